Background: an optimization exercise with open tools, aiming at a short achievable clock period and few clock cycles. Do not read the settings as production practice.
RTL that was checked went through simulation tests only; none was proved equivalent to the original.
Runs are listed by start time; runs that overlapped did not see each other's results, and the first one shown may already differ from the original design.
The series may have gaps, and a smaller design here may also do less where the tests do not look.
No functional check of the RTL was part of runs 4 to 6 and 10.
No activity file was given, so power comes from the tool's default toggle rates.

[flow/config.mk]
export PLATFORM = sky130hd
export DESIGN_NAME = srt_div_top
export DESIGN_NICKNAME = srt_div_top
export VERILOG_FILES = /design/flow/design.v
export SDC_FILE = /design/flow/constraint.sdc
export NUM_CORES = 4
export LEC_CHECK = 0
export ABC_CLOCK_PERIOD_IN_PS = 3000
export CAP_MARGIN = 20
export CORE_MARGIN = 2
export CORE_UTILIZATION = 45
export PLACE_DENSITY = 0.6
export SETUP_SLACK_MARGIN = 5
export SLEW_MARGIN = 20
[flow/constraint.sdc]
create_clock -name core_clock -period 10.0 [get_ports {clk}]
set_input_delay 2.0000 -clock core_clock [delete_from_list [all_inputs] [get_ports {clk}]]
set_output_delay 2.0000 -clock core_clock [all_outputs]
set_load 0.01 [all_outputs]
[flow/design.v]
`default_nettype none
package srt_pkg;
	parameter int APB_DATA_W = 32;	 
	parameter int EST_W = 5;	 
	typedef enum logic [2:0] {
		QD_ZERO = 3'b000,
		QD_POS1 = 3'b001,
		QD_POS2 = 3'b010,
		QD_NEG2 = 3'b110,
		QD_NEG1 = 3'b111
	} qdigit_e;
	typedef enum logic [7:0] {
		ADDR_DIVIDEND = 8'h00,
		ADDR_DIVISOR = 8'h04,	 
		ADDR_STATUS = 8'h08,
		ADDR_RESULT = 8'h0C	 
	} reg_addr_e;
endpackage
`default_nettype wire
`timescale 1ns/10ps
`default_nettype none
module srt_stage #(
	parameter int J = 1
) (
	input logic [15:0] in_rem,
	input logic [1:0] in_bits,	 
	input logic [15:0] in_div,
	input logic [17:0] in_div3,	 
	output logic [15:0] out_rem,
	output logic [1:0] out_q
);
	localparam int W = 2 * J;
	logic [W-1:0] r;
	logic [17:0] m1, m2, m3;
	logic ge1, ge2, ge3;
	logic [W-1:0] t1, t2, t3;
	if (J == 1) begin : g_first
		assign r = in_bits;
	end else begin : g_rest
		assign r = {in_rem[W-3:0], in_bits};
	end
	assign m1 = {2'b0, in_div};
	assign m2 = {1'b0, in_div, 1'b0};
	assign m3 = in_div3;
	if (W < 18) begin : g_hz
		assign ge1 = (m1[17:W] == '0) && (r >= m1[W-1:0]);
		assign ge2 = (m2[17:W] == '0) && (r >= m2[W-1:0]);
		assign ge3 = (m3[17:W] == '0) && (r >= m3[W-1:0]);
	end else begin : g_full
		assign ge1 = (r >= m1[W-1:0]);
		assign ge2 = (r >= m2[W-1:0]);
		assign ge3 = (r >= m3[W-1:0]);
	end
	assign t1 = r - m1[W-1:0];
	assign t2 = r - m2[W-1:0];
	assign t3 = r - m3[W-1:0];
	always_comb begin
		out_rem = '0;
		if (ge3) begin
			out_rem[W-1:0] = t3;
			out_q = 2'd3;
		end else if (ge2) begin
			out_rem[W-1:0] = t2;
			out_q = 2'd2;
		end else if (ge1) begin
			out_rem[W-1:0] = t1;
			out_q = 2'd1;
		end else begin
			out_rem[W-1:0] = r;
			out_q = 2'd0;
		end
	end
endmodule
`default_nettype wire
`timescale 1ns/10ps
`default_nettype none
import srt_pkg::*;
module srt_apb_regs #(
	parameter int FIFO_DEPTH = 4
) (
	input logic clk,
	input logic arst_n,
	input logic psel,
	input logic penable,
	input logic pwrite,
	input logic [7:0] paddr,
	input logic [srt_pkg::APB_DATA_W-1:0] pwdata,
	output logic [srt_pkg::APB_DATA_W-1:0] prdata,
	output logic pready,
	output logic pslverr,
	output logic launch,
	output logic [15:0] dividend,
	input logic res_valid,
	input logic [32:0] res
);
	localparam int CNT_W = $clog2(FIFO_DEPTH + 1);
	localparam int PTR_W = $clog2(FIFO_DEPTH);
	logic setup;
	logic a_dvd_wr;		 
	logic a_dvs_wr;		 
	logic a_res_rd;		 
	logic access;
	logic full;		 
	logic pop;
	logic [CNT_W-1:0] outst;
	logic [CNT_W-1:0] count;
	logic [CNT_W-1:0] count_nx;
	logic [PTR_W-1:0] wr_ptr;
	logic [PTR_W-1:0] rd_ptr;
	logic [32:0] mem [FIFO_DEPTH];
	logic [32:0] head_nx;
	logic empty_nx;
	logic [31:0] prdata_nx;
	logic pslverr_nx;
	assign setup = psel & ~penable;
	assign access = psel & penable;
	always_ff @(posedge clk or negedge arst_n) begin
		if (!arst_n) begin
			a_dvd_wr <= 1'b0;
			a_dvs_wr <= 1'b0;
			a_res_rd <= 1'b0;
		end else begin
			a_dvd_wr <= setup & pwrite & (paddr == ADDR_DIVIDEND);
			a_dvs_wr <= setup & pwrite & (paddr == ADDR_DIVISOR);
			a_res_rd <= setup & ~pwrite & (paddr == ADDR_RESULT);
		end
	end
	assign launch = a_dvs_wr & access & ~full;
	assign pop = a_res_rd & access & (count != '0);
	assign pready = 1'b1;
	assign count_nx = count + CNT_W'(res_valid) - CNT_W'(pop);
	always_ff @(posedge clk) begin
		if (a_dvd_wr & access)
			dividend <= pwdata[15:0];
		if (res_valid)
			mem[wr_ptr] <= res;
	end
	always_ff @(posedge clk or negedge arst_n) begin
		if (!arst_n) begin
			outst <= '0;
			full <= 1'b0;
			count <= '0;
			wr_ptr <= '0;
			rd_ptr <= '0;
		end else begin
			outst <= outst + CNT_W'(launch) - CNT_W'(pop);
			full <= (outst + CNT_W'(launch) - CNT_W'(pop)) == CNT_W'(FIFO_DEPTH);
			count <= count_nx;
			if (res_valid)
				wr_ptr <= (wr_ptr == PTR_W'(FIFO_DEPTH - 1)) ? '0 : wr_ptr + 1'b1;
			if (pop)
				rd_ptr <= (rd_ptr == PTR_W'(FIFO_DEPTH - 1)) ? '0 : rd_ptr + 1'b1;
		end
	end
	assign head_nx = (count == '0) ? res : mem[rd_ptr];
	assign empty_nx = (count == '0) & ~res_valid;
	always_comb begin
		prdata_nx = '0;
		case (paddr)
			ADDR_DIVIDEND: prdata_nx = {16'b0, dividend};
			ADDR_STATUS: prdata_nx = {24'b0, 4'(count_nx), 2'b0, head_nx[32] & ~empty_nx, ~empty_nx};
			ADDR_RESULT: if (!empty_nx) prdata_nx = head_nx[31:0];
			default: prdata_nx = '0;
		endcase
		if (pwrite)
			prdata_nx = '0;
	end
	assign pslverr_nx = pwrite ? ((paddr == ADDR_DIVISOR) & full)
	                           : ((paddr == ADDR_RESULT) & empty_nx);
	always_ff @(posedge clk or negedge arst_n) begin
		if (!arst_n) begin
			prdata <= '0;
			pslverr <= 1'b0;
		end else begin
			prdata <= prdata_nx;
			pslverr <= pslverr_nx;
		end
	end
endmodule
`default_nettype wire
`timescale 1ns/10ps
`default_nettype none
import srt_pkg::*;
module srt_div_top #(
	parameter int DATA_WIDTH = 16,
	parameter int FIFO_DEPTH = 4,
	parameter logic [6:0] REG_AFTER = 7'b0101100
) (
	input logic clk,
	input logic arst_n,
	input logic psel,
	input logic penable,
	input logic pwrite,
	input logic [7:0] paddr,
	input logic [srt_pkg::APB_DATA_W-1:0] pwdata,
	output logic [srt_pkg::APB_DATA_W-1:0] prdata,
	output logic pready,
	output logic pslverr
);
	localparam int NSTEP = 8;
	function automatic int count_regs(input logic [6:0] m);
		count_regs = 0;
		for (int i = 0; i < 7; i++)
			count_regs += int'(m[i]);
	endfunction
	localparam int NREG = count_regs(REG_AFTER);
	logic launch;
	logic [15:0] dividend;
	logic res_valid;
	logic [32:0] res;		 
	srt_apb_regs #(.FIFO_DEPTH(FIFO_DEPTH)) u_apb_regs (
		.clk(clk), .arst_n(arst_n),
		.psel(psel), .penable(penable), .pwrite(pwrite), .paddr(paddr),
		.pwdata(pwdata), .prdata(prdata), .pready(pready), .pslverr(pslverr),
		.launch(launch), .dividend(dividend),
		.res_valid(res_valid), .res(res)
	);
	logic [15:0] p1_d;
	logic [15:0] p1_a;
	always_ff @(posedge clk) begin
		p1_d <= pwdata[15:0];
		p1_a <= dividend;
	end
	logic [17:0] p1_d3;
	assign p1_d3 = {2'b0, p1_d} + {1'b0, p1_d, 1'b0};
	for (genvar j = 1; j <= NSTEP; j++) begin : g_step
		logic [15:0] i_rem, i_q, i_a, i_d;
		logic [17:0] i_d3;
		logic i_dbz;
		logic [15:0] o_rem, o_q, o_a, o_d;
		logic [17:0] o_d3;
		logic o_dbz;
		logic [1:0] qd;
		if (j == 1) begin : g_src
			assign i_rem = '0;
			assign i_q = '0;
			assign i_a = p1_a;
			assign i_d = p1_d;
			assign i_d3 = p1_d3;
			assign i_dbz = (p1_d == '0);
		end else if (REG_AFTER[j-2]) begin : g_reg
			always_ff @(posedge clk) begin
				i_rem <= g_step[j-1].o_rem;
				i_q <= g_step[j-1].o_q;
				i_a <= g_step[j-1].o_a;
				i_d <= g_step[j-1].o_d;
				i_d3 <= g_step[j-1].o_d3;
				i_dbz <= g_step[j-1].o_dbz;
			end
		end else begin : g_wire
			assign i_rem = g_step[j-1].o_rem;
			assign i_q = g_step[j-1].o_q;
			assign i_a = g_step[j-1].o_a;
			assign i_d = g_step[j-1].o_d;
			assign i_d3 = g_step[j-1].o_d3;
			assign i_dbz = g_step[j-1].o_dbz;
		end
		srt_stage #(.J(j)) u_stage (
			.in_rem(i_rem), .in_bits(i_a[15:14]),
			.in_div(i_d), .in_div3(i_d3),
			.out_rem(o_rem), .out_q(qd)
		);
		assign o_q = {i_q[13:0], qd};
		assign o_a = {i_a[13:0], 2'b00};
		assign o_d = i_d;
		assign o_d3 = i_d3;
		assign o_dbz = i_dbz;
	end
	logic [NREG:1] v;
	always_ff @(posedge clk or negedge arst_n) begin
		if (!arst_n)
			v <= '0;
		else
			v <= {v[NREG-1:1], launch};
	end
	assign res_valid = v[NREG];
	assign res = {g_step[NSTEP].o_dbz, g_step[NSTEP].o_rem, g_step[NSTEP].o_q};
endmodule
`default_nettype wire
[flow/run.sh]
#!/bin/bash
# synth_recipe.tcl (not shown) runs the flow's synth.tcl, then flattens the netlist and writes it again
# the make line also repeats each setting of config.mk as NAME=value (left out here)
make -C /OpenROAD-flow-scripts/flow DESIGN_CONFIG=/design/flow/config.mk WORK_HOME=/design/flow/orfs CLKGATE_MAP_FILE= SYNTH_SCRIPT=/design/flow/synth_recipe.tcl finish
==> results of run 1 <==
## final cells by class
cell class                 instances  area share
multi-input combinational       1661       0.486
sequential                       406       0.318
timing repair buffer             337      0.0995
clock buffer                      62      0.0394
tap                              680      0.0273
inverter                         186      0.0238
clock inverter                    17     0.00611
## what timing repair did
action | CTS | global route
pin swaps | 130 | 125
hold endpoints to repair | 0 | 0
setup buffers | 183 | 68
gates cloned | 6 | 0
resized for setup | 359 | 160
setup endpoints to repair | 114 | 112
## layer usage
metal,track usage,wire length [um]
met1,0.340,31300
met3,0.0316,2980
met5,0,0
met2,0.427,34200
met4,0.0858,2370
## sequential cells by signal (all words and copies together) (netlist names), 2 cells and up
name                 cells
g_step.i_d3             54
g_step.i_a              22
p1_a                    16
u_apb_regs.prdata       32
u_apb_regs.wr_ptr        2
g_step.i_d              45
u_apb_regs.dividend     16
p1_d                    16
g_step.i_rem            26
u_apb_regs.mem         132
g_step.i_q              26
u_apb_regs.outst         3
v                        3
g_step.i_dbz             3
u_apb_regs.count         3
u_apb_regs.rd_ptr        2
## synthesized netlist by cell type, drive strengths merged, types with 40 or more instances
cell type	n	area share
nor2	140	0.023
dfrtp	50	0.053
dfxtp	208	0.18
inv	186	0.030
edfxtp	148	0.19
nand2	148	0.024
xor2	56	0.021
a21o	76	0.024
ha	241	0.13
o21ai	109	0.023
xnor2	89	0.033
clkbuf	40	0.0064
a21oi	182	0.039
## cells in the final DEF (no fill, tap or decap), types with 30 or more instances in the layout
| master | Yosys | layout |
|---|---|---|
| a21oi_1 | 182 | 125 |
| nand2_1 | 148 | 137 |
| xor2_1 | 56 | 55 |
| dfrtp_1 | 50 | 49 |
| dfxtp_1 | 208 | 186 |
| ha_4 | 0 | 45 |
| nor2_1 | 139 | 119 |
| buf_6 | 1 | 65 |
| a21o_1 | 76 | 71 |
| nor3_1 | 37 | 30 |
| a21oi_2 | 0 | 44 |
| ha_1 | 241 | 185 |
| mux2i_1 | 36 | 30 |
| buf_4 | 1 | 196 |
| inv_1 | 186 | 157 |
| nor2b_1 | 38 | 31 |
| o21a_1 | 35 | 34 |
| nand4_1 | 30 | 30 |
| edfxtp_1 | 148 | 148 |
| clkbuf_16 | 0 | 43 |
| mux4_2 | 33 | 33 |
| clkdlybuf4s50_1 | 0 | 60 |
| xnor2_1 | 89 | 88 |
| o21ai_0 | 103 | 64 |
## worst min path at each step
stage | cells past startpoint | end
floorplan | 0 | g_step[4].i_a[10]
global placement | 0 | g_step[5].i_a[8]
detailed placement | 0 | g_step[4].i_a[9]
CTS | 0 | g_step[4].i_a[9]
global route | 0 | g_step[4].i_a[9]
finish | 0 | g_step[7].i_a[15]
## critical path: cells and delay by family, from the launching register on
family | cells | cell delay (ns)
adders and majority gates | 4 | 1.02
AOI/OAI and AO/OA | 13 | 2.15
buffers and inverters | 4 | 0.50
and+or+nand+nor | 7 | 1.97
DFF | 1 | 0.41
xor gates and xnor gates | 1 | 0.10
muxes | 1 | 0.36
## cells by family after synthesis
group                    share of synthesized area
buffers and inverters                       0.0380
adder cells (fa/ha/maj)                      0.150
other                                     0.000159
XOR/XNOR                                    0.0537
AO/OA/AOI/OAI                                0.177
multiplexers                                0.0519
AND/OR/NAND/NOR                              0.112
flip-flops                                   0.417
## power groups by stage
| stage | Sequential (mW) | Clock [mW] | Combinational [mW] |
|---|---|---|---|
| global route | 1.87 | 1.67 | 1.67 |
| global placement | 1.90 | 0 | 1.06 |
| floorplan | 1.87 | 0 | 0.815 |
| CTS | 1.86 | 1.60 | 1.40 |
| finish | 1.87 | 1.57 | 1.55 |
| detailed placement | 1.90 | 0 | 1.08 |
==> summary.txt, run 1 <==
Horiz. Die Dim -> 233 um
Placed wire-length estimate after detailed placement -> 49,800 um
Die outline area -> 54,400 sq um
Drt first pass iters -> 5
Fraction of registers with async set or reset after synthesis -> 0.123
Headroom to the max-slew limit -> 0.355
Fill cell total of the finished layout -> 4,131
CTS max path bufs -> 3
Synth Instances -> 2,301
Post-Synthesis Net Count -> 2,613
Wire length of the first global-routing pass -> 107,000 um
Ratio of total power to cell area -> 160 nW/um^2
Post-placement worst setup slack -> 2.54 ns
CP Launch Point -> p1_d[1]
Number of buffer cells added on primary ports -> 61
Power Total -> 4.98 mW
Critical Path Fanout Max -> 6
Dpl cell area -> 25,300 sq um
Min Hold Slack -> 0.325 ns
Total number of vias -> 19,200
Maximum ir drop on the vdd rail -> 0.000159 V
Cell area after synthesis -> 23,600 sq um
Post-layout utilization of the core -> 0.603
Cts bufs inserted -> 43
Power Internal -> 3.42 mW
Grt total ovfl -> 0
Endpoints failing setup -> 0
Transition time at the pin with the least slew margin -> 0.967 ns
Cell occurring most often along the worst timing path -> ha_4
Startpoint of the worst register-to-register path -> p1_d[1]
Post-synth EDFFs -> 148
Leak pwr -> 12.8 nW
Floorplan die height -> 233 um
Setup clock skew after layout -> 0.0197 ns
Signed area change from the synthesized netlist to the final layout -> 31.7%
Antenna Violating Nets Remaining -> 0
Hold crit path type -> reg2reg
Non-filler cells, final -> 3,349
Count of max-cap constraint violations -> 0
Biggest cell delay along the critical path -> 0.53 ns
Total of warnings raised by yosys -> 10
Latest clock arrival within the worst-skew pair -> 0.57 ns
Timing endpoint of the critical path -> g_step[4].i_rem[4]
Sort of element at the start of the critical path -> flop
Core Footprint -> 51,600 sq um
Portion of total power attributed to the clock network -> 0.314
Number of global-route vias before repair -> 19,100
R2r worst-path depth -> 30
CP max stage cell -> or4b_1
Total Nets Final -> 2,947
Reg-to-reg setup timing slack -> 3.39 ns
TritonCTS clock tree -> done
Final worst slack -> 3.39 ns
Fraction of the yosys area taken by sequential cells -> 0.417
Final Instance Area -> 31,100 sq um
Startpoint-to-endpoint class of the critical path -> reg2reg
Final period utilization -> 0.661
Sequential Area -> 9910 sq um
Switching power of the nets -> 1.57 mW
Unrepaired setup endpoints after global routing -> true
Share of total power in sequential cells -> 0.374
Worst Hold Launch -> g_step[5].i_a[11]
Root Buffer Master -> clkbuf_16
Data required time of the worst path -> 10.46 ns
Post-route DRC -> 0
Setup TNS after final layout -> 0 ns
Routed WL per cell -> 21.2 um
Switching share of power -> 0.314
Fraction of final layout cells with drive strength greater than 1 -> 0.282
Overall routed net length -> 70,800 um
Average cell area after synthesis -> 10.3 sq um
Cts-stage hold buffer count -> 0
Initial antenna violation count -> 1
Multi-input combinational cell area -> 15,100 sq um
Kind of end point of the critical path -> flop
GRT Resource Usage Total -> 0.255
CTS H-tree lvls -> 2
Comb pwr share -> 0.311
Final Hold Violating Endpoints -> 0
Number of inserted diodes -> 0
Unique cell type count in the Yosys netlist -> 87
Effective utilization at floorplan -> 0.458
Flop and latch count out of synthesis -> 406
Top Ports -> 79
Arr. time, crit path -> 7.08 ns
Global placer's final weighted congestion -> 0.906
Via density -> 5.72
CTS clock-pin slew for the worst setup and hold paths -> 0.06 ns
Critical R2R Capture -> g_step[4].i_rem[4]
Max frequency -> 151 MHz
Total number of placement rows -> 83
Clock tree sinks -> 406
Pin count of the biggest net entering global routing -> 51
Most used flip-flop cell after synthesis -> dfxtp_1
Status -> no timing/DRC/antenna violations
Final critical delay including setup and external delays -> 6.61 ns
Final count of pins violating max slew -> 0
Initial DRC count -> 1,301
Cell total after placement -> 3,013
Testbench counts, summed over its fixed seeds: cycles 19,200.
==> run 2, diff against run 1 <==
--- a/flow/design.v
+++ b/flow/design.v
@@ -24,49 +24,36 @@
 ) (
 	input logic [15:0] in_rem,
-	input logic [1:0] in_bits,	 
-	input logic [15:0] in_div,
-	input logic [17:0] in_div3,	 
+	input logic [3:0] in_bits,		 
+	input logic [15:0] in_fits,		 
+	input logic [15:0][19:0] in_mul,	 
 	output logic [15:0] out_rem,
-	output logic [1:0] out_q
+	output logic [3:0] out_q
 );
-	localparam int W = 2 * J;
+	localparam int W = 4 * J;
 	logic [W-1:0] r;
-	logic [17:0] m1, m2, m3;
-	logic ge1, ge2, ge3;
-	logic [W-1:0] t1, t2, t3;
+	logic [15:0] ge;			 
+	logic [15:0] sel;			 
+	logic [15:0][W-1:0] t;
 	if (J == 1) begin : g_first
 		assign r = in_bits;
 	end else begin : g_rest
-		assign r = {in_rem[W-3:0], in_bits};
-	end
-	assign m1 = {2'b0, in_div};
-	assign m2 = {1'b0, in_div, 1'b0};
-	assign m3 = in_div3;
-	if (W < 18) begin : g_hz
-		assign ge1 = (m1[17:W] == '0) && (r >= m1[W-1:0]);
-		assign ge2 = (m2[17:W] == '0) && (r >= m2[W-1:0]);
-		assign ge3 = (m3[17:W] == '0) && (r >= m3[W-1:0]);
-	end else begin : g_full
-		assign ge1 = (r >= m1[W-1:0]);
-		assign ge2 = (r >= m2[W-1:0]);
-		assign ge3 = (r >= m3[W-1:0]);
-	end
-	assign t1 = r - m1[W-1:0];
-	assign t2 = r - m2[W-1:0];
-	assign t3 = r - m3[W-1:0];
+		assign r = {in_rem[W-5:0], in_bits};
+	end
+	assign ge[0] = 1'b1;
+	for (genvar k = 1; k < 16; k++) begin : g_k
+		assign ge[k] = in_fits[k] && (r >= in_mul[k][W-1:0]);
+		assign t[k] = r - in_mul[k][W-1:0];
+	end
+	assign t[0] = r;
+	for (genvar k = 0; k < 15; k++) begin : g_sel
+		assign sel[k] = ge[k] & ~ge[k+1];
+	end
+	assign sel[15] = ge[15];
 	always_comb begin
 		out_rem = '0;
-		if (ge3) begin
-			out_rem[W-1:0] = t3;
-			out_q = 2'd3;
-		end else if (ge2) begin
-			out_rem[W-1:0] = t2;
-			out_q = 2'd2;
-		end else if (ge1) begin
-			out_rem[W-1:0] = t1;
-			out_q = 2'd1;
-		end else begin
-			out_rem[W-1:0] = r;
-			out_q = 2'd0;
+		out_q = '0;
+		for (int k = 0; k < 16; k++) begin
+			out_rem[W-1:0] = out_rem[W-1:0] | ({W{sel[k]}} & t[k]);
+			out_q = out_q | ({4{sel[k]}} & 4'(k));
 		end
 	end
@@ -100,5 +87,4 @@
 	logic a_dvs_wr;		 
 	logic a_res_rd;		 
-	logic access;
 	logic full;		 
 	logic pop;
@@ -114,5 +100,4 @@
 	logic pslverr_nx;
 	assign setup = psel & ~penable;
-	assign access = psel & penable;
 	always_ff @(posedge clk or negedge arst_n) begin
 		if (!arst_n) begin
@@ -126,10 +111,10 @@
 		end
 	end
-	assign launch = a_dvs_wr & access & ~full;
-	assign pop = a_res_rd & access & (count != '0);
+	assign launch = a_dvs_wr & ~full;
+	assign pop = a_res_rd & (count != '0);
 	assign pready = 1'b1;
 	assign count_nx = count + CNT_W'(res_valid) - CNT_W'(pop);
 	always_ff @(posedge clk) begin
-		if (a_dvd_wr & access)
+		if (a_dvd_wr)
 			dividend <= pwdata[15:0];
 		if (res_valid)
@@ -159,5 +144,5 @@
 		case (paddr)
 			ADDR_DIVIDEND: prdata_nx = {16'b0, dividend};
-			ADDR_STATUS: prdata_nx = {24'b0, 4'(count_nx), 2'b0, head_nx[32] & ~empty_nx, ~empty_nx};
+			ADDR_STATUS: prdata_nx = {24'b0, 4'(count + CNT_W'(res_valid)), 2'b0, head_nx[32] & ~empty_nx, ~empty_nx};
 			ADDR_RESULT: if (!empty_nx) prdata_nx = head_nx[31:0];
 			default: prdata_nx = '0;
@@ -184,6 +169,5 @@
 module srt_div_top #(
 	parameter int DATA_WIDTH = 16,
-	parameter int FIFO_DEPTH = 4,
-	parameter logic [6:0] REG_AFTER = 7'b0101100
+	parameter int FIFO_DEPTH = 4
 ) (
 	input logic clk,
@@ -198,11 +182,5 @@
 	output logic pslverr
 );
-	localparam int NSTEP = 8;
-	function automatic int count_regs(input logic [6:0] m);
-		count_regs = 0;
-		for (int i = 0; i < 7; i++)
-			count_regs += int'(m[i]);
-	endfunction
-	localparam int NREG = count_regs(REG_AFTER);
+	localparam int NSTEP = 4;
 	logic launch;
 	logic [15:0] dividend;
@@ -222,14 +200,40 @@
 		p1_a <= dividend;
 	end
-	logic [17:0] p1_d3;
-	assign p1_d3 = {2'b0, p1_d} + {1'b0, p1_d, 1'b0};
+	logic [15:0][19:0] p1_mul;
+	logic [19:0] d;
+	assign d = {4'b0, p1_d};
+	assign p1_mul[0] = '0;
+	assign p1_mul[1] = d;
+	assign p1_mul[2] = d << 1;
+	assign p1_mul[3] = (d << 1) + d;
+	assign p1_mul[4] = d << 2;
+	assign p1_mul[5] = (d << 2) + d;
+	assign p1_mul[6] = (d << 2) + (d << 1);
+	assign p1_mul[7] = (d << 3) - d;
+	assign p1_mul[8] = d << 3;
+	assign p1_mul[9] = (d << 3) + d;
+	assign p1_mul[10] = (d << 3) + (d << 1);
+	assign p1_mul[11] = (d << 3) + (d << 1) + d;
+	assign p1_mul[12] = (d << 3) + (d << 2);
+	assign p1_mul[13] = (d << 3) + (d << 2) + d;
+	assign p1_mul[14] = (d << 4) - (d << 1);
+	assign p1_mul[15] = (d << 4) - d;
+	logic [NSTEP:1][15:0] p1_fits;
+	for (genvar j = 1; j <= NSTEP; j++) begin : g_fits
+		for (genvar k = 0; k < 16; k++) begin : g_k
+			if (k == 0 || (j == NSTEP && k == 1)) begin : g_all
+				assign p1_fits[j][k] = 1'b1;
+			end else begin : g_cmp
+				assign p1_fits[j][k] = (p1_d <= 16'((2 ** (4 * j) - 1) / k));
+			end
+		end
+	end
 	for (genvar j = 1; j <= NSTEP; j++) begin : g_step
 		logic [15:0] i_rem, i_q, i_a, i_d;
-		logic [17:0] i_d3;
+		logic [NSTEP*16-1:0] i_fits;
+		logic [319:0] i_mul;	 
 		logic i_dbz;
-		logic [15:0] o_rem, o_q, o_a, o_d;
-		logic [17:0] o_d3;
-		logic o_dbz;
-		logic [1:0] qd;
+		logic [15:0] o_rem, o_q, o_a;
+		logic [3:0] qd;
 		if (j == 1) begin : g_src
 			assign i_rem = '0;
@@ -237,43 +241,35 @@
 			assign i_a = p1_a;
 			assign i_d = p1_d;
-			assign i_d3 = p1_d3;
+			assign i_fits = p1_fits;
+			assign i_mul = p1_mul;
 			assign i_dbz = (p1_d == '0);
-		end else if (REG_AFTER[j-2]) begin : g_reg
+		end else begin : g_reg
 			always_ff @(posedge clk) begin
 				i_rem <= g_step[j-1].o_rem;
 				i_q <= g_step[j-1].o_q;
 				i_a <= g_step[j-1].o_a;
-				i_d <= g_step[j-1].o_d;
-				i_d3 <= g_step[j-1].o_d3;
-				i_dbz <= g_step[j-1].o_dbz;
+				i_d <= g_step[j-1].i_d;
+				i_fits <= g_step[j-1].i_fits;
+				i_mul <= g_step[j-1].i_mul;
+				i_dbz <= g_step[j-1].i_dbz;
 			end
-		end else begin : g_wire
-			assign i_rem = g_step[j-1].o_rem;
-			assign i_q = g_step[j-1].o_q;
-			assign i_a = g_step[j-1].o_a;
-			assign i_d = g_step[j-1].o_d;
-			assign i_d3 = g_step[j-1].o_d3;
-			assign i_dbz = g_step[j-1].o_dbz;
 		end
 		srt_stage #(.J(j)) u_stage (
-			.in_rem(i_rem), .in_bits(i_a[15:14]),
-			.in_div(i_d), .in_div3(i_d3),
+			.in_rem(i_rem), .in_bits(i_a[15:12]),
+			.in_fits(i_fits[16*j-1 -: 16]), .in_mul(i_mul),
 			.out_rem(o_rem), .out_q(qd)
 		);
-		assign o_q = {i_q[13:0], qd};
-		assign o_a = {i_a[13:0], 2'b00};
-		assign o_d = i_d;
-		assign o_d3 = i_d3;
-		assign o_dbz = i_dbz;
-	end
-	logic [NREG:1] v;
+		assign o_q = {i_q[11:0], qd};
+		assign o_a = {i_a[11:0], 4'b0000};
+	end
+	logic [NSTEP-1:1] v;
 	always_ff @(posedge clk or negedge arst_n) begin
 		if (!arst_n)
 			v <= '0;
 		else
-			v <= {v[NREG-1:1], launch};
-	end
-	assign res_valid = v[NREG];
-	assign res = {g_step[NSTEP].o_dbz, g_step[NSTEP].o_rem, g_step[NSTEP].o_q};
+			v <= {v[NSTEP-2:1], launch};
+	end
+	assign res_valid = v[NSTEP-1];
+	assign res = {g_step[NSTEP].i_dbz, g_step[NSTEP].o_rem, g_step[NSTEP].o_q};
 endmodule
 `default_nettype wire
==> flow/flow/run.sh (new file) <==
#!/bin/bash
bash standard.sh SETUP_SLACK_MARGIN=${MARGIN:-7.5} finish > standard.log 2>&1
==> flow/standard.sh (new file) <==
#!/bin/bash
# synth_recipe.tcl (not shown) runs the flow's synth.tcl, then flattens the netlist and writes it again
# the make line also repeats each setting of config.mk as NAME=value (left out here)
make -C /OpenROAD-flow-scripts/flow DESIGN_CONFIG=/design/flow/config.mk WORK_HOME=/design/flow/orfs CLKGATE_MAP_FILE= SYNTH_SCRIPT=/design/flow/synth_recipe.tcl "${@:-finish}"
--- a/flow/config.mk
+++ b/flow/config.mk
@@ -6,5 +6,5 @@
 export NUM_CORES = 4
 export LEC_CHECK = 0
-export ABC_CLOCK_PERIOD_IN_PS = 3000
+export ABC_CLOCK_PERIOD_IN_PS = 2500
 export CAP_MARGIN = 20
 export CORE_MARGIN = 2
removed: flow/run.sh
==> run 2 against run 1 <==
Compared with the run above:
- still clean on timing, DRC and antenna
- flip-flop and latch count up 319
- die area up 100%
- maximum frequency up 71%
- total power rose to 3.5 times the previous value
- sequential share of layout area down 5.7 points
- first-iteration DRC count rose to 4.0 times the previous value
- wire length rose to 3.0 times the previous value
- synthesized cell count up 130%
- via count up 140%
- final cell count up 120%
- critical path type unchanged
- largest cell class unchanged
==> summary.txt, run 2 <==
Unique cell type count in the Yosys netlist -> 97 (was 87)
CTS max path bufs -> 3 (unchanged)
Startpoint-to-endpoint class of the critical path -> reg2reg (unchanged)
Dominant combinational cell family by area after synthesis -> compound AO/OA/AOI/OAI gates (unchanged)
Fill cell total of the finished layout -> 9,273 (was 4,131)
CTS H-tree lvls -> 3 (was 2)
Post-route DRC -> 0 (unchanged)
Setup clock skew after layout -> 0.0559 ns (was 0.0197 ns)
Post-Synthesis Net Count -> 6,048 (was 2,613)
Mux cell area share after synthesis -> 0.0183 (was 0.0519)
Max reg flops -> 333 (was 132)
Initial DRC count -> 5,188 (was 1,301)
Synthesized-area fraction occupied by ao, oa, aoi and oai cells -> 0.218 (was 0.177)
Routed WL per cell -> 28.5 um (was 21.2 um)
Arr. time, crit path -> 4.26 ns (was 7.08 ns)
Synth cell count leaders -> ha_1 (609), dfxtp_1 (527), a21oi_1 (472) (was ha_1 (241), dfxtp_1 (208), inv_1 (186))
Floorplan die height -> 332 um (was 233 um)
Clock tree sinks -> 725 (was 406)
Cell area after synthesis -> 48,500 sq um (was 23,600 sq um)
Fraction of registers with async set or reset after synthesis -> 0.0690 (was 0.123)
CTS clock-pin slew for the worst setup and hold paths -> 0.07 ns (was 0.06 ns)
Horiz. Die Dim -> 332 um (was 233 um)
Area share of xor/xnor cells in the synthesized design -> 0.0786 (was 0.0537)
Headroom to the max-slew limit -> 0.264 (was 0.355)
GRT Resource Usage Total -> 0.368 (was 0.255)
Leak pwr -> 26.3 nW (was 12.8 nW)
Cts bufs inserted -> 78 (was 43)
Final Hold Violating Endpoints -> 0 (unchanged)
Sort of element at the start of the critical path -> flop (unchanged)
Average cell area after synthesis -> 9.04 sq um (was 10.3 sq um)
Maximum ir drop on the vdd rail -> 0.000162 V (was 0.000159 V)
Die outline area -> 110,000 sq um (was 54,400 sq um)
Kind of end point of the critical path -> flop (unchanged)
Synth Instances -> 5,361 (was 2,301)
Cell type with the highest aggregate area in the netlist -> dfxtp_1 (was edfxtp_1)
Overall routed net length -> 210,000 um (was 70,800 um)
Leading cell type in the layout, fill and taps excluded -> ha_1 (was buf_4)
Count of max-cap constraint violations -> 0 (unchanged)
Max frequency -> 258 MHz (was 151 MHz)
Setup TNS after final layout -> 0 ns (unchanged)
Initial antenna violation count -> 6 (was 1)
Total number of vias -> 45,600 (was 19,200)
Ratio of total power to cell area -> 279 nW/um^2 (was 160 nW/um^2)
Number of buffer cells added on primary ports -> 61 (unchanged)
Power Total -> 17.6 mW (was 4.98 mW)
Hold crit path type -> reg2reg (unchanged)
Global placer's final weighted congestion -> 1.03 (was 0.906)
Post-synth EDFFs -> 148 (unchanged)
Endpoints failing setup -> 0 (unchanged)
Final period utilization -> 0.387 (was 0.661)
Latest clock arrival within the worst-skew pair -> 0.68 ns (was 0.57 ns)
Most used flip-flop cell after synthesis -> dfxtp_1 (unchanged)
Grt total ovfl -> 0 (unchanged)
Most frequent cells in the layout -> ha_1 (515), dfxtp_1 (452), inv_1 (413), buf_4 (365), a21oi_1 (336) (was buf_4 (196), dfxtp_1 (186), ha_1 (185), inv_1 (157), edfxtp_1 (148))
Core Footprint -> 107,000 sq um (was 51,600 sq um)
Drt first pass iters -> 9 (was 5)
Status -> no timing/DRC/antenna violations (unchanged)
Library cell with the highest instance count after synthesis -> ha_1 (unchanged)
Final count of pins violating max slew -> 0 (unchanged)
Fraction of the yosys area taken by sequential cells -> 0.335 (was 0.417)
Total number of placement rows -> 120 (was 83)
Cts-stage hold buffer count -> 0 (unchanged)
Effective utilization at floorplan -> 0.453 (was 0.458)
Fraction of final layout cells with drive strength greater than 1 -> 0.264 (was 0.282)
Root Buffer Master -> clkbuf_16 (unchanged)
Area fraction of the dominant cell type after synthesis -> 0.218 (was 0.188)
Transition time at the pin with the least slew margin -> 1.10 ns (was 0.967 ns)
Placed wire-length estimate after detailed placement -> 156,000 um (was 49,800 um)
Flop and latch count out of synthesis -> 725 (was 406)
Post-layout utilization of the core -> 0.590 (was 0.603)
Top Ports -> 79 (unchanged)
TritonCTS clock tree -> done (unchanged)
Multi-input combinational cell area -> 34,900 sq um (was 15,100 sq um)
Signed area change from the synthesized netlist to the final layout -> 30.0% (was 31.7%)
Min Hold Slack -> 0.319 ns (was 0.325 ns)
Critical Path Fanout Max -> 5 (was 6)
Final critical delay including setup and external delays -> 3.87 ns (was 6.61 ns)
Final worst slack -> 6.13 ns (was 3.39 ns)
Synth area leaders -> dfxtp_1 (22%), ha_1 (16%), edfxtp_1 (9.2%), xnor2_1 (5.4%), a21oi_1 (4.9%) (was edfxtp_1 (19%), dfxtp_1 (18%), ha_1 (13%), dfrtp_1 (5.3%), a21oi_1 (3.9%))
Total of warnings raised by yosys -> 6 (was 10)
Data required time of the worst path -> 10.39 ns (was 10.46 ns)
Number of global-route vias before repair -> 42,800 (was 19,100)
Antenna Violating Nets Remaining -> 0 (unchanged)
Wire length of the first global-routing pass -> 296,000 um (was 107,000 um)
Pin count of the biggest net entering global routing -> 51 (unchanged)
Sequential Area -> 16,400 sq um (was 9910 sq um)
Unrepaired setup endpoints after global routing -> true (unchanged)
Post-placement worst setup slack -> 5.43 ns (was 2.54 ns)
Simple-gate share of the synthesized area -> 0.135 (was 0.112)
Via density -> 6.17 (was 5.72)
Total Nets Final -> 6,603 (was 2,947)
Adder and majority gate portion of the synthesized area -> 0.171 (was 0.150)
## run 2: cell count changes after synthesis, sizes merged, moves of 60 or more
cell	before	now
a21o	76	172
a21oi	182	475
xor2	56	136
nor2	140	347
a22oi	2	62
inv	186	463
nand2	148	326
nor3	38	98
xnor2	89	299
o21ai	109	279
dfxtp	208	527
ha	241	609
nand3	30	132
nand4	30	96
## run 2: metrics by stage
step           instances  area (sq um)
2_1_floorplan       5361         49900
3_3_place_gp        6760         51900
3_5_place_dp        6760         51900
4_1_cts             7256         60600
5_1_grt             7385         63000
6_report            7390         63000
## run 2: worst max-delay path: stages, from the launching register on
cell and delay (ns):
dfxtp_4 0.39, inv_4 0.05, ha_4 0.16, fa_2 0.40
nand2b_4 0.21, a21oi_4 0.19, o31a_1 0.31, o311ai_4 0.14
and2_4 0.21, buf_12 0.14, a222oi_1 0.72, and4_1 0.38
nand4_1 0.12, buf_6 0.17
## run 2: layout make-up
cell class	instances	share of cell area
Antenna cell	7	0.000278
Clock buffer	103	0.0351
Clock inverter	41	0.00816
Inverter	463	0.0297
Multi-Input combinational cell	4077	0.554
Sequential cell	725	0.261
Tap cell	1403	0.0279
Timing Repair Buffer	571	0.0841
## run 2: report_power, final
part / switching, mW / internal, mW / total, mW
Clock: 1.27 / 1.73 / 3.00
Combinational: 6.38 / 4.18 / 10.6
Sequential: 0.499 / 3.54 / 4.04
Total: 8.15 / 9.44 / 17.6
## run 2: layer usage
layer,track usage,share of wire,vias to the layer above
met2,0.549,0.42,2218
met4,0.218,0.071,0
met3,0.0732,0.095,545
li1,-,-,20800
met1,0.492,0.41,22000
met5,0,0,-
## run 2: final timing paths
path / startpoint / end / slack [ns] / depth (start not counted)
min in group asynchronous: arst_n / u_apb_regs.prdata[19] / 1.48 / 2
setup reg to reg: g_step[4].i_a[12] / u_apb_regs.mem[0][25] / 6.13 / 13
hold / removal: g_step[3].i_mul[214] / g_step[4].i_mul[214] / 0.32 / 0
setup / recovery: g_step[4].i_a[12] / u_apb_regs.mem[0][25] / 6.13 / 13
max in group asynchronous: arst_n / u_apb_regs.rd_ptr[0] / 7.98 / 2
hold reg to reg: g_step[3].i_mul[214] / g_step[4].i_mul[214] / 0.32 / 0
## run 2: kinds of logic after synthesis
group           count (synthesis)
other cells                     1
compound gates               1612
buf+inv                       562
fa+ha+maj                     642
simple gates                 1337
xor+xnor                      435
flops                         725
mux                            47
## run 2: what timing repair did
action,in CTS,in global routing
pin swaps,282,236
resized for setup,830,274
endpoints found under the hold margin,0,0
setup endpoints to repair,277,257
cloned,4,0
setup buffers,348,126
Testbench counts for the RTL of run 2, summed over its fixed seeds: cycles 19,200.
==> run 3, diff against run 2 <==
==> flow/flow/run.sh (replaced) <==
#!/bin/bash
bash standard.sh SETUP_SLACK_MARGIN=${MARGIN:-7} finish > standard.log 2>&1
==> run 3 against run 2 <==
Compared with the run above:
- cell area fell by 0.13%
- largest cell class unchanged
- wire length shrank 2.3%
- core utilization fell by 0.077 points
- non-clock buffer count is 23 higher
- via count fell by 0.90%
- sequential power down 3%
==> summary.txt, run 3 <==
Pin count of the biggest net entering global routing -> 51 (unchanged)
Cell family with the largest share of critical-path delay -> simple AND/OR/NAND/NOR gates (was compound AO/OA/AOI/OAI gates)
Via density -> 6.09 (was 6.17)
Final count of pins violating max slew -> 0 (unchanged)
Average cell area after synthesis -> 9.04 sq um (unchanged)
Setup TNS after final layout -> 0 ns (unchanged)
Total Nets Final -> 6,622 (was 6,603)
Sequential Area -> 16,400 sq um (about the same)
Synth area leaders -> dfxtp_1 (22%), ha_1 (16%), edfxtp_1 (9.2%), xnor2_1 (5.4%), a21oi_1 (4.9%) (unchanged)
Placed wire-length estimate after detailed placement -> 154,000 um (was 156,000 um)
Fraction of the yosys area taken by sequential cells -> 0.335 (unchanged)
Switching power of the nets -> 8.06 mW (was 8.15 mW)
Worst Hold Launch -> g_step[3].i_a[10] (was g_step[3].i_mul[214])
Switching share of power -> 0.461 (was 0.463)
Mux cell area share after synthesis -> 0.0183 (unchanged)
Post-route DRC -> 0 (unchanged)
Cell-by-cell listing of the critical path -> clkinvlp_4 > ha_4 > nand4_1 > nor4_4 > a2111oi_4 > a21oi_4 > buf_6 > nor3_4 > buf_6 > a222oi_1 > and4_1 > nand4_1 > buf_6 (was inv_4 > ha_4 > fa_2 > nand2b_4 > a21oi_4 > o31a_1 > o311ai_4 > and2_4 > buf_12 > a222oi_1 > and4_1 > nand4_1 > buf_6)
Overall routed net length -> 205,000 um (was 210,000 um)
Adder and majority gate portion of the synthesized area -> 0.171 (unchanged)
Number of global-route vias before repair -> 42,900 (was 42,800)
Setup clock skew after layout -> 0.0316 ns (was 0.0559 ns)
Fraction of registers with async set or reset after synthesis -> 0.0690 (unchanged)
Cts bufs inserted -> 76 (was 78)
Startpoint of the worst register-to-register path -> g_step[4].i_mul[248] (was g_step[4].i_a[12])
CTS H-tree lvls -> 3 (unchanged)
Core Footprint -> 107,000 sq um (unchanged)
Synthesized-area fraction occupied by ao, oa, aoi and oai cells -> 0.218 (unchanged)
Cell total after placement -> 6,773 (was 6,760)
Initial DRC count -> 4,398 (was 5,188)
Final critical delay including setup and external delays -> 3.78 ns (was 3.87 ns)
Leading cell type in the layout, fill and taps excluded -> ha_1 (unchanged)
Wire length on met2 -> 88,300 um (was 89,100 um)
Number of buffer cells added on primary ports -> 61 (unchanged)
Most frequent cells in the layout -> ha_1 (504), dfxtp_1 (463), inv_1 (413), buf_4 (387), a21oi_1 (344) (was ha_1 (515), dfxtp_1 (452), inv_1 (413), buf_4 (365), a21oi_1 (336))
Initial antenna violation count -> 13 (was 6)
Fill cell total of the finished layout -> 9,350 (was 9,273)
Area share of xor/xnor cells in the synthesized design -> 0.0786 (unchanged)
Crit path buffers/inverters -> 4 (was 3)
Routed WL per cell -> 27.7 um (was 28.5 um)
Post-Synthesis Net Count -> 6,048 (unchanged)
GRT Resource Usage Total -> 0.357 (was 0.368)
Latest clock arrival within the worst-skew pair -> 0.66 ns (was 0.68 ns)
Share of total power in sequential cells -> 0.224 (was 0.229)
Drt first pass iters -> 8 (was 9)
Critical Path Fanout Max -> 7 (was 5)
Total number of vias -> 45,200 (was 45,600)
Startpoint-to-endpoint class of the critical path -> reg2reg (unchanged)
Endpoints failing setup -> 0 (unchanged)
Total number of placement rows -> 120 (unchanged)
Biggest cell delay along the critical path -> 0.64 ns (was 0.72 ns)
Arr. time, crit path -> 4.18 ns (was 4.26 ns)
CTS clock-pin slew for the worst setup and hold paths -> 0.06 ns (was 0.07 ns)
Uppermost metal layer occupied by signal nets -> met5 (was met4)
Data required time of the worst path -> 10.40 ns (was 10.39 ns)
Antenna Violating Nets Remaining -> 0 (unchanged)
Unique cell type count in the Yosys netlist -> 97 (unchanged)
Final worst slack -> 6.22 ns (was 6.13 ns)
Clock tree sinks -> 725 (unchanged)
Ratio of total power to cell area -> 278 nW/um^2 (was 279 nW/um^2)
Non-filler cells, final -> 7,411 (was 7,390)
Signed area change from the synthesized netlist to the final layout -> 29.9% (was 30.0%)
Die outline area -> 110,000 sq um (unchanged)
Hold crit path type -> reg2reg (unchanged)
Post-synth EDFFs -> 148 (unchanged)
Cell area after synthesis -> 48,500 sq um (unchanged)
Multi-input combinational cell area -> 34,900 sq um (about the same)
Most used flip-flop cell after synthesis -> dfxtp_1 (unchanged)
Leak pwr -> 26.3 nW (about the same)
Library cell with the highest instance count after synthesis -> ha_1 (unchanged)
Unrepaired setup endpoints after global routing -> true (unchanged)
Synth Instances -> 5,361 (unchanged)
Post-layout utilization of the core -> 0.589 (was 0.590)
CP max stage cell -> a222oi_1 (unchanged)
Count of max-cap constraint violations -> 0 (unchanged)
Root Buffer Master -> clkbuf_16 (unchanged)
TritonCTS clock tree -> done (unchanged)
Maximum ir drop on the vdd rail -> 0.000194 V (was 0.000162 V)
Cell type with the highest aggregate area in the netlist -> dfxtp_1 (unchanged)
Status -> no timing/DRC/antenna violations (unchanged)
Dominant combinational cell family by area after synthesis -> compound AO/OA/AOI/OAI gates (unchanged)
Total of warnings raised by yosys -> 6 (unchanged)
CTS max path bufs -> 3 (unchanged)
Transition time at the pin with the least slew margin -> 1.06 ns (was 1.10 ns)
Comb pwr share -> 0.610 (was 0.600)
Met1 WL -> 82,200 um (was 86,200 um)
Final Hold Violating Endpoints -> 0 (unchanged)
Max reg flops -> 333 (unchanged)
Kind of end point of the critical path -> flop (unchanged)
Power Internal -> 9.43 mW (was 9.44 mW)
Synth cell count leaders -> ha_1 (609), dfxtp_1 (527), a21oi_1 (472) (unchanged)
Max frequency -> 264 MHz (was 258 MHz)
Fraction of final layout cells with drive strength greater than 1 -> 0.262 (was 0.264)
Horiz. Die Dim -> 332 um (unchanged)
Routed wire length on met3 -> 16,200 um (was 20,000 um)
CP Launch Point -> g_step[4].i_mul[248] (was g_step[4].i_a[12])
Top Ports -> 79 (unchanged)
Flop and latch count out of synthesis -> 725 (unchanged)
Floorplan die height -> 332 um (unchanged)
Sort of element at the start of the critical path -> flop (unchanged)
Cell occurring most often along the worst timing path -> buf_6
Area fraction of the dominant cell type after synthesis -> 0.218 (unchanged)
Portion of total power attributed to the clock network -> 0.166 (was 0.171)
Grt total ovfl -> 0 (unchanged)
Post-placement worst setup slack -> 5.16 ns (was 5.43 ns)
Final period utilization -> 0.378 (was 0.387)
Effective utilization at floorplan -> 0.453 (unchanged)
Simple-gate share of the synthesized area -> 0.135 (unchanged)
Headroom to the max-slew limit -> 0.296 (was 0.264)
Wire length of the first global-routing pass -> 290,000 um (was 296,000 um)
Global placer's final weighted congestion -> 1.06 (was 1.03)
## run 3: cell types whose count changed in the layout (fill, tap and decap cells not counted), sizes merged, moves of 3 or more
| cell | previous run | this run |
|---|---|---|
| buf | 547 | 567 |
| inv | 452 | 441 |
| dlygate4sd2 | 3 | 0 |
| diode | 7 | 10 |
| clkinvlp | 22 | 32 |
## run 3: worst paths after layout
kind                                         end  slack (ns)  cells past startpoint
max                        u_apb_regs.mem[1][25]        6.22                     13
min                            g_step[4].i_a[14]        0.31                      0
max reg2reg                u_apb_regs.mem[1][25]        6.22                     13
min reg2reg                    g_step[4].i_a[14]        0.31                      0
max in group asynchronous   u_apb_regs.rd_ptr[0]        7.99                      2
min in group asynchronous  u_apb_regs.prdata[25]        1.47                      2
## run 3: area by class of cell
class | instances | area share
multi-input combinational | 4075 | 0.554
sequential | 725 | 0.261
timing repair buffer | 594 | 0.0851
clock buffer | 101 | 0.0337
inverter | 463 | 0.0299
tap | 1403 | 0.0279
clock inverter | 40 | 0.00783
antenna | 10 | 0.000398
## run 3: power groups by stage
stage,Sequential (mW),Clock (mW),Combinational [mW]
after floorplan,3.80,0,5.70
after CTS,3.91,2.95,9.77
after detailed placement,4.04,0,8.34
after global placement,4.03,0,8.34
final,3.92,2.91,10.7
after global routing,3.93,3.06,11.2
## run 3: stage by stage
step                      power, mW  hold slack, ns  area [sq um]
after floorplan                9.51           0.309         49300
after global placement         12.4           0.310         51500
after detailed placement       12.4           0.312         51500
after CTS                      16.6           0.299         60200
after global routing           18.2           0.314         62900
final                          17.5           0.313         62900
## run 3: logic make-up (layout without fill, tap and decap cells)
kind of cell	Yosys count	in the layout
compound gates	1612	1612
buf+inv	562	1198
xor+xnor	435	435
other cells	1	11
flops	725	725
mux	47	47
fa+ha+maj	642	642
simple gates	1337	1338
## run 3: timing repair
item / in CTS / in global routing
setup buffers: 342 / 144
hold buffers: 0 / 0
endpoints found under the setup margin: 218 / 207
pin swaps: 280 / 242
resized for setup: 909 / 340
gates cloned: 1 / 0
## run 3: layer usage
metal / up-vias / track usage
li1: 20800 / -
met2: 2118 / 0.547
met5: - / 0
met1: 21700 / 0.456
met3: 614 / 0.0551
met4: 2 / 0.265
==> run 4, diff against run 3 <==
--- a/flow/design.v
+++ b/flow/design.v
@@ -21,41 +21,50 @@
 `default_nettype none
 module srt_stage #(
-	parameter int J = 1
+	parameter int B = 4,
+	parameter int W = 4
 ) (
 	input logic [15:0] in_rem,
-	input logic [3:0] in_bits,		 
+	input logic [B-1:0] in_bits,		 
 	input logic [15:0] in_fits,		 
 	input logic [15:0][19:0] in_mul,	 
 	output logic [15:0] out_rem,
-	output logic [3:0] out_q
+	output logic [B-1:0] out_q
 );
-	localparam int W = 4 * J;
+	localparam int N = 2 ** B;
 	logic [W-1:0] r;
-	logic [15:0] ge;			 
-	logic [15:0] sel;			 
-	logic [15:0][W-1:0] t;
-	if (J == 1) begin : g_first
+	logic [N-1:0] ge;			 
+	logic [N-1:0][W-1:0] t;
+	if (W == B) begin : g_first
 		assign r = in_bits;
 	end else begin : g_rest
-		assign r = {in_rem[W-5:0], in_bits};
+		assign r = {in_rem[W-B-1:0], in_bits};
 	end
 	assign ge[0] = 1'b1;
-	for (genvar k = 1; k < 16; k++) begin : g_k
+	assign t[0] = r;
+	for (genvar k = 1; k < N; k++) begin : g_k
 		assign ge[k] = in_fits[k] && (r >= in_mul[k][W-1:0]);
 		assign t[k] = r - in_mul[k][W-1:0];
 	end
-	assign t[0] = r;
-	for (genvar k = 0; k < 15; k++) begin : g_sel
-		assign sel[k] = ge[k] & ~ge[k+1];
-	end
-	assign sel[15] = ge[15];
+	for (genvar l = 0; l <= B; l++) begin : g_lvl
+		logic [(N >> l)*W-1:0] vr;	 
+		logic [(N >> l)*B-1:0] vq;
+		if (l == 0) begin : g_leaf
+			for (genvar k = 0; k < N; k++) begin : g_k
+				assign vr[W*k +: W] = t[k];
+				assign vq[B*k +: B] = B'(k);
+			end
+		end else begin : g_mux
+			for (genvar i = 0; i < (N >> l); i++) begin : g_i
+				localparam int SI = (2 * i + 1) * (2 ** (l - 1));	 
+				assign vr[W*i +: W] = ge[SI] ? g_lvl[l-1].vr[W*(2*i+1) +: W] : g_lvl[l-1].vr[W*2*i +: W];
+				assign vq[B*i +: B] = ge[SI] ? g_lvl[l-1].vq[B*(2*i+1) +: B] : g_lvl[l-1].vq[B*2*i +: B];
+			end
+		end
+	end
 	always_comb begin
 		out_rem = '0;
-		out_q = '0;
-		for (int k = 0; k < 16; k++) begin
-			out_rem[W-1:0] = out_rem[W-1:0] | ({W{sel[k]}} & t[k]);
-			out_q = out_q | ({4{sel[k]}} & 4'(k));
-		end
-	end
+		out_rem[W-1:0] = g_lvl[B].vr[W-1:0];
+	end
+	assign out_q = g_lvl[B].vq[B-1:0];
 endmodule
 `default_nettype wire
@@ -182,5 +191,4 @@
 	output logic pslverr
 );
-	localparam int NSTEP = 4;
 	logic launch;
 	logic [15:0] dividend;
@@ -196,79 +204,112 @@
 	logic [15:0] p1_d;
 	logic [15:0] p1_a;
+	logic [15:0][19:0] p1_mul;
+	logic [15:0][19:0] mul_in;
+	logic [19:0] d;
+	assign d = {4'b0, pwdata[15:0]};
+	assign mul_in[0] = '0;
+	assign mul_in[1] = d;
+	assign mul_in[2] = d << 1;
+	assign mul_in[3] = (d << 1) + d;
+	assign mul_in[4] = d << 2;
+	assign mul_in[5] = (d << 2) + d;
+	assign mul_in[6] = (d << 2) + (d << 1);
+	assign mul_in[7] = (d << 3) - d;
+	assign mul_in[8] = d << 3;
+	assign mul_in[9] = (d << 3) + d;
+	assign mul_in[10] = (d << 3) + (d << 1);
+	assign mul_in[11] = '0;	 
+	assign mul_in[12] = (d << 3) + (d << 2);
+	assign mul_in[13] = '0;	 
+	assign mul_in[14] = (d << 4) - (d << 1);
+	assign mul_in[15] = (d << 4) - d;
+	localparam int NSTEP = 4;
+	localparam logic [31:0] CFG_B = 32'h0000_4444;
+	localparam logic [7:0] CFG_REG = 8'b0000_1110;
+	function automatic int step_b(input int s);
+		step_b = int'(CFG_B[4*(s-1) +: 4]);
+	endfunction
+	function automatic int step_w(input int s);	 
+		step_w = 0;
+		for (int i = 1; i <= s; i++)
+			step_w += step_b(i);
+	endfunction
+	function automatic bit reg_before(input int s);
+		reg_before = CFG_REG[s-1];
+	endfunction
+	function automatic int count_regs();
+		count_regs = 0;
+		for (int i = 1; i <= NSTEP; i++)
+			count_regs += int'(reg_before(i));
+	endfunction
+	localparam int NREG = count_regs();
+	logic [NSTEP:1][15:0] fits_in;
+	for (genvar s = 1; s <= NSTEP; s++) begin : g_fits
+		for (genvar k = 0; k < 16; k++) begin : g_k
+			if (k == 0 || (step_w(s) >= 16 && k == 1)) begin : g_all
+				assign fits_in[s][k] = 1'b1;
+			end else begin : g_cmp
+				assign fits_in[s][k] = (p1_d <= 16'((2 ** step_w(s) - 1) / k));
+			end
+		end
+	end
 	always_ff @(posedge clk) begin
 		p1_d <= pwdata[15:0];
 		p1_a <= dividend;
-	end
-	logic [15:0][19:0] p1_mul;
-	logic [19:0] d;
-	assign d = {4'b0, p1_d};
-	assign p1_mul[0] = '0;
-	assign p1_mul[1] = d;
-	assign p1_mul[2] = d << 1;
-	assign p1_mul[3] = (d << 1) + d;
-	assign p1_mul[4] = d << 2;
-	assign p1_mul[5] = (d << 2) + d;
-	assign p1_mul[6] = (d << 2) + (d << 1);
-	assign p1_mul[7] = (d << 3) - d;
-	assign p1_mul[8] = d << 3;
-	assign p1_mul[9] = (d << 3) + d;
-	assign p1_mul[10] = (d << 3) + (d << 1);
-	assign p1_mul[11] = (d << 3) + (d << 1) + d;
-	assign p1_mul[12] = (d << 3) + (d << 2);
-	assign p1_mul[13] = (d << 3) + (d << 2) + d;
-	assign p1_mul[14] = (d << 4) - (d << 1);
-	assign p1_mul[15] = (d << 4) - d;
-	logic [NSTEP:1][15:0] p1_fits;
-	for (genvar j = 1; j <= NSTEP; j++) begin : g_fits
-		for (genvar k = 0; k < 16; k++) begin : g_k
-			if (k == 0 || (j == NSTEP && k == 1)) begin : g_all
-				assign p1_fits[j][k] = 1'b1;
-			end else begin : g_cmp
-				assign p1_fits[j][k] = (p1_d <= 16'((2 ** (4 * j) - 1) / k));
-			end
-		end
-	end
-	for (genvar j = 1; j <= NSTEP; j++) begin : g_step
-		logic [15:0] i_rem, i_q, i_a, i_d;
+		p1_mul <= mul_in;
+	end
+	for (genvar s = 1; s <= NSTEP; s++) begin : g_step
+		localparam int B = step_b(s);
+		localparam int W = step_w(s);
+		logic [15:0] i_rem, i_q, i_a;
 		logic [NSTEP*16-1:0] i_fits;
 		logic [319:0] i_mul;	 
 		logic i_dbz;
 		logic [15:0] o_rem, o_q, o_a;
-		logic [3:0] qd;
-		if (j == 1) begin : g_src
+		logic [B-1:0] qd;
+		if (s == 1) begin : g_src
 			assign i_rem = '0;
 			assign i_q = '0;
 			assign i_a = p1_a;
-			assign i_d = p1_d;
-			assign i_fits = p1_fits;
-			assign i_mul = p1_mul;
+			assign i_fits = fits_in;
+			always_comb begin
+				i_mul = p1_mul;
+				i_mul[20*11 +: 20] = p1_mul[8] + p1_mul[3];
+				i_mul[20*13 +: 20] = p1_mul[8] + p1_mul[5];
+			end
 			assign i_dbz = (p1_d == '0);
-		end else begin : g_reg
+		end else if (reg_before(s)) begin : g_reg
 			always_ff @(posedge clk) begin
-				i_rem <= g_step[j-1].o_rem;
-				i_q <= g_step[j-1].o_q;
-				i_a <= g_step[j-1].o_a;
-				i_d <= g_step[j-1].i_d;
-				i_fits <= g_step[j-1].i_fits;
-				i_mul <= g_step[j-1].i_mul;
-				i_dbz <= g_step[j-1].i_dbz;
-			end
-		end
-		srt_stage #(.J(j)) u_stage (
-			.in_rem(i_rem), .in_bits(i_a[15:12]),
-			.in_fits(i_fits[16*j-1 -: 16]), .in_mul(i_mul),
+				i_rem <= g_step[s-1].o_rem;
+				i_q <= g_step[s-1].o_q;
+				i_a <= g_step[s-1].o_a;
+				i_fits <= g_step[s-1].i_fits;
+				i_mul <= g_step[s-1].i_mul;
+				i_dbz <= g_step[s-1].i_dbz;
+			end
+		end else begin : g_wire
+			assign i_rem = g_step[s-1].o_rem;
+			assign i_q = g_step[s-1].o_q;
+			assign i_a = g_step[s-1].o_a;
+			assign i_fits = g_step[s-1].i_fits;
+			assign i_mul = g_step[s-1].i_mul;
+			assign i_dbz = g_step[s-1].i_dbz;
+		end
+		srt_stage #(.B(B), .W(W)) u_stage (
+			.in_rem(i_rem), .in_bits(i_a[15 -: B]),
+			.in_fits(i_fits[16*s-1 -: 16]), .in_mul(i_mul),
 			.out_rem(o_rem), .out_q(qd)
 		);
-		assign o_q = {i_q[11:0], qd};
-		assign o_a = {i_a[11:0], 4'b0000};
-	end
-	logic [NSTEP-1:1] v;
+		assign o_q = {i_q[15-B:0], qd};
+		assign o_a = {i_a[15-B:0], B'(0)};
+	end
+	logic [NREG:1] v;
 	always_ff @(posedge clk or negedge arst_n) begin
 		if (!arst_n)
 			v <= '0;
 		else
-			v <= {v[NSTEP-2:1], launch};
-	end
-	assign res_valid = v[NSTEP-1];
+			v <= {v[NREG-1:1], launch};
+	end
+	assign res_valid = v[NREG];
 	assign res = {g_step[NSTEP].i_dbz, g_step[NSTEP].o_rem, g_step[NSTEP].o_q};
 endmodule
==> run 4 against run 3 <==
Compared with the run above:
- critical path depth is 6 higher
- synthesized area up 6.4%
- first-iteration DRC count is 4.4% higher
- highest routed layer unchanged
- sequential power rose by 4%
- still clean
- maximum frequency is 0.81% lower
- die area is 6.3% higher
==> summary.txt, run 4 <==
Status -> no timing/DRC/antenna violations (unchanged)
Sort of element at the start of the critical path -> flop (unchanged)
Library cell with the highest instance count after synthesis -> dfxtp_1 (was ha_1)
Setup clock skew after layout -> 0.0572 ns (was 0.0316 ns)
CTS max path bufs -> 3 (unchanged)
CTS clock-pin slew for the worst setup and hold paths -> 0.07 ns (was 0.06 ns)
Power Internal -> 7.41 mW (was 9.43 mW)
Critical R2R Capture -> u_apb_regs.prdata[23] (was u_apb_regs.mem[1][25])
Total stage count of the critical path -> 19 (was 13)
Core Footprint -> 114,000 sq um (was 107,000 sq um)
R2r worst-path depth -> 19 (was 13)
Endpoints failing setup -> 0 (unchanged)
Most used flip-flop cell after synthesis -> dfxtp_1 (unchanged)
Wire length of the first global-routing pass -> 298,000 um (was 290,000 um)
Hold path endpoint -> g_step[4].i_q[4] (was g_step[4].i_a[14])
Min Hold Slack -> 0.304 ns (was 0.313 ns)
Headroom to the max-slew limit -> 0.333 (was 0.296)
Hold crit path type -> reg2reg (unchanged)
Switching share of power -> 0.379 (was 0.461)
Final Hold Violating Endpoints -> 0 (unchanged)
Cell-by-cell listing of the critical path -> clkinv_4 > buf_12 > ha_4 > inv_2 > fa_2 > buf_6 > a211oi_4 > o21ai_2 > a21oi_2 > a21oi_2 > a211oi_2 > buf_6 > clkinvlp_4 > buf_6 > mux2i_1 > a22oi_1 > nand4_1 > buf_6 > o31ai_4 (was clkinvlp_4 > ha_4 > nand4_1 > nor4_4 > a2111oi_4 > a21oi_4 > buf_6 > nor3_4 > buf_6 > a222oi_1 > and4_1 > nand4_1 > buf_6)
Final critical delay including setup and external delays -> 3.81 ns (was 3.78 ns)
Drt first pass iters -> 7 (was 8)
Cts bufs inserted -> 84 (was 76)
Pin count of the biggest net entering global routing -> 51 (unchanged)
Transition time at the pin with the least slew margin -> 1.00 ns (was 1.06 ns)
Post-placement worst setup slack -> 4.32 ns (was 5.16 ns)
CTS H-tree lvls -> 3 (unchanged)
Synth Instances -> 5,673 (was 5,361)
TritonCTS clock tree -> done (unchanged)
Cell area after synthesis -> 51,600 sq um (was 48,500 sq um)
Reg-to-reg setup timing slack -> 6.19 ns (was 6.22 ns)
Antenna Violating Nets Remaining -> 0 (unchanged)
Initial antenna violation count -> 24 (was 13)
Count of max-cap constraint violations -> 0 (unchanged)
Synth area leaders -> dfxtp_1 (23%), ha_1 (14%), edfxtp_1 (8.6%), xnor2_1 (4.7%), a21oi_1 (4.7%) (was dfxtp_1 (22%), ha_1 (16%), edfxtp_1 (9.2%), xnor2_1 (5.4%), a21oi_1 (4.9%))
Comb pwr share -> 0.384 (was 0.610)
Placed wire-length estimate after detailed placement -> 155,000 um (was 154,000 um)
Fraction of the yosys area taken by sequential cells -> 0.342 (was 0.335)
Unique cell type count in the Yosys netlist -> 109 (was 97)
Startpoint of the worst register-to-register path -> g_step[4].i_a[12] (was g_step[4].i_mul[248])
Latest clock arrival within the worst-skew pair -> 0.70 ns (was 0.66 ns)
Cell type with the highest aggregate area in the netlist -> dfxtp_1 (unchanged)
Clock tree sinks -> 794 (was 725)
Unrepaired setup endpoints after global routing -> true (unchanged)
Post-synth EDFFs -> 148 (unchanged)
Startpoint-to-endpoint class of the critical path -> reg2reg (unchanged)
Max reg flops -> 403 (was 333)
Leading cell type in the layout, fill and taps excluded -> dfxtp_1 (was ha_1)
Initial DRC count -> 4,593 (was 4,398)
Worst Hold Launch -> g_step[3].i_q[0] (was g_step[3].i_a[10])
Final worst slack -> 6.19 ns (was 6.22 ns)
Post-layout utilization of the core -> 0.586 (was 0.589)
Kind of end point of the critical path -> flop (unchanged)
Maximum ir drop on the vdd rail -> 0.000132 V (was 0.000194 V)
Share of total power in sequential cells -> 0.341 (was 0.224)
Cell occurring most often along the worst timing path -> buf_6 (unchanged)
Post-route DRC -> 0 (unchanged)
Root Buffer Master -> clkbuf_16 (unchanged)
Horiz. Die Dim -> 343 um (was 332 um)
Fraction of final layout cells with drive strength greater than 1 -> 0.259 (was 0.262)
Biggest cell delay along the critical path -> 0.40 ns (was 0.64 ns)
CP max stage cell -> fa_2 (was a222oi_1)
Signed area change from the synthesized netlist to the final layout -> 29.6% (was 29.9%)
Total of warnings raised by yosys -> 6 (unchanged)
Die outline area -> 117,000 sq um (was 110,000 sq um)
Routed WL per cell -> 27.2 um (was 27.7 um)
Fraction of registers with async set or reset after synthesis -> 0.0630 (was 0.0690)
Floorplan die height -> 343 um (was 332 um)
Flop and latch count out of synthesis -> 794 (was 725)
Critical Path Fanout Max -> 5 (was 7)
Cts-stage hold buffer count -> 0 (unchanged)
Total number of placement rows -> 124 (was 120)
Total number of vias -> 47,600 (was 45,200)
Number of buffer cells added on primary ports -> 61 (unchanged)
Final period utilization -> 0.381 (was 0.378)
Crit path buffers/inverters -> 8 (was 4)
Leak pwr -> 28.2 nW (was 26.3 nW)
Number of cells traversed by the worst hold path -> 0 (unchanged)
Final count of pins violating max slew -> 0 (unchanged)
Effective utilization at floorplan -> 0.452 (was 0.453)
Area fraction of the dominant cell type after synthesis -> 0.231 (was 0.218)
Cell family with the largest share of critical-path delay -> compound AO/OA/AOI/OAI gates (was simple AND/OR/NAND/NOR gates)
Max frequency -> 262 MHz (was 264 MHz)
Total Nets Final -> 6,902 (was 6,622)
Post-Synthesis Net Count -> 6,319 (was 6,048)
Synth cell count leaders -> dfxtp_1 (596), ha_1 (567), a21oi_1 (486) (was ha_1 (609), dfxtp_1 (527), a21oi_1 (472))
Overall routed net length -> 213,000 um (was 205,000 um)
Setup TNS after final layout -> 0 ns (unchanged)
Number of global-route vias before repair -> 44,900 (was 42,900)
Via density -> 6.07 (was 6.09)
Portion of total power attributed to the clock network -> 0.276 (was 0.166)
Average cell area after synthesis -> 9.09 sq um (was 9.04 sq um)
GRT Resource Usage Total -> 0.346 (was 0.357)
Data required time of the worst path -> 10.56 ns (was 10.40 ns)
Switching power of the nets -> 4.53 mW (was 8.06 mW)
Global placer's final weighted congestion -> 1.08 (was 1.06)
Grt total ovfl -> 0 (unchanged)
Ratio of total power to cell area -> 179 nW/um^2 (was 278 nW/um^2)
Arr. time, crit path -> 4.38 ns (was 4.18 ns)
Most frequent cells in the layout -> dfxtp_1 (530), ha_1 (496), inv_1 (394), buf_4 (378), nor2_1 (366) (was ha_1 (504), dfxtp_1 (463), inv_1 (413), buf_4 (387), a21oi_1 (344))
Top Ports -> 79 (unchanged)
[run 4: cell count changes in the layout (fill, tap and decap cells not counted), sizes merged, moves of 42 or more]
cell   delta
o21ai    +85
ha       -42
dfxtp    +69
nor2     +48
mux2i   +155
a22oi    -51
[run 4: final cells by class]
type	instances	area, sq um
well taps	1512	1890
clock inverters	43	613
multi-input cells	4313	36400
flip-flops and latches	794	17800
fillers	9884	47200
clock buffers	110	2360
diodes	4	10.0
repair buffers	616	5940
inverters	447	1840
[run 4: power by group through the flow]
stage	Combinational, mW	Sequential (mW)	Clock, mW
after floorplan	2.66	3.84	0
after global placement	3.68	4.11	0
after detailed placement	3.69	4.11	0
after CTS	4.22	4.04	3.34
after global routing	4.87	4.08	3.46
final	4.58	4.07	3.29
[run 4: kinds of logic after synthesis]
kind of cell / Yosys count / share of synthesized area
and+or+nand+nor: 1386 / 0.132
adders and majority gates: 601 / 0.151
buffers and inverters: 575 / 0.0431
DFF: 794 / 0.342
other: 1 / 0.0000727
muxes: 222 / 0.0516
xor gates and xnor gates: 447 / 0.0759
AOI/OAI and AO/OA: 1647 / 0.205
[run 4: what timing repair did]
action / 4_1_cts / 5_1_grt
pin swaps: 326 / 248
setup endpoints to repair: 250 / 215
cloned: 15 / 5
setup buffers: 347 / 144
gates resized for setup: 1056 / 358
[run 4: per-stage QoR]
step / total power [mW] / cell area [sq um] / cells
floorplan: 6.50 / 52200 / 5673
global placement: 7.78 / 54500 / 7170
detailed placement: 7.80 / 54500 / 7171
CTS: 11.6 / 64100 / 7686
global route: 12.4 / 66900 / 7835
finish: 11.9 / 66900 / 7839
[run 4: worst reg2reg max path, cell delays in order (launching register included)]
cell        delay, ns
dfxtp_4          0.38
clkinv_4         0.07
buf_12           0.10
ha_4             0.12
inv_2            0.03
fa_2             0.40
buf_6            0.17
a211oi_4         0.27
o21ai_2          0.11
a21oi_2          0.20
a21oi_2          0.08
a211oi_2         0.21
buf_6            0.18
clkinvlp_4       0.18
buf_6            0.17
mux2i_1          0.11
a22oi_1          0.31
nand4_1          0.21
buf_6            0.21
o31ai_4          0.20
[run 4: how the worst max path moves through the flow]
stage | slack [ns] | start | endpoint
6_report | 6.19 | g_step[4].i_a[12] | u_apb_regs.prdata[23]
5_1_grt | 6.11 | g_step[4].i_a[12] | u_apb_regs.prdata[23]
4_1_cts | 6.25 | g_step[4].i_a[13] | u_apb_regs.mem[1][27]
3_5_place_dp | 4.32 | pwdata[1] | g_step[1].i_mul[257]
3_3_place_gp | 4.32 | pwdata[1] | g_step[1].i_mul[257]
2_1_floorplan | 5.95 | pwdata[1] | g_step[1].i_mul[314]
[run 4: layer usage]
layer / global-route usage / routed length, um / up-vias
met3: 0.0762 / 19300 / 647
met4: 0.225 / 16200 / 10
li1: - / - / 21700
met2: 0.529 / 92500 / 2285
met5: 0 / 72 / -
met1: 0.441 / 85100 / 22900
==> run 5, diff against run 4 <==
--- a/flow/config.mk
+++ b/flow/config.mk
@@ -9,6 +9,6 @@
 export CAP_MARGIN = 20
 export CORE_MARGIN = 2
-export CORE_UTILIZATION = 45
-export PLACE_DENSITY = 0.6
+export CORE_UTILIZATION = 55
+export PLACE_DENSITY = 0.72
 export SETUP_SLACK_MARGIN = 5
 export SLEW_MARGIN = 20
==> run 5 against run 4 <==
Compared with the run above:
- clock skew fell by 0.012 ns
- worst hold slack improved by 0.0011 ns
- combinational power barely moved
- sequential power barely moved
- core utilization rose by 12 points
- synthesized cell count did not move
- non-clock buffer count rose by 1
- wire length rose by 2.5%
- total power rose by 0.38%
- global-route usage rose by 8.7 points
- critical path type unchanged
- largest cell class unchanged
- highest routed layer unchanged
==> summary.txt, run 5 <==
Status -> no timing/DRC/antenna violations (unchanged)
Max reg flops -> 403 (unchanged)
Fraction of the yosys area taken by sequential cells -> 0.342 (unchanged)
Total Nets Final -> 6,901 (was 6,902)
Ratio of total power to cell area -> 181 nW/um^2 (was 179 nW/um^2)
Pin count of the biggest net entering global routing -> 51 (unchanged)
Unrepaired setup endpoints after global routing -> true (unchanged)
Startpoint-to-endpoint class of the critical path -> reg2reg (unchanged)
Cts-stage hold buffer count -> 0 (unchanged)
Synth area leaders -> dfxtp_1 (23%), ha_1 (14%), edfxtp_1 (8.6%), xnor2_1 (4.7%), a21oi_1 (4.7%) (unchanged)
Post-synth EDFFs -> 148 (unchanged)
Grt total ovfl -> 0 (unchanged)
Fraction of final layout cells with drive strength greater than 1 -> 0.254 (was 0.259)
Library cell with the highest instance count after synthesis -> dfxtp_1 (unchanged)
Portion of total power attributed to the clock network -> 0.274 (was 0.276)
CTS clock-pin slew for the worst setup and hold paths -> 0.07 ns (about the same)
Number of cells traversed by the worst hold path -> 0 (unchanged)
Area share of xor/xnor cells in the synthesized design -> 0.0759 (unchanged)
Power Internal -> 7.39 mW (was 7.41 mW)
Arr. time, crit path -> 4.44 ns (was 4.38 ns)
Adder and majority gate portion of the synthesized area -> 0.151 (unchanged)
Unique cell type count in the Yosys netlist -> 109 (unchanged)
Transition time at the pin with the least slew margin -> 0.935 ns (was 1.00 ns)
Average cell area after synthesis -> 9.09 sq um (unchanged)
Via density -> 6.44 (was 6.07)
Number of global-route vias before repair -> 45,300 (was 44,900)
Cell total after placement -> 6,921 (was 7,171)
Sort of element at the start of the critical path -> flop (unchanged)
Switching share of power -> 0.383 (was 0.379)
Non-filler cells, final -> 7,587 (was 7,839)
Latest clock arrival within the worst-skew pair -> 0.69 ns (was 0.70 ns)
Routed wire length on met3 -> 25,500 um (was 19,300 um)
Total number of placement rows -> 112 (was 124)
Post-route DRC -> 0 (unchanged)
Synthesized-area fraction occupied by ao, oa, aoi and oai cells -> 0.205 (unchanged)
Headroom to the max-slew limit -> 0.376 (was 0.333)
Count of max-cap constraint violations -> 0 (unchanged)
Core Footprint -> 93,200 sq um (was 114,000 sq um)
Horiz. Die Dim -> 310 um (was 343 um)
Mux cell area share after synthesis -> 0.0516 (unchanged)
Dominant combinational cell family by area after synthesis -> compound AO/OA/AOI/OAI gates (unchanged)
Signed area change from the synthesized netlist to the final layout -> 28.2% (was 29.6%)
Wire length of the first global-routing pass -> 302,000 um (was 298,000 um)
Synth Instances -> 5,673 (unchanged)
Fraction of registers with async set or reset after synthesis -> 0.0630 (unchanged)
CTS H-tree lvls -> 3 (unchanged)
Switching power of the nets -> 4.59 mW (was 4.53 mW)
Clock tree sinks -> 794 (unchanged)
Critical Path Fanout Max -> 8 (was 5)
Met1 WL -> 82,100 um (was 85,100 um)
Total of warnings raised by yosys -> 6 (unchanged)
Fill cell total of the finished layout -> 6,956 (was 9,884)
Cts bufs inserted -> 82 (was 84)
Antenna Violating Nets Remaining -> 0 (unchanged)
Effective utilization at floorplan -> 0.554 (was 0.452)
CTS max path bufs -> 3 (unchanged)
Setup TNS after final layout -> 0 ns (unchanged)
Wire length on met2 -> 91,400 um (was 92,500 um)
R2r worst-path depth -> 14 (was 19)
Final Hold Violating Endpoints -> 0 (unchanged)
Routed WL per cell -> 28.8 um (was 27.2 um)
Flop and latch count out of synthesis -> 794 (unchanged)
Final period utilization -> 0.388 (was 0.381)
Placed wire-length estimate after detailed placement -> 152,000 um (was 155,000 um)
Number of buffer cells added on primary ports -> 61 (unchanged)
Uppermost metal layer occupied by signal nets -> met5 (unchanged)
Data required time of the worst path -> 10.55 ns (was 10.56 ns)
Die outline area -> 96,200 sq um (was 117,000 sq um)
Endpoints failing setup -> 0 (unchanged)
Total number of vias -> 48,900 (was 47,600)
Share of total power in sequential cells -> 0.341 (about the same)
Top Ports -> 79 (unchanged)
Kind of end point of the critical path -> flop (unchanged)
Overall routed net length -> 218,000 um (was 213,000 um)
Leading cell type in the layout, fill and taps excluded -> dfxtp_1 (unchanged)
Hold crit path type -> reg2reg (unchanged)
Post-Synthesis Net Count -> 6,319 (unchanged)
Cell type with the highest aggregate area in the netlist -> dfxtp_1 (unchanged)
Most frequent cells in the layout -> dfxtp_1 (538), ha_1 (503), buf_4 (397), inv_1 (396), a21oi_1 (364) (was dfxtp_1 (530), ha_1 (496), inv_1 (394), buf_4 (378), nor2_1 (366))
Simple-gate share of the synthesized area -> 0.132 (unchanged)
GRT Resource Usage Total -> 0.433 (was 0.346)
Drt first pass iters -> 7 (unchanged)
TritonCTS clock tree -> done (unchanged)
Maximum ir drop on the vdd rail -> 0.000181 V (was 0.000132 V)
Leak pwr -> 28.2 nW (about the same)
Floorplan die height -> 310 um (was 343 um)
Most used flip-flop cell after synthesis -> dfxtp_1 (unchanged)
Comb pwr share -> 0.385 (was 0.384)
Root Buffer Master -> clkbuf_16 (unchanged)
Final critical delay including setup and external delays -> 3.88 ns (was 3.81 ns)
Initial DRC count -> 5,800 (was 4,593)
Synth cell count leaders -> dfxtp_1 (596), ha_1 (567), a21oi_1 (486) (unchanged)
Setup clock skew after layout -> 0.0450 ns (was 0.0572 ns)
Final count of pins violating max slew -> 0 (unchanged)
Cell area after synthesis -> 51,600 sq um (unchanged)
Max frequency -> 258 MHz (was 262 MHz)
Initial antenna violation count -> 20 (was 24)
Global placer's final weighted congestion -> 1.09 (was 1.08)
Area fraction of the dominant cell type after synthesis -> 0.231 (unchanged)
run 5: cell types whose count changed in the layout (fill, tap and decap cells not counted), moves of 7 or more:
cell        delta
buf_4         +19
buf_12        -14
clkinvlp_4    -14
ha_4          -11
nor2_2        +11
buf_2          -8
dfxtp_1        +8
nor2_1         -8
a211oi_1       +7
buf_6          +7
ha_1           +7
run 5: repair_timing:
action	4_1_cts	5_1_grt
gates cloned	24	2
setup buffers	320	158
pin swaps	285	233
gates resized for setup	1037	353
setup endpoints to repair	252	210
run 5: power groups by stage:
| stage | Clock, mW | Combinational, mW | Sequential (mW) |
|---|---|---|---|
| 4_1_cts | 3.29 | 4.16 | 4.04 |
| 2_1_floorplan | 0 | 2.66 | 3.84 |
| 5_1_grt | 3.43 | 4.89 | 4.08 |
| 3_5_place_dp | 0 | 3.66 | 4.12 |
| 6_report | 3.28 | 4.61 | 4.09 |
| 3_3_place_gp | 0 | 3.63 | 4.11 |
run 5: worst paths after layout:
kind                                       from               endpoint  slack, ns
max                        g_step[4].i_mul[172]  u_apb_regs.prdata[28]       6.12
min                             g_step[3].i_dbz        g_step[4].i_dbz       0.30
max reg2reg                g_step[4].i_mul[172]  u_apb_regs.prdata[28]       6.12
min reg2reg                     g_step[3].i_dbz        g_step[4].i_dbz       0.30
max in group asynchronous                arst_n   u_apb_regs.rd_ptr[0]       8.04
min in group asynchronous                arst_n  u_apb_regs.prdata[27]       1.47
run 5: layout make-up:
cell class,instances,area (sq um),area share
sequential,794,17800,0.269
timing repair buffer,617,5810,0.0879
antenna,10,25.0,0.000378
multi-input combinational,4313,36200,0.548
clock inverter,41,561,0.00847
tap,1254,1570,0.0237
clock buffer,111,2340,0.0355
inverter,447,1820,0.0275
run 5: per-layer routing:
layer / up-vias / GRT usage
met1: 23300 / 0.539
met5: - / 0
met4: 14 / 0.307
li1: 21800 / -
met3: 900 / 0.131
met2: 2853 / 0.639
run 5: worst max-delay path: stages, from the launching register on:
cell and delay [ns]:
dfxtp_1 0.42, clkinvlp_4 0.33, buf_4 0.26, ha_4 0.16, a21oi_1 0.12, o21ai_0 0.11, a211o_1 0.33, a211o_1 0.35
nand2_4 0.16, clkinv_8 0.09, or3_4 0.49, a211oi_4 0.32, a2111oi_2 0.06, and4b_2 0.29, a22o_1 0.23
run 5: through the flow:
| step | total power, mW | instance area (sq um) | hold WS (ns) | utilization | worst slack, ns |
|---|---|---|---|---|---|
| 6_report | 12.0 | 66100 | 0.305 | 0.710 | 6.12 |
| 5_1_grt | 12.4 | 66100 | 0.310 | 0.709 | 6.10 |
| 4_1_cts | 11.5 | 63200 | 0.304 | 0.679 | 6.32 |
| 3_5_place_dp | 7.77 | 54200 | 0.312 | 0.582 | 4.37 |
| 3_3_place_gp | 7.73 | 54200 | 0.310 | 0.582 | 4.42 |
| 2_1_floorplan | 6.50 | 52200 | 0.309 | - | 5.95 |
run 5: cells by family after synthesis:
| group | after synthesis |
|---|---|
| multiplexers | 222 |
| flip-flops | 794 |
| AO/OA/AOI/OAI | 1647 |
| AND/OR/NAND/NOR | 1386 |
| buffers and inverters | 575 |
| other | 1 |
| XOR/XNOR | 447 |
| adder cells (fa/ha/maj) | 601 |
==> run 6, diff against run 5 <==
--- a/flow/design.v
+++ b/flow/design.v
@@ -104,5 +104,4 @@
 	logic [PTR_W-1:0] rd_ptr;
 	logic [32:0] mem [FIFO_DEPTH];
-	logic [32:0] head_nx;
 	logic empty_nx;
 	logic [31:0] prdata_nx;
@@ -124,12 +123,18 @@
 	assign pready = 1'b1;
 	assign count_nx = count + CNT_W'(res_valid) - CNT_W'(pop);
+	logic [32:0] rq;
+	logic rq_v;
+	logic [PTR_W-1:0] rq_ptr;
 	always_ff @(posedge clk) begin
 		if (a_dvd_wr)
 			dividend <= pwdata[15:0];
-		if (res_valid)
-			mem[wr_ptr] <= res;
+		rq <= res;
+		rq_ptr <= wr_ptr;
+		if (rq_v)
+			mem[rq_ptr] <= rq;
 	end
 	always_ff @(posedge clk or negedge arst_n) begin
 		if (!arst_n) begin
+			rq_v <= 1'b0;
 			outst <= '0;
 			full <= 1'b0;
@@ -138,4 +143,5 @@
 			rd_ptr <= '0;
 		end else begin
+			rq_v <= res_valid;
 			outst <= outst + CNT_W'(launch) - CNT_W'(pop);
 			full <= (outst + CNT_W'(launch) - CNT_W'(pop)) == CNT_W'(FIFO_DEPTH);
@@ -147,27 +153,32 @@
 		end
 	end
-	assign head_nx = (count == '0) ? res : mem[rd_ptr];
-	assign empty_nx = (count == '0) & ~res_valid;
+	logic [32:0] head;		 
+	logic cnt0;
+	logic bypass;			 
+	logic is_dvd, is_sts, is_res;
+	logic [31:0] rd_early;
+	assign head = (rq_v && rq_ptr == rd_ptr) ? rq : mem[rd_ptr];
+	assign cnt0 = (count == '0);
+	assign empty_nx = cnt0 & ~res_valid;
+	assign is_dvd = (paddr == ADDR_DIVIDEND);
+	assign is_sts = (paddr == ADDR_STATUS);
+	assign is_res = (paddr == ADDR_RESULT);
+	assign bypass = is_res & cnt0 & res_valid;
 	always_comb begin
-		prdata_nx = '0;
-		case (paddr)
-			ADDR_DIVIDEND: prdata_nx = {16'b0, dividend};
-			ADDR_STATUS: prdata_nx = {24'b0, 4'(count + CNT_W'(res_valid)), 2'b0, head_nx[32] & ~empty_nx, ~empty_nx};
-			ADDR_RESULT: if (!empty_nx) prdata_nx = head_nx[31:0];
-			default: prdata_nx = '0;
-		endcase
-		if (pwrite)
-			prdata_nx = '0;
+		rd_early = '0;
+		if (is_dvd)
+			rd_early = {16'b0, dividend};
+		if (is_sts)
+			rd_early = {24'b0, 4'(count + CNT_W'(res_valid)), 2'b0,
+				(cnt0 ? res[32] : head[32]) & ~empty_nx, ~empty_nx};
+		if (is_res & ~cnt0)
+			rd_early = head[31:0];
 	end
+	assign prdata_nx = rd_early | ({32{bypass}} & res[31:0]);
 	assign pslverr_nx = pwrite ? ((paddr == ADDR_DIVISOR) & full)
-	                           : ((paddr == ADDR_RESULT) & empty_nx);
-	always_ff @(posedge clk or negedge arst_n) begin
-		if (!arst_n) begin
-			prdata <= '0;
-			pslverr <= 1'b0;
-		end else begin
-			prdata <= prdata_nx;
-			pslverr <= pslverr_nx;
-		end
+	                           : (is_res & empty_nx);
+	always_ff @(posedge clk) begin
+		prdata <= prdata_nx;
+		pslverr <= pslverr_nx;
 	end
 endmodule
--- a/flow/config.mk
+++ b/flow/config.mk
@@ -9,6 +9,6 @@
 export CAP_MARGIN = 20
 export CORE_MARGIN = 2
-export CORE_UTILIZATION = 55
-export PLACE_DENSITY = 0.72
+export CORE_UTILIZATION = 45
+export PLACE_DENSITY = 0.6
 export SETUP_SLACK_MARGIN = 5
 export SLEW_MARGIN = 20
==> run 6 against run 5 <==
Compared with the run above:
- still clean on timing, DRC and antenna
- sequential power up 2%
- synthesized area up 1.2%
- worst hold slack better by 0.0092 ns
- worst setup slack better by 0.31 ns
- maximum frequency up 8.6%
- combinational power down 4.8%
- highest routed layer unchanged
==> summary.txt, run 6 <==
Status -> no timing/DRC/antenna violations (unchanged)
Cts bufs inserted -> 86 (was 82)
Pin count of the biggest net entering global routing -> 38 (was 51)
Transition time at the pin with the least slew margin -> 1.13 ns (was 0.935 ns)
Overall routed net length -> 201,000 um (was 218,000 um)
Crit path buffers/inverters -> 3 (unchanged)
Post-route DRC -> 0 (unchanged)
Synth cell count leaders -> dfxtp_1 (664), ha_1 (562), a21oi_1 (463) (was dfxtp_1 (596), ha_1 (567), a21oi_1 (486))
Kind of end point of the critical path -> flop (unchanged)
Wire length of the first global-routing pass -> 285,000 um (was 302,000 um)
Final critical delay including setup and external delays -> 3.57 ns (was 3.88 ns)
Non-filler cells, final -> 7,879 (was 7,587)
Worst Hold Launch -> g_step[2].i_a[7] (was g_step[3].i_dbz)
Horiz. Die Dim -> 345 um (was 310 um)
Total number of vias -> 47,200 (was 48,900)
Leading cell type in the layout, fill and taps excluded -> dfxtp_1 (unchanged)
Unique cell type count in the Yosys netlist -> 104 (was 109)
Die outline area -> 119,000 sq um (was 96,200 sq um)
Sort of element at the start of the critical path -> input pin (was flop)
Number of buffer cells added on primary ports -> 61 (unchanged)
Post-layout utilization of the core -> 0.587 (was 0.710)
Maximum ir drop on the vdd rail -> 0.000143 V (was 0.000181 V)
Startpoint-to-endpoint class of the critical path -> in2reg (was reg2reg)
Fraction of final layout cells with drive strength greater than 1 -> 0.254 (about the same)
Synth area leaders -> dfxtp_1 (25%), ha_1 (13%), edfxtp_1 (8.5%), xnor2_1 (4.4%), a21oi_1 (4.4%) (was dfxtp_1 (23%), ha_1 (14%), edfxtp_1 (8.6%), xnor2_1 (4.7%), a21oi_1 (4.7%))
CP max stage cell -> fa_2 (was or3_4)
Biggest cell delay along the critical path -> 0.39 ns (was 0.49 ns)
Cell family with the largest share of critical-path delay -> compound AO/OA/AOI/OAI gates (unchanged)
Post-synth EDFFs -> 148 (unchanged)
Ratio of total power to cell area -> 175 nW/um^2 (was 181 nW/um^2)
Cell occurring most often along the worst timing path -> a21oi_2 (was a211o_1)
CTS clock-pin slew for the worst setup and hold paths -> 0.07 ns (about the same)
Cell type with the highest aggregate area in the netlist -> dfxtp_1 (unchanged)
Area fraction of the dominant cell type after synthesis -> 0.255 (was 0.231)
Signed area change from the synthesized netlist to the final layout -> 28.9% (was 28.2%)
Placed wire-length estimate after detailed placement -> 146,000 um (was 152,000 um)
Met3 demand-to-capacity share in global routing -> 0.0641 (was 0.131)
Fraction of registers with async set or reset after synthesis -> 0.0217 (was 0.0630)
Core Footprint -> 115,000 sq um (was 93,200 sq um)
Fraction of the yosys area taken by sequential cells -> 0.348 (was 0.342)
TritonCTS clock tree -> done (unchanged)
Critical Path Fanout Max -> 4 (was 8)
Effective utilization at floorplan -> 0.455 (was 0.554)
Endpoints failing setup -> 0 (unchanged)
Setup clock skew after layout -> 0.0460 ns (was 0.0450 ns)
Clock tree sinks -> 830 (was 794)
Final Hold Violating Endpoints -> 0 (unchanged)
Leak pwr -> 28.5 nW (was 28.2 nW)
Cell total after placement -> 7,217 (was 6,921)
Cts-stage hold buffer count -> 0 (unchanged)
Initial DRC count -> 4,567 (was 5,800)
Power Total -> 11.8 mW (was 12.0 mW)
Number of global-route vias before repair -> 44,400 (was 45,300)
Cell area after synthesis -> 52,200 sq um (was 51,600 sq um)
CTS max path bufs -> 3 (unchanged)
Unrepaired setup endpoints after global routing -> true (unchanged)
Global placer's final weighted congestion -> 1.00 (was 1.09)
Grt total ovfl -> 0 (unchanged)
Setup TNS after final layout -> 0 ns (unchanged)
Via density -> 5.99 (was 6.44)
Total Nets Final -> 6,921 (was 6,901)
Headroom to the max-slew limit -> 0.247 (was 0.376)
Top Ports -> 79 (unchanged)
CP Launch Point -> pwdata[4] (was g_step[4].i_mul[172])
GRT Resource Usage Total -> 0.323 (was 0.433)
Hold crit path type -> reg2reg (unchanged)
Floorplan die height -> 345 um (was 310 um)
Flop and latch count out of synthesis -> 830 (was 794)
Data required time of the worst path -> 10.56 ns (was 10.55 ns)
Critical R2R Capture -> u_apb_regs.prdata[16] (was u_apb_regs.prdata[28])
Fraction of met1 tracks used by global routing -> 0.443 (was 0.539)
Final count of pins violating max slew -> 0 (unchanged)
Hold path endpoint -> g_step[3].i_a[11] (was g_step[4].i_dbz)
CTS H-tree lvls -> 3 (unchanged)
Average cell area after synthesis -> 9.17 sq um (was 9.09 sq um)
Global route hottest layer -> met2 (unchanged)
Count of max-cap constraint violations -> 0 (unchanged)
Arr. time, crit path -> 4.14 ns (was 4.44 ns)
Total of warnings raised by yosys -> 6 (unchanged)
Latest clock arrival within the worst-skew pair -> 0.69 ns (about the same)
Most used flip-flop cell after synthesis -> dfxtp_1 (unchanged)
Antenna Violating Nets Remaining -> 0 (unchanged)
Synth Instances -> 5,693 (was 5,673)
Startpoint of the worst register-to-register path -> g_step[4].i_a[12] (was g_step[4].i_mul[172])
Cell-by-cell listing of the critical path -> buf_12 > clkinvlp_4 > buf_6 > fa_2 > o21bai_1 > a21o_1 > a21oi_2 > o21bai_1 > a21oi_1 > o21ai_1 > a21oi_2 > o21ai_1 > a21oi_2 > xnor2_1 (was clkinvlp_4 > buf_4 > ha_4 > a21oi_1 > o21ai_0 > a211o_1 > a211o_1 > nand2_4 > clkinv_8 > or3_4 > a211oi_4 > a2111oi_2 > and4b_2 > a22o_1)
Max frequency -> 280 MHz (was 258 MHz)
Final period utilization -> 0.357 (was 0.388)
Library cell with the highest instance count after synthesis -> dfxtp_1 (unchanged)
Initial antenna violation count -> 19 (was 20)
Max reg flops -> 403 (unchanged)
R2r worst-path depth -> 16 (was 14)
Routed WL per cell -> 25.5 um (was 28.8 um)
Most frequent cells in the layout -> dfxtp_1 (586), ha_1 (496), inv_1 (386), buf_4 (376), a21oi_1 (357) (was dfxtp_1 (538), ha_1 (503), buf_4 (397), inv_1 (396), a21oi_1 (364))
Total number of placement rows -> 124 (was 112)
Root Buffer Master -> clkbuf_16 (unchanged)
Post-Synthesis Net Count -> 6,334 (was 6,319)
Reg-to-reg setup timing slack -> 6.46 ns (was 6.12 ns)
Drt first pass iters -> 6 (was 7)
Number of cells traversed by the worst hold path -> 0 (unchanged)
Global-route met2 utilization -> 0.486 (was 0.639)
## run 6: cell type report
class	count	area [sq um]
timing repair buffer	612	6050
inverter	428	1700
clock inverter	38	467
fill	9879	47400
multi-input combinational	4322	36300
clock buffer	122	2450
antenna	15	37.5
sequential	830	18400
tap	1512	1890
## run 6: cells by family (layout without fill, tap and decap cells)
family	Yosys count	after routing	share of synthesized area
compound gates	1623	1625	0.202
simple gates	1395	1395	0.129
flops	830	830	0.348
fa+ha+maj	596	596	0.148
buf+inv	543	1200	0.0398
xor+xnor	437	437	0.0733
mux	268	268	0.0601
other cells	1	16	0.0000718
## run 6: report_power, final
part	switching (mW)	leakage (nW)	internal, mW
Sequential	0.331	7.20	3.83
Clock	1.42	1.40	1.82
Combinational	2.58	19.9	1.81
Total	4.34	28.5	7.46
## run 6: what timing repair did
item | CTS | global route
gates resized for setup | 1061 | 407
setup buffers | 315 | 153
setup endpoints to repair | 186 | 161
pin swaps | 269 | 249
gates cloned | 15 | 4
## run 6: metal layers
metal | vias up | wire [um]
met2 | 2153 | 84800
met5 | - | 126
met3 | 550 | 19000
met4 | 22 | 11800
li1 | 21900 | -
met1 | 22600 | 85600
## run 6: per-stage QoR
stage	hold WS, ns	instance area, sq um	setup slack (ns)
global placement	0.310	55100	4.48
finish	0.314	67300	6.43
floorplan	0.309	52600	5.98
detailed placement	0.312	55100	4.44
global route	0.325	67200	6.30
CTS	0.320	64100	6.39
## run 6: worst max path at each step
| stage | end | depth (start not counted) |
|---|---|---|
| 2_1_floorplan | g_step[1].i_mul[256] | 12 |
| 3_3_place_gp | g_step[1].i_mul[257] | 13 |
| 3_5_place_dp | g_step[1].i_mul[257] | 13 |
| 4_1_cts | g_step[1].i_mul[314] | 13 |
| 5_1_grt | g_step[1].i_mul[195] | 14 |
| 6_report | g_step[1].i_mul[195] | 14 |
==> run 7, diff against run 6 <==
--- a/flow/design.v
+++ b/flow/design.v
@@ -213,26 +213,51 @@
 		.res_valid(res_valid), .res(res)
 	);
+	function automatic logic [16:0] split_sum(input logic [15:0] x, input logic [15:0] y,
+			input logic sub);
+		logic [15:0] yy;
+		logic [8:0] lo;
+		logic [7:0] hi;
+		yy = sub ? ~y : y;
+		lo = {1'b0, x[7:0]} + {1'b0, yy[7:0]} + 9'(sub);
+		hi = x[15:8] + yy[15:8];
+		split_sum = {hi, lo};	 
+	endfunction
 	logic [15:0] p1_d;
 	logic [15:0] p1_a;
-	logic [15:0][19:0] p1_mul;
-	logic [15:0][19:0] mul_in;
-	logic [19:0] d;
-	assign d = {4'b0, pwdata[15:0]};
+	logic [15:0][16:0] p1_mul;
+	logic [15:0][16:0] mul_in;
+	logic [15:0][19:0] mul_full;
+	logic [15:0] d;
+	assign d = pwdata[15:0];
 	assign mul_in[0] = '0;
-	assign mul_in[1] = d;
-	assign mul_in[2] = d << 1;
-	assign mul_in[3] = (d << 1) + d;
-	assign mul_in[4] = d << 2;
-	assign mul_in[5] = (d << 2) + d;
-	assign mul_in[6] = (d << 2) + (d << 1);
-	assign mul_in[7] = (d << 3) - d;
-	assign mul_in[8] = d << 3;
-	assign mul_in[9] = (d << 3) + d;
-	assign mul_in[10] = (d << 3) + (d << 1);
+	assign mul_in[1] = {d[15:8], 1'b0, d[7:0]};
+	assign mul_in[2] = split_sum(d << 1, 16'd0, 1'b0);
+	assign mul_in[3] = split_sum(d << 1, d, 1'b0);
+	assign mul_in[4] = split_sum(d << 2, 16'd0, 1'b0);
+	assign mul_in[5] = split_sum(d << 2, d, 1'b0);
+	assign mul_in[6] = split_sum(d << 2, d << 1, 1'b0);
+	assign mul_in[7] = split_sum(d << 3, d, 1'b1);
+	assign mul_in[8] = split_sum(d << 3, 16'd0, 1'b0);
+	assign mul_in[9] = split_sum(d << 3, d, 1'b0);
+	assign mul_in[10] = split_sum(d << 3, d << 1, 1'b0);
 	assign mul_in[11] = '0;	 
-	assign mul_in[12] = (d << 3) + (d << 2);
+	assign mul_in[12] = split_sum(d << 3, d << 2, 1'b0);
 	assign mul_in[13] = '0;	 
-	assign mul_in[14] = (d << 4) - (d << 1);
-	assign mul_in[15] = (d << 4) - d;
+	assign mul_in[14] = split_sum(d << 4, d << 1, 1'b1);
+	assign mul_in[15] = split_sum(d << 4, d, 1'b1);
+	always_ff @(posedge clk) begin
+		p1_d <= pwdata[15:0];
+		p1_a <= dividend;
+		p1_mul <= mul_in;
+	end
+	for (genvar k = 0; k < 16; k++) begin : g_mul
+		if (k == 11) begin : g_11
+			assign mul_full[k] = {4'b0, mul_full[8][15:0] + mul_full[3][15:0]};
+		end else if (k == 13) begin : g_13
+			assign mul_full[k] = {4'b0, mul_full[8][15:0] + mul_full[5][15:0]};
+		end else begin : g_cap
+			assign mul_full[k] = {4'b0, p1_mul[k][16:9] + 8'(p1_mul[k][8]), p1_mul[k][7:0]};
+		end
+	end
 	localparam int NSTEP = 4;
 	localparam logic [31:0] CFG_B = 32'h0000_4444;
@@ -265,9 +290,4 @@
 		end
 	end
-	always_ff @(posedge clk) begin
-		p1_d <= pwdata[15:0];
-		p1_a <= dividend;
-		p1_mul <= mul_in;
-	end
 	for (genvar s = 1; s <= NSTEP; s++) begin : g_step
 		localparam int B = step_b(s);
@@ -284,9 +304,5 @@
 			assign i_a = p1_a;
 			assign i_fits = fits_in;
-			always_comb begin
-				i_mul = p1_mul;
-				i_mul[20*11 +: 20] = p1_mul[8] + p1_mul[3];
-				i_mul[20*13 +: 20] = p1_mul[8] + p1_mul[5];
-			end
+			assign i_mul = mul_full;
 			assign i_dbz = (p1_d == '0);
 		end else if (reg_before(s)) begin : g_reg
==> run 7 against run 6 <==
Compared with the run above:
- global-route usage up 1.7 points
- register-to-register slack worse by 0.02 ns
- clock skew down 0.0058 ns
- critical path type is now reg2reg
==> summary.txt, run 7 <==
Cell-by-cell listing of the critical path -> buf_12 > ha_1 > a21oi_2 > o21ai_0 > nand3_1 > a31oi_2 > nor2_2 > buf_6 > o31a_1 > a21oi_1 > or4_4 > o2bb2ai_2 (was buf_12 > clkinvlp_4 > buf_6 > fa_2 > o21bai_1 > a21o_1 > a21oi_2 > o21bai_1 > a21oi_1 > o21ai_1 > a21oi_2 > o21ai_1 > a21oi_2 > xnor2_1)
Share of total power in sequential cells -> 0.364 (was 0.353)
Floorplan die height -> 357 um (was 345 um)
Die outline area -> 128,000 sq um (was 119,000 sq um)
Synth Instances -> 5,916 (was 5,693)
Synth area leaders -> dfxtp_1 (29%), ha_1 (13%), edfxtp_1 (7.9%), xnor2_1 (4.9%), a21oi_1 (3.6%) (was dfxtp_1 (25%), ha_1 (13%), edfxtp_1 (8.5%), xnor2_1 (4.4%), a21oi_1 (4.4%))
Dpl cell area -> 59,400 sq um (was 55,100 sq um)
Total of warnings raised by yosys -> 6 (unchanged)
Cts bufs inserted -> 101 (was 86)
Kind of end point of the critical path -> flop (unchanged)
CTS max path bufs -> 3 (unchanged)
Via density -> 5.94 (was 5.99)
Total number of vias -> 49,300 (was 47,200)
Average cell area after synthesis -> 9.49 sq um (was 9.17 sq um)
Arr. time, crit path -> 4.15 ns (was 4.14 ns)
Antenna Violating Nets Remaining -> 0 (unchanged)
Cell family with the largest share of critical-path delay -> compound AO/OA/AOI/OAI gates (unchanged)
Sort of element at the start of the critical path -> flop (was input pin)
Synthesized-area fraction occupied by ao, oa, aoi and oai cells -> 0.192 (was 0.202)
Synth cell count leaders -> dfxtp_1 (801), ha_1 (580), inv_1 (501) (was dfxtp_1 (664), ha_1 (562), a21oi_1 (463))
TritonCTS clock tree -> done (unchanged)
Critical Path Fanout Max -> 12 (was 4)
Drt first pass iters -> 9 (was 6)
Number of global-route vias before repair -> 46,800 (was 44,400)
Grt total ovfl -> 0 (unchanged)
Number of buffer cells added on primary ports -> 61 (unchanged)
Initial DRC count -> 4,817 (was 4,567)
Max frequency -> 281 MHz (was 280 MHz)
Post-route DRC -> 0 (unchanged)
Root Buffer Master -> clkbuf_16 (unchanged)
Fraction of registers with async set or reset after synthesis -> 0.0186 (was 0.0217)
Mux cell area share after synthesis -> 0.0551 (was 0.0601)
Adder and majority gate portion of the synthesized area -> 0.145 (was 0.148)
Area fraction of the dominant cell type after synthesis -> 0.286 (was 0.255)
Startpoint-to-endpoint class of the critical path -> reg2reg (was in2reg)
Post-synth EDFFs -> 148 (unchanged)
Final period utilization -> 0.356 (was 0.357)
Switching share of power -> 0.362 (was 0.367)
Latest clock arrival within the worst-skew pair -> 0.74 ns (was 0.69 ns)
Area share of xor/xnor cells in the synthesized design -> 0.0763 (was 0.0733)
Hold crit path type -> reg2reg (unchanged)
Crit path buffers/inverters -> 2 (was 3)
Effective utilization at floorplan -> 0.454 (was 0.455)
Dominant combinational cell family by area after synthesis -> compound AO/OA/AOI/OAI gates (unchanged)
Setup TNS after final layout -> 0 ns (unchanged)
Comb pwr share -> 0.351 (was 0.372)
Most frequent cells in the layout -> dfxtp_1 (715), ha_1 (468), inv_1 (453), buf_4 (428), nor2_1 (333) (was dfxtp_1 (586), ha_1 (496), inv_1 (386), buf_4 (376), a21oi_1 (357))
Pin count of the biggest net entering global routing -> 37 (was 38)
Most used flip-flop cell after synthesis -> dfxtp_1 (unchanged)
Placed wire-length estimate after detailed placement -> 161,000 um (was 146,000 um)
Final critical delay including setup and external delays -> 3.56 ns (was 3.57 ns)
Leading cell type in the layout, fill and taps excluded -> dfxtp_1 (unchanged)
Fraction of final layout cells with drive strength greater than 1 -> 0.265 (was 0.254)
Final worst slack -> 6.44 ns (was 6.43 ns)
Maximum ir drop on the vdd rail -> 0.000143 V (about the same)
Post-Synthesis Net Count -> 6,584 (was 6,334)
CTS H-tree lvls -> 3 (unchanged)
Min Hold Slack -> 0.296 ns (was 0.314 ns)
Cts-stage hold buffer count -> 0 (unchanged)
Cell total after placement -> 7,565 (was 7,217)
CTS clock-pin slew for the worst setup and hold paths -> 0.07 ns (about the same)
GRT Resource Usage Total -> 0.340 (was 0.323)
Power Total -> 13.6 mW (was 11.8 mW)
Initial antenna violation count -> 22 (was 19)
Signed area change from the synthesized netlist to the final layout -> 29.6% (was 28.9%)
Post-placement worst setup slack -> 4.98 ns (was 4.44 ns)
Status -> no timing/DRC/antenna violations (unchanged)
Unique cell type count in the Yosys netlist -> 109 (was 104)
Setup clock skew after layout -> 0.0402 ns (was 0.0460 ns)
Endpoints failing setup -> 0 (unchanged)
Total number of placement rows -> 129 (was 124)
Max reg flops -> 429 (was 403)
Flop and latch count out of synthesis -> 967 (was 830)
Clock tree sinks -> 967 (was 830)
Data required time of the worst path -> 10.59 ns (was 10.56 ns)
Top Ports -> 79 (unchanged)
Simple-gate share of the synthesized area -> 0.117 (was 0.129)
Library cell with the highest instance count after synthesis -> dfxtp_1 (unchanged)
CP max stage cell -> or4_4 (was fa_2)
Final Instance Area -> 72,800 sq um (was 67,300 sq um)
Portion of total power attributed to the clock network -> 0.285 (was 0.275)
Global placer's final weighted congestion -> 1.06 (was 1.00)
Core Footprint -> 124,000 sq um (was 115,000 sq um)
Leak pwr -> 31.2 nW (was 28.5 nW)
Total Nets Final -> 7,247 (was 6,921)
Cell area after synthesis -> 56,200 sq um (was 52,200 sq um)
Fraction of the yosys area taken by sequential cells -> 0.373 (was 0.348)
Transition time at the pin with the least slew margin -> 1.08 ns (was 1.13 ns)
Non-filler cells, final -> 8,307 (was 7,879)
Headroom to the max-slew limit -> 0.281 (was 0.247)
Unrepaired setup endpoints after global routing -> true (unchanged)
Horiz. Die Dim -> 357 um (was 345 um)
Post-layout utilization of the core -> 0.588 (was 0.587)
Cell type with the highest aggregate area in the netlist -> dfxtp_1 (unchanged)
Switching power of the nets -> 4.92 mW (was 4.34 mW)
Routed WL per cell -> 27.3 um (was 25.5 um)
Ratio of total power to cell area -> 187 nW/um^2 (was 175 nW/um^2)
Biggest cell delay along the critical path -> 0.62 ns (was 0.39 ns)
Wire length of the first global-routing pass -> 316,000 um (was 285,000 um)
Count of max-cap constraint violations -> 0 (unchanged)
Final Hold Violating Endpoints -> 0 (unchanged)
Power Internal -> 8.67 mW (was 7.46 mW)
Overall routed net length -> 227,000 um (was 201,000 um)
Final count of pins violating max slew -> 0 (unchanged)
## run 7: cell count changes in the layout (fill, tap and decap cells not counted), moves of 52 or more
cell     before  now
buf_4       376  428
xnor2_1     255  308
dfxtp_1     586  715
inv_1       386  453
a21oi_1     357  303
nand2_1     327  274
## run 7: cells by family after synthesis
kind of cell,count (synthesis)
flip-flops,967
buffers and inverters,623
AND/OR/NAND/NOR,1331
adder cells (fa/ha/maj),623
AO/OA/AOI/OAI,1620
XOR/XNOR,489
multiplexers,262
other,1
## run 7: power by group through the flow
stage / Clock, mW / Combinational (mW) / Sequential [mW]
after global placement: 0 / 3.86 / 5.01
after global routing: 4.09 / 5.11 / 4.98
after detailed placement: 0 / 3.87 / 5.02
after floorplan: 0 / 2.81 / 4.75
final: 3.87 / 4.77 / 4.94
after CTS: 3.93 / 4.32 / 4.92
## run 7: metal layers
layer | vias up | track usage | part of all wire
li1 | 22700 | - | -
met1 | 23600 | 0.431 | 0.41
met5 | - | 0 | 0.00035
met2 | 2224 | 0.524 | 0.43
met3 | 721 | 0.0664 | 0.080
met4 | 12 | 0.231 | 0.085
## run 7: worst paths after layout
path,startpoint,to,slack [ns],cells after the start
setup reg to reg,g_step[4].i_rem[3],u_apb_regs.prdata[25],6.44,12
setup / recovery,g_step[4].i_rem[3],u_apb_regs.prdata[25],6.44,12
hold / removal,p1_mul[260],g_step[2].i_mul[305],0.30,0
max in group asynchronous,arst_n,u_apb_regs.rd_ptr[0],7.66,1
min in group asynchronous,arst_n,u_apb_regs.a_res_rd,1.76,1
hold reg to reg,p1_mul[260],g_step[2].i_mul[305],0.30,0
## run 7: final cells by class
type,count,area [sq um]
Fill cell,10600,51000
Multi-Input combinational cell,4333,37600
Sequential cell,967,21100
Timing Repair Buffer,671,6530
Clock buffer,133,2750
Tap cell,1637,2050
Inverter,505,2010
Clock inverter,55,686
Antenna cell,6,15.0
## run 7: what timing repair did
| item | CTS | global route |
|---|---|---|
| pin swaps | 218 | 311 |
| setup endpoints to repair | 219 | 154 |
| gates cloned | 18 | 15 |
| gates resized for setup | 952 | 517 |
| setup buffers | 333 | 182 |
Testbench counts for the RTL of run 7, summed over its fixed seeds: cycles 19,200.
==> run 8, diff against run 7 <==
--- a/flow/design.v
+++ b/flow/design.v
@@ -26,6 +26,6 @@
 	input logic [15:0] in_rem,
 	input logic [B-1:0] in_bits,		 
-	input logic [15:0] in_fits,		 
-	input logic [15:0][19:0] in_mul,	 
+	input logic [31:0] in_fits,		 
+	input logic [31:0][19:0] in_mul,	 
 	output logic [15:0] out_rem,
 	output logic [B-1:0] out_q
@@ -227,5 +227,5 @@
 	logic [15:0][16:0] p1_mul;
 	logic [15:0][16:0] mul_in;
-	logic [15:0][19:0] mul_full;
+	logic [31:0][19:0] mul_full;
 	logic [15:0] d;
 	assign d = pwdata[15:0];
@@ -251,6 +251,8 @@
 		p1_mul <= mul_in;
 	end
-	for (genvar k = 0; k < 16; k++) begin : g_mul
-		if (k == 11) begin : g_11
+	for (genvar k = 0; k < 32; k++) begin : g_mul
+		if (k >= 16) begin : g_narrow
+			assign mul_full[k] = p1_d[0] ? 20'(k) : 20'd0;
+		end else if (k == 11) begin : g_11
 			assign mul_full[k] = {4'b0, mul_full[8][15:0] + mul_full[3][15:0]};
 		end else if (k == 13) begin : g_13
@@ -261,5 +263,5 @@
 	end
 	localparam int NSTEP = 4;
-	localparam logic [31:0] CFG_B = 32'h0000_4444;
+	localparam logic [31:0] CFG_B = 32'h0000_3445;
 	localparam logic [7:0] CFG_REG = 8'b0000_1110;
 	function automatic int step_b(input int s);
@@ -280,7 +282,7 @@
 	endfunction
 	localparam int NREG = count_regs();
-	logic [NSTEP:1][15:0] fits_in;
+	logic [NSTEP:1][31:0] fits_in;
 	for (genvar s = 1; s <= NSTEP; s++) begin : g_fits
-		for (genvar k = 0; k < 16; k++) begin : g_k
+		for (genvar k = 0; k < 32; k++) begin : g_k
 			if (k == 0 || (step_w(s) >= 16 && k == 1)) begin : g_all
 				assign fits_in[s][k] = 1'b1;
@@ -294,6 +296,6 @@
 		localparam int W = step_w(s);
 		logic [15:0] i_rem, i_q, i_a;
-		logic [NSTEP*16-1:0] i_fits;
-		logic [319:0] i_mul;	 
+		logic [NSTEP*32-1:0] i_fits;
+		logic [639:0] i_mul;	 
 		logic i_dbz;
 		logic [15:0] o_rem, o_q, o_a;
@@ -325,5 +327,5 @@
 		srt_stage #(.B(B), .W(W)) u_stage (
 			.in_rem(i_rem), .in_bits(i_a[15 -: B]),
-			.in_fits(i_fits[16*s-1 -: 16]), .in_mul(i_mul),
+			.in_fits(i_fits[32*s-1 -: 32]), .in_mul(i_mul),
 			.out_rem(o_rem), .out_q(qd)
 		);
--- a/flow/config.mk
+++ b/flow/config.mk
@@ -9,6 +9,6 @@
 export CAP_MARGIN = 20
 export CORE_MARGIN = 2
-export CORE_UTILIZATION = 45
-export PLACE_DENSITY = 0.6
+export CORE_UTILIZATION = 40
+export PLACE_DENSITY = 0.5
 export SETUP_SLACK_MARGIN = 5
 export SLEW_MARGIN = 20
==> run 8 against run 7 <==
Compared with the run above:
- critical path depth unchanged
- global-route usage decreased by 3.5 points
- sequential power decreased by 18%
- flip-flop and latch count decreased by 154
- worst hold slack improved by 0.012 ns
- non-clock buffer count decreased by 9
- worst setup slack improved by 0.17 ns
- synthesized cell count decreased by 8.2%
- die area increased by 0.53%
- clock skew decreased by 0.0024 ns
- cell area decreased by 9.0%
- wire length decreased by 10%
- critical endpoint is now g_step[4].i_rem[10]
==> summary.txt, run 8 <==
Unrepaired setup endpoints after global routing -> true (unchanged)
Met3 demand-to-capacity share in global routing -> 0.0392 (was 0.0664)
Arr. time, crit path -> 3.93 ns (was 4.15 ns)
Endpoints failing setup -> 0 (unchanged)
Latest clock arrival within the worst-skew pair -> 0.69 ns (was 0.74 ns)
Grt total ovfl -> 0 (unchanged)
Via density -> 5.80 (was 5.94)
Average cell area after synthesis -> 9.24 sq um (was 9.49 sq um)
Initial antenna violation count -> 9 (was 22)
Core Footprint -> 124,000 sq um (about the same)
Cts bufs inserted -> 89 (was 101)
Library cell with the highest instance count after synthesis -> dfxtp_1 (unchanged)
Synth area leaders -> dfxtp_1 (26%), ha_1 (13%), edfxtp_1 (8.9%), xnor2_1 (4.8%), a21oi_1 (4.4%) (was dfxtp_1 (29%), ha_1 (13%), edfxtp_1 (7.9%), xnor2_1 (4.9%), a21oi_1 (3.6%))
Final Hold Violating Endpoints -> 0 (unchanged)
Number of global-route vias before repair -> 42,500 (was 46,800)
Root Buffer Master -> clkbuf_16 (unchanged)
Number of buffer cells added on primary ports -> 61 (unchanged)
Effective utilization at floorplan -> 0.404 (was 0.454)
Synth Instances -> 5,432 (was 5,916)
Initial DRC count -> 4,193 (was 4,817)
Clock tree sinks -> 813 (was 967)
Kind of end point of the critical path -> flop (unchanged)
Total of warnings raised by yosys -> 6 (unchanged)
CTS max path bufs -> 3 (unchanged)
Most used flip-flop cell after synthesis -> dfxtp_1 (unchanged)
Max frequency -> 295 MHz (was 281 MHz)
Post-synth EDFFs -> 148 (unchanged)
Global-route met2 utilization -> 0.475 (was 0.524)
Maximum ir drop on the vdd rail -> 0.000144 V (was 0.000143 V)
Final critical delay including setup and external delays -> 3.39 ns (was 3.56 ns)
Total number of vias -> 45,300 (was 49,300)
Global placer's final weighted congestion -> 0.978 (was 1.06)
TritonCTS clock tree -> done (unchanged)
Wire length of the first global-routing pass -> 288,000 um (was 316,000 um)
Fraction of met1 tracks used by global routing -> 0.423 (was 0.431)
Dpl cell area -> 53,600 sq um (was 59,400 sq um)
Post-layout utilization of the core -> 0.534 (was 0.588)
Most frequent cells in the layout -> dfxtp_1 (552), buf_4 (457), ha_1 (409), inv_1 (373), nand2_1 (353) (was dfxtp_1 (715), ha_1 (468), inv_1 (453), buf_4 (428), nor2_1 (333))
Cell type with the highest aggregate area in the netlist -> dfxtp_1 (unchanged)
Ratio of total power to cell area -> 171 nW/um^2 (was 187 nW/um^2)
Horiz. Die Dim -> 358 um (was 357 um)
Post-Synthesis Net Count -> 6,040 (was 6,584)
GRT Resource Usage Total -> 0.305 (was 0.340)
Cell area after synthesis -> 50,200 sq um (was 56,200 sq um)
Fraction of final layout cells with drive strength greater than 1 -> 0.284 (was 0.265)
CTS clock-pin slew for the worst setup and hold paths -> 0.08 ns (was 0.07 ns)
Antenna Violating Nets Remaining -> 0 (unchanged)
Count of max-cap constraint violations -> 0 (unchanged)
Setup TNS after final layout -> 0 ns (unchanged)
Floorplan die height -> 358 um (was 357 um)
Hold crit path type -> reg2reg (unchanged)
Synth cell count leaders -> dfxtp_1 (647), ha_1 (517), a21oi_1 (442) (was dfxtp_1 (801), ha_1 (580), inv_1 (501))
Fraction of registers with async set or reset after synthesis -> 0.0221 (was 0.0186)
Sort of element at the start of the critical path -> flop (unchanged)
Pin count of the biggest net entering global routing -> 37 (unchanged)
Max reg flops -> 341 (was 429)
Leading cell type in the layout, fill and taps excluded -> dfxtp_1 (unchanged)
Routed WL per cell -> 26.1 um (was 27.3 um)
Headroom to the max-slew limit -> 0.257 (was 0.281)
Overall routed net length -> 204,000 um (was 227,000 um)
Cts-stage hold buffer count -> 0 (unchanged)
Post-placement worst setup slack -> 5.03 ns (was 4.98 ns)
Signed area change from the synthesized netlist to the final layout -> 32.1% (was 29.6%)
Fraction of the yosys area taken by sequential cells -> 0.356 (was 0.373)
Setup clock skew after layout -> 0.0378 ns (was 0.0402 ns)
Flop and latch count out of synthesis -> 813 (was 967)
Final period utilization -> 0.339 (was 0.356)
Total Nets Final -> 6,692 (was 7,247)
Placed wire-length estimate after detailed placement -> 146,000 um (was 161,000 um)
Unique cell type count in the Yosys netlist -> 106 (was 109)
Critical Path Fanout Max -> 4 (was 12)
Drt first pass iters -> 6 (was 9)
Startpoint-to-endpoint class of the critical path -> reg2reg (unchanged)
Final Instance Area -> 66,300 sq um (was 72,800 sq um)
CTS H-tree lvls -> 3 (unchanged)
Data required time of the worst path -> 10.54 ns (was 10.59 ns)
Final count of pins violating max slew -> 0 (unchanged)
Final worst slack -> 6.61 ns (was 6.44 ns)
Post-route DRC -> 0 (unchanged)
Area fraction of the dominant cell type after synthesis -> 0.258 (was 0.286)
Global route hottest layer -> met2 (unchanged)
Status -> no timing/DRC/antenna violations (unchanged)
Transition time at the pin with the least slew margin -> 1.11 ns (was 1.08 ns)
Leak pwr -> 27.9 nW (was 31.2 nW)
Top Ports -> 79 (unchanged)
Die outline area -> 128,000 sq um (about the same)
Total number of placement rows -> 129 (unchanged)
[run 8: changes by cell type after synthesis, sizes merged, moves of 29 or more]
cell and delta:
dfxtp -154, nand2 +79, o21ai -66, inv -65, ha -63, mux2i -45, xnor2 -40, a21oi +39
o21a -36, nor2b -30, nor2 -29, xor2 -29
[run 8: per-stage QoR]
| stage | hold slack, ns | instances | power [mW] |
|---|---|---|---|
| finish | 0.308 | 7797 | 11.3 |
| CTS | 0.297 | 7596 | 11.1 |
| global placement | 0.310 | 7086 | 7.23 |
| detailed placement | 0.312 | 7086 | 7.24 |
| floorplan | 0.310 | 5432 | 6.18 |
| global route | 0.317 | 7795 | 11.8 |
[run 8: kinds of logic after synthesis]
group / count (synthesis) / share of synthesized area
compound gates: 1508 / 0.199
xor+xnor: 420 / 0.0733
fa+ha+maj: 563 / 0.147
buf+inv: 559 / 0.0428
flops: 813 / 0.356
mux: 208 / 0.0505
other cells: 1 / 0.0000747
simple gates: 1360 / 0.132
[run 8: layout make-up]
class / instances / area (sq um)
clock buffer: 125 / 2630
fill: 11400 / 57800
sequential: 813 / 18100
multi-input combinational: 4076 / 35000
clock inverter: 40 / 513
timing repair buffer: 662 / 6230
inverter: 442 / 1800
antenna: 2 / 5.00
tap: 1637 / 2050
[run 8: worst paths after layout]
check / depth (start not counted) / slack (ns) / startpoint / to
max in group asynchronous: 1 / 7.68 / arst_n / u_apb_regs.rd_ptr[0]
min in group asynchronous: 1 / 1.78 / arst_n / u_apb_regs.wr_ptr[1]
worst min register to register: 0 / 0.31 / g_step[2].i_fits[76] / g_step[3].i_fits[76]
worst min-delay path: 0 / 0.31 / g_step[2].i_fits[76] / g_step[3].i_fits[76]
worst max register to register: 12 / 6.61 / g_step[3].i_a[12] / g_step[4].i_rem[10]
worst max-delay path: 12 / 6.61 / g_step[3].i_a[12] / g_step[4].i_rem[10]
[run 8: metal layers]
layer,vias up,wire length [um]
met5,-,0
met4,0,10500
met3,412,13200
met2,1721,89200
met1,22000,90600
li1,21100,-
[run 8: timing repair]
action | in CTS | in global routing
cloned | 20 | 11
pin swaps | 222 | 262
setup buffers | 325 | 188
gates resized for setup | 997 | 408
setup endpoints to repair | 202 | 140
[run 8: worst max-delay path, cell delays in order (launching register included)]
cell	delay, ns
dfxtp_4	0.42
clkinvlp_4	0.13
ha_4	0.19
fa_2	0.42
nor2b_4	0.22
o2111ai_4	0.17
a31oi_4	0.18
a21o_1	0.19
a21oi_2	0.07
xnor2_1	0.21
mux2i_1	0.19
a2111o_1	0.57
nand4b_1	0.28
[run 8: report_power, final]
| part | internal, mW | total [mW] | switching (mW) |
|---|---|---|---|
| logic | 1.59 | 3.78 | 2.20 |
| registers | 3.74 | 4.07 | 0.328 |
| clock network | 2.04 | 3.46 | 1.42 |
Testbench counts for the RTL of run 8, summed over its fixed seeds: cycles 19,200.
==> run 9, diff against run 8 <==
==> flow/flow/run.sh (replaced) <==
#!/bin/bash
bash standard.sh SETUP_SLACK_MARGIN=7 MATCH_CELL_FOOTPRINT=0 finish > standard.log 2>&1
--- a/flow/config.mk
+++ b/flow/config.mk
@@ -9,6 +9,6 @@
 export CAP_MARGIN = 20
 export CORE_MARGIN = 2
-export CORE_UTILIZATION = 40
-export PLACE_DENSITY = 0.5
+export CORE_UTILIZATION = 45
+export PLACE_DENSITY = 0.6
 export SETUP_SLACK_MARGIN = 5
 export SLEW_MARGIN = 20
==> run 9 against run 8 <==
Compared with the run above:
- register-to-register slack gained 0.03 ns
- core utilization rose by 5.6 points
- sequential share of layout area grew 0.39 points
- clock power decreased by 9.8%
- critical endpoint is now g_step[4].i_rem[6]
- maximum frequency grew 1.0%
- final cell count decreased by 2.5%
- cell area is 1.5% lower
- via count is 0.31% higher
- critical path type unchanged
- synthesized cell count unchanged
- first-iteration DRC count up 9.3%
- worst hold slack worse by 0.0019 ns
- still clean
==> summary.txt, run 9 <==
Effective utilization at floorplan -> 0.453 (was 0.404)
Status -> no timing/DRC/antenna violations (unchanged)
Cell area after synthesis -> 50,200 sq um (unchanged)
Floorplan die height -> 338 um (was 358 um)
Latest clock arrival within the worst-skew pair -> 0.67 ns (was 0.69 ns)
Pin count of the biggest net entering global routing -> 37 (unchanged)
Core Footprint -> 111,000 sq um (was 124,000 sq um)
TritonCTS clock tree -> done (unchanged)
Simple-gate share of the synthesized area -> 0.132 (unchanged)
Dominant combinational cell family by area after synthesis -> compound AO/OA/AOI/OAI gates (unchanged)
Total of warnings raised by yosys -> 6 (unchanged)
Routed WL per cell -> 25.4 um (was 26.1 um)
Final Hold Violating Endpoints -> 0 (unchanged)
Most used flip-flop cell after synthesis -> dfxtp_1 (unchanged)
Setup TNS after final layout -> 0 ns (unchanged)
Area share of xor/xnor cells in the synthesized design -> 0.0733 (unchanged)
Synthesized-area fraction occupied by ao, oa, aoi and oai cells -> 0.199 (unchanged)
Biggest cell delay along the critical path -> 0.39 ns (was 0.57 ns)
Non-filler cells, final -> 7,599 (was 7,797)
CP max stage cell -> ha_1 (was a2111o_1)
GRT Resource Usage Total -> 0.326 (was 0.305)
Total Nets Final -> 6,650 (was 6,692)
Hold crit path type -> reg2reg (unchanged)
Synth Instances -> 5,432 (unchanged)
CTS clock-pin slew for the worst setup and hold paths -> 0.06 ns (was 0.08 ns)
Final count of pins violating max slew -> 0 (unchanged)
Fraction of registers with async set or reset after synthesis -> 0.0221 (unchanged)
Grt total ovfl -> 0 (unchanged)
Post-synth EDFFs -> 148 (unchanged)
Critical R2R Capture -> g_step[4].i_rem[6] (was g_step[4].i_rem[10])
Data required time of the worst path -> 10.42 ns (was 10.54 ns)
Cts bufs inserted -> 83 (was 89)
Initial antenna violation count -> 17 (was 9)
Flop and latch count out of synthesis -> 813 (unchanged)
Max frequency -> 298 MHz (was 295 MHz)
Unique cell type count in the Yosys netlist -> 106 (unchanged)
Startpoint-to-endpoint class of the critical path -> reg2reg (unchanged)
CTS H-tree lvls -> 3 (unchanged)
Clock tree sinks -> 813 (unchanged)
Post-Synthesis Net Count -> 6,040 (unchanged)
CTS max path bufs -> 3 (unchanged)
Wire length of the first global-routing pass -> 276,000 um (was 288,000 um)
Signed area change from the synthesized netlist to the final layout -> 30.2% (was 32.1%)
Headroom to the max-slew limit -> 0.112 (was 0.257)
Overall routed net length -> 193,000 um (was 204,000 um)
Placed wire-length estimate after detailed placement -> 137,000 um (was 146,000 um)
Leak pwr -> 27.6 nW (was 27.9 nW)
Antenna Violating Nets Remaining -> 0 (unchanged)
Count of max-cap constraint violations -> 0 (unchanged)
Number of global-route vias before repair -> 42,500 (about the same)
Global placer's final weighted congestion -> 1.01 (was 0.978)
Worst Hold Launch -> g_step[3].i_mul[55] (was g_step[2].i_fits[76])
Cell occurring most often along the worst timing path -> buf_12
R2r worst-path depth -> 13 (was 12)
Initial DRC count -> 4,582 (was 4,193)
Setup clock skew after layout -> 0.0501 ns (was 0.0378 ns)
Fraction of the yosys area taken by sequential cells -> 0.356 (unchanged)
Root Buffer Master -> clkbuf_16 (unchanged)
Cell total after placement -> 6,921 (was 7,086)
Critical Path Fanout Max -> 6 (was 4)
Drt first pass iters -> 6 (unchanged)
Transition time at the pin with the least slew margin -> 1.32 ns (was 1.11 ns)
Average cell area after synthesis -> 9.24 sq um (unchanged)
Sort of element at the start of the critical path -> flop (unchanged)
Mux cell area share after synthesis -> 0.0505 (unchanged)
Endpoints failing setup -> 0 (unchanged)
Leading cell type in the layout, fill and taps excluded -> dfxtp_1 (unchanged)
Top Ports -> 79 (unchanged)
Total number of vias -> 45,400 (was 45,300)
Power Total -> 11.0 mW (was 11.3 mW)
Cell-by-cell listing of the critical path -> buf_12 > ha_1 > a21oi_1 > o21ai_0 > o21bai_1 > a41o_1 > a41oi_4 > buf_12 > buf_8 > and3b_1 > a211o_1 > o211ai_1 > nand4_1 (was clkinvlp_4 > ha_4 > fa_2 > nor2b_4 > o2111ai_4 > a31oi_4 > a21o_1 > a21oi_2 > xnor2_1 > mux2i_1 > a2111o_1 > nand4b_1)
Most frequent cells in the layout -> dfxtp_1 (554), buf_4 (428), ha_1 (412), inv_1 (377), nand2_1 (352) (was dfxtp_1 (552), buf_4 (457), ha_1 (409), inv_1 (373), nand2_1 (353))
Post-route DRC -> 0 (unchanged)
Max reg flops -> 341 (unchanged)
Hold path endpoint -> g_step[4].i_mul[55] (was g_step[3].i_fits[76])
Synth cell count leaders -> dfxtp_1 (647), ha_1 (517), a21oi_1 (442) (unchanged)
Final critical delay including setup and external delays -> 3.36 ns (was 3.39 ns)
Synth area leaders -> dfxtp_1 (26%), ha_1 (13%), edfxtp_1 (8.9%), xnor2_1 (4.8%), a21oi_1 (4.4%) (unchanged)
Startpoint of the worst register-to-register path -> g_step[3].i_rem[6] (was g_step[3].i_a[12])
Library cell with the highest instance count after synthesis -> dfxtp_1 (unchanged)
Horiz. Die Dim -> 338 um (was 358 um)
Number of cells traversed by the worst hold path -> 0 (unchanged)
Cell type with the highest aggregate area in the netlist -> dfxtp_1 (unchanged)
Fraction of final layout cells with drive strength greater than 1 -> 0.275 (was 0.284)
Number of buffer cells added on primary ports -> 61 (unchanged)
Ratio of total power to cell area -> 168 nW/um^2 (was 171 nW/um^2)
Final worst slack -> 6.64 ns (was 6.61 ns)
Arr. time, crit path -> 3.78 ns (was 3.93 ns)
Die outline area -> 114,000 sq um (was 128,000 sq um)
Unrepaired setup endpoints after global routing -> true (unchanged)
Final period utilization -> 0.336 (was 0.339)
Reg-to-reg setup timing slack -> 6.64 ns (was 6.61 ns)
Maximum ir drop on the vdd rail -> 0.000126 V (was 0.000144 V)
Min Hold Slack -> 0.306 ns (was 0.308 ns)
Via density -> 5.97 (was 5.80)
Kind of end point of the critical path -> flop (unchanged)
Total number of placement rows -> 122 (was 129)
Post-placement worst setup slack -> 5.00 ns (was 5.03 ns)
Area fraction of the dominant cell type after synthesis -> 0.258 (unchanged)
Adder and majority gate portion of the synthesized area -> 0.147 (unchanged)
==> run 9: cell counts after synthesis <==
No cell type changed its count.
==> run 9: power by group <==
group	internal, mW	switching (mW)	total, mW	leakage (nW)
Sequential	3.74	0.364	4.10	7.07
Combinational	1.59	2.15	3.74	19.2
Clock	1.79	1.33	3.12	1.35
Total	7.12	3.85	11.0	27.6
==> run 9: per-layer routing <==
metal  global-route usage  up-vias  share of wire
li1                     -    21100              -
met4                0.171        4          0.066
met2                0.497     1965           0.43
met5                    0        -        0.00016
met3               0.0512      505          0.077
met1                0.444    21900           0.43
==> run 9: logic make-up (layout without fill, tap and decap cells) <==
family          Yosys count  after routing
compound gates         1508           1514
simple gates           1360           1367
flops                   813            813
fa+ha+maj               563            563
buf+inv                 559           1223
xor+xnor                420            420
mux                     208            208
other cells               1              3
==> run 9: how the worst max path moves through the flow <==
stage,start,end,slack (ns)
finish,g_step[3].i_rem[6],g_step[4].i_rem[6],6.64
global route,g_step[3].i_mul[300],g_step[4].i_rem[12],6.60
CTS,g_step[3].i_mul[300],g_step[4].i_rem[12],6.74
floorplan,pwdata[9],p1_mul[135],6.57
detailed placement,pwdata[1],g_step[1].i_mul[67],5.00
global placement,pwdata[1],g_step[1].i_mul[67],5.06
==> run 9: what timing repair did <==
item | in CTS | in global routing
endpoints found under the setup margin | 202 | 128
gates cloned | 24 | 4
resized for setup | 890 | 412
setup buffers | 315 | 181
hold buffers | 0 | 0
pin swaps | 198 | 209
==> run 9: area by class of cell <==
class,count,area [sq um]
fillers,9603,45400
multi-input cells,4073,34800
flip-flops and latches,813,18100
repair buffers,629,6020
clock buffers,116,2380
well taps,1488,1860
inverters,442,1820
clock inverters,36,380
diodes,2,5.00
==> run 9: critical path, delay by kind of cell, from the launching register on <==
| family | cells | cell delay, ns |
|---|---|---|
| compound gates | 7 | 1.47 |
| simple gates | 2 | 0.51 |
| buf+inv | 3 | 0.40 |
| fa+ha+maj | 1 | 0.39 |
| flops | 1 | 0.33 |
==> run 9: metrics by stage <==
step / util / instance area [sq um]
final: 0.590 / 65300
after floorplan: - / 50900
after detailed placement: 0.482 / 53300
after CTS: 0.560 / 62000
after global routing: 0.590 / 65300
after global placement: 0.482 / 53300
==> run 10, diff against run 9 <==
--- a/flow/design.v
+++ b/flow/design.v
@@ -29,5 +29,10 @@
 	input logic [31:0][19:0] in_mul,	 
 	output logic [15:0] out_rem,
-	output logic [B-1:0] out_q
+	output logic [B-1:0] out_q,
+	output logic [15:0] out_rem_lo,
+	output logic [15:0] out_rem_hi,
+	output logic [B-1:0] out_q_lo,
+	output logic [B-1:0] out_q_hi,
+	output logic out_sel
 );
 	localparam int N = 2 ** B;
@@ -67,4 +72,13 @@
 	end
 	assign out_q = g_lvl[B].vq[B-1:0];
+	always_comb begin
+		out_rem_lo = '0;
+		out_rem_hi = '0;
+		out_rem_lo[W-1:0] = g_lvl[B-1].vr[W-1:0];
+		out_rem_hi[W-1:0] = g_lvl[B-1].vr[2*W-1:W];
+	end
+	assign out_q_lo = g_lvl[B-1].vq[B-1:0];
+	assign out_q_hi = g_lvl[B-1].vq[2*B-1:B];
+	assign out_sel = ge[N/2];
 endmodule
 `default_nettype wire
@@ -282,4 +296,5 @@
 	endfunction
 	localparam int NREG = count_regs();
+	localparam int SPLIT = 3;
 	logic [NSTEP:1][31:0] fits_in;
 	for (genvar s = 1; s <= NSTEP; s++) begin : g_fits
@@ -296,4 +311,6 @@
 		localparam int W = step_w(s);
 		logic [15:0] i_rem, i_q, i_a;
+		logic [15:0] i_rem_lo, i_rem_hi, i_q_lo, i_q_hi;	 
+		logic i_sel;
 		logic [NSTEP*32-1:0] i_fits;
 		logic [639:0] i_mul;	 
@@ -301,4 +318,7 @@
 		logic [15:0] o_rem, o_q, o_a;
 		logic [B-1:0] qd;
+		logic [15:0] o_rem_lo, o_rem_hi, o_q_lo, o_q_hi;
+		logic [B-1:0] qd_lo, qd_hi;
+		logic o_sel;
 		if (s == 1) begin : g_src
 			assign i_rem = '0;
@@ -308,4 +328,18 @@
 			assign i_mul = mul_full;
 			assign i_dbz = (p1_d == '0);
+		end else if (reg_before(s) && s == SPLIT + 1) begin : g_reg_split
+			always_ff @(posedge clk) begin
+				i_rem_lo <= g_step[s-1].o_rem_lo;
+				i_rem_hi <= g_step[s-1].o_rem_hi;
+				i_q_lo <= g_step[s-1].o_q_lo;
+				i_q_hi <= g_step[s-1].o_q_hi;
+				i_sel <= g_step[s-1].o_sel;
+				i_a <= g_step[s-1].o_a;
+				i_fits <= g_step[s-1].i_fits;
+				i_mul <= g_step[s-1].i_mul;
+				i_dbz <= g_step[s-1].i_dbz;
+			end
+			assign i_rem = i_sel ? i_rem_hi : i_rem_lo;
+			assign i_q = i_sel ? i_q_hi : i_q_lo;
 		end else if (reg_before(s)) begin : g_reg
 			always_ff @(posedge clk) begin
@@ -325,9 +359,37 @@
 			assign i_dbz = g_step[s-1].i_dbz;
 		end
-		srt_stage #(.B(B), .W(W)) u_stage (
-			.in_rem(i_rem), .in_bits(i_a[15 -: B]),
-			.in_fits(i_fits[32*s-1 -: 32]), .in_mul(i_mul),
-			.out_rem(o_rem), .out_q(qd)
-		);
+		if (s == SPLIT + 1) begin : g_dual
+			logic [15:0] rem_l, rem_h;
+			logic [B-1:0] q_l, q_h;
+			srt_stage #(.B(B), .W(W)) u_stage_lo (
+				.in_rem(i_rem_lo), .in_bits(i_a[15 -: B]),
+				.in_fits(i_fits[32*s-1 -: 32]), .in_mul(i_mul),
+				.out_rem(rem_l), .out_q(q_l),
+				.out_rem_lo(), .out_rem_hi(), .out_q_lo(), .out_q_hi(), .out_sel()
+			);
+			srt_stage #(.B(B), .W(W)) u_stage_hi (
+				.in_rem(i_rem_hi), .in_bits(i_a[15 -: B]),
+				.in_fits(i_fits[32*s-1 -: 32]), .in_mul(i_mul),
+				.out_rem(rem_h), .out_q(q_h),
+				.out_rem_lo(), .out_rem_hi(), .out_q_lo(), .out_q_hi(), .out_sel()
+			);
+			assign o_rem = i_sel ? rem_h : rem_l;
+			assign qd = i_sel ? q_h : q_l;
+			assign o_rem_lo = '0;
+			assign o_rem_hi = '0;
+			assign qd_lo = '0;
+			assign qd_hi = '0;
+			assign o_sel = 1'b0;
+		end else begin : g_single
+			srt_stage #(.B(B), .W(W)) u_stage (
+				.in_rem(i_rem), .in_bits(i_a[15 -: B]),
+				.in_fits(i_fits[32*s-1 -: 32]), .in_mul(i_mul),
+				.out_rem(o_rem), .out_q(qd),
+				.out_rem_lo(o_rem_lo), .out_rem_hi(o_rem_hi),
+				.out_q_lo(qd_lo), .out_q_hi(qd_hi), .out_sel(o_sel)
+			);
+		end
+		assign o_q_lo = {i_q[15-B:0], qd_lo};
+		assign o_q_hi = {i_q[15-B:0], qd_hi};
 		assign o_q = {i_q[15-B:0], qd};
 		assign o_a = {i_a[15-B:0], B'(0)};
==> flow/flow/run.sh (replaced) <==
#!/bin/bash
bash standard.sh SETUP_SLACK_MARGIN=${MARGIN:-7} finish > standard.log 2>&1
==> run 10 against run 9 <==
Compared with the run above:
- still clean
- final cell count rose by 11%
- synthesized area up 10%
- clock skew grew 0.0040 ns
- combinational power rose by 34%
- worst setup slack worse by 0.21 ns
- wire length rose by 14%
- sequential share of layout area is 2.2 points lower
- total power increased by 16%
- cell area rose by 11%
- first-iteration DRC count is 15% higher
- core utilization up 0.29 points
- clock power grew 13%
- largest cell class unchanged
- highest routed layer unchanged
==> summary.txt, run 10 <==
Status -> no timing/DRC/antenna violations (unchanged)
Floorplan die height -> 355 um (was 338 um)
Overall routed net length -> 219,000 um (was 193,000 um)
Hold path endpoint -> g_step[2].g_single.u_stage.in_mul[286] (was g_step[4].i_mul[55])
Global-route met2 utilization -> 0.516 (was 0.497)
Unrepaired setup endpoints after global routing -> true (unchanged)
GRT Resource Usage Total -> 0.332 (was 0.326)
Fraction of final layout cells with drive strength greater than 1 -> 0.273 (was 0.275)
CP max stage cell -> fa_2 (was ha_1)
Worst Hold Launch -> g_step[1].g_single.u_stage.in_mul[286] (was g_step[3].i_mul[55])
Post-synth EDFFs -> 148 (unchanged)
Post-Synthesis Net Count -> 6,784 (was 6,040)
Number of buffer cells added on primary ports -> 61 (unchanged)
TritonCTS clock tree -> done (unchanged)
Fraction of met1 tracks used by global routing -> 0.424 (was 0.444)
Total number of vias -> 51,300 (was 45,400)
Root Buffer Master -> clkbuf_16 (unchanged)
Number of global-route vias before repair -> 48,300 (was 42,500)
CTS max path bufs -> 3 (unchanged)
Via density -> 6.06 (was 5.97)
Final count of pins violating max slew -> 0 (unchanged)
Flop and latch count out of synthesis -> 829 (was 813)
Post-layout utilization of the core -> 0.593 (was 0.590)
Cell family with the largest share of critical-path delay -> compound AO/OA/AOI/OAI gates (unchanged)
Startpoint-to-endpoint class of the critical path -> reg2reg (unchanged)
Area fraction of the dominant cell type after synthesis -> 0.240 (was 0.258)
Max frequency -> 280 MHz (was 298 MHz)
Top Ports -> 79 (unchanged)
Final Hold Violating Endpoints -> 0 (unchanged)
Data required time of the worst path -> 10.55 ns (was 10.42 ns)
Kind of end point of the critical path -> flop (unchanged)
Post-route DRC -> 0 (unchanged)
Cell type with the highest aggregate area in the netlist -> dfxtp_1 (unchanged)
Number of cells traversed by the worst hold path -> 0 (unchanged)
Global route hottest layer -> met2 (unchanged)
Maximum ir drop on the vdd rail -> 0.000152 V (was 0.000126 V)
CP Launch Point -> g_step[4].i_a[13] (was g_step[3].i_rem[6])
Crit path buffers/inverters -> 3 (unchanged)
Switching power of the nets -> 4.73 mW (was 3.85 mW)
Routed WL per cell -> 26.0 um (was 25.4 um)
R2r worst-path depth -> 15 (was 13)
Clock tree sinks -> 829 (was 813)
CTS H-tree lvls -> 3 (unchanged)
Leak pwr -> 31.0 nW (was 27.6 nW)
Endpoints failing setup -> 0 (unchanged)
Sort of element at the start of the critical path -> flop (unchanged)
Initial antenna violation count -> 18 (was 17)
Fill cell total of the finished layout -> 10,400 (was 9,603)
Critical R2R Capture -> u_apb_regs.prdata[28] (was g_step[4].i_rem[6])
Switching share of power -> 0.373 (was 0.351)
Wire length of the first global-routing pass -> 312,000 um (was 276,000 um)
CTS clock-pin slew for the worst setup and hold paths -> 0.06 ns (about the same)
Dpl cell area -> 58,500 sq um (was 53,300 sq um)
Initial DRC count -> 5,264 (was 4,582)
Biggest cell delay along the critical path -> 0.44 ns (was 0.39 ns)
Library cell with the highest instance count after synthesis -> dfxtp_1 (unchanged)
Fraction of the yosys area taken by sequential cells -> 0.329 (was 0.356)
Total number of placement rows -> 128 (was 122)
Total Nets Final -> 7,449 (was 6,650)
Synth cell count leaders -> dfxtp_1 (663), ha_1 (608), a21oi_1 (493) (was dfxtp_1 (647), ha_1 (517), a21oi_1 (442))
Horiz. Die Dim -> 355 um (was 338 um)
Setup clock skew after layout -> 0.0541 ns (was 0.0501 ns)
Unique cell type count in the Yosys netlist -> 104 (was 106)
Signed area change from the synthesized netlist to the final layout -> 30.7% (was 30.2%)
Share of total power in sequential cells -> 0.328 (was 0.374)
Cts bufs inserted -> 89 (was 83)
Synth area leaders -> dfxtp_1 (24%), ha_1 (14%), edfxtp_1 (8.0%), xnor2_1 (4.9%), a21oi_1 (4.5%) (was dfxtp_1 (26%), ha_1 (13%), edfxtp_1 (8.9%), xnor2_1 (4.8%), a21oi_1 (4.4%))
Critical Path Fanout Max -> 4 (was 6)
Total of warnings raised by yosys -> 6 (unchanged)
Most used flip-flop cell after synthesis -> dfxtp_1 (unchanged)
Hold crit path type -> reg2reg (unchanged)
Antenna Violating Nets Remaining -> 0 (unchanged)
Arr. time, crit path -> 4.12 ns (was 3.78 ns)
Cts-stage hold buffer count -> 0 (unchanged)
Drt first pass iters -> 6 (unchanged)
Effective utilization at floorplan -> 0.454 (was 0.453)
Count of max-cap constraint violations -> 0 (unchanged)
Leading cell type in the layout, fill and taps excluded -> dfxtp_1 (unchanged)
Average cell area after synthesis -> 9.09 sq um (was 9.24 sq um)
Headroom to the max-slew limit -> 0.306 (was 0.112)
Setup TNS after final layout -> 0 ns (unchanged)
Pin count of the biggest net entering global routing -> 37 (unchanged)
Non-filler cells, final -> 8,455 (was 7,599)
Met3 demand-to-capacity share in global routing -> 0.0616 (was 0.0512)
Transition time at the pin with the least slew margin -> 1.04 ns (was 1.32 ns)
Final Instance Area -> 72,300 sq um (was 65,300 sq um)
Cell-by-cell listing of the critical path -> inv_4 > ha_4 > fa_2 > nand2b_4 > buf_6 > a2111oi_4 > buf_4 > o31ai_4 > a21boi_2 > xor2_2 > nor3_4 > nor3_2 > a32o_2 > a311o_1 > o2bb2ai_2 (was buf_12 > ha_1 > a21oi_1 > o21ai_0 > o21bai_1 > a41o_1 > a41oi_4 > buf_12 > buf_8 > and3b_1 > a211o_1 > o211ai_1 > nand4_1)
Comb pwr share -> 0.394 (was 0.341)
Max reg flops -> 274 (was 341)
Reg-to-reg setup timing slack -> 6.43 ns (was 6.64 ns)
Final critical delay including setup and external delays -> 3.57 ns (was 3.36 ns)
Synth Instances -> 6,084 (was 5,432)
Portion of total power attributed to the clock network -> 0.278 (was 0.285)
Cell area after synthesis -> 55,300 sq um (was 50,200 sq um)
Die outline area -> 126,000 sq um (was 114,000 sq um)
Grt total ovfl -> 0 (unchanged)
Power Total -> 12.7 mW (was 11.0 mW)
Placed wire-length estimate after detailed placement -> 156,000 um (was 137,000 um)
Final period utilization -> 0.357 (was 0.336)
Power Internal -> 7.95 mW (was 7.12 mW)
Cell total after placement -> 7,699 (was 6,921)
Fraction of registers with async set or reset after synthesis -> 0.0217 (was 0.0221)
Ratio of total power to cell area -> 175 nW/um^2 (was 168 nW/um^2)
Latest clock arrival within the worst-skew pair -> 0.71 ns (was 0.67 ns)
Most frequent cells in the layout -> dfxtp_1 (557), ha_1 (489), buf_4 (465), inv_1 (392), a21oi_1 (381) (was dfxtp_1 (554), buf_4 (428), ha_1 (412), inv_1 (377), nand2_1 (352))
Global placer's final weighted congestion -> 1.03 (was 1.01)
Startpoint of the worst register-to-register path -> g_step[4].i_a[13] (was g_step[3].i_rem[6])
Core Footprint -> 122,000 sq um (was 111,000 sq um)
## run 10: cell types whose count changed in the layout (fill, tap and decap cells not counted), moves of 44 or more
| cell | delta |
|---|---|
| a21o_1 | +70 |
| a21oi_1 | +60 |
| buf_6 | +44 |
| ha_1 | +77 |
| mux2i_1 | +49 |
| o21ai_0 | +58 |
| xor2_1 | +51 |
## run 10: final cells by class
class / count / area (sq um) / share of cell area
Tap cell: 1625 / 2030 / 0.0281
Inverter: 460 / 1910 / 0.0265
Timing Repair Buffer: 706 / 6740 / 0.0932
Clock inverter: 48 / 716 / 0.00990
Antenna cell: 5 / 12.5 / 0.000173
Multi-Input combinational cell: 4663 / 40000 / 0.553
Clock buffer: 119 / 2470 / 0.0342
Sequential cell: 829 / 18400 / 0.255
## run 10: power groups by stage
stage / Combinational [mW] / Sequential, mW / Clock (mW)
finish: 5.00 / 4.16 / 3.52
global route: 5.34 / 4.18 / 3.71
CTS: 4.59 / 4.14 / 3.56
detailed placement: 3.97 / 4.23 / 0
global placement: 3.95 / 4.22 / 0
floorplan: 2.89 / 4.01 / 0
## run 10: worst max path at each step
stage,end,cells after the start
after CTS,u_apb_regs.prdata[30],14
after floorplan,p1_mul[134],9
final,u_apb_regs.prdata[28],15
after global placement,g_step[1].g_single.u_stage.in_mul[67],8
after detailed placement,g_step[1].g_single.u_stage.in_mul[67],8
after global routing,u_apb_regs.prdata[30],14
## run 10: per-layer routing
layer,share of wire,wire length [um]
met4,0.078,17100
met2,0.44,95700
met1,0.40,88700
met5,0.00014,30
met3,0.081,17900
## run 10: through the flow
step | setup WS (ns) | hold WS (ns)
floorplan | 6.56 | 0.309
global placement | 5.10 | 0.310
detailed placement | 5.04 | 0.312
CTS | 6.52 | 0.286
global route | 6.38 | 0.314
finish | 6.43 | 0.306
## run 10: kinds of logic (layout without fill, tap and decap cells)
logic type	count (synthesis)	count (layout)	synth area share
xor+xnor	510	510	0.0808
flops	829	829	0.329
buf+inv	600	1333	0.0412
simple gates	1420	1423	0.127
other cells	1	6	0.0000678
compound gates	1809	1814	0.213
fa+ha+maj	655	655	0.155
mux	260	260	0.0554
## run 10: timing repair
action / 4_1_cts / 5_1_grt
pin swaps: 251 / 264
gates cloned: 18 / 7
setup endpoints to repair: 225 / 149
gates resized for setup: 1227 / 423
setup buffers: 396 / 163

-- port drivers added, routing unchanged --
How much do the figures lean on ideal ports? The routed layouts below were timed once more, with nothing changed but the port constraints. Step 1 sets driving cells, clkbuf_16 on the clock port and buf_2 on the other inputs (assumed; they add their load-dependent delay and slew). Step 2 also shifts input and output timing later by t, the mid clock arrival at the registers, as if the neighbouring blocks saw the same clock. a / b / c = no drivers / after step 1 / after step 2; a / b = the first two.
run	t (ns)	slack for setup (ns)	latest minus earliest clock arrival (ns)	worst slew at a driven data input, ns	cell pins on the clock port's net
run 1	0.619	3.387 / 3.387 / 3.387	0.023 / 0.023	0.04	1
run 2	0.725	6.127 / 6.127 / 6.127	0.060 / 0.060	0.09	1
run 3	0.710	6.218 / 6.218 / 6.218	0.034 / 0.033	0.04	1
run 4	0.746	6.187 / 6.187 / 5.677	0.061 / 0.061	0.06	1
run 5	0.750	6.120 / 6.120 / 5.589	0.051 / 0.051	0.11	1
run 6	0.736	6.426 / 6.436 / 5.701	0.049 / 0.049	0.08	1
run 7	0.797	6.442 / 6.442 / 6.145	0.043 / 0.042	0.05	1
run 8	0.744	6.608 / 6.608 / 6.257	0.041 / 0.040	0.04	1
run 9	0.718	6.642 / 6.642 / 6.170	0.053 / 0.053	0.06	1
run 10	0.771	6.429 / 6.429 / 6.208	0.056 / 0.056	0.06	1
After both steps setup and hold are still met in every run listed. The setup slack of run 6, which loses most, moves by +0.010 ns with the drivers and by -0.725 ns with both steps.
